Source: an optimization exercise on an open RTL-to-GDS flow (aim: small area, a short achievable clock period and few clock cycles per item). Production flows keep margins and buffers that such runs may drop. At most, simulation tests tie the RTL to the original design; equivalence was not proved. Runs are listed by start time; runs that overlapped did not see each other's results, and the first one shown may already differ from the original design. Some runs may be left out. An edit can pass the tests and still lose a function that they never use. No functional check of the RTL was part of runs 1, 3, 10, 17, 18 and 23. No activity file was given, so power comes from the tool's default toggle rates.

===== design/flow/config.mk =====
export PLATFORM = sky130hd
export DESIGN_NAME = conv_engine_top
export DESIGN_NICKNAME = conv_engine_top
export VERILOG_FILES = /design/flow/design.v
export SDC_FILE = /design/flow/constraint.sdc
export NUM_CORES = 4
export LEC_CHECK = 0
export CAP_MARGIN = 20
export CORE_MARGIN = 2
export CORE_UTILIZATION = 40
export SLEW_MARGIN = 20

===== design/flow/constraint.sdc =====
create_clock -name core_clock -period 10.0 [get_ports {clk}]
set_input_delay 2.0000 -clock core_clock [delete_from_list [all_inputs] [get_ports {clk}]]
set_output_delay 2.0000 -clock core_clock [all_outputs]
set_load 0.01 [all_outputs]

===== design/flow/design.v =====
package conv_pkg;
    localparam int ACT_W    = 16;
    localparam int WEIGHT_W = 8;
    localparam int ACC_W    = 32;
    localparam int NUM_IN_CHANS = 16;
    localparam int CHAN_W       = 4;
    localparam int NUM_OUT_MAPS = 4;
    localparam int MAP_W        = 2;
    localparam int LAYER_W = 4;
    localparam int COUNT_W = 16;
    typedef enum logic [1:0] {
        ST_WAIT_WEIGHTS = 2'd0,
        ST_COMPUTE      = 2'd1,
        ST_DRAIN        = 2'd2
    } seq_state_t;
endpackage
`timescale 1ns/10ps
module zero_skip_fetch (
    input  logic                         clk,
    input  logic                         reset,
    input  logic                         accept_en,
    input  logic                         layer_start,
    input  logic                         in_valid,
    output logic                         in_ready,
    input  logic [conv_pkg::ACT_W-1:0]   in_act,
    input  logic [conv_pkg::CHAN_W-1:0]  in_chan,
    input  logic                         in_last,
    output logic                         fetch_valid,
    output logic [conv_pkg::ACT_W-1:0]   fetch_act,
    output logic [conv_pkg::CHAN_W-1:0]  fetch_chan,
    output logic                         fetch_last,
    output logic [conv_pkg::COUNT_W-1:0] skipped_count
);
    logic accepted;
    logic keep;
    assign in_ready = accept_en;
    assign accepted = in_valid && in_ready;
    assign keep = (in_act != '0) || in_last;
    always_ff @(posedge clk) begin
        if (reset) begin
            fetch_valid <= 1'b0;
        end else begin
            fetch_valid <= accepted && keep;
        end
    end
    always_ff @(posedge clk) begin
        if (accepted && keep) begin
            fetch_act  <= in_act;
            fetch_chan <= in_chan;
            fetch_last <= in_last;
        end
    end
    always_ff @(posedge clk) begin
        if (reset || layer_start) begin
            skipped_count <= '0;
        end else if (accepted && !keep) begin
            skipped_count <= skipped_count + 1'b1;
        end
    end
endmodule
`timescale 1ns/10ps
module weight_bank (
    input  logic                                                    clk,
    input  logic                                                    reset,
    input  logic                                                    w_wr_en,
    input  logic [conv_pkg::CHAN_W-1:0]                             w_chan,
    input  logic [conv_pkg::MAP_W-1:0]                              w_map,
    input  logic [conv_pkg::WEIGHT_W-1:0]                           w_data,
    input  logic [conv_pkg::CHAN_W-1:0]                             rd_chan,
    output logic [conv_pkg::NUM_OUT_MAPS-1:0][conv_pkg::WEIGHT_W-1:0] rd_weights
);
    logic [conv_pkg::NUM_OUT_MAPS-1:0][conv_pkg::WEIGHT_W-1:0] bank [conv_pkg::NUM_IN_CHANS];
    always_ff @(posedge clk) begin
        if (reset) begin
            for (int c = 0; c < conv_pkg::NUM_IN_CHANS; c++) begin
                bank[c] <= '0;
            end
        end else if (w_wr_en) begin
            bank[w_chan][w_map] <= w_data;
        end
    end
    assign rd_weights = bank[rd_chan];
endmodule
`timescale 1ns/10ps
module pointwise_mac (
    input  logic                                                      clk,
    input  logic                                                      reset,
    input  logic                                                      layer_start,
    input  logic                                                      fetch_valid,
    input  logic [conv_pkg::ACT_W-1:0]                                fetch_act,
    input  logic                                                      fetch_last,
    input  logic [conv_pkg::NUM_OUT_MAPS-1:0][conv_pkg::WEIGHT_W-1:0] rd_weights,
    output logic [conv_pkg::NUM_OUT_MAPS-1:0][conv_pkg::ACC_W-1:0]    acc,
    output logic                                                      layer_computed
);
    logic signed [conv_pkg::ACT_W-1:0] act_s;
    logic signed [conv_pkg::ACC_W-1:0] prod [conv_pkg::NUM_OUT_MAPS];
    assign act_s = $signed(fetch_act);
    always_comb begin
        for (int m = 0; m < conv_pkg::NUM_OUT_MAPS; m++) begin
            prod[m] = act_s * $signed(rd_weights[m]);
        end
    end
    always_ff @(posedge clk) begin
        if (reset || layer_start) begin
            acc <= '0;
        end else if (fetch_valid) begin
            for (int m = 0; m < conv_pkg::NUM_OUT_MAPS; m++) begin
                acc[m] <= acc[m] + prod[m];
            end
        end
    end
    always_ff @(posedge clk) begin
        if (reset) begin
            layer_computed <= 1'b0;
        end else begin
            layer_computed <= fetch_valid && fetch_last;
        end
    end
endmodule
`timescale 1ns/10ps
module relu_drain (
    input  logic                                                   clk,
    input  logic                                                   reset,
    input  logic                                                   drain_start,
    input  logic [conv_pkg::NUM_OUT_MAPS-1:0][conv_pkg::ACC_W-1:0] acc,
    input  logic [conv_pkg::LAYER_W-1:0]                           layer_num,
    output logic                                                   out_valid,
    input  logic                                                   out_ready,
    output logic [conv_pkg::ACC_W-1:0]                             out_data,
    output logic [conv_pkg::MAP_W-1:0]                             out_map,
    output logic [conv_pkg::LAYER_W-1:0]                           out_layer,
    output logic                                                   drain_done
);
    logic [conv_pkg::MAP_W-1:0] map_idx;
    logic [conv_pkg::ACC_W-1:0] sel_acc;
    logic                       xfer;
    logic                       last_map;
    assign xfer     = out_valid && out_ready;
    assign last_map = (map_idx == conv_pkg::MAP_W'(conv_pkg::NUM_OUT_MAPS - 1));
    always_ff @(posedge clk) begin
        if (reset) begin
            out_valid <= 1'b0;
            map_idx   <= '0;
        end else if (drain_start) begin
            out_valid <= 1'b1;
            map_idx   <= '0;
        end else if (xfer) begin
            if (last_map) begin
                out_valid <= 1'b0;
            end else begin
                map_idx <= map_idx + 1'b1;
            end
        end
    end
    assign sel_acc    = acc[map_idx];
    assign out_data   = sel_acc[conv_pkg::ACC_W-1] ? '0 : sel_acc;
    assign out_map    = map_idx;
    assign out_layer  = layer_num;
    assign drain_done = xfer && last_map;
endmodule
`timescale 1ns/10ps
module layer_counter (
    input  logic                         clk,
    input  logic                         reset,
    input  logic                         count_clear,
    input  logic                         layer_step,
    input  logic [conv_pkg::LAYER_W-1:0] num_layers_cfg,
    output logic [conv_pkg::LAYER_W-1:0] layer_num,
    output logic                         last_layer
);
    logic [conv_pkg::LAYER_W-1:0] next_num;
    always_ff @(posedge clk) begin
        if (reset || count_clear) begin
            layer_num <= '0;
        end else if (layer_step) begin
            layer_num <= next_num;
        end
    end
    assign next_num = layer_num + 1'b1;
    assign last_layer = (next_num == num_layers_cfg);
endmodule
`timescale 1ns/10ps
module layer_sequencer (
    input  logic                         clk,
    input  logic                         reset,
    input  logic                         loading,
    input  logic [conv_pkg::LAYER_W-1:0] num_layers,
    input  logic                         layer_computed,
    input  logic                         drain_done,
    input  logic                         last_layer,
    output logic                         need_weights,
    output logic                         accept_en,
    output logic                         layer_start,
    output logic                         drain_start,
    output logic                         layer_step,
    output logic                         count_clear,
    output logic [conv_pkg::LAYER_W-1:0] num_layers_cfg,
    output logic                         run_done
);
    conv_pkg::seq_state_t state;
    logic                 seen_loading;
    logic                 run_active;
    logic                 run_end;
    assign layer_start = (state == conv_pkg::ST_WAIT_WEIGHTS) && seen_loading && !loading;
    assign count_clear = layer_start && !run_active;
    assign drain_start = (state == conv_pkg::ST_COMPUTE) && layer_computed;
    assign layer_step  = (state == conv_pkg::ST_DRAIN) && drain_done;
    assign run_end     = layer_step && last_layer;
    assign need_weights = (state == conv_pkg::ST_WAIT_WEIGHTS);
    assign accept_en    = (state == conv_pkg::ST_COMPUTE);
    always_ff @(posedge clk) begin
        if (reset) begin
            state        <= conv_pkg::ST_WAIT_WEIGHTS;
            seen_loading <= 1'b0;
            run_active   <= 1'b0;
            run_done     <= 1'b0;
        end else begin
            run_done <= run_end;
            case (state)
                conv_pkg::ST_WAIT_WEIGHTS: begin
                    if (loading) begin
                        seen_loading <= 1'b1;
                    end
                    if (layer_start) begin
                        seen_loading <= 1'b0;
                        run_active   <= 1'b1;
                        state        <= conv_pkg::ST_COMPUTE;
                    end
                end
                conv_pkg::ST_COMPUTE: begin
                    if (drain_start) begin
                        state <= conv_pkg::ST_DRAIN;
                    end
                end
                conv_pkg::ST_DRAIN: begin
                    if (layer_step) begin
                        state <= conv_pkg::ST_WAIT_WEIGHTS;
                    end
                    if (run_end) begin
                        run_active <= 1'b0;
                    end
                end
                default: state <= conv_pkg::ST_WAIT_WEIGHTS;
            endcase
        end
    end
    always_ff @(posedge clk) begin
        if (reset) begin
            num_layers_cfg <= conv_pkg::LAYER_W'(1);
        end else if (count_clear) begin
            num_layers_cfg <= (num_layers == '0) ? conv_pkg::LAYER_W'(1) : num_layers;
        end
    end
endmodule
`timescale 1ns/10ps
module conv_engine_top (
    input  logic                            clk,
    input  logic                            reset,
    input  logic                            loading,
    input  logic [conv_pkg::LAYER_W-1:0]    num_layers,
    input  logic                            w_wr_en,
    input  logic [conv_pkg::CHAN_W-1:0]     w_chan,
    input  logic [conv_pkg::MAP_W-1:0]      w_map,
    input  logic [conv_pkg::WEIGHT_W-1:0]   w_data,
    input  logic                            in_valid,
    output logic                            in_ready,
    input  logic [conv_pkg::ACT_W-1:0]      in_act,
    input  logic [conv_pkg::CHAN_W-1:0]     in_chan,
    input  logic                            in_last,
    output logic                            out_valid,
    input  logic                            out_ready,
    output logic [conv_pkg::ACC_W-1:0]      out_data,
    output logic [conv_pkg::MAP_W-1:0]      out_map,
    output logic [conv_pkg::LAYER_W-1:0]    out_layer,
    output logic                            need_weights,
    output logic                            run_done,
    output logic [conv_pkg::COUNT_W-1:0]    skipped_count
);
    logic                                                      accept_en;
    logic                                                      layer_start;
    logic                                                      drain_start;
    logic                                                      drain_done;
    logic                                                      layer_step;
    logic                                                      count_clear;
    logic                                                      layer_computed;
    logic                                                      last_layer;
    logic [conv_pkg::LAYER_W-1:0]                              num_layers_cfg;
    logic [conv_pkg::LAYER_W-1:0]                              layer_num;
    logic                                                      fetch_valid;
    logic [conv_pkg::ACT_W-1:0]                                fetch_act;
    logic [conv_pkg::CHAN_W-1:0]                               fetch_chan;
    logic                                                      fetch_last;
    logic [conv_pkg::NUM_OUT_MAPS-1:0][conv_pkg::WEIGHT_W-1:0] rd_weights;
    logic [conv_pkg::NUM_OUT_MAPS-1:0][conv_pkg::ACC_W-1:0]    acc;
    zero_skip_fetch u_fetch (
        .clk           (clk),
        .reset         (reset),
        .accept_en     (accept_en),
        .layer_start   (layer_start),
        .in_valid      (in_valid),
        .in_ready      (in_ready),
        .in_act        (in_act),
        .in_chan       (in_chan),
        .in_last       (in_last),
        .fetch_valid   (fetch_valid),
        .fetch_act     (fetch_act),
        .fetch_chan    (fetch_chan),
        .fetch_last    (fetch_last),
        .skipped_count (skipped_count)
    );
    weight_bank u_weights (
        .clk        (clk),
        .reset      (reset),
        .w_wr_en    (w_wr_en),
        .w_chan     (w_chan),
        .w_map      (w_map),
        .w_data     (w_data),
        .rd_chan    (fetch_chan),
        .rd_weights (rd_weights)
    );
    pointwise_mac u_mac (
        .clk            (clk),
        .reset          (reset),
        .layer_start    (layer_start),
        .fetch_valid    (fetch_valid),
        .fetch_act      (fetch_act),
        .fetch_last     (fetch_last),
        .rd_weights     (rd_weights),
        .acc            (acc),
        .layer_computed (layer_computed)
    );
    relu_drain u_drain (
        .clk         (clk),
        .reset       (reset),
        .drain_start (drain_start),
        .acc         (acc),
        .layer_num   (layer_num),
        .out_valid   (out_valid),
        .out_ready   (out_ready),
        .out_data    (out_data),
        .out_map     (out_map),
        .out_layer   (out_layer),
        .drain_done  (drain_done)
    );
    layer_counter u_count (
        .clk            (clk),
        .reset          (reset),
        .count_clear    (count_clear),
        .layer_step     (layer_step),
        .num_layers_cfg (num_layers_cfg),
        .layer_num      (layer_num),
        .last_layer     (last_layer)
    );
    layer_sequencer u_seq (
        .clk            (clk),
        .reset          (reset),
        .loading        (loading),
        .num_layers     (num_layers),
        .layer_computed (layer_computed),
        .drain_done     (drain_done),
        .last_layer     (last_layer),
        .need_weights   (need_weights),
        .accept_en      (accept_en),
        .layer_start    (layer_start),
        .drain_start    (drain_start),
        .layer_step     (layer_step),
        .count_clear    (count_clear),
        .num_layers_cfg (num_layers_cfg),
        .run_done       (run_done)
    );
endmodule

===== design/flow/run.sh =====
#!/bin/bash
# synth_recipe.tcl (not shown) runs the flow's synth.tcl, then flattens the netlist and writes it again
# the make line also repeats each setting of config.mk as NAME=value (left out here)
make -C /OpenROAD-flow-scripts/flow DESIGN_CONFIG=/design/flow/config.mk WORK_HOME=/design/flow/orfs CLKGATE_MAP_FILE= SYNTH_SCRIPT=/design/flow/synth_recipe.tcl finish

==> summary.md, run 1 <==
| Metric | Value |
|---|---|
| Max cap viols | 0 |
| Die H | around 370 microns |
| Final period util | 92.2% |
| Worst r2r path cells | 34 |
| Synthesized cell area | around 0.055 sq mm |
| Clk_skew | between 0.02 and 0.025 ns |
| Clock latency on the worst-skew pair | between 0.6 and 0.7 ns |
| CTS Buffer Depth | 3 |
| Post-synthesis cell count | 5,073 |
| Worst reg-to-reg setup slack | ~0.8 ns |
| Placed instance area | between 0.05 and 0.06 sq mm |
| Post-synth EDFFs | between 500 and 600 |
| Post-Syn Area per Cell | roughly 11 sq um |
| Placer Congestion | roughly 0.85 |
| CTS tree | built |
| CP required | 10.63 ns |
| Crit path to | u_mac.acc[31] |
| Global-route wire length before repair | between 200 and 250 mm |
| # fillers | between 10,000 and 15,000 |
| Max frequency | roughly 110 MHz |
| Avg WL per Cell | 20.5 microns |
| Grt total ovfl | 0 |
| Routed Antenna Nets | 0 |
| GRT Total Usage | 20.4% |
| Final Cell Area | ~0.06 sq mm |
| Count leader, synth | and2_1 |
| HP Class | register to register |
| Startpoint Class | register |
| Max Transition Viols Final | 0 |
| PwrDens | 341 mW/mm^2 |
| Multi-input logic area | 0.0323 sq mm |
| Largest net degree at the start of global routing | between 70 and 80 |
| Seq/Total Area, Yosys | 35.3% |
| Worst Max-Slew Pin Slew | roughly 1.2 ns |
| Max IR drop VDD | 0.290 mV |
| Status | timing/DRC/antenna clean |
| Lkg Pwr | between 20 and 25 nW |
| DRC viols | 0 |
| Sequential Area | 0.0193 sq mm |
| CP peak stage delay | around 0.68 ns |
| Area leader, netlist | edfxtp_1 |
| Crit Path Max Fanout | 29 |
| Minimum clock period | 9.22 ns |
| HPWL after detailed placement | approximately 110 mm |
| Root Driver | clkbuf_16 |
| Top-area cell type share of the netlist area | between 20% and 30% |
| Main synth FF type | edfxtp_1 |
| Vias in the first global route | about 38,000 |
| Worst path slowest cell | dfxtp_4 |
| Final nets | approximately 5,900 |
| Final setup vio count | 0 |
| Slew margin rel. | 22.4% |
| Setup TNS | 0 ns |
| Initial Util | roughly two fifths |
| Initial DRT Pass Iterations | 5 |
| Arr. time, crit path | around 9.9 ns |
| Pwr Total | around 21 mW |
| Synth area leaders | edfxtp_1 29%, fa_1 15%, mux4_2 7.7%, and2_1 7.5%, ha_1 7.2% |
| Reg-to-reg endpoint | u_mac.acc[31] |
| FP Rows | about 140 |
| Asr flop ratio synth | 0% |
| Initial DRC count | between 2,000 and 2,500 |
| CTS Buf Count | 78 |
| Mapped Nets | roughly 6,000 |
| Avg Vias per Cell | 5.29 |
| Core Area | around 0.14 sq mm |
| Synth cell types | just over 90 |
| Initial antenna violation count | 5 |
| CTS Hold Bufs | 0 |
| Die X | roughly 370 microns |
| #FFs+latches synth | 699 |
| Ys Warns | 7 |
| Post-CTS Setup Inserts | 0 |
| CTS clk-pin slew, worst paths | 0.06 ns |
| Share of layout cells above drive strength 1 | 9.03% |
| Final Hold Fails | 0 |
| WL final | between 100 and 150 mm |
| RSZ-0062 raised after global routing | false |
| Clock tree sinks | ~700 |
| WS Path Type | register to register |
| Full die area | around 0.14 sq mm |
| Area Overhead vs Synth | 10.1% |
| I/O pin cnt | 103 |
| Crit. End Element | register |
| Port Buf Inserts | a little over 100 |
| Post-synth top cells | 653 x and2_1, 579 x nor2_1, 573 x inv_1 |
| PostCTS Resize Cnt | 0 |
| CTS H-tree lvls | 3 |
| Via count | ~37,000 |
==> where the power goes <==
group / leakage (nW) / internal (mW) / total, mW / switching, mW
registers: 6.40 / 3.27 / 3.37 / 0.100
clock network: 1.28 / 1.70 / 2.97 / 1.26
logic: 16.9 / 5.84 / 14.2 / 8.36
total: 24.5 / 10.8 / 20.5 / 9.72
==> how the worst min path moves through the flow <==
stage,from,end,slack [ns],cells after the start
final,u_fetch.fetch_chan[2],register,0.44,2
after global routing,u_fetch.fetch_chan[2],register,0.47,2
after CTS,u_fetch.fetch_chan[2],register,0.44,2
after detailed placement,u_fetch.fetch_chan[2],register,0.43,2
after global placement,u_fetch.fetch_chan[2],register,0.43,2
after floorplan,u_fetch.fetch_chan[0],register,0.42,2
==> cell type report <==
class / instances / share of cell area (%)
clock buffers: 103 / 3.62
flip-flops and latches: 699 / 32.1
clock inverters: 42 / 0.713
multi-input cells: 3567 / 53.7
inverters: 573 / 3.57
well taps: 1781 / 3.70
repair buffers: 164 / 2.56
diodes: 2 / 0.00831
==> worst max-delay path, delay by kind of cell (launching register included) <==
family          cells  cell delay [ns]
simple gates        6             1.11
buf+inv             5             0.49
mux                 2             0.98
flops               1             0.68
xor+xnor            2             0.22
compound gates     13             2.96
fa+ha+maj           6             2.66
==> stage by stage <==
stage,hold WS [ns],utilization (%),instances,setup slack (ns)
final,0.440,44.4,6931,0.779
after global routing,0.474,44.4,6929,0.0966
after CTS,0.445,44.4,6929,0.783
after detailed placement,0.429,42.5,6784,0.802
after global placement,0.430,42.5,6784,0.856
after floorplan,0.415,-,5073,1.49
==> sequential cells by signal, indices dropped and copies added (netlist names), named ones only <==
register,cells
u_fetch.fetch_chan,4
u_seq.run_active,1
u_drain.out_valid,1
u_seq.state,2
u_seq.run_done,1
u_seq.num_layers_cfg,4
u_count.layer_num,4
u_fetch.fetch_last,1
u_fetch.fetch_valid,1
u_mac.layer_computed,1
u_weights.bank,512
u_mac.acc,128
u_drain.map_idx,2
u_seq.seen_loading,1
u_fetch.skipped_count,16
u_fetch.fetch_act,16
==> cells in the final DEF (no fill, tap or decap), drive strengths merged, types with 106 or more instances in the layout <==
master	instances
ha	315
edfxtp	533
inv	576
nor2	580
and2	653
xnor2	160
fa	416
mux4	188
dfxtp	166
nand2	216
a21oi	142
o21ai	106
==> logic make-up after synthesis <==
kind of cell / Yosys count / share of synthesized area (%)
buffers and inverters: 807 / 5.60
AOI/OAI and AO/OA: 515 / 6.38
xor gates and xnor gates: 226 / 3.62
DFF: 699 / 35.3
muxes: 297 / 9.74
adders and majority gates: 731 / 22.4
other: 1 / 0.00686
and+or+nand+nor: 1797 / 16.9
==> layer usage <==
metal  share of wire [%]  up-vias  track usage (%)
met5              0.0084        -                0
li1                    -    17100                -
met3                 4.6      166             2.47
met1                  45    18500             28.2
met2                  48      873             33.9
met4                 2.7        2             5.80
==> run 2: changes to the inputs <==
==> design/flow/design.v (replaced) <==
package conv_pkg;
    localparam int ACT_W    = 16;
    localparam int WEIGHT_W = 8;
    localparam int ACC_W    = 32;
    localparam int NUM_IN_CHANS = 16;
    localparam int CHAN_W       = 4;
    localparam int NUM_OUT_MAPS = 4;
    localparam int MAP_W        = 2;
    localparam int LAYER_W = 4;
    localparam int COUNT_W = 16;
    typedef enum logic [1:0] {
        ST_WAIT_WEIGHTS = 2'd0,
        ST_COMPUTE      = 2'd1,
        ST_DRAIN        = 2'd2
    } seq_state_t;
endpackage
`timescale 1ns/10ps
module zero_skip_fetch (
    input  logic                                                      clk,
    input  logic                                                      reset,
    input  logic                                                      layer_start,
    input  logic                                                      in_valid,
    input  logic                                                      in_ready,
    input  logic [conv_pkg::ACT_W-1:0]                                in_act,
    input  logic                                                      in_last,
    input  logic [conv_pkg::NUM_OUT_MAPS-1:0][conv_pkg::WEIGHT_W-1:0] rd_weights,
    output logic [conv_pkg::ACT_W-1:0]                                fetch_act,
    output logic [conv_pkg::ACT_W:0]                                  fetch_nact,
    output logic [conv_pkg::NUM_OUT_MAPS-1:0][conv_pkg::WEIGHT_W-1:0] fetch_weights,
    output logic                                                      fetch_last,
    output logic [conv_pkg::COUNT_W-1:0]                              skipped_count
);
    logic beat;
    logic zero_a;
    logic start_a;
    assign beat = in_valid && in_ready && !reset;
    always_ff @(posedge clk) begin
        fetch_last    <= beat && in_last;
        zero_a        <= beat && !in_last && (in_act == '0);
        start_a       <= layer_start && !reset;
        fetch_act     <= beat ? in_act : '0;
        fetch_nact    <= beat ? ('0 - {in_act[conv_pkg::ACT_W-1], in_act}) : '0;
        fetch_weights <= rd_weights;
    end
    always_ff @(posedge clk) begin
        if (reset) begin
            skipped_count <= '0;
        end else if (start_a) begin
            skipped_count <= conv_pkg::COUNT_W'(zero_a);
        end else begin
            skipped_count <= skipped_count + conv_pkg::COUNT_W'(zero_a);
        end
    end
endmodule
`timescale 1ns/10ps
module weight_bank (
    input  logic                                                      clk,
    input  logic                                                      reset,
    input  logic                                                      w_wr_en,
    input  logic [conv_pkg::CHAN_W-1:0]                               w_chan,
    input  logic [conv_pkg::MAP_W-1:0]                                w_map,
    input  logic [conv_pkg::WEIGHT_W-1:0]                             w_data,
    input  logic [conv_pkg::CHAN_W-1:0]                               rd_chan,
    output logic [conv_pkg::NUM_OUT_MAPS-1:0][conv_pkg::WEIGHT_W-1:0] rd_weights
);
    logic [conv_pkg::NUM_OUT_MAPS-1:0][conv_pkg::WEIGHT_W-1:0] bank [conv_pkg::NUM_IN_CHANS];
    logic [conv_pkg::WEIGHT_W-1:0]                             wdata;
    assign wdata = reset ? '0 : w_data;
    always_ff @(posedge clk) begin
        for (int c = 0; c < conv_pkg::NUM_IN_CHANS; c++) begin
            for (int m = 0; m < conv_pkg::NUM_OUT_MAPS; m++) begin
                if (reset || (w_wr_en && (w_chan == c) && (w_map == m))) begin
                    bank[c][m] <= wdata;
                end
            end
        end
    end
    assign rd_weights = bank[rd_chan];
endmodule
`timescale 1ns/10ps
module pointwise_mac (
    input  logic                           clk,
    input  logic                           clear,
    input  logic [conv_pkg::ACT_W-1:0]     act,
    input  logic [conv_pkg::ACT_W:0]       nact,
    input  logic [conv_pkg::WEIGHT_W-1:0]  weight,
    output logic [conv_pkg::ACC_W-1:0]     acc_s,
    output logic [conv_pkg::ACC_W-1:0]     acc_c
);
    function automatic logic [1:0] fa(input logic a, input logic b, input logic c);
        fa = {(a & b) | (a & c) | (b & c), a ^ b ^ c};
    endfunction
    function automatic logic [1:0] ha(input logic a, input logic b);
        ha = {a & b, a ^ b};
    endfunction
    function automatic logic [17:0] booth_row(input logic [2:0] t,
                                              input logic [17:0] p1,
                                              input logic [17:0] p2,
                                              input logic [17:0] n1,
                                              input logic [17:0] n2);
        logic s_p1, s_p2, s_n1, s_n2;
        s_p1 = (t == 3'b001) || (t == 3'b010);
        s_p2 = (t == 3'b011);
        s_n1 = (t == 3'b101) || (t == 3'b110);
        s_n2 = (t == 3'b100);
        booth_row = ({18{s_p1}} & p1) | ({18{s_p2}} & p2) |
                    ({18{s_n1}} & n1) | ({18{s_n2}} & n2);
    endfunction
    logic [17:0] pa, pa2, na, na2;
    logic [17:0] r0, r1, r2, r3;
    logic [31:0] s_next, c_next;
    logic [1:0] h0;
    logic [1:0] f0;
    logic [1:0] f1;
    logic [1:0] h1;
    logic [1:0] f2;
    logic [1:0] f3;
    logic [1:0] f4;
    logic [1:0] f5;
    logic [1:0] f6;
    logic [1:0] f7;
    logic [1:0] f8;
    logic [1:0] f9;
    logic [1:0] f10;
    logic [1:0] f11;
    logic [1:0] f12;
    logic [1:0] f13;
    logic [1:0] f14;
    logic [1:0] f15;
    logic [1:0] f16;
    logic [1:0] f17;
    logic [1:0] f18;
    logic [1:0] f19;
    logic [1:0] f20;
    logic [1:0] f21;
    logic [1:0] f22;
    logic [1:0] f23;
    logic [1:0] f24;
    logic [1:0] f25;
    logic [1:0] f26;
    logic [1:0] f27;
    logic [1:0] f28;
    logic [1:0] h2;
    logic [1:0] f29;
    logic [1:0] h3;
    logic [1:0] h4;
    logic [1:0] f30;
    logic [1:0] f31;
    logic [1:0] f32;
    logic [1:0] f33;
    logic [1:0] f34;
    logic [1:0] f35;
    logic [1:0] f36;
    logic [1:0] f37;
    logic [1:0] f38;
    logic [1:0] f39;
    logic [1:0] f40;
    logic [1:0] f41;
    logic [1:0] f42;
    logic [1:0] f43;
    logic [1:0] f44;
    logic [1:0] f45;
    logic [1:0] f46;
    logic [1:0] f47;
    logic [1:0] f48;
    logic [1:0] f49;
    logic [1:0] f50;
    logic [1:0] h5;
    logic [1:0] h6;
    logic [1:0] h7;
    logic [1:0] h8;
    logic [1:0] h9;
    logic [1:0] h10;
    logic [1:0] h11;
    logic [1:0] h12;
    logic [1:0] h13;
    logic [1:0] f51;
    logic [1:0] f52;
    logic [1:0] f53;
    logic [1:0] f54;
    logic [1:0] f55;
    logic [1:0] f56;
    logic [1:0] f57;
    logic [1:0] f58;
    logic [1:0] f59;
    logic [1:0] f60;
    logic [1:0] f61;
    logic [1:0] f62;
    logic [1:0] f63;
    logic [1:0] f64;
    logic [1:0] f65;
    logic [1:0] f66;
    logic [1:0] f67;
    logic [1:0] f68;
    logic [1:0] f69;
    logic [1:0] f70;
    logic [1:0] f71;
    logic [1:0] f72;
    logic [1:0] f73;
    logic [1:0] f74;
    logic [1:0] f75;
    logic [1:0] f76;
    logic [1:0] f77;
    logic [1:0] f78;
    logic [1:0] f79;
    logic [1:0] f80;
    logic [1:0] f81;
    assign pa  = {{2{act[15]}}, act};
    assign pa2 = {act[15], act, 1'b0};
    assign na  = {nact[16], nact};
    assign na2 = {nact, 1'b0};
    assign r0 = booth_row({weight[1:0], 1'b0}, pa, pa2, na, na2);
    assign r1 = booth_row(weight[3:1],         pa, pa2, na, na2);
    assign r2 = booth_row(weight[5:3],         pa, pa2, na, na2);
    assign r3 = booth_row(weight[7:5],         pa, pa2, na, na2);
    assign h0 = ha(acc_s[4], acc_c[4]);
    assign f0 = fa(acc_s[5], acc_c[5], r0[5]);
    assign f1 = fa(acc_s[6], acc_c[6], r0[6]);
    assign h1 = ha(r1[4], r2[2]);
    assign f2 = fa(acc_s[7], acc_c[7], r0[7]);
    assign f3 = fa(r1[5], r2[3], r3[1]);
    assign f4 = fa(acc_s[8], acc_c[8], r0[8]);
    assign f5 = fa(r1[6], r2[4], r3[2]);
    assign f6 = fa(acc_s[9], acc_c[9], r0[9]);
    assign f7 = fa(r1[7], r2[5], r3[3]);
    assign f8 = fa(acc_s[10], acc_c[10], r0[10]);
    assign f9 = fa(r1[8], r2[6], r3[4]);
    assign f10 = fa(acc_s[11], acc_c[11], r0[11]);
    assign f11 = fa(r1[9], r2[7], r3[5]);
    assign f12 = fa(acc_s[12], acc_c[12], r0[12]);
    assign f13 = fa(r1[10], r2[8], r3[6]);
    assign f14 = fa(acc_s[13], acc_c[13], r0[13]);
    assign f15 = fa(r1[11], r2[9], r3[7]);
    assign f16 = fa(acc_s[14], acc_c[14], r0[14]);
    assign f17 = fa(r1[12], r2[10], r3[8]);
    assign f18 = fa(acc_s[15], acc_c[15], r0[15]);
    assign f19 = fa(r1[13], r2[11], r3[9]);
    assign f20 = fa(acc_s[16], acc_c[16], r0[16]);
    assign f21 = fa(r1[14], r2[12], r3[10]);
    assign f22 = fa(acc_s[17], acc_c[17], r0[17]);
    assign f23 = fa(r1[15], r2[13], r3[11]);
    assign f24 = fa(acc_s[18], acc_c[18], r0[17]);
    assign f25 = fa(r1[16], r2[14], r3[12]);
    assign f26 = fa(acc_s[19], acc_c[19], ~r0[17]);
    assign f27 = fa(~r1[17], r2[15], r3[13]);
    assign f28 = fa(1'b1, acc_s[20], acc_c[20]);
    assign h2 = ha(r2[16], r3[14]);
    assign f29 = fa(acc_s[21], acc_c[21], ~r2[17]);
    assign h3 = ha(1'b1, acc_s[22]);
    assign h4 = ha(acc_s[2], acc_c[2]);
    assign f30 = fa(acc_s[3], acc_c[3], r0[3]);
    assign f31 = fa(h0[0], r0[4], r1[2]);
    assign f32 = fa(f0[0], r1[3], r2[1]);
    assign f33 = fa(f1[0], h1[0], r3[0]);
    assign f34 = fa(f2[0], f3[0], f1[1]);
    assign f35 = fa(f4[0], f5[0], f2[1]);
    assign f36 = fa(f6[0], f7[0], f4[1]);
    assign f37 = fa(f8[0], f9[0], f6[1]);
    assign f38 = fa(f10[0], f11[0], f8[1]);
    assign f39 = fa(f12[0], f13[0], f10[1]);
    assign f40 = fa(f14[0], f15[0], f12[1]);
    assign f41 = fa(f16[0], f17[0], f14[1]);
    assign f42 = fa(f18[0], f19[0], f16[1]);
    assign f43 = fa(f20[0], f21[0], f18[1]);
    assign f44 = fa(f22[0], f23[0], f20[1]);
    assign f45 = fa(f24[0], f25[0], f22[1]);
    assign f46 = fa(f26[0], f27[0], f24[1]);
    assign f47 = fa(f28[0], h2[0], f26[1]);
    assign f48 = fa(f29[0], r3[15], f28[1]);
    assign f49 = fa(h3[0], acc_c[22], r3[16]);
    assign f50 = fa(acc_s[23], acc_c[23], ~r3[17]);
    assign h5 = ha(1'b1, acc_s[24]);
    assign h6 = ha(1'b1, acc_s[25]);
    assign h7 = ha(1'b1, acc_s[26]);
    assign h8 = ha(1'b1, acc_s[27]);
    assign h9 = ha(1'b1, acc_s[28]);
    assign h10 = ha(1'b1, acc_s[29]);
    assign h11 = ha(1'b1, acc_s[30]);
    assign h12 = ha(1'b1, acc_s[31]);
    assign h13 = ha(acc_s[0], acc_c[0]);
    assign f51 = fa(acc_s[1], acc_c[1], r0[1]);
    assign f52 = fa(h4[0], r0[2], r1[0]);
    assign f53 = fa(f30[0], r1[1], h4[1]);
    assign f54 = fa(f31[0], r2[0], f30[1]);
    assign f55 = fa(f32[0], h0[1], f31[1]);
    assign f56 = fa(f33[0], f0[1], f32[1]);
    assign f57 = fa(f34[0], h1[1], f33[1]);
    assign f58 = fa(f35[0], f3[1], f34[1]);
    assign f59 = fa(f36[0], f5[1], f35[1]);
    assign f60 = fa(f37[0], f7[1], f36[1]);
    assign f61 = fa(f38[0], f9[1], f37[1]);
    assign f62 = fa(f39[0], f11[1], f38[1]);
    assign f63 = fa(f40[0], f13[1], f39[1]);
    assign f64 = fa(f41[0], f15[1], f40[1]);
    assign f65 = fa(f42[0], f17[1], f41[1]);
    assign f66 = fa(f43[0], f19[1], f42[1]);
    assign f67 = fa(f44[0], f21[1], f43[1]);
    assign f68 = fa(f45[0], f23[1], f44[1]);
    assign f69 = fa(f46[0], f25[1], f45[1]);
    assign f70 = fa(f47[0], f27[1], f46[1]);
    assign f71 = fa(f48[0], h2[1], f47[1]);
    assign f72 = fa(f49[0], f29[1], f48[1]);
    assign f73 = fa(f50[0], h3[1], f49[1]);
    assign f74 = fa(h5[0], acc_c[24], f50[1]);
    assign f75 = fa(h6[0], acc_c[25], h5[1]);
    assign f76 = fa(h7[0], acc_c[26], h6[1]);
    assign f77 = fa(h8[0], acc_c[27], h7[1]);
    assign f78 = fa(h9[0], acc_c[28], h8[1]);
    assign f79 = fa(h10[0], acc_c[29], h9[1]);
    assign f80 = fa(h11[0], acc_c[30], h10[1]);
    assign f81 = fa(h12[0], acc_c[31], h11[1]);
    assign s_next = {f81[0], f80[0], f79[0], f78[0], f77[0], f76[0], f75[0], f74[0], f73[0], f72[0], f71[0], f70[0], f69[0], f68[0], f67[0], f66[0], f65[0], f64[0], f63[0], f62[0], f61[0], f60[0], f59[0], f58[0], f57[0], f56[0], f55[0], f54[0], f53[0], f52[0], f51[0], h13[0]};
    assign c_next = {f80[1], f79[1], f78[1], f77[1], f76[1], f75[1], f74[1], f73[1], f72[1], f71[1], f70[1], f69[1], f68[1], f67[1], f66[1], f65[1], f64[1], f63[1], f62[1], f61[1], f60[1], f59[1], f58[1], f57[1], f56[1], f55[1], f54[1], f53[1], f52[1], f51[1], h13[1], r0[0]};
    always_ff @(posedge clk) begin
        if (clear) begin
            acc_s <= '0;
            acc_c <= '0;
        end else begin
            acc_s <= s_next;
            acc_c <= c_next;
        end
    end
endmodule
`timescale 1ns/10ps
module relu_drain (
    input  logic                                                   clk,
    input  logic                                                   reset,
    input  logic                                                   drain_start,
    input  logic [conv_pkg::NUM_OUT_MAPS-1:0][conv_pkg::ACC_W-1:0] acc_s,
    input  logic [conv_pkg::NUM_OUT_MAPS-1:0][conv_pkg::ACC_W-1:0] acc_c,
    output logic                                                   out_valid,
    input  logic                                                   out_ready,
    output logic [conv_pkg::ACC_W-1:0]                             out_data,
    output logic [conv_pkg::MAP_W-1:0]                             out_map,
    output logic                                                   drain_done
);
    logic                         xfer;
    logic                         last_map;
    logic                         load;
    logic [conv_pkg::MAP_W-1:0]   rd_sel;
    logic [conv_pkg::ACC_W-1:0]   res;
    assign xfer       = out_valid && out_ready;
    assign last_map   = (out_map == conv_pkg::MAP_W'(conv_pkg::NUM_OUT_MAPS - 1));
    assign drain_done = xfer && last_map;
    assign load       = drain_start || (xfer && !last_map);
    assign res        = acc_s[rd_sel] + acc_c[rd_sel];
    always_ff @(posedge clk) begin
        if (reset) begin
            out_valid <= 1'b0;
            out_map   <= '0;
            rd_sel    <= '0;
        end else begin
            if (drain_start) begin
                out_valid <= 1'b1;
                out_map   <= '0;
            end else if (xfer) begin
                if (last_map) out_valid <= 1'b0;
                else out_map <= out_map + 1'b1;
            end
            if (load) rd_sel <= rd_sel + 1'b1;
        end
    end
    always_ff @(posedge clk) begin
        if (load) out_data <= res[conv_pkg::ACC_W-1] ? '0 : res;
    end
endmodule
`timescale 1ns/10ps
module layer_counter (
    input  logic                         clk,
    input  logic                         reset,
    input  logic                         count_clear,
    input  logic                         layer_step,
    input  logic [conv_pkg::LAYER_W-1:0] num_layers,
    output logic [conv_pkg::LAYER_W-1:0] layer_num,
    output logic                         last_layer
);
    logic [conv_pkg::LAYER_W-1:0] num_layers_cfg;
    always_ff @(posedge clk) begin
        if (reset || count_clear) begin
            layer_num <= '0;
        end else if (layer_step) begin
            layer_num <= layer_num + 1'b1;
        end
    end
    always_ff @(posedge clk) begin
        if (count_clear) begin
            num_layers_cfg <= (num_layers == '0) ? conv_pkg::LAYER_W'(1) : num_layers;
        end
    end
    assign last_layer = ((layer_num + 1'b1) == num_layers_cfg);
endmodule
`timescale 1ns/10ps
module layer_sequencer (
    input  logic clk,
    input  logic reset,
    input  logic loading,
    input  logic fetch_last,
    input  logic drain_done,
    input  logic last_layer,
    output logic need_weights,
    output logic in_ready,
    output logic layer_start,
    output logic drain_start,
    output logic count_clear,
    output logic clear_acc,
    output logic run_done
);
    logic seen_loading;
    logic run_active;
    assign layer_start = need_weights && seen_loading && !loading;
    assign count_clear = layer_start && !run_active;
    always_ff @(posedge clk) begin
        if (reset) begin
            need_weights <= 1'b1;
            seen_loading <= 1'b0;
            run_active   <= 1'b0;
            run_done     <= 1'b0;
            in_ready     <= 1'b0;
            drain_start  <= 1'b0;
        end else begin
            in_ready    <= 1'b1;
            run_done    <= drain_done && last_layer;
            drain_start <= fetch_last;
            if (layer_start) begin
                need_weights <= 1'b0;
                seen_loading <= 1'b0;
                run_active   <= 1'b1;
            end else if (need_weights && loading) begin
                seen_loading <= 1'b1;
            end
            if (drain_done) begin
                need_weights <= 1'b1;
                if (last_layer) run_active <= 1'b0;
            end
        end
    end
    always_ff @(posedge clk) begin
        clear_acc <= reset || drain_done;
    end
endmodule
`timescale 1ns/10ps
module conv_engine_top (
    input  logic                            clk,
    input  logic                            reset,
    input  logic                            loading,
    input  logic [conv_pkg::LAYER_W-1:0]    num_layers,
    input  logic                            w_wr_en,
    input  logic [conv_pkg::CHAN_W-1:0]     w_chan,
    input  logic [conv_pkg::MAP_W-1:0]      w_map,
    input  logic [conv_pkg::WEIGHT_W-1:0]   w_data,
    input  logic                            in_valid,
    output logic                            in_ready,
    input  logic [conv_pkg::ACT_W-1:0]      in_act,
    input  logic [conv_pkg::CHAN_W-1:0]     in_chan,
    input  logic                            in_last,
    output logic                            out_valid,
    input  logic                            out_ready,
    output logic [conv_pkg::ACC_W-1:0]      out_data,
    output logic [conv_pkg::MAP_W-1:0]      out_map,
    output logic [conv_pkg::LAYER_W-1:0]    out_layer,
    output logic                            need_weights,
    output logic                            run_done,
    output logic [conv_pkg::COUNT_W-1:0]    skipped_count
);
    logic                                                      layer_start;
    logic                                                      drain_start;
    logic                                                      drain_done;
    logic                                                      count_clear;
    logic                                                      clear_acc;
    logic                                                      last_layer;
    logic [conv_pkg::NUM_OUT_MAPS-1:0][conv_pkg::WEIGHT_W-1:0] rd_weights;
    logic [conv_pkg::NUM_OUT_MAPS-1:0][conv_pkg::WEIGHT_W-1:0] fetch_weights;
    logic [conv_pkg::ACT_W-1:0]                                fetch_act;
    logic [conv_pkg::ACT_W:0]                                  fetch_nact;
    logic                                                      fetch_last;
    logic [conv_pkg::NUM_OUT_MAPS-1:0][conv_pkg::ACC_W-1:0]    acc_s;
    logic [conv_pkg::NUM_OUT_MAPS-1:0][conv_pkg::ACC_W-1:0]    acc_c;
    weight_bank u_weights (
        .clk        (clk),
        .reset      (reset),
        .w_wr_en    (w_wr_en),
        .w_chan     (w_chan),
        .w_map      (w_map),
        .w_data     (w_data),
        .rd_chan    (in_chan),
        .rd_weights (rd_weights)
    );
    zero_skip_fetch u_fetch (
        .clk           (clk),
        .reset         (reset),
        .layer_start   (layer_start),
        .in_valid      (in_valid),
        .in_ready      (in_ready),
        .in_act        (in_act),
        .in_last       (in_last),
        .rd_weights    (rd_weights),
        .fetch_act     (fetch_act),
        .fetch_nact    (fetch_nact),
        .fetch_weights (fetch_weights),
        .fetch_last    (fetch_last),
        .skipped_count (skipped_count)
    );
    for (genvar m = 0; m < conv_pkg::NUM_OUT_MAPS; m++) begin : g_mac
        pointwise_mac u_mac (
            .clk    (clk),
            .clear  (clear_acc),
            .act    (fetch_act),
            .nact   (fetch_nact),
            .weight (fetch_weights[m]),
            .acc_s  (acc_s[m]),
            .acc_c  (acc_c[m])
        );
    end
    relu_drain u_drain (
        .clk         (clk),
        .reset       (reset),
        .drain_start (drain_start),
        .acc_s       (acc_s),
        .acc_c       (acc_c),
        .out_valid   (out_valid),
        .out_ready   (out_ready),
        .out_data    (out_data),
        .out_map     (out_map),
        .drain_done  (drain_done)
    );
    layer_counter u_count (
        .clk         (clk),
        .reset       (reset),
        .count_clear (count_clear),
        .layer_step  (drain_done),
        .num_layers  (num_layers),
        .layer_num   (out_layer),
        .last_layer  (last_layer)
    );
    layer_sequencer u_seq (
        .clk          (clk),
        .reset        (reset),
        .loading      (loading),
        .fetch_last   (fetch_last),
        .drain_done   (drain_done),
        .last_layer   (last_layer),
        .need_weights (need_weights),
        .in_ready     (in_ready),
        .layer_start  (layer_start),
        .drain_start  (drain_start),
        .count_clear  (count_clear),
        .clear_acc    (clear_acc),
        .run_done     (run_done)
    );
endmodule
==> summary.md, run 2 <==
| Metric | Value |
|---|---|
| Minimum clock period | 4.50 ns (was 9.22 ns) |
| Final nets | 4,583 (was 5,859) |
| Core Area | 0.123 sq mm (was 0.136 sq mm) |
| Post-Syn Area per Cell | 11.8 sq um (was 10.8 sq um) |
| Avg Vias per Cell | 5.89 (was 5.29) |
| Share of layout cells above drive strength 1 | 12.5% (was 9.03%) |
| Placer Congestion | 0.905 (was 0.849) |
| HP Class | register to register (unchanged) |
| CTS tree | built (unchanged) |
| Largest net degree at the start of global routing | 93 (was 74) |
| Via count | 34,600 (was 36,600) |
| Ys Warns | 7 (unchanged) |
| Grt total ovfl | 0 (unchanged) |
| #FFs+latches synth | 902 (was 699) |
| Commonest cells after routing, fill and taps aside | 547 x edfxtp_1, 338 x dfxtp_1, 321 x fa_1 (was 653 x and2_1, 579 x nor2_1, 573 x inv_1) |
| Max IR drop VDD | 0.193 mV (was 0.290 mV) |
| Hold path start | u_weights.bank[0][26] (was u_fetch.fetch_chan[2]) |
| Synth area leaders | edfxtp_1 33%, dfxtp_1 14%, fa_1 13%, a22oi_1 4.2%, mux4_2 4.1% (was edfxtp_1 29%, fa_1 15%, mux4_2 7.7%, and2_1 7.5%, ha_1 7.2%) |
| Top flop regs | u_weights.bank (512), g_mac.u_mac.acc_c (128), g_mac.u_mac.acc_s (128) (was u_weights.bank (512), u_mac.acc (128)) |
| Routed Antenna Nets | 0 (unchanged) |
| Max frequency | 222 MHz (was 108 MHz) |
| Initial Util | 40.3% (about the same) |
| Die H | 357 microns (was 374 microns) |
| Crit path cell chain | buf_4, mux4_2, ha_1, a211o_1, a31oi_1, o21ai_0, a31oi_1, o21ba_2, o21ai_0, mux2i_1, nor3_2 |
| Top-area cell type share of the netlist area | 33.0% (was 29.3%) |
| WS Path Type | register to register (unchanged) |
| Status | timing/DRC/antenna clean (unchanged) |
| Post-synthesis cell count | 4,202 (was 5,073) |
| HPWL after detailed placement | 98.5 mm (was 108 mm) |
| Max Transition Viols Final | 0 (unchanged) |
| CP required | 10.47 ns (was 10.63 ns) |
| Post-synth EDFFs | 547 (was 533) |
| Final setup vio count | 0 (unchanged) |
| Asr flop ratio synth | 0% (unchanged) |
| Reg2reg start | u_drain.rd_sel[1] |
| DRC viols | 0 (unchanged) |
| Max cap viols | 0 (unchanged) |
| Root Driver | clkbuf_16 (unchanged) |
| Area Overhead vs Synth | 12.2% (was 10.1%) |
| Clock latency on the worst-skew pair | 0.74 ns (was 0.69 ns) |
| Initial DRT Pass Iterations | 10 (was 5) |
| GRT Total Usage | 23.9% (was 20.4%) |
| Post-synth top cells | 547 x edfxtp_1, 355 x dfxtp_1, 330 x clkbuf_1 (was 653 x and2_1, 579 x nor2_1, 573 x inv_1) |
| CTS H-tree lvls | 3 (unchanged) |
| CP peak stage delay | 0.61 ns (was 0.68 ns) |
| Post-CTS Setup Inserts | 0 (unchanged) |
| Startpoint Class | register (unchanged) |
| Initial antenna violation count | 5 (unchanged) |
| Initial DRC count | 3,663 (was 2,377) |
| CTS Buffer Depth | 3 (unchanged) |
| Worst Max-Slew Pin Slew | 1.13 ns (was 1.16 ns) |
| Seq/Total Area, Yosys | 47.3% (was 35.3%) |
| Crit. End Element | register (unchanged) |
| Area leader, netlist | edfxtp_1 (unchanged) |
| Main synth FF type | edfxtp_1 (unchanged) |
| CTS Buf Count | 95 (was 78) |
| PostCTS Resize Cnt | 0 (unchanged) |
| Max FFs per register | 512 (unchanged) |
| Die X | 357 microns (was 374 microns) |
| Vias in the first global route | 34,200 (was 37,800) |
| Crit Path Max Fanout | 44 (was 29) |
| Clock tree sinks | 902 (was 699) |
| CTS Hold Bufs | 0 (unchanged) |
| Count leader, synth | edfxtp_1 (was and2_1) |
| Synth cell types | 65 (was 91) |
| Setup TNS | 0 ns (unchanged) |
| Lkg Pwr | 20.7 nW (was 24.5 nW) |
| Finished Layout Cells | 5,876 (was 6,931) |
| I/O pin cnt | 103 (unchanged) |
| FP Rows | 129 (was 135) |
| Slew margin rel. | 24.6% (was 22.4%) |
| CTS clk-pin slew, worst paths | 0.06 ns (about the same) |
| Final period util | 45.0% (was 92.2%) |
| Placed Cells | 5,696 (was 6,784) |
| Avg WL per Cell | 25.8 microns (was 20.5 microns) |
| Arr. time, crit path | 4.97 ns (was 9.85 ns) |
| Port Buf Inserts | 101 (unchanged) |
| Final Hold Fails | 0 (unchanged) |
| Mapped Nets | 4,628 (was 5,849) |
| Clk_skew | 0.0536 ns (was 0.0239 ns) |
| Worst path slowest cell | buf_4 (was dfxtp_4) |
| WL final | 152 mm (was 142 mm) |
| Synthesized cell area | 0.0497 sq mm (was 0.0547 sq mm) |
| RSZ-0062 raised after global routing | false (unchanged) |
| Largest register by flop count | u_weights.bank (unchanged) |
| Global-route wire length before repair | 227 mm (was 223 mm) |
| Full die area | 0.127 sq mm (was 0.140 sq mm) |
| Commonest non-fill, non-tap cell in the layout | edfxtp_1 (was and2_1) |
| PwrDens | 221 mW/mm^2 (was 341 mW/mm^2) |
| CP Launch Point | u_drain.rd_sel[1] |
## run 2: cells by family (layout without fill, tap and decap cells)
group           count (synthesis)  in the layout  synth area share, %
other cells                     1              3              0.00754
fa+ha+maj                     381            381                 14.4
compound gates               1046           1046                 15.3
flops                         902            902                 47.3
buf+inv                       693            728                 5.25
mux                           260            260                 7.73
xor+xnor                       79             79                 1.39
simple gates                  840            840                 8.60
## run 2: final cells by class
type / instances / area, sq um
flip-flops and latches: 902 / 23600
clock buffers: 127 / 2540
multi-input cells: 2607 / 23800
clock inverters: 50 / 619
fillers: 11200 / 67700
diodes: 2 / 5.00
repair buffers: 244 / 2080
well taps: 1637 / 2050
inverters: 307 / 1150
## run 2: power by group
| part | internal [mW] | switching, mW |
|---|---|---|
| clock network | 2.06 | 1.55 |
| registers | 4.52 | 0.421 |
| logic | 1.60 | 2.17 |
| total | 8.18 | 4.14 |
## run 2: critical path: cells and delay by family, from the launching register on
kind	cells	cell delay [ns]
buffers and inverters	1	0.61
adders and majority gates	1	0.42
muxes	2	0.64
DFF	1	0.57
and+or+nand+nor	1	0.06
AOI/OAI and AO/OA	6	1.88
## run 2: path summary, 6_finish.rpt
| check | depth (start not counted) | slack, ns | endpoint |
|---|---|---|---|
| max | 11 | 5.50 | u_drain.out_data[28] |
| min | 1 | 0.47 | u_fetch.fetch_weights[26] |
| max reg2reg | 11 | 5.50 | u_drain.out_data[28] |
| min reg2reg | 1 | 0.47 | u_fetch.fetch_weights[26] |
## run 2: layer usage
layer	GRT usage [%]	up-vias	share of wire, %
met2	37.5	1627	46
met1	31.8	17500	41
met4	12.2	2	5.5
li1	-	15100	-
met3	4.28	339	7.5
met5	0	-	0.0046
## run 2: metrics by stage
stage | util [%] | instance area, sq um | power, mW | hold WS [ns] | worst slack, ns
finish | 45.2 | 55800 | 12.3 | 0.473 | 5.50
global route | 45.2 | 55800 | 13.1 | 0.473 | 5.20
CTS | 45.2 | 55800 | 12.4 | 0.472 | 5.47
detailed placement | 42.6 | 52600 | 8.78 | 0.464 | 5.02
global placement | 42.6 | 52600 | 8.67 | 0.460 | 5.00
floorplan | - | 49700 | 7.62 | 0.414 | 5.48
Testbench counts for the RTL of run 2, summed over its fixed seeds: cycles 10,978, items 6,015.
==> run 3: changes to the inputs <==
--- a/design/flow/design.v
+++ b/design/flow/design.v
@@ -24,3 +24,5 @@
     input  logic [conv_pkg::ACT_W-1:0]                                in_act,
+    input  logic [conv_pkg::CHAN_W-1:0]                               in_chan,
     input  logic                                                      in_last,
+    output logic [conv_pkg::CHAN_W-1:0]                               rd_chan,
     input  logic [conv_pkg::NUM_OUT_MAPS-1:0][conv_pkg::WEIGHT_W-1:0] rd_weights,
@@ -32,12 +34,21 @@
 );
-    logic beat;
-    logic zero_a;
-    logic start_a;
+    logic                       beat;
+    logic                       valid_0;
+    logic                       last_0;
+    logic                       zero_0;
+    logic                       start_0;
+    logic [conv_pkg::ACT_W-1:0] act_0;
     assign beat = in_valid && in_ready && !reset;
     always_ff @(posedge clk) begin
-        fetch_last    <= beat && in_last;
-        zero_a        <= beat && !in_last && (in_act == '0);
-        start_a       <= layer_start && !reset;
-        fetch_act     <= beat ? in_act : '0;
-        fetch_nact    <= beat ? ('0 - {in_act[conv_pkg::ACT_W-1], in_act}) : '0;
+        valid_0 <= beat;
+        last_0  <= beat && in_last;
+        zero_0  <= beat && !in_last && (in_act == '0);
+        start_0 <= layer_start && !reset;
+        act_0   <= in_act;
+        rd_chan <= in_chan;
+    end
+    always_ff @(posedge clk) begin
+        fetch_last    <= last_0 && !reset;
+        fetch_act     <= valid_0 ? act_0 : '0;
+        fetch_nact    <= valid_0 ? ('0 - {act_0[conv_pkg::ACT_W-1], act_0}) : '0;
         fetch_weights <= rd_weights;
@@ -47,6 +58,6 @@
             skipped_count <= '0;
-        end else if (start_a) begin
-            skipped_count <= conv_pkg::COUNT_W'(zero_a);
+        end else if (start_0) begin
+            skipped_count <= conv_pkg::COUNT_W'(zero_0);
         end else begin
-            skipped_count <= skipped_count + conv_pkg::COUNT_W'(zero_a);
+            skipped_count <= skipped_count + conv_pkg::COUNT_W'(zero_0);
         end
@@ -66,4 +77,14 @@
     logic [conv_pkg::NUM_OUT_MAPS-1:0][conv_pkg::WEIGHT_W-1:0] bank [conv_pkg::NUM_IN_CHANS];
-    logic [conv_pkg::WEIGHT_W-1:0]                             wdata;
-    assign wdata = reset ? '0 : w_data;
+    logic                                                      wr_q;
+    logic                                                      rst_q;
+    logic [conv_pkg::CHAN_W-1:0]                               chan_q;
+    logic [conv_pkg::MAP_W-1:0]                                map_q;
+    logic [conv_pkg::WEIGHT_W-1:0]                             data_q;
+    always_ff @(posedge clk) begin
+        rst_q  <= reset;
+        wr_q   <= w_wr_en && !reset;
+        chan_q <= w_chan;
+        map_q  <= w_map;
+        data_q <= reset ? '0 : w_data;
+    end
     always_ff @(posedge clk) begin
@@ -71,4 +92,4 @@
             for (int m = 0; m < conv_pkg::NUM_OUT_MAPS; m++) begin
-                if (reset || (w_wr_en && (w_chan == c) && (w_map == m))) begin
-                    bank[c][m] <= wdata;
+                if (rst_q || (wr_q && (chan_q == c) && (map_q == m))) begin
+                    bank[c][m] <= data_q;
                 end
@@ -339,4 +360,6 @@
     logic                         load;
-    logic [conv_pkg::MAP_W-1:0]   rd_sel;
-    logic [conv_pkg::ACC_W-1:0]   res;
+    logic [conv_pkg::NUM_OUT_MAPS-1:0] rd_sel;
+    logic [conv_pkg::ACC_W-1:0]        sel_s;
+    logic [conv_pkg::ACC_W-1:0]        sel_c;
+    logic [conv_pkg::ACC_W-1:0]        res;
     assign xfer       = out_valid && out_ready;
@@ -345,3 +368,11 @@
     assign load       = drain_start || (xfer && !last_map);
-    assign res        = acc_s[rd_sel] + acc_c[rd_sel];
+    always_comb begin
+        sel_s = '0;
+        sel_c = '0;
+        for (int m = 0; m < conv_pkg::NUM_OUT_MAPS; m++) begin
+            sel_s = sel_s | ({conv_pkg::ACC_W{rd_sel[m]}} & acc_s[m]);
+            sel_c = sel_c | ({conv_pkg::ACC_W{rd_sel[m]}} & acc_c[m]);
+        end
+    end
+    assign res = sel_s + sel_c;
     always_ff @(posedge clk) begin
@@ -350,3 +381,3 @@
             out_map   <= '0;
-            rd_sel    <= '0;
+            rd_sel    <= conv_pkg::NUM_OUT_MAPS'(1);
         end else begin
@@ -359,3 +390,3 @@
             end
-            if (load) rd_sel <= rd_sel + 1'b1;
+            if (load) rd_sel <= {rd_sel[conv_pkg::NUM_OUT_MAPS-2:0], rd_sel[conv_pkg::NUM_OUT_MAPS-1]};
         end
@@ -470,2 +501,3 @@
     logic                                                      last_layer;
+    logic [conv_pkg::CHAN_W-1:0]                               rd_chan;
     logic [conv_pkg::NUM_OUT_MAPS-1:0][conv_pkg::WEIGHT_W-1:0] rd_weights;
@@ -484,3 +516,3 @@
         .w_data     (w_data),
-        .rd_chan    (in_chan),
+        .rd_chan    (rd_chan),
         .rd_weights (rd_weights)
@@ -494,3 +526,5 @@
         .in_act        (in_act),
+        .in_chan       (in_chan),
         .in_last       (in_last),
+        .rd_chan       (rd_chan),
         .rd_weights    (rd_weights),
==> design/flow/flow/run.sh (new file) <==
#!/bin/bash
set -euo pipefail
bash standard.sh SETUP_SLACK_MARGIN=7 finish > standard_flow.log 2>&1
==> design/flow/standard.sh (new file) <==
#!/bin/bash
# synth_recipe.tcl (not shown) runs the flow's synth.tcl, then flattens the netlist and writes it again
# the make line also repeats each setting of config.mk as NAME=value (left out here)
make -C /OpenROAD-flow-scripts/flow DESIGN_CONFIG=/design/flow/config.mk WORK_HOME=/design/flow/orfs CLKGATE_MAP_FILE= SYNTH_SCRIPT=/design/flow/synth_recipe.tcl "${@:-finish}"
--- a/design/flow/config.mk
+++ b/design/flow/config.mk
@@ -7,2 +7,3 @@
 export LEC_CHECK = 0
+export ABC_AREA = 1
 export CAP_MARGIN = 20
removed: design/flow/run.sh
==> summary.md, run 3 <==
| Metric | Value |
|---|---|
| Count leader, synth | nand2_1 (was edfxtp_1) |
| Crit path cell chain | buf_6, nor2_4, nor2_4, nand2_2, clkinvlp_4, buf_4, a221oi_4, fa_1, inv_1, fa_1, fa_2, inv_1, nor2_1 (was buf_4, mux4_2, ha_1, a211o_1, a31oi_1, o21ai_0, a31oi_1, o21ba_2, o21ai_0, mux2i_1, nor3_2) |
| Minimum clock period | 3.41 ns (was 4.50 ns) |
| CTS tree | built (unchanged) |
| FP Rows | 128 (was 129) |
| Worst Max-Slew Pin Slew | 0.994 ns (was 1.13 ns) |
| Crit Path Max Fanout | 7 (was 44) |
| Clock latency on the worst-skew pair | 0.78 ns (was 0.74 ns) |
| Crit path buf inv count | 5 (was 1) |
| Final period util | 34.1% (was 45.0%) |
| Largest delay share family, worst path | adder cells (was compound AO/OA/AOI/OAI gates) |
| CTS H-tree lvls | 3 (unchanged) |
| Clock share of power | 29.4% (was 29.3%) |
| Max Transition Viols Final | 0 (unchanged) |
| CP peak stage delay | 0.58 ns (was 0.61 ns) |
| GRT Total Usage | 27.3% (was 23.9%) |
| Setup TNS | 0 ns (unchanged) |
| Post-synth EDFFs | 547 (unchanged) |
| Post-synthesis cell count | 4,953 (was 4,202) |
| Max cap viols | 0 (unchanged) |
| Worst path slowest cell | fa_2 (was buf_4) |
| Avg Vias per Cell | 5.79 (was 5.89) |
| #FFs+latches synth | 942 (was 902) |
| WL final | 186 mm (was 152 mm) |
| Max frequency | 293 MHz (was 222 MHz) |
| Startpoint Class | register (unchanged) |
| Final nets | 5,829 (was 4,583) |
| Ys Warns | 7 (unchanged) |
| Initial DRT Pass Iterations | 13 (was 10) |
| Final Hold Fails | 0 (unchanged) |
| Min-Delay Path Depth | 2 (was 1) |
| Slew margin rel. | 33.8% (was 24.6%) |
| Grt total ovfl | 0 (unchanged) |
| DRC viols | 0 (unchanged) |
| WP depth | 13 (was 11) |
| RSZ-0062 raised after global routing | true (was false) |
| HPWL after detailed placement | 104 mm (was 98.5 mm) |
| Global-route wire length before repair | 255 mm (was 227 mm) |
| Share of layout cells above drive strength 1 | 29.2% (was 12.5%) |
| Post-Syn Area per Cell | 9.84 sq um (was 11.8 sq um) |
| Largest register by flop count | u_weights.bank (unchanged) |
| Routed Antenna Nets | 0 (unchanged) |
| Hold path start | u_fetch.last_0 (was u_weights.bank[0][26]) |
| Worst r2r path cells | 13 (was 11) |
| Asr flop ratio synth | 0% (unchanged) |
| Internal Power | 8.50 mW (was 8.18 mW) |
| Reg2reg start | u_fetch.fetch_weights[13] (was u_drain.rd_sel[1]) |
| Mapped Nets | 5,379 (was 4,628) |
| Synth area leaders | edfxtp_1 34%, dfxtp_1 16%, fa_1 13%, nand2_1 6.7%, inv_1 6.4% (was edfxtp_1 33%, dfxtp_1 14%, fa_1 13%, a22oi_1 4.2%, mux4_2 4.1%) |
| Area Overhead vs Synth | 32.2% (was 12.2%) |
| Root Driver | clkbuf_16 (unchanged) |
| Clock tree sinks | 942 (was 902) |
| CTS clk-pin slew, worst paths | 0.06 ns (about the same) |
| Full die area | 0.125 sq mm (was 0.127 sq mm) |
| Sw frac | 35.4% (was 33.6%) |
| Gate power share | 33.0% (was 30.6%) |
| Synth cell types | 51 (was 65) |
| Max IR drop VDD | 0.159 mV (was 0.193 mV) |
| Final setup vio count | 0 (unchanged) |
| Max FFs per register | 512 (unchanged) |
| Die H | 353 microns (was 357 microns) |
| Final core occ | 53.1% (was 45.2%) |
| CP Launch Point | u_fetch.fetch_weights[13] (was u_drain.rd_sel[1]) |
| Status | timing/DRC/antenna clean (unchanged) |
| Top-area cell type share of the netlist area | 33.7% (was 33.0%) |
| I/O pin cnt | 103 (unchanged) |
| Placer Congestion | 1.01 (was 0.905) |
| Top flop regs | u_weights.bank (512), g_mac.u_mac.acc_c (128), g_mac.u_mac.acc_s (128) (unchanged) |
| CP required | 10.63 ns (was 10.47 ns) |
| Initial DRC count | 5,480 (was 3,663) |
| Vias in the first global route | 40,000 (was 34,200) |
| Crit. End Element | register (unchanged) |
| Initial Util | 40.1% (was 40.3%) |
| Largest net degree at the start of global routing | 79 (was 93) |
| Commonest cells after routing, fill and taps aside | 821 x nand2_1, 679 x inv_1, 547 x edfxtp_1 (was 547 x edfxtp_1, 338 x dfxtp_1, 321 x fa_1) |
| Core Area | 0.121 sq mm (was 0.123 sq mm) |
| Clk_skew | 0.0834 ns (was 0.0536 ns) |
| Seq pwr share | 37.6% (was 40.1%) |
| Area leader, netlist | edfxtp_1 (unchanged) |
| Post-synth top cells | 868 x nand2_1, 837 x inv_1, 547 x edfxtp_1 (was 547 x edfxtp_1, 355 x dfxtp_1, 330 x clkbuf_1) |
| WS Path Type | register to register (unchanged) |
| CTS Buf Count | 100 (was 95) |
| Seq/Total Area, Yosys | 49.9% (was 47.3%) |
| Via count | 41,200 (was 34,600) |
| Avg WL per Cell | 26.1 microns (was 25.8 microns) |
| Sw Pwr | 4.65 mW (was 4.14 mW) |
| PwrDens | 204 mW/mm^2 (was 221 mW/mm^2) |
| Port Buf Inserts | 101 (unchanged) |
| Lkg Pwr | 25.1 nW (was 20.7 nW) |
| CTS Buffer Depth | 3 (unchanged) |
| Commonest non-fill, non-tap cell in the layout | nand2_1 (was edfxtp_1) |
| Initial antenna violation count | 6 (was 5) |
| Synthesized cell area | 0.0487 sq mm (was 0.0497 sq mm) |
| HP Class | register to register (unchanged) |
| Main synth FF type | edfxtp_1 (unchanged) |
| Arr. time, crit path | 4.05 ns (was 4.97 ns) |
| Die X | 353 microns (was 357 microns) |
-- run 3: cell type report --
type                    count  area [sq um]
clock inverters            63           754
flip-flops and latches    942         24600
fillers                 10300         57000
clock buffers             121          2620
repair buffers            598          6010
multi-input cells        2885         24700
well taps                1625          2030
inverters                 857          3570
diodes                      1          2.50
repair inverters           19           145
-- run 3: metal layers --
| metal | vias to the layer above | wire [microns] | share of wire, % | track usage, % |
|---|---|---|---|---|
| met2 | 2843 | 77000 | 41 | 40.9 |
| met5 | - | 491 | 0.26 | 0.717 |
| li1 | 17500 | - | - | - |
| met1 | 19600 | 68000 | 37 | 34.4 |
| met4 | 24 | 16500 | 8.9 | 15.7 |
| met3 | 1167 | 23800 | 13 | 9.06 |
-- run 3: final timing paths --
| kind | end | slack, ns |
|---|---|---|
| worst max-delay path | g_mac[1].u_mac.acc_s[15] | 6.59 |
| worst max register to register | g_mac[1].u_mac.acc_s[15] | 6.59 |
| worst min-delay path | u_fetch.fetch_last | 0.40 |
| worst min register to register | u_fetch.fetch_last | 0.40 |
-- run 3: power by group through the flow --
stage / clock, mW / combinational [mW] / sequential, mW
floorplan: 0 / 2.14 / 4.92
global placement: 0 / 2.90 / 4.99
detailed placement: 0 / 2.96 / 5.00
CTS: 3.90 / 3.70 / 4.93
global route: 4.07 / 4.68 / 5.00
finish: 3.86 / 4.34 / 4.94
-- run 3: timing repair --
item                                     CTS  global route
setup buffers                            281            92
cloned                                    26            15
endpoints found under the setup margin   297           249
hold buffers                               0             0
pin swaps                                193           201
gates resized for setup                 1117           401
-- run 3: worst reg2reg max path: stages, from the launching register on --
cell	delay, ns
dfxtp_4	0.37
buf_6	0.12
nor2_4	0.13
nor2_4	0.07
nand2_2	0.22
clkinvlp_4	0.18
buf_4	0.23
a221oi_4	0.33
fa_1	0.44
inv_1	0.08
fa_1	0.45
fa_2	0.58
inv_1	0.04
nor2_1	0.10
-- run 3: cell families after synthesis --
family | synth area share (%)
xor+xnor | 0.539
fa+ha+maj | 14.7
other cells | 0.00769
flops | 49.9
buf+inv | 8.84
compound gates | 11.9
simple gates | 14.1
-- run 3: per-stage QoR --
step | instances | power, mW | area, sq um | worst slack [ns] | hold slack (ns)
after floorplan | 4953 | 7.06 | 48800 | 6.82 | 0.388
after global placement | 6512 | 7.89 | 51700 | 5.79 | 0.401
after detailed placement | 6512 | 7.96 | 51700 | 5.88 | 0.399
after CTS | 7003 | 12.5 | 61700 | 6.71 | 0.408
after global routing | 7110 | 13.7 | 64400 | 6.49 | 0.425
final | 7111 | 13.1 | 64400 | 6.59 | 0.403
==> run 4: changes to the inputs <==
--- a/design/flow/design.v
+++ b/design/flow/design.v
@@ -30,3 +30,3 @@
     output logic [conv_pkg::ACT_W:0]                                  fetch_nact,
-    output logic [conv_pkg::NUM_OUT_MAPS-1:0][conv_pkg::WEIGHT_W-1:0] fetch_weights,
+    output logic [conv_pkg::NUM_OUT_MAPS-1:0][15:0]                   fetch_sel,
     output logic                                                      fetch_last,
@@ -41,2 +41,8 @@
     assign beat = in_valid && in_ready && !reset;
+    function automatic logic [3:0] booth_digit(input logic [2:0] t);
+        booth_digit[0] = (t == 3'b001) || (t == 3'b010);
+        booth_digit[1] = (t == 3'b011);
+        booth_digit[2] = (t == 3'b101) || (t == 3'b110);
+        booth_digit[3] = (t == 3'b100);
+    endfunction
     always_ff @(posedge clk) begin
@@ -53,3 +59,8 @@
         fetch_nact    <= valid_0 ? ('0 - {act_0[conv_pkg::ACT_W-1], act_0}) : '0;
-        fetch_weights <= rd_weights;
+        for (int m = 0; m < conv_pkg::NUM_OUT_MAPS; m++) begin
+            fetch_sel[m] <= {booth_digit(rd_weights[m][7:5]),
+                             booth_digit(rd_weights[m][5:3]),
+                             booth_digit(rd_weights[m][3:1]),
+                             booth_digit({rd_weights[m][1:0], 1'b0})};
+        end
     end
@@ -106,3 +117,3 @@
     input  logic [conv_pkg::ACT_W:0]       nact,
-    input  logic [conv_pkg::WEIGHT_W-1:0]  weight,
+    input  logic [15:0]                    booth_sel,
     output logic [conv_pkg::ACC_W-1:0]     acc_s,
@@ -116,3 +127,3 @@
     endfunction
-    function automatic logic [17:0] booth_row(input logic [2:0] t,
+    function automatic logic [17:0] booth_row(input logic [3:0] sel,
                                               input logic [17:0] p1,
@@ -121,9 +132,4 @@
                                               input logic [17:0] n2);
-        logic s_p1, s_p2, s_n1, s_n2;
-        s_p1 = (t == 3'b001) || (t == 3'b010);
-        s_p2 = (t == 3'b011);
-        s_n1 = (t == 3'b101) || (t == 3'b110);
-        s_n2 = (t == 3'b100);
-        booth_row = ({18{s_p1}} & p1) | ({18{s_p2}} & p2) |
-                    ({18{s_n1}} & n1) | ({18{s_n2}} & n2);
+        booth_row = ({18{sel[0]}} & p1) | ({18{sel[1]}} & p2) |
+                    ({18{sel[2]}} & n1) | ({18{sel[3]}} & n2);
     endfunction
@@ -232,6 +238,6 @@
     assign na2 = {nact, 1'b0};
-    assign r0 = booth_row({weight[1:0], 1'b0}, pa, pa2, na, na2);
-    assign r1 = booth_row(weight[3:1],         pa, pa2, na, na2);
-    assign r2 = booth_row(weight[5:3],         pa, pa2, na, na2);
-    assign r3 = booth_row(weight[7:5],         pa, pa2, na, na2);
+    assign r0 = booth_row(booth_sel[3:0],   pa, pa2, na, na2);
+    assign r1 = booth_row(booth_sel[7:4],   pa, pa2, na, na2);
+    assign r2 = booth_row(booth_sel[11:8],  pa, pa2, na, na2);
+    assign r3 = booth_row(booth_sel[15:12], pa, pa2, na, na2);
     assign h0 = ha(acc_s[4], acc_c[4]);
@@ -503,3 +509,3 @@
     logic [conv_pkg::NUM_OUT_MAPS-1:0][conv_pkg::WEIGHT_W-1:0] rd_weights;
-    logic [conv_pkg::NUM_OUT_MAPS-1:0][conv_pkg::WEIGHT_W-1:0] fetch_weights;
+    logic [conv_pkg::NUM_OUT_MAPS-1:0][15:0]                   fetch_sel;
     logic [conv_pkg::ACT_W-1:0]                                fetch_act;
@@ -532,3 +538,3 @@
         .fetch_nact    (fetch_nact),
-        .fetch_weights (fetch_weights),
+        .fetch_sel     (fetch_sel),
         .fetch_last    (fetch_last),
@@ -538,9 +544,9 @@
         pointwise_mac u_mac (
-            .clk    (clk),
-            .clear  (clear_acc),
-            .act    (fetch_act),
-            .nact   (fetch_nact),
-            .weight (fetch_weights[m]),
-            .acc_s  (acc_s[m]),
-            .acc_c  (acc_c[m])
+            .clk       (clk),
+            .clear     (clear_acc),
+            .act       (fetch_act),
+            .nact      (fetch_nact),
+            .booth_sel (fetch_sel[m]),
+            .acc_s     (acc_s[m]),
+            .acc_c     (acc_c[m])
         );
==> design/flow/flow/run.sh (replaced) <==
#!/bin/bash
set -euo pipefail
bash standard.sh SETUP_SLACK_MARGIN=6.5 finish > standard_flow.log 2>&1
==> summary.md, run 4 <==
| Metric | Value |
|---|---|
| Die X | 362 microns (was 353 microns) |
| Reg2reg start | u_fetch.fetch_act[9] (was u_fetch.fetch_weights[13]) |
| Final period util | 35.2% (was 34.1%) |
| HP Class | register to register (unchanged) |
| Asr flop ratio synth | 0% (unchanged) |
| GRT Total Usage | 27.6% (was 27.3%) |
| PwrDens | 211 mW/mm^2 (was 204 mW/mm^2) |
| Internal Power | 8.03 mW (was 8.50 mW) |
| Main synth FF type | edfxtp_1 (unchanged) |
| DRC viols | 0 (unchanged) |
| Max cap viols | 0 (unchanged) |
| #FFs+latches synth | 970 (was 942) |
| Global-route wire length before repair | 267 mm (was 255 mm) |
| Crit path to | g_mac[3].u_mac.acc_s[15] (was g_mac[1].u_mac.acc_s[15]) |
| Port Buf Inserts | 101 (unchanged) |
| Mapped Nets | 6,131 (was 5,379) |
| Worst reg-to-reg setup slack | 6.48 ns (was 6.59 ns) |
| Clock latency on the worst-skew pair | 0.76 ns (was 0.78 ns) |
| Post-synthesis cell count | 5,705 (was 4,953) |
| Max IR drop VDD | 0.165 mV (was 0.159 mV) |
| Synthesized cell area | 0.0513 sq mm (was 0.0487 sq mm) |
| Initial Util | 40.3% (was 40.1%) |
| Max frequency | 284 MHz (was 293 MHz) |
| Initial antenna violation count | 1 (was 6) |
| Top flop regs | u_weights.bank (512), g_mac.u_mac.acc_c (128), g_mac.u_mac.acc_s (128) (unchanged) |
| Area Overhead vs Synth | 12.9% (was 32.2%) |
| Synth area leaders | edfxtp_1 32%, dfxtp_1 16%, fa_1 13%, nand2_1 9.2%, inv_1 6.6% (was edfxtp_1 34%, dfxtp_1 16%, fa_1 13%, nand2_1 6.7%, inv_1 6.4%) |
| Clock tree sinks | 970 (was 942) |
| Count leader, synth | nand2_1 (unchanged) |
| Pwr Total | 12.2 mW (was 13.1 mW) |
| Hold slack final | 0.399 ns (was 0.403 ns) |
| Top-area cell type share of the netlist area | 32.0% (was 33.7%) |
| Largest net degree at the start of global routing | 192 (was 79) |
| Largest register by flop count | u_weights.bank (unchanged) |
| CTS clk-pin slew, worst paths | 0.06 ns (about the same) |
| Synth cell types | 49 (was 51) |
| Minimum clock period | 3.52 ns (was 3.41 ns) |
| Clock share of power | 32.6% (was 29.4%) |
| CTS H-tree lvls | 3 (unchanged) |
| Seq/Total Area, Yosys | 48.5% (was 49.9%) |
| Sw frac | 34.3% (was 35.4%) |
| Via count | 41,300 (was 41,200) |
| Worst Max-Slew Pin Slew | 1.28 ns (was 0.994 ns) |
| CP Launch Point | u_fetch.fetch_act[9] (was u_fetch.fetch_weights[13]) |
| Final core occ | 45.5% (was 53.1%) |
| Avg Vias per Cell | 5.50 (was 5.79) |
| Crit. End Element | register (unchanged) |
| Reg-to-reg endpoint | g_mac[3].u_mac.acc_s[15] (was g_mac[1].u_mac.acc_s[15]) |
| Commonest non-fill, non-tap cell in the layout | nand2_1 (unchanged) |
| Core Area | 0.128 sq mm (was 0.121 sq mm) |
| CTS Buffer Depth | 3 (unchanged) |
| CTS Hold Bufs | 0 (unchanged) |
| Gate power share | 25.2% (was 33.0%) |
| FP Rows | 131 (was 128) |
| I/O pin cnt | 103 (unchanged) |
| Final nets | 6,187 (was 5,829) |
| Initial DRT Pass Iterations | 8 (was 13) |
| Setup TNS | 0 ns (unchanged) |
| # fillers | 12,400 (was 10,300) |
| Full die area | 0.131 sq mm (was 0.125 sq mm) |
| Arr. time, crit path | 4.13 ns (was 4.05 ns) |
| Sw Pwr | 4.18 mW (was 4.65 mW) |
| Initial DRC count | 5,171 (was 5,480) |
| Avg WL per Cell | 24.5 microns (was 26.1 microns) |
| CTS tree | built (unchanged) |
| Max Transition Viols Final | 0 (unchanged) |
| CP required | 10.61 ns (was 10.63 ns) |
| HPWL after detailed placement | 124 mm (was 104 mm) |
| Vias in the first global route | 40,100 (was 40,000) |
| Startpoint Class | register (unchanged) |
| WS Path Type | register to register (unchanged) |
| Placer Congestion | 1.04 (was 1.01) |
| Post-synth top cells | 1,263 x nand2_1, 896 x inv_1, 559 x nor2_1 (was 868 x nand2_1, 837 x inv_1, 547 x edfxtp_1) |
| Ys Warns | 7 (unchanged) |
| Root Driver | clkbuf_16 (unchanged) |
| Die H | 362 microns (was 353 microns) |
| Crit Path Max Fanout | 12 (was 7) |
| RSZ-0062 raised after global routing | true (unchanged) |
| Share of layout cells above drive strength 1 | 7.83% (was 29.2%) |
| Clk_skew | 0.0557 ns (was 0.0834 ns) |
| Grt total ovfl | 0 (unchanged) |
| Worst r2r path cells | 9 (was 13) |
| Final Hold Fails | 0 (unchanged) |
| WL final | 184 mm (was 186 mm) |
| Slew margin rel. | 14.4% (was 33.8%) |
| Post-Syn Area per Cell | 9.00 sq um (was 9.84 sq um) |
| Final setup vio count | 0 (unchanged) |
| Seq pwr share | 42.1% (was 37.6%) |
| Post-synth EDFFs | 547 (unchanged) |
| Area leader, netlist | edfxtp_1 (unchanged) |
| Routed Antenna Nets | 0 (unchanged) |
| CTS Buf Count | 106 (was 100) |
| Max FFs per register | 512 (unchanged) |
| Status | timing/DRC/antenna clean (unchanged) |
| Commonest cells after routing, fill and taps aside | 1,262 x nand2_1, 872 x inv_1, 559 x nor2_1 (was 821 x nand2_1, 679 x inv_1, 547 x edfxtp_1) |
| Lkg Pwr | 24.7 nW (was 25.1 nW) |
==> run 4: cell families (layout without fill, tap and decap cells) <==
family / Yosys count / after routing / synth area share (%)
xor gates and xnor gates: 31 / 31 / 0.529
DFF: 970 / 970 / 48.5
adders and majority gates: 381 / 381 / 14.0
AOI/OAI and AO/OA: 1011 / 1011 / 11.1
other: 1 / 2 / 0.00730
buffers and inverters: 1179 / 1324 / 8.92
and+or+nand+nor: 2132 / 2133 / 17.0
==> run 4: timing repair <==
item / 4_1_cts / 5_1_grt
gates cloned: 8 / 8
hold endpoints to repair: 0 / 0
setup buffers: 11 / 23
setup endpoints to repair: 229 / 146
resized for setup: 117 / 43
pin swaps: 0 / 1
==> run 4: worst min path at each step <==
stage                             from            endpoint  slack [ns]  depth (start not counted)
finish              u_fetch.fetch_last   u_seq.drain_start        0.40                          2
global route            u_fetch.last_0  u_fetch.fetch_last        0.43                          2
CTS                 u_fetch.fetch_last   u_seq.drain_start        0.40                          2
detailed placement  u_fetch.fetch_last   u_seq.drain_start        0.40                          2
global placement    u_fetch.fetch_last   u_seq.drain_start        0.40                          2
floorplan               u_fetch.last_0  u_fetch.fetch_last        0.39                          2
==> run 4: layout make-up <==
cell class	count	area (sq um)	area share (%)
inverters	915	3560	6.13
repair buffers	196	1770	3.06
flip-flops and latches	970	25000	43.0
multi-input cells	3557	22000	37.9
clock inverters	56	568	0.980
clock buffers	142	2950	5.08
diodes	1	2.50	0.00432
repair inverters	15	110	0.190
well taps	1662	2080	3.59
==> run 4: worst max-delay path: stages, from the launching register on <==
cell        delay [ns]
dfxtp_1           0.68
clkinvlp_4        0.54
o22ai_1           0.28
a21oi_1           0.07
o21ai_0           0.13
fa_1              0.56
fa_1              0.53
fa_1              0.50
inv_1             0.07
nor2_1            0.03
==> run 4: power groups by stage <==
stage | logic (mW) | clock network [mW] | registers, mW
floorplan | 2.13 | 0 | 5.03
global placement | 2.92 | 0 | 5.20
detailed placement | 2.99 | 0 | 5.20
CTS | 3.03 | 4.04 | 5.12
global route | 3.51 | 4.19 | 5.19
finish | 3.08 | 3.98 | 5.14
==> run 4: layer usage <==
metal  vias to the layer above  routed length, microns  GRT usage, %
met5                         -                       0             0
met2                      2335                   79300          41.9
met4                         0                   13300          16.3
met1                     19800                   72800          35.8
li1                      18600                       -             -
met3                       635                   18800          6.90
==> run 4: stage by stage <==
step	setup WS [ns]	instances	area [sq um]
6_report	6.48	7514	58000
5_1_grt	6.48	7513	58000
4_1_cts	6.50	7482	57600
3_5_place_dp	5.57	7265	53900
3_3_place_gp	5.64	7262	53800
2_1_floorplan	6.61	5705	51300
Testbench counts for the RTL of run 4, summed over its fixed seeds: cycles 11,078, items 6,015.
==> run 5: changes to the inputs <==
==> design/flow/flow/run.sh (replaced) <==
#!/bin/bash
set -euo pipefail
bash standard.sh SETUP_SLACK_MARGIN=7 finish > standard_flow.log 2>&1
--- a/design/flow/config.mk
+++ b/design/flow/config.mk
@@ -7,3 +7,3 @@
 export LEC_CHECK = 0
-export ABC_AREA = 1
+export ABC_AREA = 0
 export CAP_MARGIN = 20
@@ -12 +12,2 @@
 export SLEW_MARGIN = 20
+export TNS_END_PERCENT = 0
==> summary.md, run 5 <==
| Metric | Value |
|---|---|
| Slew margin rel. | 26.3% (was 14.4%) |
| Routed metal-1 wirelength | 65.0 mm (was 72.8 mm) |
| Reg-to-reg endpoint | u_fetch.fetch_sel[13] (was g_mac[3].u_mac.acc_s[15]) |
| Max frequency | 293 MHz (was 284 MHz) |
| Simple-Gate Fraction of Synth Area | 10.1% (was 17.0%) |
| PwrDens | 211 mW/mm^2 (about the same) |
| Arr. time, crit path | 4.03 ns (was 4.13 ns) |
| Largest register by flop count | u_weights.bank (unchanged) |
| I/O pin cnt | 103 (unchanged) |
| Setup TNS | 0 ns (unchanged) |
| #FFs+latches synth | 970 (unchanged) |
| Initial DRT Pass Iterations | 9 (was 8) |
| Max IR drop VDD | 0.172 mV (was 0.165 mV) |
| Met2 wire len | 74.0 mm (was 79.3 mm) |
| Final worst slack | 6.58 ns (was 6.48 ns) |
| CTS tree | built (unchanged) |
| Crit. End Element | register (unchanged) |
| Post-synthesis cell count | 4,416 (was 5,705) |
| Max cap viols | 0 (unchanged) |
| Top flop regs | u_weights.bank (512), g_mac.u_mac.acc_c (128), g_mac.u_mac.acc_s (128) (unchanged) |
| Crit path to | u_fetch.fetch_sel[13] (was g_mac[3].u_mac.acc_s[15]) |
| Final nets | 4,806 (was 6,187) |
| Final Hold Fails | 0 (unchanged) |
| Via count | 36,500 (was 41,300) |
| Reg2reg start | u_fetch.rd_chan[3] (was u_fetch.fetch_act[9]) |
| Main synth FF type | edfxtp_1 (unchanged) |
| WL final | 164 mm (was 184 mm) |
| Crit Path Max Fanout | 49 (was 12) |
| Avg Vias per Cell | 5.98 (was 5.50) |
| Worst r2r path cells | 8 (was 9) |
| Internal Power | 8.15 mW (was 8.03 mW) |
| Sw frac | 32.0% (was 34.3%) |
| Initial Util | 40.3% (about the same) |
| Area leader, netlist | edfxtp_1 (unchanged) |
| CP peak stage delay | 0.81 ns (was 0.68 ns) |
| Routed Antenna Nets | 0 (unchanged) |
| Largest net degree at the start of global routing | 84 (was 192) |
| CP Launch Point | u_fetch.rd_chan[3] (was u_fetch.fetch_act[9]) |
| DRC viols | 0 (unchanged) |
| Gate power share | 21.2% (was 25.2%) |
| CTS H-tree lvls | 3 (unchanged) |
| CTS clk-pin slew, worst paths | 0.06 ns (about the same) |
| CTS Buf Count | 106 (unchanged) |
| Antenna fix cells | 0 (was 1) |
| Seq pwr share | 44.7% (was 42.1%) |
| Post-synth EDFFs | 547 (unchanged) |
| Main combinational cell family by area after synthesis | compound AO/OA/AOI/OAI gates (was simple AND/OR/NAND/NOR gates) |
| Initial DRC count | 5,223 (was 5,171) |
| Core Area | 0.124 sq mm (was 0.128 sq mm) |
| Count leader, synth | edfxtp_1 (was nand2_1) |
| Max Transition Viols Final | 0 (unchanged) |
| Root Driver | clkbuf_16 (unchanged) |
| Synth cell types | 90 (was 49) |
| # fillers | 11,300 (was 12,400) |
| Status | timing/DRC/antenna clean (unchanged) |
| Vias in the first global route | 35,900 (was 40,100) |
| Final setup vio count | 0 (unchanged) |
| Worst reg-to-reg setup slack | 6.58 ns (was 6.48 ns) |
| Sw Pwr | 3.83 mW (was 4.18 mW) |
| GRT Total Usage | 25.1% (was 27.6%) |
| Crit path buf inv count | 1 (was 2) |
| Asr flop ratio synth | 0% (unchanged) |
| Final period util | 34.2% (was 35.2%) |
| Lkg Pwr | 22.6 nW (was 24.7 nW) |
| Crit path cell chain | buf_8, nand2_1, nor2_1, nand2_1, and3_1, o21ai_0, o22ai_2, and3_1 (was clkinvlp_4, o22ai_1, a21oi_1, o21ai_0, fa_1, fa_1, fa_1, inv_1, nor2_1) |
| Port Buf Inserts | 101 (unchanged) |
| WP depth | 8 (was 9) |
| Post-Syn Area per Cell | 11.3 sq um (was 9.00 sq um) |
| Worst path slowest cell | nor2_1 (was dfxtp_1) |
| Post-synth top cells | 547 x edfxtp_1, 526 x a22oi_1, 423 x dfxtp_1 (was 1,263 x nand2_1, 896 x inv_1, 559 x nor2_1) |
| Post-synthesis adder-cell area fraction | 14.4% (was 14.0%) |
| Routed met3 length | 18.2 mm (was 18.8 mm) |
| Share of layout cells above drive strength 1 | 11.4% (was 7.83%) |
| Synthesized cell area | 0.0500 sq mm (was 0.0513 sq mm) |
| Placer Congestion | 0.899 (was 1.04) |
| Minimum clock period | 3.42 ns (was 3.52 ns) |
| Avg WL per Cell | 26.8 microns (was 24.5 microns) |
| CP required | 10.62 ns (was 10.61 ns) |
| RSZ-0062 raised after global routing | true (unchanged) |
| Largest delay share family, worst path | simple AND/OR/NAND/NOR gates (was adder cells) |
| Clk_skew | 0.0947 ns (was 0.0557 ns) |
| Top-area cell type share of the netlist area | 32.8% (was 32.0%) |
| Top routing layer in use | met5 (was met4) |
| Clock latency on the worst-skew pair | 0.78 ns (was 0.76 ns) |
| HP Class | register to register (unchanged) |
| Xor and xnor area share after synthesis | 1.31% (was 0.529%) |
| Commonest non-fill, non-tap cell in the layout | edfxtp_1 (was nand2_1) |
| Hold slack final | 0.435 ns (was 0.399 ns) |
| HPWL after detailed placement | 106 mm (was 124 mm) |
| Compound-cell area share of the yosys netlist | 16.6% (was 11.1%) |
| Worst Max-Slew Pin Slew | 1.10 ns (was 1.28 ns) |
| Full die area | 0.128 sq mm (was 0.131 sq mm) |
| Ys Warns | 7 (unchanged) |
| Mux contribution to synthesized area | 1.84% (was 0%) |
| Initial antenna violation count | 3 (was 1) |
| Grt total ovfl | 0 (unchanged) |
| FP Rows | 129 (was 131) |
| Synth area leaders | edfxtp_1 33%, dfxtp_1 17%, fa_1 13%, a22oi_1 7.9%, inv_1 2.8% (was edfxtp_1 32%, dfxtp_1 16%, fa_1 13%, nand2_1 9.2%, inv_1 6.6%) |
| Commonest cells after routing, fill and taps aside | 547 x edfxtp_1, 516 x a22oi_1, 383 x dfxtp_1 (was 1,262 x nand2_1, 872 x inv_1, 559 x nor2_1) |
| Seq/Total Area, Yosys | 49.8% (was 48.5%) |
| WS Path Type | register to register (unchanged) |
| CTS Buffer Depth | 3 (unchanged) |
| Mapped Nets | 4,842 (was 6,131) |
| Startpoint Class | register (unchanged) |
| Clock tree sinks | 970 (unchanged) |
| Dpl ws | 5.15 ns (was 5.57 ns) |
| Area Overhead vs Synth | 13.5% (was 12.9%) |
| Max FFs per register | 512 (unchanged) |
| Global-route wire length before repair | 240 mm (was 267 mm) |
| Clock share of power | 34.0% (was 32.6%) |
| Die X | 358 microns (was 362 microns) |
| Die H | 358 microns (was 362 microns) |
-- run 5: cell count changes after synthesis, moves of 110 or more --
| cell | change |
|---|---|
| a21oi_1 | -252 |
| o22ai_1 | -229 |
| nand2_1 | -911 |
| nand3_1 | -110 |
| nor2b_1 | +224 |
| a22oi_1 | +526 |
| inv_1 | -518 |
| o21ai_0 | -248 |
| nor2_1 | -328 |
-- run 5: cells by family after synthesis --
logic type,Yosys count
other cells,1
fa+ha+maj,381
xor+xnor,75
compound gates,1117
simple gates,1036
mux,85
buf+inv,751
flops,970
-- run 5: metal layers --
layer  up-vias  track usage (%)
met4         4             9.47
met5         -                0
met2      2319             39.4
li1      15700                -
met1     18100             34.0
met3       400             5.53
-- run 5: repair_timing --
| action | in CTS | in global routing |
|---|---|---|
| pin swaps | 3 | 14 |
| hold endpoints to repair | 0 | 0 |
| hold buffers | 0 | 0 |
| endpoints found under the setup margin | 249 | 303 |
| resized for setup | 202 | 96 |
| cloned | 1 | 10 |
| setup buffers | 12 | 21 |
-- run 5: final cells by class --
class	instances	area [sq um]	area share, %
repair inverters	1	7.51	0.0132
flip-flops and latches	970	25000	44.0
clock buffers	135	2940	5.19
multi-input cells	2696	22500	39.7
repair buffers	227	2080	3.66
well taps	1637	2050	3.61
inverters	378	1420	2.51
clock inverters	66	726	1.28
-- run 5: power groups by stage --
stage / clock, mW / sequential [mW] / combinational, mW
2_1_floorplan: 0 / 5.03 / 2.03
3_3_place_gp: 0 / 5.42 / 2.39
3_5_place_dp: 0 / 5.42 / 2.45
4_1_cts: 4.12 / 5.33 / 2.51
5_1_grt: 4.28 / 5.41 / 2.92
6_report: 4.08 / 5.36 / 2.54
-- run 5: worst min path at each step --
| stage | from | end | slack [ns] | cells past startpoint |
|---|---|---|---|---|
| final | u_fetch.last_0 | u_fetch.fetch_last | 0.44 | 1 |
| after global routing | u_fetch.last_0 | u_fetch.fetch_last | 0.45 | 1 |
| after CTS | u_fetch.last_0 | u_fetch.fetch_last | 0.44 | 1 |
| after detailed placement | u_fetch.last_0 | u_fetch.fetch_last | 0.43 | 1 |
| after global placement | u_fetch.last_0 | u_fetch.fetch_last | 0.42 | 1 |
| after floorplan | u_fetch.last_0 | u_fetch.fetch_last | 0.41 | 1 |
-- run 5: worst reg2reg max path, delay by kind of cell, from the launching register on --
| family | cells | cell delay, ns |
|---|---|---|
| and+or+nand+nor | 5 | 1.62 |
| DFF | 1 | 0.69 |
| buffers and inverters | 1 | 0.49 |
| AOI/OAI and AO/OA | 2 | 0.50 |
-- run 5: stage by stage --
step,cells,power (mW),cell area [sq um],utilization [%]
3_5_place_dp,5864,7.87,52200,42.1
5_1_grt,6110,12.6,56700,45.8
6_report,6110,12.0,56700,45.8
2_1_floorplan,4416,7.06,50000,-
3_3_place_gp,5864,7.80,52200,42.1
4_1_cts,6078,12.0,56100,45.3
==> run 6: changes to the inputs <==
==> design/flow/flow/run.sh (replaced) <==
#!/bin/bash
set -euo pipefail
bash standard.sh SETUP_SLACK_MARGIN=6.5 finish > standard_flow.log 2>&1
==> summary.md, run 6 <==
| Metric | Value |
|---|---|
| Final core occ | 45.1% (was 45.8%) |
| HPWL after detailed placement | 105 mm (was 106 mm) |
| Lkg Pwr | 22.2 nW (was 22.6 nW) |
| GRT Total Usage | 24.9% (was 25.1%) |
| Synth cell types | 90 (unchanged) |
| Hold path start | u_fetch.last_0 (unchanged) |
| PwrDens | 212 mW/mm^2 (was 211 mW/mm^2) |
| Max FFs per register | 512 (unchanged) |
| Initial DRC count | 4,950 (was 5,223) |
| Worst reg-to-reg setup slack | 6.25 ns (was 6.58 ns) |
| Largest register by flop count | u_weights.bank (unchanged) |
| Synth area leaders | edfxtp_1 33%, dfxtp_1 17%, fa_1 13%, a22oi_1 7.9%, inv_1 2.8% (unchanged) |
| Routed Antenna Nets | 0 (unchanged) |
| Max Transition Viols Final | 0 (unchanged) |
| Main synth FF type | edfxtp_1 (unchanged) |
| Max cap viols | 0 (unchanged) |
| FP Rows | 129 (unchanged) |
| WL final | 160 mm (was 164 mm) |
| Hold slack final | 0.437 ns (was 0.435 ns) |
| Worst r2r path cells | 7 (was 8) |
| I/O pin cnt | 103 (unchanged) |
| Post-synthesis cell count | 4,416 (unchanged) |
| CTS clk-pin slew, worst paths | 0.06 ns (about the same) |
| Crit Path Max Fanout | 48 (was 49) |
| Clock latency on the worst-skew pair | 0.77 ns (was 0.78 ns) |
| Status | timing/DRC/antenna clean (unchanged) |
| HP Class | register to register (unchanged) |
| Setup TNS | 0 ns (unchanged) |
| Clk_skew | 0.0999 ns (was 0.0947 ns) |
| CTS tree | built (unchanged) |
| Post-CTS Setup Inserts | 0 (was 12) |
| CTS H-tree lvls | 3 (unchanged) |
| Post-synth EDFFs | 547 (unchanged) |
| Asr flop ratio synth | 0% (unchanged) |
| Die H | 358 microns (unchanged) |
| Startpoint Class | register (unchanged) |
| Clock tree sinks | 970 (unchanged) |
| Slew margin rel. | 23.3% (was 26.3%) |
| Commonest cells after routing, fill and taps aside | 547 x edfxtp_1, 526 x a22oi_1, 397 x dfxtp_1 (was 547 x edfxtp_1, 516 x a22oi_1, 383 x dfxtp_1) |
| Global-route wire length before repair | 238 mm (was 240 mm) |
| Post-synth top cells | 547 x edfxtp_1, 526 x a22oi_1, 423 x dfxtp_1 (unchanged) |
| Top-area cell type share of the netlist area | 32.8% (unchanged) |
| Minimum clock period | 3.75 ns (was 3.42 ns) |
| Commonest non-fill, non-tap cell in the layout | edfxtp_1 (unchanged) |
| Largest net degree at the start of global routing | 196 (was 84) |
| RSZ-0062 raised after global routing | true (unchanged) |
| Initial DRT Pass Iterations | 8 (was 9) |
| WS Path Type | register to register (unchanged) |
| CP required | 10.65 ns (was 10.62 ns) |
| Pwr Total | 11.9 mW (was 12.0 mW) |
| Initial antenna violation count | 1 (was 3) |
| Avg WL per Cell | 26.3 microns (was 26.8 microns) |
| Core Area | 0.124 sq mm (unchanged) |
| CTS Buf Count | 106 (unchanged) |
| Worst hold endpoint | u_fetch.fetch_last (unchanged) |
| Synthesized cell area | 0.0500 sq mm (unchanged) |
| Worst Max-Slew Pin Slew | 1.15 ns (was 1.10 ns) |
| Arr. time, crit path | 4.40 ns (was 4.03 ns) |
| Root Driver | clkbuf_16 (unchanged) |
| Final nets | 4,756 (was 4,806) |
| Top flop regs | u_weights.bank (512), g_mac.u_mac.acc_c (128), g_mac.u_mac.acc_s (128) (unchanged) |
| Post-Syn Area per Cell | 11.3 sq um (unchanged) |
| Max frequency | 267 MHz (was 293 MHz) |
| CTS Buffer Depth | 3 (unchanged) |
| Seq/Total Area, Yosys | 49.8% (unchanged) |
| Initial Util | 40.3% (unchanged) |
| Placer Congestion | 0.922 (was 0.899) |
| Final Hold Fails | 0 (unchanged) |
| Via count | 36,000 (was 36,500) |
| Min-Delay Path Depth | 1 (unchanged) |
| Vias in the first global route | 35,800 (was 35,900) |
| Final setup vio count | 0 (unchanged) |
| Final period util | 37.5% (was 34.2%) |
| Share of layout cells above drive strength 1 | 7.98% (was 11.4%) |
| Grt total ovfl | 0 (unchanged) |
| Ys Warns | 7 (unchanged) |
| Max IR drop VDD | 0.175 mV (was 0.172 mV) |
| Reg2reg start | u_fetch.rd_chan[1] (was u_fetch.rd_chan[3]) |
| Crit. End Element | register (unchanged) |
| Area Overhead vs Synth | 11.8% (was 13.5%) |
| Avg Vias per Cell | 5.94 (was 5.98) |
| Area leader, netlist | edfxtp_1 (unchanged) |
| DRC viols | 0 (unchanged) |
| Full die area | 0.128 sq mm (unchanged) |
| Port Buf Inserts | 101 (unchanged) |
| Mapped Nets | 4,842 (unchanged) |
| Count leader, synth | edfxtp_1 (unchanged) |
| #FFs+latches synth | 970 (unchanged) |
| Reg-to-reg endpoint | u_fetch.fetch_sel[2] (was u_fetch.fetch_sel[13]) |
| Die X | 358 microns (unchanged) |
-- run 6: cell counts after synthesis --
No cell type changed its count.
-- run 6: final cells by class --
cell class,instances,area [sq um]
Sequential cell,970,24900
Antenna cell,2,5.00
Clock buffer,152,3050
Multi-Input combinational cell,2696,22300
Tap cell,1637,2050
Timing Repair Buffer,178,1630
Inverter,378,1420
Clock inverter,49,566
Fill cell,11400,68000
-- run 6: layer usage --
metal	GRT usage (%)	wire length, microns
met5	0	0
met4	9.15	5980
met3	6.11	17100
met2	39.0	72500
met1	33.5	64000
-- run 6: stage by stage --
stage | instances | setup WS, ns | area [sq um]
final | 6062 | 6.25 | 55900
after global placement | 5856 | 5.33 | 52100
after CTS | 6058 | 6.23 | 55800
after floorplan | 4416 | 6.53 | 50000
after detailed placement | 5857 | 5.67 | 52200
after global routing | 6060 | 6.18 | 55900
-- run 6: logic make-up after synthesis --
group	synth area share, %
AND/OR/NAND/NOR	10.1
buffers and inverters	5.96
AO/OA/AOI/OAI	16.6
multiplexers	1.84
XOR/XNOR	1.31
other	0.00750
flip-flops	49.8
adder cells (fa/ha/maj)	14.4
-- run 6: repair_timing --
| item | 4_1_cts | 5_1_grt |
|---|---|---|
| cloned | 0 | 1 |
| hold buffers | 0 | 0 |
| pin swaps | 0 | 1 |
| resized for setup | 14 | 12 |
| setup endpoints to repair | 178 | 179 |
-- run 6: worst max-delay path, stage by stage (launching register included) --
cell	delay, ns
dfxtp_4	0.73
buf_6	0.51
nand2b_1	0.35
nor2_1	0.78
a32o_1	0.24
a221oi_1	0.10
a21oi_1	0.68
and2_1	0.22
-- run 6: worst max path at each step --
stage	from	cells after the start	slack (ns)	to
floorplan	out_ready	4	6.53	u_drain.out_data[0]
global placement	out_ready	4	5.33	u_drain.out_data[10]
detailed placement	out_ready	4	5.67	u_drain.out_data[10]
CTS	u_drain.rd_sel[0]	12	6.23	u_drain.out_data[22]
global route	u_drain.rd_sel[2]	11	6.18	u_drain.out_data[25]
finish	u_fetch.rd_chan[1]	7	6.25	u_fetch.fetch_sel[2]
-- run 6: power breakdown --
group | internal [mW] | switching [mW] | total (mW)
Clock | 2.32 | 1.71 | 4.03
Combinational | 1.03 | 1.46 | 2.49
Sequential | 4.75 | 0.604 | 5.36
==> run 7: changes to the inputs <==
--- a/design/flow/config.mk
+++ b/design/flow/config.mk
@@ -12,2 +12 @@
 export SLEW_MARGIN = 20
-export TNS_END_PERCENT = 0
==> summary.md, run 7 <==
| Metric | Value |
|---|---|
| Status | timing/DRC/antenna clean (unchanged) |
| CTS Hold Bufs | 0 (unchanged) |
| Initial Util | 40.3% (unchanged) |
| Via count | 35,900 (was 36,000) |
| CTS Buffer Depth | 3 (unchanged) |
| Gate power share | 21.1% (was 21.0%) |
| Setup TNS | 0 ns (unchanged) |
| Max cap viols | 0 (unchanged) |
| Arr. time, crit path | 4.05 ns (was 4.40 ns) |
| Max IR drop VDD | 0.175 mV (about the same) |
| Worst r2r path cells | 7 (unchanged) |
| Final nets | 4,759 (was 4,756) |
| Internal Power | 8.11 mW (was 8.10 mW) |
| Full die area | 0.128 sq mm (unchanged) |
| Asr flop ratio synth | 0% (unchanged) |
| Routed Antenna Nets | 0 (unchanged) |
| Final Hold Fails | 0 (unchanged) |
| I/O pin cnt | 103 (unchanged) |
| Avg Vias per Cell | 5.92 (was 5.94) |
| PwrDens | 212 mW/mm^2 (about the same) |
| Share of layout cells above drive strength 1 | 8.56% (was 7.98%) |
| DRC viols | 0 (unchanged) |
| Seq/Total Area, Yosys | 49.8% (unchanged) |
| Final period util | 34.5% (was 37.5%) |
| Top-area cell type share of the netlist area | 32.8% (unchanged) |
| Initial DRT Pass Iterations | 10 (was 8) |
| Multi-input logic area | 0.0224 sq mm (was 0.0223 sq mm) |
| Global-route wire length before repair | 238 mm (about the same) |
| Main combinational cell family by area after synthesis | compound AO/OA/AOI/OAI gates (unchanged) |
| Clock tree sinks | 970 (unchanged) |
| Mux contribution to synthesized area | 1.84% (unchanged) |
| Avg WL per Cell | 26.4 microns (was 26.3 microns) |
| CTS Buf Count | 106 (unchanged) |
| Synthesized cell area | 0.0500 sq mm (unchanged) |
| Slew margin rel. | 24.0% (was 23.3%) |
| Placed Cells | 5,857 (unchanged) |
| Vias in the first global route | 35,900 (was 35,800) |
| Crit Path Max Fanout | 42 (was 48) |
| Area leader, netlist | edfxtp_1 (unchanged) |
| Largest net degree at the start of global routing | 196 (unchanged) |
| Min-Delay Path Depth | 1 (unchanged) |
| Top flop regs | u_weights.bank (512), g_mac.u_mac.acc_c (128), g_mac.u_mac.acc_s (128) (unchanged) |
| Sw frac | 31.8% (about the same) |
| Area Overhead vs Synth | 12.1% (was 11.8%) |
| WS Path Type | register to register (unchanged) |
| Worst reg-to-reg setup slack | 6.55 ns (was 6.25 ns) |
| Commonest non-fill, non-tap cell in the layout | edfxtp_1 (unchanged) |
| CP required | 10.60 ns (was 10.65 ns) |
| Reg-to-reg endpoint | u_fetch.fetch_sel[22] (was u_fetch.fetch_sel[2]) |
| Sequential Area | 0.0250 sq mm (was 0.0249 sq mm) |
| Die H | 358 microns (unchanged) |
| Commonest cells after routing, fill and taps aside | 547 x edfxtp_1, 526 x a22oi_1, 390 x dfxtp_1 (was 547 x edfxtp_1, 526 x a22oi_1, 397 x dfxtp_1) |
| Post-synth EDFFs | 547 (unchanged) |
| Ys Warns | 7 (unchanged) |
| Minimum clock period | 3.45 ns (was 3.75 ns) |
| Initial DRC count | 4,724 (was 4,950) |
| CTS H-tree lvls | 3 (unchanged) |
| Reg2reg start | u_fetch.rd_chan[0] (was u_fetch.rd_chan[1]) |
| WL final | 160 mm (about the same) |
| Clock latency on the worst-skew pair | 0.78 ns (was 0.77 ns) |
| Antenna fix cells | 0 (was 2) |
| Startpoint Class | register (unchanged) |
| Lkg Pwr | 22.4 nW (was 22.2 nW) |
| Synth cell types | 90 (unchanged) |
| FP Rows | 129 (unchanged) |
| GRT Total Usage | 24.9% (about the same) |
| Die X | 358 microns (unchanged) |
| Seq pwr share | 45.0% (was 45.1%) |
| Max Transition Viols Final | 0 (unchanged) |
| HP Class | register to register (unchanged) |
| Post-synth top cells | 547 x edfxtp_1, 526 x a22oi_1, 423 x dfxtp_1 (unchanged) |
| Post-synthesis cell count | 4,416 (unchanged) |
| CTS clk-pin slew, worst paths | 0.06 ns (about the same) |
| HPWL after detailed placement | 105 mm (unchanged) |
| Xor and xnor area share after synthesis | 1.31% (unchanged) |
| Max FFs per register | 512 (unchanged) |
| Sw Pwr | 3.78 mW (about the same) |
| #FFs+latches synth | 970 (unchanged) |
| Worst Max-Slew Pin Slew | 1.14 ns (was 1.15 ns) |
| Hold path start | u_fetch.last_0 (unchanged) |
| # fillers | 11,400 (about the same) |
| Final setup vio count | 0 (unchanged) |
| Clock share of power | 33.9% (about the same) |
| Worst hold endpoint | u_fetch.fetch_last (unchanged) |
| Placer Congestion | 0.922 (unchanged) |
| Mapped Nets | 4,842 (unchanged) |
| Placed instance area | 0.0522 sq mm (unchanged) |
| Core Area | 0.124 sq mm (unchanged) |
| Synth area leaders | edfxtp_1 33%, dfxtp_1 17%, fa_1 13%, a22oi_1 7.9%, inv_1 2.8% (unchanged) |
| RSZ-0062 raised after global routing | true (unchanged) |
| Grt total ovfl | 0 (unchanged) |
| Max frequency | 290 MHz (was 267 MHz) |
| Main synth FF type | edfxtp_1 (unchanged) |
| Crit. End Element | register (unchanged) |
| Post-synthesis adder-cell area fraction | 14.4% (unchanged) |
| CTS tree | built (unchanged) |
| Largest register by flop count | u_weights.bank (unchanged) |
| Compound-cell area share of the yosys netlist | 16.6% (unchanged) |
| Port Buf Inserts | 101 (unchanged) |
| Initial antenna violation count | 1 (unchanged) |
| Count leader, synth | edfxtp_1 (unchanged) |
| Root Driver | clkbuf_16 (unchanged) |
| Simple-Gate Fraction of Synth Area | 10.1% (unchanged) |
| Finished Layout Cells | 6,063 (was 6,062) |
| Clk_skew | 0.109 ns (was 0.0999 ns) |
| Post-Syn Area per Cell | 11.3 sq um (unchanged) |
| Final Cell Area | 0.0561 sq mm (was 0.0559 sq mm) |
## run 7: worst max-delay path by stage
stage,slack (ns),end,from,cells past startpoint
after detailed placement,5.67,u_drain.out_data[10],out_ready,4
final,6.55,u_fetch.fetch_sel[22],u_fetch.rd_chan[0],7
after global placement,5.33,u_drain.out_data[10],out_ready,4
after floorplan,6.53,u_drain.out_data[0],out_ready,4
after CTS,6.50,out_data[24],u_drain.out_data[24],1
after global routing,6.47,u_drain.out_data[20],u_drain.rd_sel[1],12
## run 7: stage by stage
| stage | hold WS (ns) | setup slack [ns] | power [mW] | utilization [%] |
|---|---|---|---|---|
| 6_report | 0.437 | 6.55 | 11.9 | 45.2 |
| 5_1_grt | 0.462 | 6.47 | 12.5 | 45.2 |
| 4_1_cts | 0.440 | 6.50 | 11.9 | 45.1 |
| 3_5_place_dp | 0.426 | 5.67 | 7.87 | 42.1 |
| 3_3_place_gp | 0.424 | 5.33 | 7.80 | 42.1 |
| 2_1_floorplan | 0.414 | 6.53 | 7.06 | - |
## run 7: what timing repair did
action / in CTS / in global routing
setup endpoints to repair: 178 / 72
setup buffers: 0 / 3
pin swaps: 2 / 1
gates cloned: 1 / 0
gates resized for setup: 97 / 36
## run 7: routing by layer
metal  up-vias  share of wire, %  track usage (%)
met4         0               4.0             9.26
met2      2025                45             39.1
met5         -                 0                0
met1     17900                40             33.4
met3       408                11             6.23
li1      15600                 -                -
## run 7: cell type report
| cell class | count | share of cell area, % |
|---|---|---|
| Timing Repair Buffer | 181 | 2.95 |
| Inverter | 378 | 2.53 |
| Multi-Input combinational cell | 2696 | 39.9 |
| Clock buffer | 152 | 5.44 |
| Clock inverter | 49 | 1.01 |
| Tap cell | 1637 | 3.65 |
| Sequential cell | 970 | 44.5 |
## run 7: cells by family (layout without fill, tap and decap cells)
kind of cell    Yosys count  in the layout
compound gates         1117           1117
other cells               1              1
fa+ha+maj               381            381
buf+inv                 751            760
mux                      85             85
flops                   970            970
simple gates           1036           1037
xor+xnor                 75             75
## run 7: power by group through the flow
stage | clock network [mW] | logic (mW) | registers (mW)
2_1_floorplan | 0 | 2.03 | 5.03
3_3_place_gp | 0 | 2.40 | 5.40
3_5_place_dp | 0 | 2.46 | 5.41
4_1_cts | 4.08 | 2.50 | 5.33
5_1_grt | 4.24 | 2.89 | 5.41
6_report | 4.03 | 2.51 | 5.36
## run 7: worst max-delay path, stage by stage (launching register included)
cell and delay, ns:
dfxtp_4 0.74, and2b_1 0.82, nand2_1 0.12, o21ai_0 0.21, a22oi_1 0.17, a31oi_1 0.84
xor2_1 0.25, nor2b_1 0.07
==> run 8: changes to the inputs <==
--- a/design/flow/design.v
+++ b/design/flow/design.v
@@ -26,3 +26,3 @@
     input  logic                                                      in_last,
-    output logic [conv_pkg::CHAN_W-1:0]                               rd_chan,
+    output logic [conv_pkg::NUM_IN_CHANS-1:0]                         rd_chan_oh,
     input  logic [conv_pkg::NUM_OUT_MAPS-1:0][conv_pkg::WEIGHT_W-1:0] rd_weights,
@@ -53,3 +53,5 @@
         act_0   <= in_act;
-        rd_chan <= in_chan;
+        for (int c = 0; c < conv_pkg::NUM_IN_CHANS; c++) begin
+            rd_chan_oh[c] <= (in_chan == c);
+        end
     end
@@ -84,3 +86,3 @@
     input  logic [conv_pkg::WEIGHT_W-1:0]                             w_data,
-    input  logic [conv_pkg::CHAN_W-1:0]                               rd_chan,
+    input  logic [conv_pkg::NUM_IN_CHANS-1:0]                         rd_chan_oh,
     output logic [conv_pkg::NUM_OUT_MAPS-1:0][conv_pkg::WEIGHT_W-1:0] rd_weights
@@ -109,3 +111,8 @@
     end
-    assign rd_weights = bank[rd_chan];
+    always_comb begin
+        rd_weights = '0;
+        for (int c = 0; c < conv_pkg::NUM_IN_CHANS; c++) begin
+            rd_weights = rd_weights | ({(conv_pkg::NUM_OUT_MAPS * conv_pkg::WEIGHT_W){rd_chan_oh[c]}} & bank[c]);
+        end
+    end
 endmodule
@@ -507,3 +514,3 @@
     logic                                                      last_layer;
-    logic [conv_pkg::CHAN_W-1:0]                               rd_chan;
+    logic [conv_pkg::NUM_IN_CHANS-1:0]                         rd_chan_oh;
     logic [conv_pkg::NUM_OUT_MAPS-1:0][conv_pkg::WEIGHT_W-1:0] rd_weights;
@@ -522,3 +529,3 @@
         .w_data     (w_data),
-        .rd_chan    (rd_chan),
+        .rd_chan_oh (rd_chan_oh),
         .rd_weights (rd_weights)
@@ -534,3 +541,3 @@
         .in_last       (in_last),
-        .rd_chan       (rd_chan),
+        .rd_chan_oh    (rd_chan_oh),
         .rd_weights    (rd_weights),
==> design/flow/flow/run.sh (replaced) <==
#!/bin/bash
set -euo pipefail
bash standard.sh SETUP_SLACK_MARGIN=7 "BUFFER_PORTS_ARGS=-buffer_cell sky130_fd_sc_hd__buf_2" finish > standard_flow.log 2>&1
--- a/design/flow/config.mk
+++ b/design/flow/config.mk
@@ -12 +12,2 @@
 export SLEW_MARGIN = 20
+export TNS_END_PERCENT = 0
==> summary.md, run 8 <==
| Metric | Value |
|---|---|
| Status | timing/DRC/antenna clean (unchanged) |
| Hold path start | u_fetch.last_0 (unchanged) |
| Full die area | 0.123 sq mm (was 0.128 sq mm) |
| Worst Max-Slew Pin Slew | 1.21 ns (was 1.14 ns) |
| Max IR drop VDD | 0.184 mV (was 0.175 mV) |
| Count leader, synth | a22oi_1 (was edfxtp_1) |
| CTS Buffer Depth | 3 (unchanged) |
| Crit path to | u_drain.out_data[5] (was u_fetch.fetch_sel[22]) |
| GRT Total Usage | 23.8% (was 24.9%) |
| Main synth FF type | edfxtp_1 (unchanged) |
| Startpoint Class | register (unchanged) |
| CTS tree | built (unchanged) |
| Seq/Total Area, Yosys | 52.2% (was 49.8%) |
| Avg Vias per Cell | 5.84 (was 5.92) |
| PwrDens | 219 mW/mm^2 (was 212 mW/mm^2) |
| DRC viols | 0 (unchanged) |
| Worst reg-to-reg setup slack | 6.64 ns (was 6.55 ns) |
| Max cap viols | 0 (unchanged) |
| Largest register by flop count | u_weights.bank (unchanged) |
| Area leader, netlist | edfxtp_1 (unchanged) |
| Max frequency | 298 MHz (was 290 MHz) |
| Die H | 351 microns (was 358 microns) |
| Arr. time, crit path | 3.84 ns (was 4.05 ns) |
| CP Launch Point | u_drain.rd_sel[1] (was u_fetch.rd_chan[0]) |
| Post-synthesis cell count | 4,104 (was 4,416) |
| Crit Path Max Fanout | 16 (was 42) |
| CTS Buf Count | 104 (was 106) |
| Top-area cell type share of the netlist area | 34.1% (was 32.8%) |
| Final period util | 33.6% (was 34.5%) |
| Area Overhead vs Synth | 13.4% (was 12.1%) |
| Synth cell types | 61 (was 90) |
| WS Path Type | register to register (unchanged) |
| Clock tree sinks | 982 (was 970) |
| #FFs+latches synth | 982 (was 970) |
| Synth area leaders | edfxtp_1 34%, dfxtp_1 18%, fa_1 13%, a22oi_1 9.4%, inv_1 2.8% (was edfxtp_1 33%, dfxtp_1 17%, fa_1 13%, a22oi_1 7.9%, inv_1 2.8%) |
| Worst r2r path cells | 14 (was 7) |
| Mapped Nets | 4,530 (was 4,842) |
| Minimum clock period | 3.36 ns (was 3.45 ns) |
| Post-synth EDFFs | 547 (unchanged) |
| Grt total ovfl | 0 (unchanged) |
| CTS H-tree lvls | 3 (unchanged) |
| Crit. End Element | register (unchanged) |
| Reg-to-reg endpoint | u_drain.out_data[5] (was u_fetch.fetch_sel[22]) |
| Avg WL per Cell | 25.8 microns (was 26.4 microns) |
| Initial DRT Pass Iterations | 12 (was 10) |
| Ys Warns | 7 (unchanged) |
| Core Area | 0.120 sq mm (was 0.124 sq mm) |
| Via count | 33,700 (was 35,900) |
| Lkg Pwr | 21.6 nW (was 22.4 nW) |
| Asr flop ratio synth | 0% (unchanged) |
| CTS clk-pin slew, worst paths | 0.06 ns (about the same) |
| Initial DRC count | 4,590 (was 4,724) |
| Post-Syn Area per Cell | 11.7 sq um (was 11.3 sq um) |
| Die X | 351 microns (was 358 microns) |
| HPWL after detailed placement | 91.7 mm (was 105 mm) |
| Synthesized cell area | 0.0482 sq mm (was 0.0500 sq mm) |
| Final nets | 4,492 (was 4,759) |
| RSZ-0062 raised after global routing | true (unchanged) |
| Final Hold Fails | 0 (unchanged) |
| Setup TNS | 0 ns (unchanged) |
| Commonest cells after routing, fill and taps aside | 578 x a22oi_1, 547 x edfxtp_1, 407 x dfxtp_1 (was 547 x edfxtp_1, 526 x a22oi_1, 390 x dfxtp_1) |
| Global-route wire length before repair | 219 mm (was 238 mm) |
| Worst path slowest cell | dfxtp_4 (was a31oi_1) |
| Port Buf Inserts | 101 (unchanged) |
| # fillers | 10,900 (was 11,400) |
| Initial antenna violation count | 3 (was 1) |
| FP Rows | 127 (was 129) |
| Clock latency on the worst-skew pair | 0.76 ns (was 0.78 ns) |
| Clk_skew | 0.0862 ns (was 0.109 ns) |
| Initial Util | 40.3% (about the same) |
| CTS Hold Bufs | 0 (unchanged) |
| Final setup vio count | 0 (unchanged) |
| Reg2reg start | u_drain.rd_sel[1] (was u_fetch.rd_chan[0]) |
| Commonest non-fill, non-tap cell in the layout | a22oi_1 (was edfxtp_1) |
| Share of layout cells above drive strength 1 | 11.7% (was 8.56%) |
| Max Transition Viols Final | 0 (unchanged) |
| Vias in the first global route | 33,300 (was 35,900) |
| Placer Congestion | 0.938 (was 0.922) |
| Largest net degree at the start of global routing | 215 (was 196) |
| Crit path cell chain | clkbuf_16, a22oi_1, nand2_1, ha_4, and4_4, o211ai_1, nand2b_4, a31oi_4, a31o_4, a21oi_4, a211oi_4, buf_6, buf_12, nor2_2 (was and2b_1, nand2_1, o21ai_0, a22oi_1, a31oi_1, xor2_1, nor2b_1) |
| HP Class | register to register (unchanged) |
| Top flop regs | u_weights.bank (512), g_mac.u_mac.acc_c (128), g_mac.u_mac.acc_s (128) (unchanged) |
| Max FFs per register | 512 (unchanged) |
| Pwr Total | 12.0 mW (was 11.9 mW) |
| Routed Antenna Nets | 0 (unchanged) |
| I/O pin cnt | 103 (unchanged) |
| Root Driver | clkbuf_16 (unchanged) |
| CP required | 10.48 ns (was 10.60 ns) |
| WL final | 149 mm (was 160 mm) |
| CP peak stage delay | 0.42 ns (was 0.84 ns) |
| Min-Delay Path Depth | 1 (unchanged) |
| Slew margin rel. | 18.9% (was 24.0%) |
| Post-synth top cells | 600 x a22oi_1, 547 x edfxtp_1, 435 x dfxtp_1 (was 547 x edfxtp_1, 526 x a22oi_1, 423 x dfxtp_1) |
[run 8: how the worst min path moves through the flow]
stage / endpoint / slack (ns)
detailed placement: u_fetch.fetch_last / 0.44
global placement: u_seq.drain_start / 0.45
global route: u_fetch.fetch_last / 0.47
CTS: u_fetch.fetch_last / 0.45
finish: u_fetch.fetch_last / 0.45
floorplan: u_fetch.fetch_last / 0.41
[run 8: power breakdown]
group	switching (mW)	internal (mW)	leakage, nW
combinational	1.45	1.08	11.1
clock	1.69	2.29	1.74
sequential	0.640	4.82	8.84
[run 8: metal layers]
layer / wire length, microns / global-route usage [%] / part of all wire [%] / vias to the layer above
met5: 0 / 0 / 0 / -
met4: 4320 / 7.00 / 2.9 / 0
met3: 16300 / 6.48 / 11 / 312
met2: 65800 / 35.9 / 44 / 1946
met1: 62400 / 33.5 / 42 / 16800
li1: - / - / - / 14600
[run 8: final cells by class]
type | instances | area (sq um) | share of cell area (%)
tap | 1612 | 2020 | 3.69
clock inverter | 52 | 654 | 1.20
clock buffer | 144 | 2920 | 5.34
inverter | 360 | 1360 | 2.48
multi-input combinational | 2418 | 20900 | 38.3
antenna | 1 | 2.50 | 0.00458
sequential | 982 | 25200 | 46.1
timing repair buffer | 200 | 1540 | 2.81
[run 8: through the flow]
stage | worst slack [ns] | hold slack (ns) | cell area [sq um] | util (%) | instances
4_1_cts | 6.60 | 0.454 | 53900 | 45.1 | 5754
3_3_place_gp | 5.24 | 0.449 | 49900 | 41.7 | 5541
5_1_grt | 6.56 | 0.472 | 54600 | 45.6 | 5768
6_report | 6.64 | 0.449 | 54600 | 45.6 | 5769
2_1_floorplan | 6.75 | 0.414 | 48200 | - | 4104
3_5_place_dp | 5.30 | 0.437 | 50000 | 41.8 | 5542
[run 8: kinds of logic after synthesis]
| kind of cell | share of synthesized area, % |
|---|---|
| AO/OA/AOI/OAI | 16.3 |
| XOR/XNOR | 1.49 |
| adder cells (fa/ha/maj) | 14.9 |
| buffers and inverters | 5.55 |
| flip-flops | 52.2 |
| multiplexers | 0.145 |
| other | 0.00779 |
| AND/OR/NAND/NOR | 9.41 |
[run 8: repair_timing]
item                       CTS  global route
setup buffers               13             8
setup endpoints to repair  213           226
hold endpoints to repair     0             0
pin swaps                    7            27
resized for setup           29            93
gates cloned                 3             6
[run 8: critical path: cells and delay by family, from the launching register on]
family | cells | cell delay (ns)
AO/OA/AOI/OAI | 6 | 1.18
adder cells (fa/ha/maj) | 1 | 0.32
buffers and inverters | 3 | 0.50
flip-flops | 1 | 0.42
AND/OR/NAND/NOR | 4 | 0.66
Testbench counts for the RTL of run 8, summed over its fixed seeds: cycles 11,078, items 6,015.
==> run 9: changes to the inputs <==
--- a/design/flow/config.mk
+++ b/design/flow/config.mk
@@ -12,2 +12 @@
 export SLEW_MARGIN = 20
-export TNS_END_PERCENT = 0
==> summary.md, run 9 <==
| Metric | Value |
|---|---|
| Internal Power | 8.21 mW (was 8.19 mW) |
| CTS Buffer Depth | 3 (unchanged) |
| CP peak stage delay | 0.47 ns (was 0.42 ns) |
| Reg2reg start | u_drain.rd_sel[3] (was u_drain.rd_sel[1]) |
| Root Driver | clkbuf_16 (unchanged) |
| Initial DRT Pass Iterations | 10 (was 12) |
| Sw Pwr | 3.84 mW (was 3.78 mW) |
| Largest delay share family, worst path | flip-flops (was compound AO/OA/AOI/OAI gates) |
| Full die area | 0.123 sq mm (unchanged) |
| Avg Vias per Cell | 5.83 (was 5.84) |
| Initial Util | 40.3% (unchanged) |
| Grt total ovfl | 0 (unchanged) |
| Ys Warns | 7 (unchanged) |
| Final nets | 4,560 (was 4,492) |
| Final period util | 33.8% (was 33.6%) |
| Pwr Total | 12.1 mW (was 12.0 mW) |
| CTS Buf Count | 103 (was 104) |
| Max cap viols | 0 (unchanged) |
| #FFs+latches synth | 982 (unchanged) |
| Setup TNS | 0 ns (unchanged) |
| Asr flop ratio synth | 0% (unchanged) |
| Grt peak-use layer | met2 (unchanged) |
| Slew margin rel. | 26.1% (was 18.9%) |
| Top flop regs | u_weights.bank (512), g_mac.u_mac.acc_c (128), g_mac.u_mac.acc_s (128) (unchanged) |
| Clk_skew | 0.0887 ns (was 0.0862 ns) |
| Clock share of power | 32.7% (was 33.3%) |
| Grt met3 use | 7.32% (was 6.48%) |
| Post-synth EDFFs | 547 (unchanged) |
| Share of layout cells above drive strength 1 | 16.1% (was 11.7%) |
| Crit path cell chain | buf_6 (was clkbuf_16, a22oi_1, nand2_1, ha_4, and4_4, o211ai_1, nand2b_4, a31oi_4, a31o_4, a21oi_4, a211oi_4, buf_6, buf_12, nor2_2) |
| Final setup vio count | 0 (unchanged) |
| Top-area cell type share of the netlist area | 34.1% (unchanged) |
| Crit. End Element | output pin (was register) |
| Global-route wire length before repair | 225 mm (was 219 mm) |
| Crit Path Max Fanout | 1 (was 16) |
| Port Buf Inserts | 101 (unchanged) |
| Synthesized cell area | 0.0482 sq mm (unchanged) |
| Commonest cells after routing, fill and taps aside | 558 x a22oi_1, 547 x edfxtp_1, 359 x inv_1 (was 578 x a22oi_1, 547 x edfxtp_1, 407 x dfxtp_1) |
| Gate power share | 21.0% (was 21.1%) |
| Met1 usage | 34.1% (was 33.5%) |
| Area Overhead vs Synth | 16.5% (was 13.4%) |
| Mapped Nets | 4,530 (unchanged) |
| Worst reg-to-reg setup slack | 6.71 ns (was 6.64 ns) |
| HP Class | register to register (unchanged) |
| Reg-to-reg endpoint | u_drain.out_data[10] (was u_drain.out_data[5]) |
| Clock tree sinks | 982 (unchanged) |
| Initial DRC count | 4,409 (was 4,590) |
| Crit path buf inv count | 1 (was 3) |
| Worst r2r path cells | 16 (was 14) |
| Largest net degree at the start of global routing | 90 (was 215) |
| Final Hold Fails | 0 (unchanged) |
| Die X | 351 microns (unchanged) |
| Avg WL per Cell | 25.9 microns (was 25.8 microns) |
| Seq/Total Area, Yosys | 52.2% (unchanged) |
| WS Path Type | register to output pin (was register to register) |
| Initial antenna violation count | 6 (was 3) |
| Lkg Pwr | 22.2 nW (was 21.6 nW) |
| Max frequency | 295 MHz (was 298 MHz) |
| WL final | 152 mm (was 149 mm) |
| Post-synthesis cell count | 4,104 (unchanged) |
| Worst path slowest cell | edfxtp_1 (was dfxtp_4) |
| Synth cell types | 61 (unchanged) |
| Clock latency on the worst-skew pair | 0.76 ns (about the same) |
| Die H | 351 microns (unchanged) |
| Core Area | 0.120 sq mm (unchanged) |
| Crit path to | out_data[16] (was u_drain.out_data[5]) |
| Sw frac | 31.9% (was 31.6%) |
| Via count | 34,000 (was 33,700) |
| PwrDens | 215 mW/mm^2 (was 219 mW/mm^2) |
| Count leader, synth | a22oi_1 (unchanged) |
| Commonest non-fill, non-tap cell in the layout | a22oi_1 (unchanged) |
| Arr. time, crit path | 1.38 ns (was 3.84 ns) |
| CP Launch Point | u_drain.out_data[16] (was u_drain.rd_sel[1]) |
| Minimum clock period | 3.38 ns (was 3.36 ns) |
| CTS clk-pin slew, worst paths | 0.06 ns (about the same) |
| Max FFs per register | 512 (unchanged) |
| Max Transition Viols Final | 0 (unchanged) |
| Worst Max-Slew Pin Slew | 1.11 ns (was 1.21 ns) |
| Placer Congestion | 0.918 (was 0.938) |
| WP depth | 1 (was 14) |
| Status | timing/DRC/antenna clean (unchanged) |
| I/O pin cnt | 103 (unchanged) |
| CTS Hold Bufs | 0 (unchanged) |
| Post-Syn Area per Cell | 11.7 sq um (unchanged) |
| Largest register by flop count | u_weights.bank (unchanged) |
| Area leader, netlist | edfxtp_1 (unchanged) |
| Max IR drop VDD | 0.172 mV (was 0.184 mV) |
| Post-synth top cells | 600 x a22oi_1, 547 x edfxtp_1, 435 x dfxtp_1 (unchanged) |
| CTS H-tree lvls | 3 (unchanged) |
| Vias in the first global route | 33,900 (was 33,300) |
| Routed Antenna Nets | 0 (unchanged) |
| HPWL after detailed placement | 93.1 mm (was 91.7 mm) |
| Synth area leaders | edfxtp_1 34%, dfxtp_1 18%, fa_1 13%, a22oi_1 9.4%, inv_1 2.8% (unchanged) |
| RSZ-0062 raised after global routing | true (unchanged) |
| CTS tree | built (unchanged) |
| Main synth FF type | edfxtp_1 (unchanged) |
| DRC viols | 0 (unchanged) |
| FP Rows | 127 (unchanged) |
| Grt met2 use | 37.0% (was 35.9%) |
| CP required | 8.00 ns (was 10.48 ns) |
| GRT Total Usage | 24.4% (was 23.8%) |
| Seq pwr share | 46.3% (was 45.6%) |
| Startpoint Class | register (unchanged) |
run 9: final cells by class:
class | instances | area (sq um)
Fill cell | 10500 | 63600
Sequential cell | 982 | 25300
Multi-Input combinational cell | 2419 | 21200
Clock buffer | 160 | 3030
Timing Repair Buffer | 267 | 2660
Tap cell | 1612 | 2020
Inverter | 360 | 1360
Clock inverter | 35 | 487
Antenna cell | 4 | 10.0
Timing Repair inverter | 1 | 7.51
run 9: logic make-up (layout without fill, tap and decap cells):
family                   Yosys count  in the layout  share of synthesized area (%)
multiplexers                       7              7                          0.145
adder cells (fa/ha/maj)          381            381                           14.9
AO/OA/AOI/OAI                   1029           1030                           16.3
XOR/XNOR                          81             81                           1.49
buffers and inverters            704            823                           5.55
AND/OR/NAND/NOR                  919            919                           9.41
flip-flops                       982            982                           52.2
other                              1              5                        0.00779
run 9: routing by layer:
| layer | part of all wire, % | wire length, microns | vias to the layer above |
|---|---|---|---|
| met1 | 42 | 63300 | 17100 |
| met4 | 2.5 | 3770 | 4 |
| li1 | - | - | 14700 |
| met2 | 44 | 67000 | 1913 |
| met3 | 11 | 17400 | 293 |
| met5 | 0.013 | 19 | - |
run 9: repair_timing:
action,in CTS,in global routing
setup buffers,75,13
setup endpoints to repair,245,204
gates cloned,18,2
resized for setup,238,107
pin swaps,59,36
run 9: stage by stage:
stage | instance area (sq um) | instances | worst slack [ns] | utilization, % | hold slack (ns)
2_1_floorplan | 48500 | 4104 | 6.75 | - | 0.414
3_3_place_gp | 50000 | 5533 | 5.61 | 41.8 | 0.434
3_5_place_dp | 50000 | 5533 | 5.51 | 41.8 | 0.431
4_1_cts | 55500 | 5821 | 6.59 | 46.4 | 0.452
5_1_grt | 56100 | 5840 | 6.60 | 46.9 | 0.470
6_report | 56100 | 5840 | 6.62 | 46.9 | 0.446
run 9: worst min path at each step:
stage                        from  slack, ns  cells after the start            endpoint
2_1_floorplan      u_fetch.last_0       0.41                      1  u_fetch.fetch_last
3_5_place_dp   u_fetch.fetch_last       0.43                      1   u_seq.drain_start
5_1_grt            u_fetch.last_0       0.47                      1  u_fetch.fetch_last
6_report       u_fetch.fetch_last       0.45                      1   u_seq.drain_start
3_3_place_gp   u_fetch.fetch_last       0.43                      1   u_seq.drain_start
4_1_cts        u_fetch.fetch_last       0.45                      1   u_seq.drain_start
run 9: power by group through the flow:
stage	Sequential [mW]	Combinational, mW	Clock, mW
after floorplan	5.11	1.92	0
after global placement	5.61	2.21	0
after detailed placement	5.60	2.26	0
after CTS	5.53	2.48	3.99
after global routing	5.62	2.91	4.14
final	5.58	2.53	3.94
==> run 10: changes to the inputs <==
--- a/design/flow/design.v
+++ b/design/flow/design.v
@@ -34,8 +34,5 @@
 );
-    logic                       beat;
-    logic                       valid_0;
-    logic                       last_0;
-    logic                       zero_0;
-    logic                       start_0;
-    logic [conv_pkg::ACT_W-1:0] act_0;
+    logic beat;
+    logic zero_a;
+    logic start_a;
     assign beat = in_valid && in_ready && !reset;
@@ -47,10 +44,5 @@
     endfunction
-    always_ff @(posedge clk) begin
-        valid_0 <= beat;
-        last_0  <= beat && in_last;
-        zero_0  <= beat && !in_last && (in_act == '0);
-        start_0 <= layer_start && !reset;
-        act_0   <= in_act;
+    always_comb begin
         for (int c = 0; c < conv_pkg::NUM_IN_CHANS; c++) begin
-            rd_chan_oh[c] <= (in_chan == c);
+            rd_chan_oh[c] = (in_chan == c);
         end
@@ -58,5 +50,7 @@
     always_ff @(posedge clk) begin
-        fetch_last    <= last_0 && !reset;
-        fetch_act     <= valid_0 ? act_0 : '0;
-        fetch_nact    <= valid_0 ? ('0 - {act_0[conv_pkg::ACT_W-1], act_0}) : '0;
+        fetch_last <= beat && in_last;
+        zero_a     <= beat && !in_last && (in_act == '0);
+        start_a    <= layer_start && !reset;
+        fetch_act  <= beat ? in_act : '0;
+        fetch_nact <= beat ? ('0 - {in_act[conv_pkg::ACT_W-1], in_act}) : '0;
         for (int m = 0; m < conv_pkg::NUM_OUT_MAPS; m++) begin
@@ -71,6 +65,6 @@
             skipped_count <= '0;
-        end else if (start_0) begin
-            skipped_count <= conv_pkg::COUNT_W'(zero_0);
+        end else if (start_a) begin
+            skipped_count <= conv_pkg::COUNT_W'(zero_a);
         end else begin
-            skipped_count <= skipped_count + conv_pkg::COUNT_W'(zero_0);
+            skipped_count <= skipped_count + conv_pkg::COUNT_W'(zero_a);
         end
@@ -90,14 +84,4 @@
     logic [conv_pkg::NUM_OUT_MAPS-1:0][conv_pkg::WEIGHT_W-1:0] bank [conv_pkg::NUM_IN_CHANS];
-    logic                                                      wr_q;
-    logic                                                      rst_q;
-    logic [conv_pkg::CHAN_W-1:0]                               chan_q;
-    logic [conv_pkg::MAP_W-1:0]                                map_q;
-    logic [conv_pkg::WEIGHT_W-1:0]                             data_q;
-    always_ff @(posedge clk) begin
-        rst_q  <= reset;
-        wr_q   <= w_wr_en && !reset;
-        chan_q <= w_chan;
-        map_q  <= w_map;
-        data_q <= reset ? '0 : w_data;
-    end
+    logic [conv_pkg::WEIGHT_W-1:0]                             wdata;
+    assign wdata = reset ? '0 : w_data;
     always_ff @(posedge clk) begin
@@ -105,4 +89,4 @@
             for (int m = 0; m < conv_pkg::NUM_OUT_MAPS; m++) begin
-                if (rst_q || (wr_q && (chan_q == c) && (map_q == m))) begin
-                    bank[c][m] <= data_q;
+                if (reset || (w_wr_en && (w_chan == c) && (w_map == m))) begin
+                    bank[c][m] <= wdata;
                 end
--- a/design/flow/config.mk
+++ b/design/flow/config.mk
@@ -12 +12,2 @@
 export SLEW_MARGIN = 20
+export TNS_END_PERCENT = 0
==> summary.md, run 10 <==
| Metric | Value |
|---|---|
| CTS clk-pin slew, worst paths | 0.06 ns (about the same) |
| Final Hold Fails | 0 (unchanged) |
| Final nets | 4,469 (was 4,560) |
| Lkg Pwr | 21.0 nW (was 22.2 nW) |
| Post-synth top cells | 605 x a22oi_1, 547 x edfxtp_1, 385 x dfxtp_1 (was 600 x a22oi_1, 547 x edfxtp_1, 435 x dfxtp_1) |
| Post-Syn Area per Cell | 11.5 sq um (was 11.7 sq um) |
| Routed metal-1 wirelength | 58.9 mm (was 63.3 mm) |
| Share of layout cells above drive strength 1 | 13.5% (was 16.1%) |
| Largest register by flop count | u_weights.bank (unchanged) |
| Routed met3 length | 15.3 mm (was 17.4 mm) |
| Avg WL per Cell | 26.6 microns (was 25.9 microns) |
| Placer Congestion | 0.892 (was 0.918) |
| Final setup vio count | 0 (unchanged) |
| I/O pin cnt | 103 (unchanged) |
| Max FFs per register | 512 (unchanged) |
| PwrDens | 220 mW/mm^2 (was 215 mW/mm^2) |
| Grt total ovfl | 0 (unchanged) |
| CP Launch Point | w_wr_en (was u_drain.out_data[16]) |
| Dpl ws | 5.13 ns (was 5.51 ns) |
| Synth area leaders | edfxtp_1 35%, dfxtp_1 16%, fa_1 14%, a22oi_1 9.7%, inv_1 2.8% (was edfxtp_1 34%, dfxtp_1 18%, fa_1 13%, a22oi_1 9.4%, inv_1 2.8%) |
| Max IR drop VDD | 0.170 mV (was 0.172 mV) |
| Mux contribution to synthesized area | 0.149% (was 0.145%) |
| Area leader, netlist | edfxtp_1 (unchanged) |
| RSZ-0062 raised after global routing | true (unchanged) |
| Max cap viols | 0 (unchanged) |
| CP peak stage delay | 1.19 ns (was 0.47 ns) |
| HP Class | register to register (unchanged) |
| Crit. End Element | register (was output pin) |
| Internal Power | 8.04 mW (was 8.21 mW) |
| Top routing layer in use | met5 (unchanged) |
| Reg-to-reg endpoint | u_drain.out_data[5] (was u_drain.out_data[10]) |
| Vias in the first global route | 34,300 (was 33,900) |
| CTS Hold Bufs | 0 (unchanged) |
| GRT Total Usage | 24.7% (was 24.4%) |
| Minimum clock period | 3.64 ns (was 3.38 ns) |
| Max Transition Viols Final | 0 (unchanged) |
| Worst Max-Slew Pin Slew | 1.25 ns (was 1.11 ns) |
| Worst r2r path cells | 14 (was 16) |
| WS Path Type | primary input to register (was register to output pin) |
| Seq pwr share | 44.6% (was 46.3%) |
| Clk_skew | 0.0531 ns (was 0.0887 ns) |
| Worst path slowest cell | o31ai_2 (was edfxtp_1) |
| Die X | 347 microns (was 351 microns) |
| #FFs+latches synth | 932 (was 982) |
| HPWL after detailed placement | 93.9 mm (was 93.1 mm) |
| Min-Delay Path Depth | 2 (was 1) |
| Sw Pwr | 3.77 mW (was 3.84 mW) |
| Clock latency on the worst-skew pair | 0.73 ns (was 0.76 ns) |
| CTS Buffer Depth | 3 (unchanged) |
| Max frequency | 275 MHz (was 295 MHz) |
| WL final | 150 mm (was 152 mm) |
| CTS Buf Count | 97 (was 103) |
| DRC viols | 0 (unchanged) |
| Top flop regs | u_weights.bank (512), g_mac.u_mac.acc_c (128), g_mac.u_mac.acc_s (128) (unchanged) |
| Global-route wire length before repair | 224 mm (was 225 mm) |
| Startpoint Class | primary input (was register) |
| Post-synth EDFFs | 547 (unchanged) |
| Area Overhead vs Synth | 14.0% (was 16.5%) |
| Crit Path Max Fanout | 13 (was 1) |
| # fillers | 10,500 (about the same) |
| Crit path buf inv count | 1 (unchanged) |
| Commonest cells after routing, fill and taps aside | 592 x a22oi_1, 547 x edfxtp_1, 358 x dfxtp_1 (was 558 x a22oi_1, 547 x edfxtp_1, 359 x inv_1) |
| Routed Antenna Nets | 0 (unchanged) |
| Initial DRC count | 4,721 (was 4,409) |
| Finished Layout Cells | 5,652 (was 5,840) |
| Reg2reg start | u_drain.rd_sel[2] (was u_drain.rd_sel[3]) |
| Synth cell types | 52 (was 61) |
| Top-area cell type share of the netlist area | 34.9% (was 34.1%) |
| CP required | 10.33 ns (was 8.00 ns) |
| Post-synthesis adder-cell area fraction | 15.3% (was 14.9%) |
| Final period util | 36.4% (was 33.8%) |
| Placed Cells | 5,428 (was 5,533) |
| Via count | 33,900 (was 34,000) |
| Core Area | 0.117 sq mm (was 0.120 sq mm) |
| Simple-Gate Fraction of Synth Area | 9.69% (was 9.41%) |
| Post-synthesis cell count | 4,080 (was 4,104) |
| Clock tree sinks | 932 (was 982) |
| Slew margin rel. | 16.8% (was 26.1%) |
| Avg Vias per Cell | 6.00 (was 5.83) |
| Clock share of power | 33.0% (was 32.7%) |
| Largest delay share family, worst path | compound AO/OA/AOI/OAI gates (was flip-flops) |
| Initial Util | 40.4% (was 40.3%) |
| Main synth FF type | edfxtp_1 (unchanged) |
| Synthesized cell area | 0.0471 sq mm (was 0.0482 sq mm) |
| Pwr Total | 11.8 mW (was 12.1 mW) |
| Compound-cell area share of the yosys netlist | 16.6% (was 16.3%) |
| Seq/Total Area, Yosys | 51.3% (was 52.2%) |
| Setup TNS | 0 ns (unchanged) |
| Initial antenna violation count | 6 (unchanged) |
| Asr flop ratio synth | 0% (unchanged) |
| Xor and xnor area share after synthesis | 1.34% (was 1.49%) |
| FP Rows | 125 (was 127) |
| Ys Warns | 7 (unchanged) |
| CTS H-tree lvls | 3 (unchanged) |
| Worst reg-to-reg setup slack | 6.42 ns (was 6.71 ns) |
| Met2 wire len | 70.0 mm (was 67.0 mm) |
| Largest net degree at the start of global routing | 96 (was 90) |
| Gate power share | 22.5% (was 21.0%) |
| Main combinational cell family by area after synthesis | compound AO/OA/AOI/OAI gates (unchanged) |
| Arr. time, crit path | 3.98 ns (was 1.38 ns) |
| Sw frac | 31.9% (about the same) |
| Count leader, synth | a22oi_1 (unchanged) |
| Status | timing/DRC/antenna clean (unchanged) |
| Crit path to | u_weights.bank[15][6] (was out_data[16]) |
| Crit path cell chain | buf_2, nand3_1, o31ai_2 (was buf_6) |
| CTS tree | built (unchanged) |
| Final worst slack | 6.36 ns (was 6.62 ns) |
| Commonest non-fill, non-tap cell in the layout | a22oi_1 (unchanged) |
| Die H | 347 microns (was 351 microns) |
| Port Buf Inserts | 101 (unchanged) |
| WP depth | 3 (was 1) |
| Initial DRT Pass Iterations | 10 (unchanged) |
| Mapped Nets | 4,506 (was 4,530) |
| Full die area | 0.120 sq mm (was 0.123 sq mm) |
| Root Driver | clkbuf_16 (unchanged) |
==> run 10: cell count changes after synthesis, moves of 24 or more <==
cell,before,now
dfxtp_1,435,385
a21o_1,59,17
o31ai_1,0,41
nand3_1,52,80
o21ai_0,41,69
o21bai_1,28,4
==> run 10: area by class of cell <==
cell class	instances	area (sq um)	area share, %
Clock inverter	57	782	1.46
Antenna cell	2	5.00	0.00933
Timing Repair Buffer	213	1670	3.11
Clock buffer	125	2690	5.01
Inverter	354	1330	2.48
Sequential cell	932	24200	45.1
Multi-Input combinational cell	2445	21100	39.3
Tap cell	1524	1910	3.55
==> run 10: cell families (layout without fill, tap and decap cells) <==
| kind of cell | after synthesis | after routing |
|---|---|---|
| AOI/OAI and AO/OA | 1035 | 1035 |
| and+or+nand+nor | 949 | 949 |
| DFF | 932 | 932 |
| buffers and inverters | 703 | 749 |
| adders and majority gates | 381 | 381 |
| xor gates and xnor gates | 72 | 72 |
| muxes | 7 | 7 |
| other | 1 | 3 |
==> run 10: timing repair <==
action | in CTS | in global routing
setup buffers | 27 | 4
gates cloned | 7 | 1
gates resized for setup | 109 | 38
setup endpoints to repair | 888 | 946
pin swaps | 28 | 17
==> run 10: worst min path at each step <==
stage / start / end / slack (ns)
detailed placement: u_seq.run_active / u_seq.run_active / 0.48
CTS: u_seq.run_active / u_seq.run_active / 0.49
global route: u_seq.run_active / u_seq.run_active / 0.50
global placement: u_seq.run_active / u_seq.run_active / 0.47
floorplan: u_fetch.fetch_last / u_seq.drain_start / 0.41
finish: u_seq.run_active / u_seq.run_active / 0.48
==> run 10: worst register-to-register path: stages, from the launching register on <==
cell,delay (ns)
dfxtp_4,0.40
buf_12,0.16
buf_16,0.15
a22oi_1,0.26
nand2_1,0.18
ha_4,0.34
nand3_1,0.08
or4_4,0.53
o22ai_4,0.18
a211oi_2,0.13
or4_4,0.44
o211ai_4,0.16
buf_6,0.16
buf_12,0.10
a221oi_1,0.05
==> run 10: through the flow <==
step                      instance area (sq um)  hold slack, ns  util [%]
after floorplan                           47300           0.414         -
after global placement                    49100           0.471      42.1
after detailed placement                  49100           0.479      42.1
after CTS                                 53400           0.488      45.9
after global routing                      53700           0.500      46.0
final                                     53700           0.484      46.0
==> run 10: power groups by stage <==
stage / Clock (mW) / Combinational (mW) / Sequential, mW
after floorplan: 0 / 1.99 / 4.88
after global placement: 0 / 2.31 / 5.30
after detailed placement: 0 / 2.38 / 5.30
after CTS: 3.95 / 2.64 / 5.22
after global routing: 4.10 / 3.04 / 5.30
final: 3.89 / 2.65 / 5.26
==> run 10: per-layer routing <==
layer	vias up	track usage (%)
li1	14600	-
met1	16900	32.5
met2	1991	39.7
met3	427	5.73
met4	4	9.79
met5	-	0
==> run 11: changes to the inputs <==
==> design/flow/design.v: back to that of run 8 <==
--- a/design/flow/config.mk
+++ b/design/flow/config.mk
@@ -10,3 +10,5 @@
 export CORE_MARGIN = 2
-export CORE_UTILIZATION = 40
+export CORE_UTILIZATION = 55
+export CTS_BUF_LIST = sky130_fd_sc_hd__clkbuf_4 sky130_fd_sc_hd__clkbuf_8
+export CTS_CLUSTER_SIZE = 30
 export SLEW_MARGIN = 20
==> summary.md, run 11 <==
| Metric | Value |
|---|---|
| CTS H-tree lvls | 4 (was 3) |
| Mapped Nets | 4,530 (was 4,506) |
| Final Hold Fails | 0 (unchanged) |
| Initial antenna violation count | 7 (was 6) |
| CTS Buffer Depth | 3 (unchanged) |
| Post-synth top cells | 600 x a22oi_1, 547 x edfxtp_1, 435 x dfxtp_1 (was 605 x a22oi_1, 547 x edfxtp_1, 385 x dfxtp_1) |
| Gate power share | 20.3% (was 22.5%) |
| Seq pwr share | 47.7% (was 44.6%) |
| Sequential Area | 0.0252 sq mm (was 0.0242 sq mm) |
| Sw Pwr | 3.76 mW (was 3.77 mW) |
| Max FFs per register | 512 (unchanged) |
| Final nets | 4,527 (was 4,469) |
| Full die area | 0.0899 sq mm (was 0.120 sq mm) |
| Final period util | 34.8% (was 36.4%) |
| Routed Antenna Nets | 0 (unchanged) |
| Max frequency | 287 MHz (was 275 MHz) |
| Mux contribution to synthesized area | 0.145% (was 0.149%) |
| Post-Syn Area per Cell | 11.7 sq um (was 11.5 sq um) |
| Clock share of power | 32.0% (was 33.0%) |
| Synthesized cell area | 0.0482 sq mm (was 0.0471 sq mm) |
| Die H | 300 microns (was 347 microns) |
| FP Rows | 108 (was 125) |
| CP peak stage delay | 0.45 ns (was 1.19 ns) |
| Largest delay share family, worst path | flip-flops (was compound AO/OA/AOI/OAI gates) |
| Grt peak-use layer | met2 (unchanged) |
| Share of layout cells above drive strength 1 | 12.8% (was 13.5%) |
| Crit path buf inv count | 1 (unchanged) |
| Post-synthesis adder-cell area fraction | 14.9% (was 15.3%) |
| HP Class | register to register (unchanged) |
| Max Transition Viols Final | 0 (unchanged) |
| Top flop regs | u_weights.bank (512), g_mac.u_mac.acc_c (128), g_mac.u_mac.acc_s (128) (unchanged) |
| Slew margin rel. | 12.9% (was 16.8%) |
| CTS clk-pin slew, worst paths | 0.06 ns (about the same) |
| Status | timing/DRC/antenna clean (unchanged) |
| Initial DRC count | 4,464 (was 4,721) |
| I/O pin cnt | 103 (unchanged) |
| Seq/Total Area, Yosys | 52.2% (was 51.3%) |
| Clock latency on the worst-skew pair | 0.89 ns (was 0.73 ns) |
| Startpoint Class | register (was primary input) |
| Ys Warns | 7 (unchanged) |
| Main synth FF type | edfxtp_1 (unchanged) |
| Grt met2 use | 55.3% (was 39.7%) |
| Initial Util | 55.5% (was 40.4%) |
| Grt total ovfl | 0 (unchanged) |
| Commonest non-fill, non-tap cell in the layout | a22oi_1 (unchanged) |
| Final worst slack | 6.52 ns (was 6.36 ns) |
| Max IR drop VDD | 0.142 mV (was 0.170 mV) |
| CTS tree | built (unchanged) |
| Setup TNS | 0 ns (unchanged) |
| Crit. End Element | output pin (was register) |
| Met1 usage | 44.8% (was 32.5%) |
| Vias in the first global route | 35,800 (was 34,300) |
| Avg WL per Cell | 28.8 microns (was 26.6 microns) |
| Avg Vias per Cell | 6.43 (was 6.00) |
| Synth cell types | 61 (was 52) |
| CTS Buf Count | 163 (was 97) |
| Post-synth EDFFs | 547 (unchanged) |
| Synth area leaders | edfxtp_1 34%, dfxtp_1 18%, fa_1 13%, a22oi_1 9.4%, inv_1 2.8% (was edfxtp_1 35%, dfxtp_1 16%, fa_1 14%, a22oi_1 9.7%, inv_1 2.8%) |
| Final core occ | 61.4% (was 46.0%) |
| Commonest cells after routing, fill and taps aside | 599 x a22oi_1, 547 x edfxtp_1, 400 x dfxtp_1 (was 592 x a22oi_1, 547 x edfxtp_1, 358 x dfxtp_1) |
| Compound-cell area share of the yosys netlist | 16.3% (was 16.6%) |
| Main combinational cell family by area after synthesis | compound AO/OA/AOI/OAI gates (unchanged) |
| Arr. time, crit path | 1.48 ns (was 3.98 ns) |
| WL final | 155 mm (was 150 mm) |
| Area Overhead vs Synth | 10.6% (was 14.0%) |
| Largest net degree at the start of global routing | 74 (was 96) |
| Grt met3 use | 8.45% (was 5.73%) |
| # fillers | 6,972 (was 10,500) |
| Simple-Gate Fraction of Synth Area | 9.41% (was 9.69%) |
| Pwr Total | 11.7 mW (was 11.8 mW) |
| Internal Power | 7.91 mW (was 8.04 mW) |
| Dpl ws | 5.33 ns (was 5.13 ns) |
| PwrDens | 219 mW/mm^2 (was 220 mW/mm^2) |
| RSZ-0062 raised after global routing | true (unchanged) |
| Multi-input logic area | 0.0206 sq mm (was 0.0211 sq mm) |
| WS Path Type | register to output pin (was primary input to register) |
| Crit path cell chain | buf_2 (was buf_2, nand3_1, o31ai_2) |
| Minimum clock period | 3.48 ns (was 3.64 ns) |
| DRC viols | 0 (unchanged) |
| Xor and xnor area share after synthesis | 1.49% (was 1.34%) |
| Count leader, synth | a22oi_1 (unchanged) |
| #FFs+latches synth | 982 (was 932) |
| Initial DRT Pass Iterations | 9 (was 10) |
| Sw frac | 32.2% (was 31.9%) |
| Clk_skew | 0.0522 ns (was 0.0531 ns) |
| CP required | 8.00 ns (was 10.33 ns) |
| Max cap viols | 0 (unchanged) |
| Die X | 300 microns (was 347 microns) |
| Top-area cell type share of the netlist area | 34.1% (was 34.9%) |
| Port Buf Inserts | 101 (unchanged) |
| Worst path slowest cell | edfxtp_1 (was o31ai_2) |
| Crit Path Max Fanout | 1 (was 13) |
| Asr flop ratio synth | 0% (unchanged) |
| Via count | 34,700 (was 33,900) |
| CTS Hold Bufs | 0 (unchanged) |
| Clock tree sinks | 982 (was 932) |
| Worst Max-Slew Pin Slew | 1.30 ns (was 1.25 ns) |
| Global-route wire length before repair | 230 mm (was 224 mm) |
| Post-synthesis cell count | 4,104 (was 4,080) |
| Placer Congestion | 0.940 (was 0.892) |
| Final setup vio count | 0 (unchanged) |
| GRT Total Usage | 34.8% (was 24.7%) |
| Area leader, netlist | edfxtp_1 (unchanged) |
| Root Driver | clkbuf_8 (was clkbuf_16) |
| Largest register by flop count | u_weights.bank (unchanged) |
| Lkg Pwr | 21.6 nW (was 21.0 nW) |
| HPWL after detailed placement | 98.3 mm (was 93.9 mm) |
| Core Area | 0.0868 sq mm (was 0.117 sq mm) |
[run 11: cell families after synthesis]
logic type,count (synthesis)
simple gates,919
other cells,1
flops,982
mux,7
xor+xnor,81
compound gates,1029
fa+ha+maj,381
buf+inv,704
[run 11: area by class of cell]
class,instances,area share [%]
sequential,982,47.3
multi-input combinational,2419,38.6
clock buffer,257,5.82
tap,1155,2.71
inverter,360,2.54
timing repair buffer,174,2.32
clock inverter,38,0.676
antenna,4,0.0188
timing repair inverter,1,0.0141
[run 11: final timing paths]
path | startpoint | to | slack [ns] | cells after the start
setup / recovery | u_drain.out_data[19] | out_data[19] | 6.52 | 1
hold / removal | u_fetch.last_0 | u_fetch.fetch_last | 0.44 | 1
setup reg to reg | u_fetch.fetch_sel[50] | g_mac[3].u_mac.acc_s[15] | 6.62 | 6
hold reg to reg | u_fetch.last_0 | u_fetch.fetch_last | 0.44 | 1
[run 11: what timing repair did]
item / in CTS / in global routing
cloned: 6 / 1
pin swaps: 5 / 4
setup buffers: 8 / 0
resized for setup: 22 / 29
setup endpoints to repair: 256 / 259
endpoints found under the hold margin: 0 / 0
[run 11: power by group through the flow]
stage	registers [mW]	logic, mW	clock network (mW)
detailed placement	5.59	2.28	0
global route	5.60	2.72	3.95
finish	5.57	2.36	3.73
floorplan	5.11	1.89	0
global placement	5.58	2.20	0
CTS	5.51	2.35	3.79
[run 11: through the flow]
stage	instance area (sq um)	hold WS, ns	cells
final	53300	0.442	5390
after global routing	53300	0.467	5389
after CTS	53100	0.451	5384
after detailed placement	49300	0.438	5075
after global placement	49300	0.419	5073
after floorplan	48200	0.414	4104
[run 11: per-layer routing]
| layer | share of wire [%] | up-vias |
|---|---|---|
| li1 | - | 14700 |
| met1 | 38 | 17200 |
| met2 | 47 | 2210 |
| met3 | 10 | 509 |
| met4 | 5.0 | 10 |
| met5 | 0.093 | - |
Testbench counts for the RTL of run 11, summed over its fixed seeds: cycles 11,078, items 6,015.
==> run 12: changes to the inputs <==
--- a/design/flow/config.mk
+++ b/design/flow/config.mk
@@ -10,3 +10,3 @@
 export CORE_MARGIN = 2
-export CORE_UTILIZATION = 55
+export CORE_UTILIZATION = 40
 export CTS_BUF_LIST = sky130_fd_sc_hd__clkbuf_4 sky130_fd_sc_hd__clkbuf_8
==> summary.md, run 12 <==
| Metric | Value |
|---|---|
| CP required | 8.00 ns (about the same) |
| WS Path Type | register to output pin (unchanged) |
| Lkg Pwr | 21.6 nW (about the same) |
| Asr flop ratio synth | 0% (unchanged) |
| HPWL after detailed placement | 91.7 mm (was 98.3 mm) |
| Hold slack final | 0.446 ns (was 0.442 ns) |
| Sw frac | 32.3% (was 32.2%) |
| Crit path cell chain | buf_2 (unchanged) |
| Setup TNS | 0 ns (unchanged) |
| GRT Total Usage | 23.8% (was 34.8%) |
| Top-area cell type share of the netlist area | 34.1% (unchanged) |
| CTS Buffer Depth | 3 (unchanged) |
| Gate power share | 21.0% (was 20.3%) |
| Via count | 33,900 (was 34,700) |
| Placed instance area | 0.0500 sq mm (was 0.0493 sq mm) |
| WP depth | 1 (unchanged) |
| Max frequency | 289 MHz (was 287 MHz) |
| #FFs+latches synth | 982 (unchanged) |
| Crit path buf inv count | 1 (unchanged) |
| Synthesized cell area | 0.0482 sq mm (unchanged) |
| Port Buf Inserts | 101 (unchanged) |
| Commonest cells after routing, fill and taps aside | 600 x a22oi_1, 547 x edfxtp_1, 406 x dfxtp_1 (was 599 x a22oi_1, 547 x edfxtp_1, 400 x dfxtp_1) |
| CTS tree | built (unchanged) |
| Avg Vias per Cell | 5.78 (was 6.43) |
| Min-Delay Path Depth | 1 (unchanged) |
| Top flop regs | u_weights.bank (512), g_mac.u_mac.acc_c (128), g_mac.u_mac.acc_s (128) (unchanged) |
| CTS H-tree lvls | 4 (unchanged) |
| Crit Path Max Fanout | 1 (unchanged) |
| Minimum clock period | 3.47 ns (was 3.48 ns) |
| Area Overhead vs Synth | 11.5% (was 10.6%) |
| Max FFs per register | 512 (unchanged) |
| Routed Antenna Nets | 0 (unchanged) |
| WL final | 148 mm (was 155 mm) |
| Full die area | 0.123 sq mm (was 0.0899 sq mm) |
| Post-Syn Area per Cell | 11.7 sq um (unchanged) |
| Internal Power | 7.82 mW (was 7.91 mW) |
| Share of layout cells above drive strength 1 | 12.1% (was 12.8%) |
| Area leader, netlist | edfxtp_1 (unchanged) |
| Initial DRT Pass Iterations | 7 (was 9) |
| Largest register by flop count | u_weights.bank (unchanged) |
| Finished Layout Cells | 5,856 (was 5,390) |
| CP peak stage delay | 0.45 ns (about the same) |
| Pwr Total | 11.6 mW (was 11.7 mW) |
| HP Class | register to register (unchanged) |
| Seq/Total Area, Yosys | 52.2% (unchanged) |
| Avg WL per Cell | 25.2 microns (was 28.8 microns) |
| RSZ-0062 raised after global routing | true (unchanged) |
| Final nets | 4,540 (was 4,527) |
| Final Cell Area | 0.0537 sq mm (was 0.0533 sq mm) |
| Mapped Nets | 4,530 (unchanged) |
| CTS Buf Count | 166 (was 163) |
| Worst Max-Slew Pin Slew | 1.17 ns (was 1.30 ns) |
| Crit. End Element | output pin (unchanged) |
| Die H | 351 microns (was 300 microns) |
| Initial antenna violation count | 4 (was 7) |
| CTS clk-pin slew, worst paths | 0.06 ns (about the same) |
| Grt total ovfl | 0 (unchanged) |
| Largest delay share family, worst path | flip-flops (unchanged) |
| Synth cell types | 61 (unchanged) |
| Global-route wire length before repair | 219 mm (was 230 mm) |
| Post-synth EDFFs | 547 (unchanged) |
| Root Driver | clkbuf_8 (unchanged) |
| Status | timing/DRC/antenna clean (unchanged) |
| Max Transition Viols Final | 0 (unchanged) |
| Worst path slowest cell | edfxtp_1 (unchanged) |
| Initial Util | 40.3% (was 55.5%) |
| Worst r2r path cells | 15 (was 6) |
| Placed Cells | 5,542 (was 5,075) |
| PwrDens | 215 mW/mm^2 (was 219 mW/mm^2) |
| Core Area | 0.120 sq mm (was 0.0868 sq mm) |
| Largest net degree at the start of global routing | 215 (was 74) |
| Initial DRC count | 4,449 (was 4,464) |
| Synth area leaders | edfxtp_1 34%, dfxtp_1 18%, fa_1 13%, a22oi_1 9.4%, inv_1 2.8% (unchanged) |
| Placer Congestion | 0.938 (was 0.940) |
| Final setup vio count | 0 (unchanged) |
| # fillers | 11,000 (was 6,972) |
| Post-synth top cells | 600 x a22oi_1, 547 x edfxtp_1, 435 x dfxtp_1 (unchanged) |
| Final period util | 34.7% (was 34.8%) |
| Die X | 351 microns (was 300 microns) |
| Post-synthesis cell count | 4,104 (unchanged) |
| Clock latency on the worst-skew pair | 0.87 ns (was 0.89 ns) |
| Sw Pwr | 3.74 mW (was 3.76 mW) |
| Multi-input logic area | 0.0205 sq mm (was 0.0206 sq mm) |
| Seq pwr share | 47.2% (was 47.7%) |
| Max cap viols | 0 (unchanged) |
| Clk_skew | 0.0614 ns (was 0.0522 ns) |
| Clock tree sinks | 982 (unchanged) |
| I/O pin cnt | 103 (unchanged) |
| Max IR drop VDD | 0.128 mV (was 0.142 mV) |
| Startpoint Class | register (unchanged) |
| Arr. time, crit path | 1.47 ns (was 1.48 ns) |
| Main synth FF type | edfxtp_1 (unchanged) |
| Final Hold Fails | 0 (unchanged) |
| DRC viols | 0 (unchanged) |
| Slew margin rel. | 21.7% (was 12.9%) |
| Sequential Area | 0.0252 sq mm (about the same) |
| Vias in the first global route | 33,800 (was 35,800) |
| Ys Warns | 7 (unchanged) |
| CTS Hold Bufs | 0 (unchanged) |
| Count leader, synth | a22oi_1 (unchanged) |
| Clock share of power | 31.8% (was 32.0%) |
| FP Rows | 127 (was 108) |
| Commonest non-fill, non-tap cell in the layout | a22oi_1 (unchanged) |
[run 12: cell counts after synthesis]
No cell type changed its count.
[run 12: final cells by class]
cell class,count,area share (%)
multi-input cells,2418,38.1
clock buffers,235,5.34
clock inverters,62,0.944
flip-flops and latches,982,46.9
repair buffers,186,2.41
inverters,360,2.52
well taps,1612,3.76
diodes,1,0.00466
[run 12: worst reg2reg max path, delay by kind of cell, from the launching register on]
family | cells | cell delay [ns]
buf+inv | 3 | 0.50
fa+ha+maj | 1 | 0.34
flops | 1 | 0.35
simple gates | 3 | 0.23
compound gates | 8 | 1.71
[run 12: cells by family (layout without fill, tap and decap cells)]
| kind of cell | count (synthesis) | in the layout | share of synthesized area (%) |
|---|---|---|---|
| compound gates | 1029 | 1029 | 16.3 |
| other cells | 1 | 2 | 0.00779 |
| xor+xnor | 81 | 81 | 1.49 |
| fa+ha+maj | 381 | 381 | 14.9 |
| mux | 7 | 7 | 0.145 |
| simple gates | 919 | 919 | 9.41 |
| buf+inv | 704 | 843 | 5.55 |
| flops | 982 | 982 | 52.2 |
[run 12: metal layers]
layer  part of all wire, %  track usage [%]  vias up  wire length (microns)
li1                      -                -    14700                      -
met1                    42             33.3    16900                  62500
met2                    44             35.6     1946                  65200
met3                    11             6.80      314                  15900
met4                   2.6             7.53        0                   3900
met5                     0                0        -                      0
[run 12: worst paths after layout]
kind | start | to | slack [ns]
setup / recovery | u_drain.out_data[7] | out_data[7] | 6.53
hold / removal | u_fetch.last_0 | u_fetch.fetch_last | 0.45
setup reg to reg | u_drain.rd_sel[1] | u_drain.out_data[30] | 6.63
hold reg to reg | u_fetch.last_0 | u_fetch.fetch_last | 0.45
[run 12: timing repair]
| item | CTS | global route |
|---|---|---|
| pin swaps | 2 | 7 |
| gates cloned | 0 | 3 |
| setup buffers | 8 | 4 |
| resized for setup | 20 | 17 |
| endpoints found under the hold margin | 0 | 0 |
| endpoints found under the setup margin | 199 | 226 |
[run 12: power by group through the flow]
| stage | sequential (mW) | combinational (mW) | clock [mW] |
|---|---|---|---|
| 3_3_place_gp | 5.51 | 2.30 | 0 |
| 6_report | 5.46 | 2.43 | 3.67 |
| 3_5_place_dp | 5.51 | 2.36 | 0 |
| 4_1_cts | 5.43 | 2.40 | 3.74 |
| 2_1_floorplan | 5.11 | 1.89 | 0 |
| 5_1_grt | 5.50 | 2.79 | 3.90 |
[run 12: stage by stage]
stage,utilization (%),setup WS (ns)
2_1_floorplan,-,6.75
3_3_place_gp,41.7,5.24
3_5_place_dp,41.8,5.30
4_1_cts,44.7,6.48
5_1_grt,44.9,6.50
6_report,44.9,6.53
==> run 13: changes to the inputs <==
==> design/flow/flow/run.sh (replaced) <==
#!/bin/bash
set -euo pipefail
bash standard.sh SETUP_SLACK_MARGIN=7.5 "BUFFER_PORTS_ARGS=-buffer_cell sky130_fd_sc_hd__buf_2" finish > standard_flow.log 2>&1
==> summary.md, run 13 <==
| Metric | Value |
|---|---|
| Avg Vias per Cell | 5.78 (unchanged) |
| CTS tree | built (unchanged) |
| Mapped Nets | 4,530 (unchanged) |
| Largest register by flop count | u_weights.bank (unchanged) |
| Largest delay share family, worst path | flip-flops (unchanged) |
| Initial DRT Pass Iterations | 7 (unchanged) |
| Crit. End Element | output pin (unchanged) |
| HP Class | register to register (unchanged) |
| Simple-Gate Fraction of Synth Area | 9.41% (unchanged) |
| Worst r2r path cells | 15 (unchanged) |
| DRC viols | 0 (unchanged) |
| Top flop regs | u_weights.bank (512), g_mac.u_mac.acc_c (128), g_mac.u_mac.acc_s (128) (unchanged) |
| Sw frac | 32.3% (unchanged) |
| Minimum clock period | 3.47 ns (unchanged) |
| Max Transition Viols Final | 0 (unchanged) |
| Seq/Total Area, Yosys | 52.2% (unchanged) |
| Placed instance area | 0.0500 sq mm (unchanged) |
| Clk_skew | 0.0614 ns (unchanged) |
| CTS Buffer Depth | 3 (unchanged) |
| Initial Util | 40.3% (unchanged) |
| Mux contribution to synthesized area | 0.145% (unchanged) |
| Max cap viols | 0 (unchanged) |
| FP Rows | 127 (unchanged) |
| Dpl ws | 5.30 ns (unchanged) |
| CTS Hold Bufs | 0 (unchanged) |
| Crit path buf inv count | 1 (unchanged) |
| Sw Pwr | 3.74 mW (unchanged) |
| Status | timing/DRC/antenna clean (unchanged) |
| GRT Total Usage | 23.8% (unchanged) |
| # fillers | 11,000 (unchanged) |
| CP peak stage delay | 0.45 ns (about the same) |
| Clock latency on the worst-skew pair | 0.87 ns (about the same) |
| Setup TNS | 0 ns (unchanged) |
| Share of layout cells above drive strength 1 | 12.1% (unchanged) |
| Arr. time, crit path | 1.47 ns (about the same) |
| Reg-to-reg endpoint | u_drain.out_data[30] (unchanged) |
| Final Hold Fails | 0 (unchanged) |
| Gate power share | 21.0% (about the same) |
| Initial DRC count | 4,449 (unchanged) |
| Crit path to | out_data[7] (unchanged) |
| CP Launch Point | u_drain.out_data[7] (unchanged) |
| Internal Power | 7.82 mW (unchanged) |
| Post-synth top cells | 600 x a22oi_1, 547 x edfxtp_1, 435 x dfxtp_1 (unchanged) |
| Final setup vio count | 0 (unchanged) |
| Hold path start | u_fetch.last_0 (unchanged) |
| Synth cell types | 61 (unchanged) |
| Die H | 351 microns (unchanged) |
| Main synth FF type | edfxtp_1 (unchanged) |
| Clock tree sinks | 982 (unchanged) |
| Synth area leaders | edfxtp_1 34%, dfxtp_1 18%, fa_1 13%, a22oi_1 9.4%, inv_1 2.8% (unchanged) |
| Area leader, netlist | edfxtp_1 (unchanged) |
| Post-synth EDFFs | 547 (unchanged) |
| Root Driver | clkbuf_8 (unchanged) |
| Commonest cells after routing, fill and taps aside | 600 x a22oi_1, 547 x edfxtp_1, 406 x dfxtp_1 (unchanged) |
| Lkg Pwr | 21.6 nW (unchanged) |
| Worst Max-Slew Pin Slew | 1.17 ns (unchanged) |
| WL final | 148 mm (unchanged) |
| Max IR drop VDD | 0.128 mV (unchanged) |
| Clock share of power | 31.8% (about the same) |
| WP depth | 1 (unchanged) |
| Final period util | 34.7% (unchanged) |
| #FFs+latches synth | 982 (unchanged) |
| Xor and xnor area share after synthesis | 1.49% (unchanged) |
| Max FFs per register | 512 (unchanged) |
| Avg WL per Cell | 25.2 microns (unchanged) |
| Worst reg-to-reg setup slack | 6.63 ns (about the same) |
| Crit path cell chain | buf_2 (unchanged) |
| Post-synthesis adder-cell area fraction | 14.9% (unchanged) |
| I/O pin cnt | 103 (unchanged) |
| Startpoint Class | register (unchanged) |
| Area Overhead vs Synth | 11.5% (unchanged) |
| CTS Buf Count | 166 (unchanged) |
| Initial antenna violation count | 4 (unchanged) |
| Synthesized cell area | 0.0482 sq mm (unchanged) |
| Grt total ovfl | 0 (unchanged) |
| Main combinational cell family by area after synthesis | compound AO/OA/AOI/OAI gates (unchanged) |
| Post-synthesis cell count | 4,104 (unchanged) |
| Compound-cell area share of the yosys netlist | 16.3% (unchanged) |
| Asr flop ratio synth | 0% (unchanged) |
| Seq pwr share | 47.2% (about the same) |
| Commonest non-fill, non-tap cell in the layout | a22oi_1 (unchanged) |
| HPWL after detailed placement | 91.7 mm (unchanged) |
| PwrDens | 215 mW/mm^2 (unchanged) |
| Port Buf Inserts | 101 (unchanged) |
| Multi-input logic area | 0.0205 sq mm (unchanged) |
| Final worst slack | 6.53 ns (unchanged) |
| Global-route wire length before repair | 219 mm (unchanged) |
| Worst path slowest cell | edfxtp_1 (unchanged) |
| Largest net degree at the start of global routing | 215 (unchanged) |
| Final Cell Area | 0.0537 sq mm (unchanged) |
| CP required | 8.00 ns (about the same) |
| Vias in the first global route | 33,800 (unchanged) |
| Post-Syn Area per Cell | 11.7 sq um (unchanged) |
| Pwr Total | 11.6 mW (unchanged) |
| Die X | 351 microns (unchanged) |
| CTS clk-pin slew, worst paths | 0.06 ns (about the same) |
| Final nets | 4,540 (unchanged) |
| Via count | 33,900 (unchanged) |
| RSZ-0062 raised after global routing | true (unchanged) |
| WS Path Type | register to output pin (unchanged) |
| Top-area cell type share of the netlist area | 34.1% (unchanged) |
| Full die area | 0.123 sq mm (unchanged) |
| Final core occ | 44.9% (unchanged) |
| Core Area | 0.120 sq mm (unchanged) |
| Crit Path Max Fanout | 1 (unchanged) |
| Sequential Area | 0.0252 sq mm (unchanged) |
| Placer Congestion | 0.938 (unchanged) |
| Slew margin rel. | 21.7% (unchanged) |
| Reg2reg start | u_drain.rd_sel[1] (unchanged) |
| Routed Antenna Nets | 0 (unchanged) |
| Count leader, synth | a22oi_1 (unchanged) |
| Max frequency | 289 MHz (unchanged) |
| Ys Warns | 7 (unchanged) |
| CTS H-tree lvls | 4 (unchanged) |
run 13: metal layers:
metal | track usage (%) | routed length (microns) | share of wire (%)
met1 | 33.3 | 62500 | 42
met5 | 0 | 0 | 0
met2 | 35.6 | 65200 | 44
met4 | 7.53 | 3900 | 2.6
met3 | 6.80 | 15900 | 11
run 13: through the flow:
stage | hold slack [ns] | cells
global route | 0.471 | 5856
finish | 0.446 | 5856
CTS | 0.459 | 5847
floorplan | 0.414 | 4104
detailed placement | 0.437 | 5542
global placement | 0.449 | 5541
run 13: power groups by stage:
stage | clock, mW | sequential, mW | combinational, mW
CTS | 3.74 | 5.43 | 2.40
finish | 3.67 | 5.46 | 2.43
detailed placement | 0 | 5.51 | 2.36
global placement | 0 | 5.51 | 2.30
global route | 3.90 | 5.50 | 2.79
floorplan | 0 | 5.11 | 1.89
run 13: repair_timing:
item | CTS | global route
resized for setup | 20 | 17
setup buffers | 8 | 4
gates cloned | 0 | 3
pin swaps | 2 | 7
setup endpoints to repair | 297 | 370
run 13: kinds of logic (layout without fill, tap and decap cells):
family                     Yosys count  in the layout
xor gates and xnor gates            81             81
muxes                                7              7
DFF                                982            982
and+or+nand+nor                    919            919
other                                1              2
buffers and inverters              704            843
AOI/OAI and AO/OA                 1029           1029
adders and majority gates          381            381
run 13: area by class of cell:
type                       count  share of cell area (%)
antenna                        1                 0.00466
tap                         1612                    3.76
clock inverter                62                   0.944
inverter                     360                    2.52
multi-input combinational   2418                    38.1
timing repair buffer         186                    2.41
sequential                   982                    46.9
clock buffer                 235                    5.34
run 13: worst min-delay path by stage:
stage / to / slack [ns] / depth (start not counted)
5_1_grt: u_fetch.fetch_last / 0.47 / 1
2_1_floorplan: u_fetch.fetch_last / 0.41 / 1
6_report: u_fetch.fetch_last / 0.45 / 1
3_5_place_dp: u_fetch.fetch_last / 0.44 / 1
4_1_cts: u_seq.drain_start / 0.46 / 1
3_3_place_gp: u_seq.drain_start / 0.45 / 1
==> run 14: changes to the inputs <==
==> design/flow/flow/run.sh (replaced) <==
#!/bin/bash
set -euo pipefail
bash standard.sh SETUP_SLACK_MARGIN=7 "BUFFER_PORTS_ARGS=-buffer_cell sky130_fd_sc_hd__buf_2" finish > standard_flow.log 2>&1
--- a/design/flow/config.mk
+++ b/design/flow/config.mk
@@ -8,3 +8,3 @@
 export ABC_AREA = 0
-export CAP_MARGIN = 20
+export CAP_MARGIN = 0
 export CORE_MARGIN = 2
@@ -13,3 +13,3 @@
 export CTS_CLUSTER_SIZE = 30
-export SLEW_MARGIN = 20
+export SLEW_MARGIN = 0
 export TNS_END_PERCENT = 0
==> summary.md, run 14 <==
| Metric | Value |
|---|---|
| Status | timing/DRC/antenna clean (unchanged) |
| WL final | 148 mm (about the same) |
| Routed Antenna Nets | 0 (unchanged) |
| Seq pwr share | 46.3% (was 47.2%) |
| CP Launch Point | u_drain.out_data[16] (was u_drain.out_data[7]) |
| Share of layout cells above drive strength 1 | 12.5% (was 12.1%) |
| Clk_skew | 0.0655 ns (was 0.0614 ns) |
| CP peak stage delay | 0.43 ns (was 0.45 ns) |
| Grt total ovfl | 0 (unchanged) |
| Max cap viols | 0 (unchanged) |
| Crit Path Max Fanout | 1 (unchanged) |
| CP required | 8.00 ns (about the same) |
| Setup TNS | 0 ns (unchanged) |
| Final nets | 4,541 (was 4,540) |
| Root Driver | clkbuf_8 (unchanged) |
| Placer Congestion | 0.938 (unchanged) |
| Initial antenna violation count | 4 (unchanged) |
| CTS Buf Count | 166 (unchanged) |
| Top flop regs | u_weights.bank (512), g_mac.u_mac.acc_c (128), g_mac.u_mac.acc_s (128) (unchanged) |
| Commonest cells after routing, fill and taps aside | 599 x a22oi_1, 547 x edfxtp_1, 406 x dfxtp_1 (was 600 x a22oi_1, 547 x edfxtp_1, 406 x dfxtp_1) |
| Seq/Total Area, Yosys | 52.2% (unchanged) |
| Minimum clock period | 3.48 ns (was 3.47 ns) |
| Initial Util | 40.3% (unchanged) |
| Final period util | 34.8% (was 34.7%) |
| Area leader, netlist | edfxtp_1 (unchanged) |
| Worst path slowest cell | edfxtp_1 (unchanged) |
| Crit path buf inv count | 1 (unchanged) |
| Max FFs per register | 512 (unchanged) |
| Reg2reg start | u_drain.rd_sel[2] (was u_drain.rd_sel[1]) |
| Worst hold endpoint | u_fetch.fetch_last (unchanged) |
| WS Path Type | register to output pin (unchanged) |
| Slew margin rel. | 7.83% (was 21.7%) |
| HPWL after detailed placement | 91.8 mm (was 91.7 mm) |
| Crit. End Element | output pin (unchanged) |
| Mapped Nets | 4,530 (unchanged) |
| Worst r2r path cells | 14 (was 15) |
| Initial DRT Pass Iterations | 14 (was 7) |
| I/O pin cnt | 103 (unchanged) |
| CTS H-tree lvls | 4 (unchanged) |
| HP Class | register to register (unchanged) |
| Count leader, synth | a22oi_1 (unchanged) |
| Largest delay share family, worst path | flip-flops (unchanged) |
| Sw frac | 32.3% (about the same) |
| Die H | 351 microns (unchanged) |
| Internal Power | 7.97 mW (was 7.82 mW) |
| PwrDens | 218 mW/mm^2 (was 215 mW/mm^2) |
| CTS tree | built (unchanged) |
| Die X | 351 microns (unchanged) |
| Min-Delay Path Depth | 1 (unchanged) |
| Core Area | 0.120 sq mm (unchanged) |
| Final setup vio count | 0 (unchanged) |
| Arr. time, crit path | 1.48 ns (was 1.47 ns) |
| Initial DRC count | 4,477 (was 4,449) |
| Largest register by flop count | u_weights.bank (unchanged) |
| Worst Max-Slew Pin Slew | 1.38 ns (was 1.17 ns) |
| Area Overhead vs Synth | 12.1% (was 11.5%) |
| Clock share of power | 33.0% (was 31.8%) |
| Max IR drop VDD | 0.131 mV (was 0.128 mV) |
| #FFs+latches synth | 982 (unchanged) |
| Max Transition Viols Final | 0 (unchanged) |
| RSZ-0062 raised after global routing | true (unchanged) |
| Reg-to-reg endpoint | u_drain.out_data[11] (was u_drain.out_data[30]) |
| Hold path start | u_fetch.last_0 (unchanged) |
| Full die area | 0.123 sq mm (unchanged) |
| Port Buf Inserts | 101 (unchanged) |
| Gate power share | 20.7% (was 21.0%) |
| Global-route wire length before repair | 220 mm (was 219 mm) |
| Ys Warns | 7 (unchanged) |
| Avg WL per Cell | 25.2 microns (about the same) |
| CTS Buffer Depth | 3 (unchanged) |
| Sw Pwr | 3.80 mW (was 3.74 mW) |
| Synth area leaders | edfxtp_1 34%, dfxtp_1 18%, fa_1 13%, a22oi_1 9.4%, inv_1 2.8% (unchanged) |
| Commonest non-fill, non-tap cell in the layout | a22oi_1 (unchanged) |
| CTS Hold Bufs | 0 (unchanged) |
| Main synth FF type | edfxtp_1 (unchanged) |
| Lkg Pwr | 21.7 nW (was 21.6 nW) |
| Post-synth EDFFs | 547 (unchanged) |
| Clock tree sinks | 982 (unchanged) |
| Avg Vias per Cell | 5.76 (was 5.78) |
| Synth cell types | 61 (unchanged) |
| Vias in the first global route | 33,800 (about the same) |
| Top-area cell type share of the netlist area | 34.1% (unchanged) |
| Asr flop ratio synth | 0% (unchanged) |
| Worst reg-to-reg setup slack | 6.59 ns (was 6.63 ns) |
| CTS clk-pin slew, worst paths | 0.06 ns (about the same) |
| Final Hold Fails | 0 (unchanged) |
| # fillers | 11,000 (about the same) |
| Clock latency on the worst-skew pair | 0.90 ns (was 0.87 ns) |
| GRT Total Usage | 23.9% (was 23.8%) |
| Post-synthesis cell count | 4,104 (unchanged) |
| Crit path cell chain | buf_2 (unchanged) |
| Max frequency | 287 MHz (was 289 MHz) |
| Pwr Total | 11.8 mW (was 11.6 mW) |
| Post-Syn Area per Cell | 11.7 sq um (unchanged) |
| Via count | 33,800 (was 33,900) |
| FP Rows | 127 (unchanged) |
| DRC viols | 0 (unchanged) |
| Synthesized cell area | 0.0482 sq mm (unchanged) |
| Largest net degree at the start of global routing | 215 (unchanged) |
| Post-synth top cells | 600 x a22oi_1, 547 x edfxtp_1, 435 x dfxtp_1 (unchanged) |
| Startpoint Class | register (unchanged) |
[run 14: final cells by class]
class                      count  area, sq um  area share [%]
tap                         1612         2020            3.74
antenna                        1         2.50         0.00464
inverter                     360         1360            2.51
clock inverter                60          603            1.12
sequential                   982        25200            46.7
multi-input combinational   2419        20500            38.0
clock buffer                 250         3030            5.61
timing repair buffer         186         1280            2.38
[run 14: kinds of logic (layout without fill, tap and decap cells)]
family	count (synthesis)	in the layout	share of synthesized area (%)
mux	7	7	0.145
flops	982	982	52.2
compound gates	1029	1030	16.3
other cells	1	2	0.00779
fa+ha+maj	381	381	14.9
xor+xnor	81	81	1.49
buf+inv	704	856	5.55
simple gates	919	919	9.41
[run 14: worst max-delay path by stage]
stage | endpoint | slack [ns] | cells past startpoint
2_1_floorplan | u_drain.out_data[0] | 6.75 | 4
3_3_place_gp | u_drain.out_data[29] | 5.24 | 13
3_5_place_dp | u_drain.out_data[5] | 5.08 | 13
4_1_cts | out_data[7] | 6.43 | 1
5_1_grt | u_drain.out_data[11] | 6.43 | 14
6_report | out_data[16] | 6.52 | 1
[run 14: routing by layer]
metal	vias up	GRT usage (%)	share of wire (%)
li1	14700	-	-
met5	-	0.157	0
met4	0	7.59	2.7
met3	301	6.90	11
met2	1928	36.0	44
met1	16900	33.1	42
[run 14: timing repair]
action / 4_1_cts / 5_1_grt
cloned: 1 / 2
resized for setup: 21 / 24
endpoints found under the hold margin: 0 / 0
setup buffers: 11 / 4
setup endpoints to repair: 205 / 226
pin swaps: 3 / 8
[run 14: power by group through the flow]
stage	Sequential [mW]	Clock [mW]	Combinational, mW
after floorplan	5.11	0	1.89
after global placement	5.51	0	2.30
after detailed placement	5.51	0	2.35
after CTS	5.43	3.95	2.43
after global routing	5.50	4.12	2.80
final	5.46	3.88	2.44
[run 14: through the flow]
stage               hold WS [ns]  util (%)  area [sq um]  setup slack, ns  std cells
floorplan                  0.414         -         48200             6.75       4104
global placement           0.449      41.7         49900             5.24       5541
detailed placement         0.439      41.7         49900             5.08       5541
CTS                        0.454      44.9         53800             6.43       5863
global route               0.470      45.1         54000             6.43       5870
finish                     0.442      45.1         54000             6.52       5870
==> run 15: changes to the inputs <==
--- a/design/flow/config.mk
+++ b/design/flow/config.mk
@@ -8,8 +8,8 @@
 export ABC_AREA = 0
-export CAP_MARGIN = 0
+export CAP_MARGIN = 20
 export CORE_MARGIN = 2
 export CORE_UTILIZATION = 40
-export CTS_BUF_LIST = sky130_fd_sc_hd__clkbuf_4 sky130_fd_sc_hd__clkbuf_8
+export CTS_BUF_LIST = sky130_fd_sc_hd__clkbuf_8 sky130_fd_sc_hd__clkbuf_16
 export CTS_CLUSTER_SIZE = 30
-export SLEW_MARGIN = 0
+export SLEW_MARGIN = 20
 export TNS_END_PERCENT = 0
==> summary.md, run 15 <==
| Metric | Value |
|---|---|
| Status | timing/DRC/antenna clean (unchanged) |
| PwrDens | 219 mW/mm^2 (was 218 mW/mm^2) |
| Final nets | 4,492 (was 4,541) |
| Initial Util | 40.3% (unchanged) |
| Share of layout cells above drive strength 1 | 11.5% (was 12.5%) |
| GRT Total Usage | 23.8% (was 23.9%) |
| Routed Antenna Nets | 0 (unchanged) |
| Initial antenna violation count | 3 (was 4) |
| HPWL after detailed placement | 91.7 mm (was 91.8 mm) |
| DRC viols | 0 (unchanged) |
| CTS Buffer Depth | 3 (unchanged) |
| Lkg Pwr | 21.8 nW (was 21.7 nW) |
| Largest register by flop count | u_weights.bank (unchanged) |
| Post-Syn Area per Cell | 11.7 sq um (unchanged) |
| HP Class | register to register (unchanged) |
| CTS H-tree lvls | 3 (was 4) |
| Max FFs per register | 512 (unchanged) |
| Root Driver | clkbuf_16 (was clkbuf_8) |
| Grt total ovfl | 0 (unchanged) |
| Final period util | 33.4% (was 34.8%) |
| # fillers | 10,900 (was 11,000) |
| Antenna fix cells | 0 (was 1) |
| Final worst slack | 6.66 ns (was 6.52 ns) |
| Synth cell types | 61 (unchanged) |
| Post-synthesis cell count | 4,104 (unchanged) |
| Worst reg-to-reg setup slack | 6.68 ns (was 6.59 ns) |
| CTS clk-pin slew, worst paths | 0.06 ns (about the same) |
| Mapped Nets | 4,530 (unchanged) |
| Core Area | 0.120 sq mm (unchanged) |
| Minimum clock period | 3.34 ns (was 3.48 ns) |
| CTS tree | built (unchanged) |
| FP Rows | 127 (unchanged) |
| Initial DRT Pass Iterations | 8 (was 14) |
| Commonest cells after routing, fill and taps aside | 581 x a22oi_1, 547 x edfxtp_1, 407 x dfxtp_1 (was 599 x a22oi_1, 547 x edfxtp_1, 406 x dfxtp_1) |
| Dpl ws | 5.30 ns (was 5.08 ns) |
| Die X | 351 microns (unchanged) |
| Max Transition Viols Final | 0 (unchanged) |
| Largest net degree at the start of global routing | 215 (unchanged) |
| Global-route wire length before repair | 219 mm (was 220 mm) |
| Seq/Total Area, Yosys | 52.2% (unchanged) |
| Final setup vio count | 0 (unchanged) |
| Top flop regs | u_weights.bank (512), g_mac.u_mac.acc_c (128), g_mac.u_mac.acc_s (128) (unchanged) |
| Post-synth EDFFs | 547 (unchanged) |
| Commonest non-fill, non-tap cell in the layout | a22oi_1 (unchanged) |
| Area Overhead vs Synth | 13.2% (was 12.1%) |
| Clk_skew | 0.0857 ns (was 0.0655 ns) |
| Crit path cell chain | buf_2 (unchanged) |
| Crit Path Max Fanout | 1 (unchanged) |
| Worst path slowest cell | edfxtp_1 (unchanged) |
| Via count | 33,800 (about the same) |
| Synth area leaders | edfxtp_1 34%, dfxtp_1 18%, fa_1 13%, a22oi_1 9.4%, inv_1 2.8% (unchanged) |
| CP required | 8.00 ns (about the same) |
| Full die area | 0.123 sq mm (unchanged) |
| Area leader, netlist | edfxtp_1 (unchanged) |
| Initial DRC count | 4,779 (was 4,477) |
| CTS Buf Count | 104 (was 166) |
| #FFs+latches synth | 982 (unchanged) |
| Slew margin rel. | 20.8% (was 7.83%) |
| I/O pin cnt | 103 (unchanged) |
| Avg WL per Cell | 25.9 microns (was 25.2 microns) |
| Clock latency on the worst-skew pair | 0.76 ns (was 0.90 ns) |
| Final Hold Fails | 0 (unchanged) |
| Crit path buf inv count | 1 (unchanged) |
| Count leader, synth | a22oi_1 (unchanged) |
| Main synth FF type | edfxtp_1 (unchanged) |
| Max cap viols | 0 (unchanged) |
| Largest delay share family, worst path | flip-flops (unchanged) |
| Port Buf Inserts | 101 (unchanged) |
| WL final | 149 mm (was 148 mm) |
| Ys Warns | 7 (unchanged) |
| RSZ-0062 raised after global routing | true (unchanged) |
| CP peak stage delay | 0.44 ns (was 0.43 ns) |
| Arr. time, crit path | 1.34 ns (was 1.48 ns) |
| WS Path Type | register to output pin (unchanged) |
| Placer Congestion | 0.938 (unchanged) |
| Synthesized cell area | 0.0482 sq mm (unchanged) |
| Die H | 351 microns (unchanged) |
| Max IR drop VDD | 0.168 mV (was 0.131 mV) |
| Worst Max-Slew Pin Slew | 1.19 ns (was 1.38 ns) |
| Clock tree sinks | 982 (unchanged) |
| Crit. End Element | output pin (unchanged) |
| Max frequency | 299 MHz (was 287 MHz) |
| Asr flop ratio synth | 0% (unchanged) |
| Vias in the first global route | 33,300 (was 33,800) |
| Post-synth top cells | 600 x a22oi_1, 547 x edfxtp_1, 435 x dfxtp_1 (unchanged) |
| Setup TNS | 0 ns (unchanged) |
| Avg Vias per Cell | 5.86 (was 5.76) |
| Top-area cell type share of the netlist area | 34.1% (unchanged) |
| CTS Hold Bufs | 0 (unchanged) |
| Startpoint Class | register (unchanged) |
==> run 15: path summary, 6_finish.rpt <==
| kind | start | cells after the start | end |
|---|---|---|---|
| max | u_drain.out_data[24] | 1 | out_data[24] |
| min | u_fetch.last_0 | 1 | u_fetch.fetch_last |
| max reg2reg | u_drain.rd_sel[1] | 15 | u_drain.out_data[5] |
| min reg2reg | u_fetch.last_0 | 1 | u_fetch.fetch_last |
==> run 15: repair_timing <==
action,4_1_cts,5_1_grt
setup buffers,12,9
cloned,3,6
endpoints found under the setup margin,213,226
gates resized for setup,29,78
pin swaps,7,23
==> run 15: kinds of logic after synthesis <==
| group | after synthesis | synth area share (%) |
|---|---|---|
| other | 1 | 0.00779 |
| XOR/XNOR | 81 | 1.49 |
| flip-flops | 982 | 52.2 |
| AO/OA/AOI/OAI | 1029 | 16.3 |
| AND/OR/NAND/NOR | 919 | 9.41 |
| multiplexers | 7 | 0.145 |
| buffers and inverters | 704 | 5.55 |
| adder cells (fa/ha/maj) | 381 | 14.9 |
==> run 15: final cells by class <==
class	instances	area (sq um)	area share (%)
clock buffers	119	2820	5.17
clock inverters	77	748	1.37
inverters	360	1360	2.48
multi-input cells	2418	20900	38.3
flip-flops and latches	982	25200	46.2
well taps	1612	2020	3.70
repair buffers	200	1520	2.79
==> run 15: through the flow <==
step / area (sq um) / cells / hold WS, ns / total power, mW / util, %
2_1_floorplan: 48200 / 4104 / 0.414 / 7.01 / -
3_3_place_gp: 49900 / 5541 / 0.449 / 7.81 / 41.7
3_5_place_dp: 50000 / 5542 / 0.437 / 7.86 / 41.8
4_1_cts: 53900 / 5753 / 0.454 / 11.9 / 45.0
5_1_grt: 54500 / 5768 / 0.472 / 12.5 / 45.6
6_report: 54500 / 5768 / 0.449 / 11.9 / 45.6
==> run 15: report_power, final <==
part / internal (mW) / switching, mW
combinational: 1.07 / 1.44
clock: 2.26 / 1.69
sequential: 4.82 / 0.642
==> run 15: metal layers <==
layer	track usage [%]	vias to the layer above	share of wire, %
met3	6.50	330	11
met1	33.6	16800	42
met4	7.01	0	3.0
li1	-	14600	-
met5	0	-	0
met2	35.8	2009	44
==> run 16: changes to the inputs <==
--- a/design/flow/config.mk
+++ b/design/flow/config.mk
@@ -11,4 +11,5 @@
 export CORE_UTILIZATION = 40
-export CTS_BUF_LIST = sky130_fd_sc_hd__clkbuf_8 sky130_fd_sc_hd__clkbuf_16
+export CTS_BUF_LIST = sky130_fd_sc_hd__clkbuf_4 sky130_fd_sc_hd__clkbuf_8
 export CTS_CLUSTER_SIZE = 30
+export GPL_TIMING_DRIVEN = 0
 export SLEW_MARGIN = 20
==> summary.md, run 16 <==
| Metric | Value |
|---|---|
| Status | timing/DRC/antenna clean (unchanged) |
| Most common cell type on the critical path | fa_1 |
| Slew margin rel. | 14.8% (was 20.8%) |
| Synth area leaders | edfxtp_1 34%, dfxtp_1 18%, fa_1 13%, a22oi_1 9.4%, inv_1 2.8% (unchanged) |
| #FFs+latches synth | 982 (unchanged) |
| CTS H-tree lvls | 4 (was 3) |
| Global-route wire length before repair | 284 mm (was 219 mm) |
| Crit Path Max Fanout | 10 (was 1) |
| Top flop regs | u_weights.bank (512), g_mac.u_mac.acc_c (128), g_mac.u_mac.acc_s (128) (unchanged) |
| Arr. time, crit path | 4.51 ns (was 1.34 ns) |
| Initial Util | 40.3% (unchanged) |
| Startpoint Class | register (unchanged) |
| Initial DRC count | 6,196 (was 4,779) |
| Max frequency | 267 MHz (was 299 MHz) |
| Main synth FF type | edfxtp_1 (unchanged) |
| Die H | 351 microns (unchanged) |
| Avg Vias per Cell | 6.09 (was 5.86) |
| Area leader, netlist | edfxtp_1 (unchanged) |
| Post-synthesis cell count | 4,104 (unchanged) |
| Clock latency on the worst-skew pair | 0.95 ns (was 0.76 ns) |
| Worst Max-Slew Pin Slew | 1.28 ns (was 1.19 ns) |
| Ys Warns | 7 (unchanged) |
| Final nets | 4,845 (was 4,492) |
| Top-area cell type share of the netlist area | 34.1% (unchanged) |
| Count leader, synth | a22oi_1 (unchanged) |
| Post-synth top cells | 600 x a22oi_1, 547 x edfxtp_1, 435 x dfxtp_1 (unchanged) |
| Root Driver | clkbuf_8 (was clkbuf_16) |
| Crit path cell chain | clkbuf_1, clkbuf_2, a22oi_1, nand2_1, fa_1, fa_1, fa_1, nor2b_1 (was buf_2) |
| Commonest cells after routing, fill and taps aside | 560 x a22oi_1, 547 x edfxtp_1, 419 x dfxtp_1 (was 581 x a22oi_1, 547 x edfxtp_1, 407 x dfxtp_1) |
| Synth cell types | 61 (unchanged) |
| Asr flop ratio synth | 0% (unchanged) |
| CP peak stage delay | 0.65 ns (was 0.44 ns) |
| Clk_skew | 0.0454 ns (was 0.0857 ns) |
| Hold slack final | 0.438 ns (was 0.449 ns) |
| CTS tree | built (unchanged) |
| Mapped Nets | 4,530 (unchanged) |
| CTS clk-pin slew, worst paths | 0.06 ns (about the same) |
| Vias in the first global route | 36,600 (was 33,300) |
| Largest net degree at the start of global routing | 65 (was 215) |
| Clock tree sinks | 982 (unchanged) |
| Max Transition Viols Final | 0 (unchanged) |
| Grt total ovfl | 0 (unchanged) |
| Die X | 351 microns (unchanged) |
| Final period util | 37.4% (was 33.4%) |
| CTS Buffer Depth | 3 (unchanged) |
| CP required | 10.77 ns (was 8.00 ns) |
| PwrDens | 219 mW/mm^2 (about the same) |
| Minimum clock period | 3.74 ns (was 3.34 ns) |
| Post-Syn Area per Cell | 11.7 sq um (unchanged) |
| Core Area | 0.120 sq mm (unchanged) |
| Initial DRT Pass Iterations | 10 (was 8) |
| Final Hold Fails | 0 (unchanged) |
| WS Path Type | register to register (was register to output pin) |
| CTS Hold Bufs | 0 (unchanged) |
| CTS Buf Count | 167 (was 104) |
| Initial antenna violation count | 13 (was 3) |
| HPWL after detailed placement | 148 mm (was 91.7 mm) |
| Worst path slowest cell | clkbuf_1 (was edfxtp_1) |
| Full die area | 0.123 sq mm (unchanged) |
| FP Rows | 127 (unchanged) |
| Final setup vio count | 0 (unchanged) |
| Placer Congestion | 1.10 (was 0.938) |
| Post-synth EDFFs | 547 (unchanged) |
| Largest register by flop count | u_weights.bank (unchanged) |
| Avg WL per Cell | 33.5 microns (was 25.9 microns) |
| WL final | 207 mm (was 149 mm) |
| Max IR drop VDD | 0.174 mV (was 0.168 mV) |
| Crit. End Element | register (was output pin) |
| HP Class | register to register (unchanged) |
| Port Buf Inserts | 101 (unchanged) |
| RSZ-0062 raised after global routing | true (unchanged) |
| I/O pin cnt | 103 (unchanged) |
| Commonest non-fill, non-tap cell in the layout | a22oi_1 (unchanged) |
| Share of layout cells above drive strength 1 | 16.4% (was 11.5%) |
| DRC viols | 0 (unchanged) |
| Synthesized cell area | 0.0482 sq mm (unchanged) |
| Lkg Pwr | 22.6 nW (was 21.8 nW) |
| Routed Antenna Nets | 0 (unchanged) |
| Seq/Total Area, Yosys | 52.2% (unchanged) |
| GRT Total Usage | 33.4% (was 23.8%) |
| Area Overhead vs Synth | 16.4% (was 13.2%) |
| Setup TNS | 0 ns (unchanged) |
| Max FFs per register | 512 (unchanged) |
| Via count | 37,600 (was 33,800) |
| Max cap viols | 0 (unchanged) |
| # fillers | 11,000 (was 10,900) |
run 16: cell counts after synthesis:
Identical to the previous run, type by type.
run 16: final timing paths:
kind / start / to / slack (ns) / cells after the start
min reg2reg: u_fetch.last_0 / u_fetch.fetch_last / 0.44 / 1
min: u_fetch.last_0 / u_fetch.fetch_last / 0.44 / 1
max reg2reg: u_fetch.fetch_sel[60] / g_mac[3].u_mac.acc_s[13] / 6.26 / 8
max: u_fetch.fetch_sel[60] / g_mac[3].u_mac.acc_s[13] / 6.26 / 8
run 16: repair_timing:
| action | in CTS | in global routing |
|---|---|---|
| resized for setup | 278 | 114 |
| setup buffers | 20 | 9 |
| cloned | 3 | 3 |
| setup endpoints to repair | 312 | 291 |
| hold endpoints to repair | 0 | 0 |
| pin swaps | 44 | 46 |
run 16: cell type report:
cell class	instances	area, sq um	share of cell area, %
diodes	5	12.5	0.0223
repair buffers	146	1020	1.83
multi-input cells	2418	21100	37.6
plain buffers	344	1880	3.35
well taps	1612	2020	3.60
clock buffers	239	2950	5.27
flip-flops and latches	982	25200	44.9
clock inverters	67	576	1.03
inverters	360	1360	2.42
run 16: cells by family after synthesis:
| group | count (synthesis) | synth area share, % |
|---|---|---|
| AOI/OAI and AO/OA | 1029 | 16.3 |
| xor gates and xnor gates | 81 | 1.49 |
| adders and majority gates | 381 | 14.9 |
| buffers and inverters | 704 | 5.55 |
| DFF | 982 | 52.2 |
| muxes | 7 | 0.145 |
| other | 1 | 0.00779 |
| and+or+nand+nor | 919 | 9.41 |
run 16: layer usage:
metal	GRT usage (%)	vias to the layer above	part of all wire, %	wire [microns]
met4	14.9	6	4.9	10200
li1	-	15400	-	-
met5	1.81	-	0.15	302
met3	11.3	557	13	26900
met2	45.3	2724	40	83100
met1	47.8	18900	42	86300
run 16: critical path, delay by kind of cell (launching register included):
kind	cells	cell delay [ns]
AO/OA/AOI/OAI	1	0.17
AND/OR/NAND/NOR	2	0.31
adder cells (fa/ha/maj)	3	1.60
flip-flops	1	0.31
buffers and inverters	2	1.18
run 16: stage by stage:
step	setup WS (ns)	util [%]	total power, mW	cell area, sq um	cells
floorplan	6.75	-	7.01	48200	4104
global route	6.27	46.8	12.8	56000	6171
CTS	6.43	46.5	12.2	55600	6155
finish	6.26	46.8	12.3	56100	6173
detailed placement	4.41	42.6	8.18	51000	5826
global placement	4.40	42.4	8.12	50700	5817
run 16: power by group:
| part | switching (mW) | internal (mW) | leakage [nW] | total [mW] |
|---|---|---|---|---|
| registers | 0.375 | 4.82 | 8.84 | 5.19 |
| clock network | 1.79 | 2.04 | 1.88 | 3.84 |
| logic | 2.10 | 1.14 | 11.9 | 3.24 |
==> run 17: changes to the inputs <==
--- a/design/flow/design.v
+++ b/design/flow/design.v
@@ -374,2 +374,3 @@
     logic [conv_pkg::NUM_OUT_MAPS-1:0] rd_sel;
+    logic [conv_pkg::NUM_OUT_MAPS-1:0] rd_sel_n;
     logic [conv_pkg::ACC_W-1:0]        sel_s;
@@ -386,3 +387,3 @@
             sel_s = sel_s | ({conv_pkg::ACC_W{rd_sel[m]}} & acc_s[m]);
-            sel_c = sel_c | ({conv_pkg::ACC_W{rd_sel[m]}} & acc_c[m]);
+            sel_c = sel_c | ({conv_pkg::ACC_W{!rd_sel_n[m]}} & acc_c[m]);
         end
@@ -395,2 +396,3 @@
             rd_sel    <= conv_pkg::NUM_OUT_MAPS'(1);
+            rd_sel_n  <= ~conv_pkg::NUM_OUT_MAPS'(1);
         end else begin
@@ -403,3 +405,6 @@
             end
-            if (load) rd_sel <= {rd_sel[conv_pkg::NUM_OUT_MAPS-2:0], rd_sel[conv_pkg::NUM_OUT_MAPS-1]};
+            if (load) begin
+                rd_sel   <= {rd_sel[conv_pkg::NUM_OUT_MAPS-2:0], rd_sel[conv_pkg::NUM_OUT_MAPS-1]};
+                rd_sel_n <= {rd_sel_n[conv_pkg::NUM_OUT_MAPS-2:0], rd_sel_n[conv_pkg::NUM_OUT_MAPS-1]};
+            end
         end
--- a/design/flow/config.mk
+++ b/design/flow/config.mk
@@ -13,3 +13,2 @@
 export CTS_CLUSTER_SIZE = 30
-export GPL_TIMING_DRIVEN = 0
 export SLEW_MARGIN = 20
==> summary.md, run 17 <==
| Metric | Value |
|---|---|
| I/O pin cnt | 103 (unchanged) |
| Max cap viols | 0 (unchanged) |
| Initial DRC count | 4,262 (was 6,196) |
| Grt total ovfl | 0 (unchanged) |
| Initial antenna violation count | 3 (was 13) |
| Final setup vio count | 0 (unchanged) |
| Max frequency | 289 MHz (was 267 MHz) |
| Dpl ws | 5.99 ns (was 4.41 ns) |
| Synth area leaders | edfxtp_1 34%, dfxtp_1 18%, fa_1 13%, a22oi_1 9.0%, inv_1 2.8% (was edfxtp_1 34%, dfxtp_1 18%, fa_1 13%, a22oi_1 9.4%, inv_1 2.8%) |
| Seq/Total Area, Yosys | 52.1% (was 52.2%) |
| Area Overhead vs Synth | 11.7% (was 16.4%) |
| Post-synthesis cell count | 4,134 (was 4,104) |
| Final worst slack | 6.54 ns (was 6.26 ns) |
| Final nets | 4,561 (was 4,845) |
| Largest delay share family, worst path | flip-flops (was adder cells) |
| WS Path Type | register to output pin (was register to register) |
| Commonest non-fill, non-tap cell in the layout | a22oi_1 (unchanged) |
| CTS H-tree lvls | 4 (unchanged) |
| Avg WL per Cell | 25.9 microns (was 33.5 microns) |
| Largest net degree at the start of global routing | 87 (was 65) |
| Crit path cell chain | buf_2 (was clkbuf_1, clkbuf_2, a22oi_1, nand2_1, fa_1, fa_1, fa_1, nor2b_1) |
| CTS Buf Count | 167 (unchanged) |
| Max FFs per register | 512 (unchanged) |
| Slew margin rel. | 24.2% (was 14.8%) |
| CP Launch Point | u_drain.out_data[2] (was u_fetch.fetch_sel[60]) |
| Avg Vias per Cell | 5.80 (was 6.09) |
| Routed metal-1 wirelength | 65.4 mm (was 86.3 mm) |
| Routed met3 length | 15.4 mm (was 26.9 mm) |
| Setup TNS | 0 ns (unchanged) |
| PwrDens | 224 mW/mm^2 (was 219 mW/mm^2) |
| Share of layout cells above drive strength 1 | 12.8% (was 16.4%) |
| Post-synth top cells | 581 x a22oi_1, 547 x edfxtp_1, 439 x dfxtp_1 (was 600 x a22oi_1, 547 x edfxtp_1, 435 x dfxtp_1) |
| Met2 wire len | 67.8 mm (was 83.1 mm) |
| Lkg Pwr | 21.7 nW (was 22.6 nW) |
| Top flop regs | u_weights.bank (512), g_mac.u_mac.acc_c (128), g_mac.u_mac.acc_s (128) (unchanged) |
| Full die area | 0.124 sq mm (was 0.123 sq mm) |
| Synthesized cell area | 0.0484 sq mm (was 0.0482 sq mm) |
| Vias in the first global route | 34,100 (was 36,600) |
| Initial Util | 40.4% (was 40.3%) |
| CTS clk-pin slew, worst paths | 0.06 ns (about the same) |
| Placer Congestion | 0.942 (was 1.10) |
| HPWL after detailed placement | 98.2 mm (was 148 mm) |
| Final core occ | 45.1% (was 46.8%) |
| Top routing layer in use | met5 (unchanged) |
| Final period util | 34.6% (was 37.4%) |
| Clock tree sinks | 986 (was 982) |
| Max Transition Viols Final | 0 (unchanged) |
| GRT Total Usage | 24.5% (was 33.4%) |
| Global-route wire length before repair | 228 mm (was 284 mm) |
| Via count | 34,100 (was 37,600) |
| WL final | 153 mm (was 207 mm) |
| Main synth FF type | edfxtp_1 (unchanged) |
| Reg2reg start | u_drain.rd_sel[0] (was u_fetch.fetch_sel[60]) |
| Core Area | 0.120 sq mm (about the same) |
| Hold path start | u_fetch.fetch_last (was u_fetch.last_0) |
| Root Driver | clkbuf_8 (unchanged) |
| Routed Antenna Nets | 0 (unchanged) |
| RSZ-0062 raised after global routing | true (unchanged) |
| Worst path slowest cell | edfxtp_1 (was clkbuf_1) |
| Ys Warns | 7 (unchanged) |
| Area leader, netlist | edfxtp_1 (unchanged) |
| CP required | 8.00 ns (was 10.77 ns) |
| Status | timing/DRC/antenna clean (unchanged) |
| Startpoint Class | register (unchanged) |
| CTS tree | built (unchanged) |
| CP peak stage delay | 0.40 ns (was 0.65 ns) |
| Final Hold Fails | 0 (unchanged) |
| Clk_skew | 0.0580 ns (was 0.0454 ns) |
| Die H | 352 microns (was 351 microns) |
| Minimum clock period | 3.46 ns (was 3.74 ns) |
| Clock latency on the worst-skew pair | 0.90 ns (was 0.95 ns) |
| Die X | 352 microns (was 351 microns) |
| Largest register by flop count | u_weights.bank (unchanged) |
| HP Class | register to register (unchanged) |
| Count leader, synth | a22oi_1 (unchanged) |
| DRC viols | 0 (unchanged) |
| Synth cell types | 68 (was 61) |
| Crit path buf inv count | 1 (was 2) |
| Crit Path Max Fanout | 1 (was 10) |
| Port Buf Inserts | 101 (unchanged) |
| Max IR drop VDD | 0.174 mV (about the same) |
| Post-synth EDFFs | 547 (unchanged) |
| Asr flop ratio synth | 0% (unchanged) |
| Arr. time, crit path | 1.46 ns (was 4.51 ns) |
| Initial DRT Pass Iterations | 9 (was 10) |
| Worst Max-Slew Pin Slew | 1.14 ns (was 1.28 ns) |
| CTS Buffer Depth | 3 (unchanged) |
| Post-Syn Area per Cell | 11.7 sq um (about the same) |
| #FFs+latches synth | 986 (was 982) |
| Mapped Nets | 4,560 (was 4,530) |
| Top-area cell type share of the netlist area | 33.9% (was 34.1%) |
| FP Rows | 127 (unchanged) |
| Crit. End Element | output pin (was register) |
| Commonest cells after routing, fill and taps aside | 580 x a22oi_1, 547 x edfxtp_1, 407 x dfxtp_1 (was 560 x a22oi_1, 547 x edfxtp_1, 419 x dfxtp_1) |
[run 17: cell count changes after synthesis, sizes merged, moves of 4 or more]
cell / delta
or3: +5
dfxtp: +4
a21oi: -5
nor2: +15
nand2: -20
o221ai: +24
a22oi: -19
xor2: -6
o21a: +6
a21o: +5
[run 17: final cells by class]
class	instances	area (sq um)
Antenna cell	2	5.00
Clock buffer	251	3090
Clock inverter	56	557
Fill cell	11000	65900
Inverter	364	1390
Multi-Input combinational cell	2440	20700
Sequential cell	986	25300
Tap cell	1612	2020
Timing Repair Buffer	176	1100
[run 17: routing by layer]
layer  vias up  track usage, %
met3       278            6.25
li1      14800               -
met2      1882            36.7
met4         2            7.40
met5         -               0
met1     17100            34.8
[run 17: path summary, 6_finish.rpt]
check,end,slack [ns],depth (start not counted)
worst max-delay path,out_data[2],6.54,1
worst min-delay path,u_seq.drain_start,0.44,1
worst max register to register,u_drain.out_data[26],6.56,13
worst min register to register,u_seq.drain_start,0.44,1
[run 17: logic make-up after synthesis]
| family | Yosys count | synth area share, % |
|---|---|---|
| buffers and inverters | 708 | 5.50 |
| other | 1 | 0.00774 |
| DFF | 986 | 52.1 |
| AOI/OAI and AO/OA | 1047 | 16.5 |
| adders and majority gates | 381 | 14.8 |
| muxes | 10 | 0.207 |
| xor gates and xnor gates | 75 | 1.37 |
| and+or+nand+nor | 926 | 9.51 |
[run 17: through the flow]
stage                     cell area (sq um)  cells  power, mW  hold WS (ns)
after floorplan                       48500   4134       7.26         0.414
after global routing                  54100   5887       12.8         0.470
after detailed placement              50200   5573       8.19         0.428
after CTS                             54000   5884       12.1         0.447
final                                 54100   5887       12.1         0.438
after global placement                50200   5570       8.15         0.427
[run 17: what timing repair did]
action                     4_1_cts  5_1_grt
setup buffers                    4        1
hold buffers                     0        0
resized for setup               16       30
gates cloned                     0        0
pin swaps                        3        1
setup endpoints to repair      198      228
[run 17: report_power, final]
group / total, mW / internal [mW] / switching, mW
Sequential: 5.58 / 4.85 / 0.737
Clock: 3.90 / 2.16 / 1.74
Combinational: 2.62 / 1.11 / 1.51
==> run 18: changes to the inputs <==
--- a/design/flow/config.mk
+++ b/design/flow/config.mk
@@ -11,4 +11,2 @@
 export CORE_UTILIZATION = 40
-export CTS_BUF_LIST = sky130_fd_sc_hd__clkbuf_4 sky130_fd_sc_hd__clkbuf_8
-export CTS_CLUSTER_SIZE = 30
 export SLEW_MARGIN = 20
==> summary.md, run 18 <==
| Metric | Value |
|---|---|
| Status | timing/DRC/antenna clean (unchanged) |
| WS Path Type | register to register (was register to output pin) |
| FP Rows | 127 (unchanged) |
| CTS tree | built (unchanged) |
| Clk_skew | 0.0823 ns (was 0.0580 ns) |
| CTS H-tree lvls | 3 (was 4) |
| Synthesized cell area | 0.0484 sq mm (unchanged) |
| Asr flop ratio synth | 0% (unchanged) |
| CTS clk-pin slew, worst paths | 0.06 ns (about the same) |
| Area leader, netlist | edfxtp_1 (unchanged) |
| Area Overhead vs Synth | 12.9% (was 11.7%) |
| Grt total ovfl | 0 (unchanged) |
| Post-synthesis cell count | 4,134 (unchanged) |
| Initial antenna violation count | 1 (was 3) |
| Largest register by flop count | u_weights.bank (unchanged) |
| DRC viols | 0 (unchanged) |
| CTS Hold Bufs | 0 (unchanged) |
| Max FFs per register | 512 (unchanged) |
| CTS Buffer Depth | 3 (unchanged) |
| Clock tree sinks | 986 (unchanged) |
| Synth area leaders | edfxtp_1 34%, dfxtp_1 18%, fa_1 13%, a22oi_1 9.0%, inv_1 2.8% (unchanged) |
| Worst Max-Slew Pin Slew | 1.11 ns (was 1.14 ns) |
| Setup TNS | 0 ns (unchanged) |
| Max cap viols | 0 (unchanged) |
| Clock latency on the worst-skew pair | 0.74 ns (was 0.90 ns) |
| Max IR drop VDD | 0.189 mV (was 0.174 mV) |
| Root Driver | clkbuf_16 (was clkbuf_8) |
| Placed Cells | 5,573 (unchanged) |
| RSZ-0062 raised after global routing | true (unchanged) |
| Final worst slack | 6.62 ns (was 6.54 ns) |
| # fillers | 10,900 (was 11,000) |
| Count leader, synth | a22oi_1 (unchanged) |
| Initial DRT Pass Iterations | 8 (was 9) |
| Dpl ws | 5.99 ns (unchanged) |
| Max frequency | 295 MHz (was 289 MHz) |
| Crit Path Max Fanout | 6 (was 1) |
| Avg WL per Cell | 26.3 microns (was 25.9 microns) |
| Final nets | 4,520 (was 4,561) |
| Antenna fix cells | 0 (was 2) |
| Share of layout cells above drive strength 1 | 11.7% (was 12.8%) |
| Commonest cells after routing, fill and taps aside | 575 x a22oi_1, 547 x edfxtp_1, 404 x dfxtp_1 (was 580 x a22oi_1, 547 x edfxtp_1, 407 x dfxtp_1) |
| Post-Syn Area per Cell | 11.7 sq um (unchanged) |
| Final period util | 33.8% (was 34.6%) |
| Post-synth EDFFs | 547 (unchanged) |
| I/O pin cnt | 103 (unchanged) |
| Via count | 34,000 (was 34,100) |
| Lkg Pwr | 21.7 nW (about the same) |
| Final Hold Fails | 0 (unchanged) |
| Final Cell Area | 0.0547 sq mm (was 0.0541 sq mm) |
| Max Transition Viols Final | 0 (unchanged) |
| Crit. End Element | register (was output pin) |
| CP required | 10.46 ns (was 8.00 ns) |
| Avg Vias per Cell | 5.87 (was 5.80) |
| Arr. time, crit path | 3.85 ns (was 1.46 ns) |
| Commonest non-fill, non-tap cell in the layout | a22oi_1 (unchanged) |
| Vias in the first global route | 33,600 (was 34,100) |
| GRT Total Usage | 24.2% (was 24.5%) |
| Seq/Total Area, Yosys | 52.1% (unchanged) |
| Pwr Total | 12.4 mW (was 12.1 mW) |
| Initial Util | 40.4% (unchanged) |
| Final core occ | 45.6% (was 45.1%) |
| Final setup vio count | 0 (unchanged) |
| Routed Antenna Nets | 0 (unchanged) |
| Post-synth top cells | 581 x a22oi_1, 547 x edfxtp_1, 439 x dfxtp_1 (unchanged) |
| HPWL after detailed placement | 98.2 mm (unchanged) |
| #FFs+latches synth | 986 (unchanged) |
| Largest net degree at the start of global routing | 87 (unchanged) |
| Synth cell types | 68 (unchanged) |
| HP Class | register to register (unchanged) |
| Full die area | 0.124 sq mm (unchanged) |
| Top-area cell type share of the netlist area | 33.9% (unchanged) |
| WL final | 153 mm (about the same) |
| Ys Warns | 7 (unchanged) |
| CTS Buf Count | 104 (was 167) |
| Top flop regs | u_weights.bank (512), g_mac.u_mac.acc_c (128), g_mac.u_mac.acc_s (128) (unchanged) |
| Slew margin rel. | 25.7% (was 24.2%) |
| Startpoint Class | register (unchanged) |
| Die H | 352 microns (unchanged) |
| Mapped Nets | 4,560 (unchanged) |
| Minimum clock period | 3.38 ns (was 3.46 ns) |
| Initial DRC count | 4,503 (was 4,262) |
| Port Buf Inserts | 101 (unchanged) |
| Core Area | 0.120 sq mm (unchanged) |
| Placed instance area | 0.0502 sq mm (unchanged) |
| Placer Congestion | 0.942 (unchanged) |
| Finished Layout Cells | 5,796 (was 5,887) |
| Global-route wire length before repair | 227 mm (was 228 mm) |
| Die X | 352 microns (unchanged) |
| Main synth FF type | edfxtp_1 (unchanged) |
| Worst reg-to-reg setup slack | 6.62 ns (was 6.56 ns) |
| Hold slack final | 0.436 ns (was 0.438 ns) |
| PwrDens | 228 mW/mm^2 (was 224 mW/mm^2) |
-- run 18: cell counts after synthesis --
Identical to the previous run, type by type.
-- run 18: cell type report --
cell class / instances / area (sq um) / area share (%)
timing repair buffer: 198 / 1430 / 2.62
clock buffer: 144 / 2900 / 5.30
sequential: 986 / 25300 / 46.2
tap: 1612 / 2020 / 3.69
inverter: 364 / 1390 / 2.54
multi-input combinational: 2440 / 21000 / 38.4
clock inverter: 52 / 702 / 1.28
-- run 18: final timing paths --
kind,start,cells after the start,to
max,u_drain.rd_sel_n[1],15,u_drain.out_data[29]
min,u_fetch.fetch_last,1,u_seq.drain_start
max reg2reg,u_drain.rd_sel_n[1],15,u_drain.out_data[29]
min reg2reg,u_fetch.fetch_last,1,u_seq.drain_start
-- run 18: where the power goes --
| group | switching (mW) | leakage [nW] | internal [mW] |
|---|---|---|---|
| combinational | 1.59 | 11.1 | 1.26 |
| clock | 1.69 | 1.75 | 2.33 |
| sequential | 0.739 | 8.89 | 4.84 |
| total | 4.02 | 21.7 | 8.43 |
-- run 18: critical path, stage by stage, from the launching register on --
cell        delay [ns]
dfxtp_2           0.36
clkinvlp_4        0.20
clkbuf_16         0.22
clkbuf_2          0.15
a22oi_1           0.18
nand2_1           0.14
ha_4              0.31
o211ai_1          0.12
o21ai_2           0.25
buf_4             0.15
o211ai_1          0.17
a31oi_2           0.34
o21ai_2           0.12
o211ai_1          0.21
xnor2_1           0.15
nor2_1            0.06
-- run 18: logic make-up (layout without fill, tap and decap cells) --
logic type | after synthesis | in the layout | synth area share, %
buf+inv | 708 | 758 | 5.50
xor+xnor | 75 | 75 | 1.37
compound gates | 1047 | 1047 | 16.5
simple gates | 926 | 926 | 9.51
fa+ha+maj | 381 | 381 | 14.8
other cells | 1 | 1 | 0.00774
flops | 986 | 986 | 52.1
mux | 10 | 10 | 0.207
-- run 18: what timing repair did --
action / in CTS / in global routing
endpoints found under the setup margin: 214 / 256
resized for setup: 49 / 67
pin swaps: 7 / 29
gates cloned: 1 / 5
setup buffers: 6 / 15
-- run 18: layer usage --
layer	vias up	GRT usage (%)	share of wire, %
met5	-	0	0.0085
met4	2	6.86	2.6
met3	282	5.13	10
met2	1844	36.9	45
met1	17100	34.9	42
li1	14700	-	-
==> run 19: changes to the inputs <==
--- a/design/flow/design.v
+++ b/design/flow/design.v
@@ -374,3 +374,2 @@
     logic [conv_pkg::NUM_OUT_MAPS-1:0] rd_sel;
-    logic [conv_pkg::NUM_OUT_MAPS-1:0] rd_sel_n;
     logic [conv_pkg::ACC_W-1:0]        sel_s;
@@ -387,3 +386,3 @@
             sel_s = sel_s | ({conv_pkg::ACC_W{rd_sel[m]}} & acc_s[m]);
-            sel_c = sel_c | ({conv_pkg::ACC_W{!rd_sel_n[m]}} & acc_c[m]);
+            sel_c = sel_c | ({conv_pkg::ACC_W{rd_sel[m]}} & acc_c[m]);
         end
@@ -396,3 +395,2 @@
             rd_sel    <= conv_pkg::NUM_OUT_MAPS'(1);
-            rd_sel_n  <= ~conv_pkg::NUM_OUT_MAPS'(1);
         end else begin
@@ -405,6 +403,3 @@
             end
-            if (load) begin
-                rd_sel   <= {rd_sel[conv_pkg::NUM_OUT_MAPS-2:0], rd_sel[conv_pkg::NUM_OUT_MAPS-1]};
-                rd_sel_n <= {rd_sel_n[conv_pkg::NUM_OUT_MAPS-2:0], rd_sel_n[conv_pkg::NUM_OUT_MAPS-1]};
-            end
+            if (load) rd_sel <= {rd_sel[conv_pkg::NUM_OUT_MAPS-2:0], rd_sel[conv_pkg::NUM_OUT_MAPS-1]};
         end
--- a/design/flow/config.mk
+++ b/design/flow/config.mk
@@ -11,2 +11,5 @@
 export CORE_UTILIZATION = 40
+export CTS_BUF_LIST = sky130_fd_sc_hd__clkbuf_4 sky130_fd_sc_hd__clkbuf_8 sky130_fd_sc_hd__clkbuf_16
+export CTS_CLUSTER_DIAMETER = 140
+export CTS_CLUSTER_SIZE = 25
 export SLEW_MARGIN = 20
==> summary.md, run 19 <==
| Metric | Value |
|---|---|
| Mapped Nets | 4,530 (was 4,560) |
| WS Path Type | register to output pin (was register to register) |
| Routed Antenna Nets | 0 (unchanged) |
| CTS Buffer Depth | 3 (unchanged) |
| Share of layout cells above drive strength 1 | 9.93% (was 11.7%) |
| Slew margin rel. | 22.1% (was 25.7%) |
| Internal Power | 6.86 mW (was 8.43 mW) |
| Die X | 351 microns (was 352 microns) |
| DRC viols | 0 (unchanged) |
| Lkg Pwr | 20.6 nW (was 21.7 nW) |
| Largest delay share family, worst path | flip-flops (was compound AO/OA/AOI/OAI gates) |
| Initial antenna violation count | 3 (was 1) |
| CTS tree | built (unchanged) |
| Main synth FF type | edfxtp_1 (unchanged) |
| Post-synth top cells | 600 x a22oi_1, 547 x edfxtp_1, 435 x dfxtp_1 (was 581 x a22oi_1, 547 x edfxtp_1, 439 x dfxtp_1) |
| Grt met2 use | 35.5% (was 36.9%) |
| #FFs+latches synth | 982 (was 986) |
| Max IR drop VDD | 0.143 mV (was 0.189 mV) |
| Crit. End Element | output pin (was register) |
| Avg Vias per Cell | 5.88 (was 5.87) |
| CTS Hold Bufs | 0 (unchanged) |
| CP peak stage delay | 0.46 ns (was 0.36 ns) |
| CP required | 8.00 ns (was 10.46 ns) |
| Crit Path Max Fanout | 1 (was 6) |
| Setup TNS | 0 ns (unchanged) |
| Area leader, netlist | edfxtp_1 (unchanged) |
| Commonest non-fill, non-tap cell in the layout | a22oi_1 (unchanged) |
| PwrDens | 196 mW/mm^2 (was 228 mW/mm^2) |
| Reg2reg start | u_drain.rd_sel[0] (was u_drain.rd_sel_n[1]) |
| Clk_skew | 0.0704 ns (was 0.0823 ns) |
| Synth area leaders | edfxtp_1 34%, dfxtp_1 18%, fa_1 13%, a22oi_1 9.4%, inv_1 2.8% (was edfxtp_1 34%, dfxtp_1 18%, fa_1 13%, a22oi_1 9.0%, inv_1 2.8%) |
| WL final | 147 mm (was 153 mm) |
| Commonest cells after routing, fill and taps aside | 573 x a22oi_1, 547 x edfxtp_1, 406 x dfxtp_1 (was 575 x a22oi_1, 547 x edfxtp_1, 404 x dfxtp_1) |
| Placer Congestion | 0.938 (was 0.942) |
| Sw frac | 33.2% (was 32.3%) |
| Clock tree sinks | 982 (was 986) |
| Max FFs per register | 512 (unchanged) |
| CTS Buf Count | 46 (was 104) |
| Hold slack final | 0.450 ns (was 0.436 ns) |
| Largest register by flop count | u_weights.bank (unchanged) |
| Max Transition Viols Final | 0 (unchanged) |
| Root Driver | clkbuf_16 (unchanged) |
| Final period util | 33.3% (was 33.8%) |
| Max frequency | 300 MHz (was 295 MHz) |
| Seq/Total Area, Yosys | 52.2% (was 52.1%) |
| Hold path start | u_fetch.last_0 (was u_fetch.fetch_last) |
| Global-route wire length before repair | 217 mm (was 227 mm) |
| Post-synth EDFFs | 547 (unchanged) |
| Die H | 351 microns (was 352 microns) |
| Synthesized cell area | 0.0482 sq mm (was 0.0484 sq mm) |
| Pwr Total | 10.3 mW (was 12.4 mW) |
| Final nets | 4,432 (was 4,520) |
| Port Buf Inserts | 101 (unchanged) |
| HP Class | register to register (unchanged) |
| Core Area | 0.120 sq mm (about the same) |
| Post-Syn Area per Cell | 11.7 sq um (about the same) |
| Startpoint Class | register (unchanged) |
| RSZ-0062 raised after global routing | true (unchanged) |
| Synth cell types | 61 (was 68) |
| Crit path buf inv count | 1 (was 4) |
| Vias in the first global route | 32,600 (was 33,600) |
| Arr. time, crit path | 1.33 ns (was 3.85 ns) |
| Minimum clock period | 3.33 ns (was 3.38 ns) |
| CTS H-tree lvls | 2 (was 3) |
| Top flop regs | u_weights.bank (512), g_mac.u_mac.acc_c (128), g_mac.u_mac.acc_s (128) (unchanged) |
| Met1 usage | 33.5% (was 34.9%) |
| Via count | 33,200 (was 34,000) |
| Status | timing/DRC/antenna clean (unchanged) |
| Grt peak-use layer | met2 (unchanged) |
| Worst path slowest cell | edfxtp_1 (was dfxtp_2) |
| CP Launch Point | u_drain.out_data[22] (was u_drain.rd_sel_n[1]) |
| Clock share of power | 22.6% (was 32.3%) |
| Final Hold Fails | 0 (unchanged) |
| Crit path cell chain | buf_2 (was clkinvlp_4, clkbuf_16, clkbuf_2, a22oi_1, nand2_1, ha_4, o211ai_1, o21ai_2, buf_4, o211ai_1, a31oi_2, o21ai_2, o211ai_1, xnor2_1, nor2_1) |
| Initial Util | 40.3% (was 40.4%) |
| Grt met3 use | 5.88% (was 5.13%) |
| Post-synthesis cell count | 4,104 (was 4,134) |
| Ys Warns | 7 (unchanged) |
| Max cap viols | 0 (unchanged) |
| CTS clk-pin slew, worst paths | 0.10 ns (was 0.06 ns) |
| Initial DRC count | 4,186 (was 4,503) |
| Full die area | 0.123 sq mm (was 0.124 sq mm) |
| I/O pin cnt | 103 (unchanged) |
| Worst Max-Slew Pin Slew | 1.17 ns (was 1.11 ns) |
| Gate power share | 24.4% (was 22.9%) |
| FP Rows | 127 (unchanged) |
| Initial DRT Pass Iterations | 10 (was 8) |
| Area Overhead vs Synth | 8.86% (was 12.9%) |
| Grt total ovfl | 0 (unchanged) |
| Sw Pwr | 3.42 mW (was 4.02 mW) |
| GRT Total Usage | 23.4% (was 24.2%) |
| Clock latency on the worst-skew pair | 0.72 ns (was 0.74 ns) |
| Count leader, synth | a22oi_1 (unchanged) |
| Final setup vio count | 0 (unchanged) |
| Avg WL per Cell | 25.9 microns (was 26.3 microns) |
| Asr flop ratio synth | 0% (unchanged) |
| Largest net degree at the start of global routing | 215 (was 87) |
| Top-area cell type share of the netlist area | 34.1% (was 33.9%) |
| HPWL after detailed placement | 91.7 mm (was 98.2 mm) |
| Seq pwr share | 53.0% (was 44.8%) |
| Final core occ | 43.8% (was 45.6%) |
run 19: changes by cell type after synthesis, sizes merged, moves of 4 or more:
cell	delta
o21a	-6
nand2	+20
a21o	-5
a21oi	+5
nor2	-15
a22oi	+19
xor2	+6
dfxtp	-4
o221ai	-24
or3	-5
run 19: what timing repair did:
action                                  in CTS  in global routing
setup buffers                               15                  7
endpoints found under the setup margin     207                225
gates cloned                                 3                  3
gates resized for setup                     48                 65
pin swaps                                   11                 38
run 19: final timing paths:
kind | slack, ns | endpoint | depth (start not counted)
worst max register to register | 6.68 | u_drain.out_data[5] | 15
worst min-delay path | 0.45 | u_fetch.fetch_last | 1
worst max-delay path | 6.67 | out_data[22] | 1
worst min register to register | 0.45 | u_fetch.fetch_last | 1
run 19: per-layer routing:
| metal | up-vias | share of wire (%) |
|---|---|---|
| li1 | 14400 | - |
| met1 | 16600 | 42 |
| met2 | 1942 | 44 |
| met3 | 275 | 11 |
| met4 | 0 | 2.9 |
| met5 | - | 0 |
run 19: through the flow:
| stage | area, sq um | cells | worst slack, ns |
|---|---|---|---|
| 2_1_floorplan | 48200 | 4104 | 6.75 |
| 3_3_place_gp | 49900 | 5541 | 5.24 |
| 3_5_place_dp | 50000 | 5542 | 5.30 |
| 4_1_cts | 52000 | 5642 | 6.63 |
| 5_1_grt | 52400 | 5652 | 6.56 |
| 6_report | 52400 | 5653 | 6.67 |
run 19: final cells by class:
| type | instances | area, sq um |
|---|---|---|
| clock inverter | 7 | 119 |
| fill | 11100 | 67200 |
| inverter | 360 | 1360 |
| antenna | 1 | 2.50 |
| clock buffer | 75 | 1370 |
| multi-input combinational | 2418 | 20900 |
| tap | 1612 | 2020 |
| sequential | 982 | 25200 |
| timing repair buffer | 198 | 1440 |
run 19: kinds of logic after synthesis:
logic type / share of synthesized area [%]
buffers and inverters: 5.55
multiplexers: 0.145
flip-flops: 52.2
XOR/XNOR: 1.49
AO/OA/AOI/OAI: 16.3
AND/OR/NAND/NOR: 9.41
adder cells (fa/ha/maj): 14.9
other: 0.00779
run 19: power groups by stage:
| stage | combinational [mW] | sequential (mW) | clock (mW) |
|---|---|---|---|
| 6_report | 2.51 | 5.45 | 2.32 |
| 5_1_grt | 2.88 | 5.50 | 2.49 |
| 4_1_cts | 2.47 | 5.41 | 2.36 |
| 3_5_place_dp | 2.36 | 5.51 | 0 |
| 3_3_place_gp | 2.30 | 5.51 | 0 |
| 2_1_floorplan | 1.89 | 5.11 | 0 |
Testbench counts for the RTL of run 19, summed over its fixed seeds: cycles 11,078, items 6,015.
==> run 20: changes to the inputs <==
--- a/design/flow/config.mk
+++ b/design/flow/config.mk
@@ -12,4 +12,4 @@
 export CTS_BUF_LIST = sky130_fd_sc_hd__clkbuf_4 sky130_fd_sc_hd__clkbuf_8 sky130_fd_sc_hd__clkbuf_16
-export CTS_CLUSTER_DIAMETER = 140
-export CTS_CLUSTER_SIZE = 25
+export CTS_CLUSTER_DIAMETER = 120
+export CTS_CLUSTER_SIZE = 20
 export SLEW_MARGIN = 20
==> summary.md, run 20 <==
| Metric | Value |
|---|---|
| Status | timing/DRC/antenna clean (unchanged) |
| HPWL after detailed placement | 91.7 mm (unchanged) |
| I/O pin cnt | 103 (unchanged) |
| Synthesized cell area | 0.0482 sq mm (unchanged) |
| Sw frac | 32.9% (was 33.2%) |
| Seq/Total Area, Yosys | 52.2% (unchanged) |
| #FFs+latches synth | 982 (unchanged) |
| Main synth FF type | edfxtp_1 (unchanged) |
| Arr. time, crit path | 1.35 ns (was 1.33 ns) |
| Crit Path Max Fanout | 1 (unchanged) |
| Simple-Gate Fraction of Synth Area | 9.41% (unchanged) |
| Post-Syn Area per Cell | 11.7 sq um (unchanged) |
| Initial DRT Pass Iterations | 9 (was 10) |
| CTS clk-pin slew, worst paths | 0.09 ns (was 0.10 ns) |
| Internal Power | 7.05 mW (was 6.86 mW) |
| Placer Congestion | 0.938 (unchanged) |
| Clk_skew | 0.0845 ns (was 0.0704 ns) |
| WS Path Type | register to output pin (unchanged) |
| FP Rows | 127 (unchanged) |
| Worst Max-Slew Pin Slew | 1.18 ns (was 1.17 ns) |
| Die H | 351 microns (unchanged) |
| Grt total ovfl | 0 (unchanged) |
| Dpl ws | 5.30 ns (unchanged) |
| Post-synth EDFFs | 547 (unchanged) |
| Seq pwr share | 51.9% (was 53.0%) |
| Root Driver | clkbuf_16 (unchanged) |
| CP required | 8.00 ns (about the same) |
| Final period util | 33.5% (was 33.3%) |
| Avg Vias per Cell | 5.84 (was 5.88) |
| CTS Buf Count | 55 (was 46) |
| Asr flop ratio synth | 0% (unchanged) |
| Gate power share | 24.0% (was 24.4%) |
| Final worst slack | 6.65 ns (was 6.67 ns) |
| Avg WL per Cell | 26.0 microns (was 25.9 microns) |
| Max IR drop VDD | 0.145 mV (was 0.143 mV) |
| CP peak stage delay | 0.46 ns (about the same) |
| Share of layout cells above drive strength 1 | 10.7% (was 9.93%) |
| Via count | 33,200 (about the same) |
| Clock latency on the worst-skew pair | 0.72 ns (about the same) |
| Global-route wire length before repair | 217 mm (about the same) |
| Top-area cell type share of the netlist area | 34.1% (unchanged) |
| Initial DRC count | 4,458 (was 4,186) |
| Largest delay share family, worst path | flip-flops (unchanged) |
| HP Class | register to register (unchanged) |
| Compound-cell area share of the yosys netlist | 16.3% (unchanged) |
| Core Area | 0.120 sq mm (unchanged) |
| DRC viols | 0 (unchanged) |
| Area Overhead vs Synth | 9.76% (was 8.86%) |
| GRT Total Usage | 23.5% (was 23.4%) |
| Initial Util | 40.3% (unchanged) |
| Max cap viols | 0 (unchanged) |
| Post-synth top cells | 600 x a22oi_1, 547 x edfxtp_1, 435 x dfxtp_1 (unchanged) |
| Synth area leaders | edfxtp_1 34%, dfxtp_1 18%, fa_1 13%, a22oi_1 9.4%, inv_1 2.8% (unchanged) |
| Clock tree sinks | 982 (unchanged) |
| Max Transition Viols Final | 0 (unchanged) |
| Setup TNS | 0 ns (unchanged) |
| Max frequency | 299 MHz (was 300 MHz) |
| Hold slack final | 0.452 ns (was 0.450 ns) |
| Mux contribution to synthesized area | 0.145% (unchanged) |
| Area leader, netlist | edfxtp_1 (unchanged) |
| Routed Antenna Nets | 0 (unchanged) |
| Initial antenna violation count | 3 (unchanged) |
| Full die area | 0.123 sq mm (unchanged) |
| Port Buf Inserts | 101 (unchanged) |
| Crit path buf inv count | 1 (unchanged) |
| Main combinational cell family by area after synthesis | compound AO/OA/AOI/OAI gates (unchanged) |
| Commonest cells after routing, fill and taps aside | 566 x a22oi_1, 547 x edfxtp_1, 405 x dfxtp_1 (was 573 x a22oi_1, 547 x edfxtp_1, 406 x dfxtp_1) |
| Commonest non-fill, non-tap cell in the layout | a22oi_1 (unchanged) |
| Lkg Pwr | 20.8 nW (was 20.6 nW) |
| Minimum clock period | 3.35 ns (was 3.33 ns) |
| Mapped Nets | 4,530 (unchanged) |
| RSZ-0062 raised after global routing | true (unchanged) |
| WL final | 147 mm (about the same) |
| Synth cell types | 61 (unchanged) |
| Die X | 351 microns (unchanged) |
| Post-synthesis cell count | 4,104 (unchanged) |
| Clock share of power | 24.2% (was 22.6%) |
| Crit path cell chain | buf_2 (unchanged) |
| CTS tree | built (unchanged) |
| PwrDens | 199 mW/mm^2 (was 196 mW/mm^2) |
| Largest net degree at the start of global routing | 215 (unchanged) |
| CTS H-tree lvls | 2 (unchanged) |
| Ys Warns | 7 (unchanged) |
| Final core occ | 44.2% (was 43.8%) |
| Final Hold Fails | 0 (unchanged) |
| Startpoint Class | register (unchanged) |
| Xor and xnor area share after synthesis | 1.49% (unchanged) |
| Sw Pwr | 3.46 mW (was 3.42 mW) |
| Largest register by flop count | u_weights.bank (unchanged) |
| Count leader, synth | a22oi_1 (unchanged) |
| CTS Buffer Depth | 3 (unchanged) |
| Final setup vio count | 0 (unchanged) |
| Post-synthesis adder-cell area fraction | 14.9% (unchanged) |
| Vias in the first global route | 32,700 (was 32,600) |
| Max FFs per register | 512 (unchanged) |
| Crit. End Element | output pin (unchanged) |
| Final nets | 4,445 (was 4,432) |
| Slew margin rel. | 21.2% (was 22.1%) |
| Worst path slowest cell | edfxtp_1 (unchanged) |
| Top flop regs | u_weights.bank (512), g_mac.u_mac.acc_c (128), g_mac.u_mac.acc_s (128) (unchanged) |
-- run 20: cell count changes in the layout (fill, tap and decap cells not counted), moves of 3 or more --
cell	before	now
nand2_1	278	275
a22oi_2	27	34
clkbuf_4	29	37
buf_6	2	5
nand2_2	3	6
clkbuf_16	49	60
inv_16	3	0
a22oi_1	573	566
-- run 20: cells by family (layout without fill, tap and decap cells) --
logic type      Yosys count  in the layout
fa+ha+maj               381            381
buf+inv                 704            660
compound gates         1029           1029
flops                   982            982
mux                       7              7
simple gates            919            919
xor+xnor                 81             81
other cells               1              2
-- run 20: final timing paths --
kind	start	to	slack (ns)	depth (start not counted)
min reg2reg	u_fetch.last_0	u_fetch.fetch_last	0.45	1
max	u_drain.out_data[7]	out_data[7]	6.65	1
min	u_fetch.last_0	u_fetch.fetch_last	0.45	1
max reg2reg	u_drain.rd_sel[3]	u_drain.out_data[5]	6.66	16
-- run 20: what timing repair did --
| action | CTS | global route |
|---|---|---|
| gates resized for setup | 39 | 94 |
| cloned | 3 | 5 |
| pin swaps | 8 | 41 |
| setup endpoints to repair | 196 | 225 |
| setup buffers | 15 | 9 |
| hold buffers | 0 | 0 |
-- run 20: power by group through the flow --
| stage | Clock [mW] | Combinational (mW) | Sequential (mW) |
|---|---|---|---|
| after global placement | 0 | 2.30 | 5.51 |
| after detailed placement | 0 | 2.36 | 5.51 |
| final | 2.54 | 2.52 | 5.45 |
| after floorplan | 0 | 1.89 | 5.11 |
| after global routing | 2.71 | 2.89 | 5.50 |
| after CTS | 2.58 | 2.45 | 5.42 |
-- run 20: layout make-up --
cell class	count	area (sq um)
Fill cell	11000	66800
Timing Repair Buffer	202	1530
Antenna cell	1	2.50
Clock inverter	5	110
Sequential cell	982	25200
Multi-Input combinational cell	2418	21000
Clock buffer	93	1670
Inverter	360	1360
Tap cell	1612	2020
-- run 20: per-layer routing --
layer / up-vias / track usage (%) / wire [microns]
met5: - / 0 / 0
met4: 0 / 6.40 / 3850
met3: 271 / 5.83 / 15600
met2: 1831 / 35.5 / 65600
met1: 16600 / 33.7 / 62400
li1: 14400 / - / -
-- run 20: through the flow --
step / instance area, sq um / power, mW / cells
6_report: 52900 / 10.5 / 5673
3_5_place_dp: 50000 / 7.86 / 5542
2_1_floorplan: 48200 / 7.01 / 4104
3_3_place_gp: 49900 / 7.81 / 5541
5_1_grt: 52900 / 11.1 / 5673
4_1_cts: 52100 / 10.5 / 5658
==> run 21: changes to the inputs <==
--- a/design/flow/config.mk
+++ b/design/flow/config.mk
@@ -12,3 +12,3 @@
 export CTS_BUF_LIST = sky130_fd_sc_hd__clkbuf_4 sky130_fd_sc_hd__clkbuf_8 sky130_fd_sc_hd__clkbuf_16
-export CTS_CLUSTER_DIAMETER = 120
+export CTS_CLUSTER_DIAMETER = 140
 export CTS_CLUSTER_SIZE = 20
==> summary.md, run 21 <==
| Metric | Value |
|---|---|
| Status | timing/DRC/antenna clean (unchanged) |
| Initial DRC count | 4,576 (was 4,458) |
| GRT Total Usage | 23.5% (about the same) |
| Die H | 351 microns (unchanged) |
| Sw Pwr | 3.46 mW (about the same) |
| CTS Buffer Depth | 3 (unchanged) |
| Root Driver | clkbuf_16 (unchanged) |
| Final period util | 33.4% (was 33.5%) |
| Area Overhead vs Synth | 9.68% (was 9.76%) |
| Main combinational cell family by area after synthesis | compound AO/OA/AOI/OAI gates (unchanged) |
| Clock share of power | 24.2% (about the same) |
| Final setup vio count | 0 (unchanged) |
| Commonest cells after routing, fill and taps aside | 570 x a22oi_1, 547 x edfxtp_1, 404 x dfxtp_1 (was 566 x a22oi_1, 547 x edfxtp_1, 405 x dfxtp_1) |
| PwrDens | 199 mW/mm^2 (about the same) |
| CTS Buf Count | 55 (unchanged) |
| Max FFs per register | 512 (unchanged) |
| Final nets | 4,445 (unchanged) |
| Setup TNS | 0 ns (unchanged) |
| CTS Hold Bufs | 0 (unchanged) |
| Main synth FF type | edfxtp_1 (unchanged) |
| Worst Max-Slew Pin Slew | 1.15 ns (was 1.18 ns) |
| #FFs+latches synth | 982 (unchanged) |
| Top-area cell type share of the netlist area | 34.1% (unchanged) |
| Synthesized cell area | 0.0482 sq mm (unchanged) |
| Largest net degree at the start of global routing | 215 (unchanged) |
| Gate power share | 23.9% (was 24.0%) |
| Internal Power | 7.05 mW (about the same) |
| HP Class | register to register (unchanged) |
| Worst path slowest cell | edfxtp_1 (unchanged) |
| Mapped Nets | 4,530 (unchanged) |
| RSZ-0062 raised after global routing | true (unchanged) |
| Commonest non-fill, non-tap cell in the layout | a22oi_1 (unchanged) |
| Slew margin rel. | 23.0% (was 21.2%) |
| Post-Syn Area per Cell | 11.7 sq um (unchanged) |
| Clk_skew | 0.0952 ns (was 0.0845 ns) |
| WS Path Type | register to output pin (unchanged) |
| Avg WL per Cell | 26.0 microns (about the same) |
| Share of layout cells above drive strength 1 | 10.5% (was 10.7%) |
| Mux contribution to synthesized area | 0.145% (unchanged) |
| Post-synthesis adder-cell area fraction | 14.9% (unchanged) |
| Via count | 33,300 (was 33,200) |
| CTS clk-pin slew, worst paths | 0.10 ns (was 0.09 ns) |
| Final Hold Fails | 0 (unchanged) |
| Grt total ovfl | 0 (unchanged) |
| Routed Antenna Nets | 0 (unchanged) |
| Full die area | 0.123 sq mm (unchanged) |
| Initial DRT Pass Iterations | 9 (unchanged) |
| Clock latency on the worst-skew pair | 0.72 ns (about the same) |
| Area leader, netlist | edfxtp_1 (unchanged) |
| Initial Util | 40.3% (unchanged) |
| Seq pwr share | 51.9% (about the same) |
| Crit Path Max Fanout | 1 (unchanged) |
| Post-synthesis cell count | 4,104 (unchanged) |
| Minimum clock period | 3.34 ns (was 3.35 ns) |
| I/O pin cnt | 103 (unchanged) |
| Synth cell types | 61 (unchanged) |
| Top flop regs | u_weights.bank (512), g_mac.u_mac.acc_c (128), g_mac.u_mac.acc_s (128) (unchanged) |
| Ys Warns | 7 (unchanged) |
| HPWL after detailed placement | 91.7 mm (unchanged) |
| Compound-cell area share of the yosys netlist | 16.3% (unchanged) |
| Largest register by flop count | u_weights.bank (unchanged) |
| Post-synth top cells | 600 x a22oi_1, 547 x edfxtp_1, 435 x dfxtp_1 (unchanged) |
| Max cap viols | 0 (unchanged) |
| CP peak stage delay | 0.45 ns (was 0.46 ns) |
| Global-route wire length before repair | 217 mm (about the same) |
| Seq/Total Area, Yosys | 52.2% (unchanged) |
| Largest delay share family, worst path | flip-flops (unchanged) |
| Core Area | 0.120 sq mm (unchanged) |
| DRC viols | 0 (unchanged) |
| Clock tree sinks | 982 (unchanged) |
| Placer Congestion | 0.938 (unchanged) |
| CTS tree | built (unchanged) |
| Crit path cell chain | buf_2 (unchanged) |
| Xor and xnor area share after synthesis | 1.49% (unchanged) |
| Max IR drop VDD | 0.142 mV (was 0.145 mV) |
| Lkg Pwr | 20.8 nW (about the same) |
| Arr. time, crit path | 1.34 ns (was 1.35 ns) |
| Crit path buf inv count | 1 (unchanged) |
| Sw frac | 32.9% (about the same) |
| Max frequency | 299 MHz (about the same) |
| CP required | 8.00 ns (about the same) |
| Crit. End Element | output pin (unchanged) |
| Port Buf Inserts | 101 (unchanged) |
| Max Transition Viols Final | 0 (unchanged) |
| FP Rows | 127 (unchanged) |
| Pwr Total | 10.5 mW (about the same) |
| Initial antenna violation count | 3 (unchanged) |
| Synth area leaders | edfxtp_1 34%, dfxtp_1 18%, fa_1 13%, a22oi_1 9.4%, inv_1 2.8% (unchanged) |
| CTS H-tree lvls | 2 (unchanged) |
| Asr flop ratio synth | 0% (unchanged) |
| WL final | 148 mm (was 147 mm) |
| Die X | 351 microns (unchanged) |
| Simple-Gate Fraction of Synth Area | 9.41% (unchanged) |
| Count leader, synth | a22oi_1 (unchanged) |
| Post-synth EDFFs | 547 (unchanged) |
| Avg Vias per Cell | 5.86 (was 5.84) |
| Startpoint Class | register (unchanged) |
| Vias in the first global route | 32,700 (about the same) |
==> run 21: logic make-up (layout without fill, tap and decap cells) <==
group | after synthesis | in the layout
compound gates | 1029 | 1029
xor+xnor | 81 | 81
fa+ha+maj | 381 | 381
buf+inv | 704 | 660
flops | 982 | 982
mux | 7 | 7
other cells | 1 | 2
simple gates | 919 | 919
==> run 21: power by group through the flow <==
| stage | Combinational, mW | Sequential [mW] | Clock (mW) |
|---|---|---|---|
| finish | 2.52 | 5.45 | 2.54 |
| global route | 2.88 | 5.50 | 2.71 |
| CTS | 2.45 | 5.42 | 2.58 |
| detailed placement | 2.36 | 5.51 | 0 |
| global placement | 2.30 | 5.51 | 0 |
| floorplan | 1.89 | 5.11 | 0 |
==> run 21: metal layers <==
| layer | global-route usage, % | part of all wire [%] | vias up |
|---|---|---|---|
| met4 | 6.47 | 2.6 | 0 |
| met1 | 33.8 | 42 | 16600 |
| met5 | 0 | 0 | - |
| met3 | 5.67 | 11 | 259 |
| li1 | - | - | 14400 |
| met2 | 35.5 | 44 | 1981 |
==> run 21: final timing paths <==
kind / start / endpoint / slack [ns] / depth (start not counted)
max: u_drain.out_data[22] / out_data[22] / 6.66 / 1
min: u_fetch.last_0 / u_fetch.fetch_last / 0.45 / 1
max reg2reg: u_drain.rd_sel[1] / u_drain.out_data[13] / 6.66 / 14
min reg2reg: u_fetch.last_0 / u_fetch.fetch_last / 0.45 / 1
==> run 21: repair_timing <==
| item | 4_1_cts | 5_1_grt |
|---|---|---|
| cloned | 3 | 5 |
| setup endpoints to repair | 193 | 225 |
| gates resized for setup | 39 | 89 |
| setup buffers | 15 | 9 |
| pin swaps | 8 | 41 |
==> run 21: area by class of cell <==
type                    instances  area, sq um
clock buffers                  93         1670
well taps                    1612         2020
diodes                          1         2.50
repair buffers                202         1530
multi-input cells            2418        21000
flip-flops and latches        982        25200
fillers                     11000        66800
clock inverters                 5          110
inverters                     360         1360
==> run 21: metrics by stage <==
| stage | util, % | hold WS, ns | cells | worst slack (ns) | cell area (sq um) |
|---|---|---|---|---|---|
| CTS | 43.6 | 0.462 | 5658 | 6.61 | 52100 |
| global route | 44.1 | 0.472 | 5673 | 6.55 | 52800 |
| finish | 44.1 | 0.452 | 5673 | 6.66 | 52800 |
| global placement | 41.7 | 0.449 | 5541 | 5.24 | 49900 |
| detailed placement | 41.8 | 0.437 | 5542 | 5.30 | 50000 |
| floorplan | - | 0.414 | 4104 | 6.75 | 48200 |
==> run 22: changes to the inputs <==
--- a/design/flow/config.mk
+++ b/design/flow/config.mk
@@ -12,4 +12,4 @@
 export CTS_BUF_LIST = sky130_fd_sc_hd__clkbuf_4 sky130_fd_sc_hd__clkbuf_8 sky130_fd_sc_hd__clkbuf_16
-export CTS_CLUSTER_DIAMETER = 140
-export CTS_CLUSTER_SIZE = 20
+export CTS_CLUSTER_DIAMETER = 120
+export CTS_CLUSTER_SIZE = 25
 export SLEW_MARGIN = 20
==> summary.md, run 22 <==
| Metric | Value |
|---|---|
| Status | timing/DRC/antenna clean (unchanged) |
| Avg Vias per Cell | 5.85 (was 5.86) |
| CTS Buffer Depth | 3 (unchanged) |
| Largest delay share family, worst path | flip-flops (unchanged) |
| Lkg Pwr | 20.7 nW (was 20.8 nW) |
| Seq/Total Area, Yosys | 52.2% (unchanged) |
| Routed Antenna Nets | 0 (unchanged) |
| Final setup vio count | 0 (unchanged) |
| Area Overhead vs Synth | 9.40% (was 9.68%) |
| I/O pin cnt | 103 (unchanged) |
| Hold slack final | 0.451 ns (was 0.452 ns) |
| Startpoint Class | register (unchanged) |
| Max Transition Viols Final | 0 (unchanged) |
| Clock tree sinks | 982 (unchanged) |
| HP Class | register to register (unchanged) |
| Area leader, netlist | edfxtp_1 (unchanged) |
| CTS clk-pin slew, worst paths | 0.10 ns (about the same) |
| Top-area cell type share of the netlist area | 34.1% (unchanged) |
| Final Hold Fails | 0 (unchanged) |
| Mapped Nets | 4,530 (unchanged) |
| Commonest cells after routing, fill and taps aside | 561 x a22oi_1, 547 x edfxtp_1, 406 x dfxtp_1 (was 570 x a22oi_1, 547 x edfxtp_1, 404 x dfxtp_1) |
| HPWL after detailed placement | 91.7 mm (unchanged) |
| Post-synth top cells | 600 x a22oi_1, 547 x edfxtp_1, 435 x dfxtp_1 (unchanged) |
| DRC viols | 0 (unchanged) |
| Final worst slack | 6.65 ns (was 6.66 ns) |
| #FFs+latches synth | 982 (unchanged) |
| Synth cell types | 61 (unchanged) |
| Crit path buf inv count | 1 (unchanged) |
| WL final | 147 mm (was 148 mm) |
| Initial DRC count | 4,412 (was 4,576) |
| CTS tree | built (unchanged) |
| Post-synth EDFFs | 547 (unchanged) |
| Initial antenna violation count | 3 (unchanged) |
| Max cap viols | 0 (unchanged) |
| Ys Warns | 7 (unchanged) |
| Port Buf Inserts | 101 (unchanged) |
| Die X | 351 microns (unchanged) |
| Arr. time, crit path | 1.35 ns (was 1.34 ns) |
| Dpl ws | 5.30 ns (unchanged) |
| Initial DRT Pass Iterations | 10 (was 9) |
| Setup TNS | 0 ns (unchanged) |
| Pwr Total | 10.3 mW (was 10.5 mW) |
| Slew margin rel. | 10.6% (was 23.0%) |
| Crit path cell chain | buf_2 (unchanged) |
| Crit Path Max Fanout | 1 (unchanged) |
| PwrDens | 196 mW/mm^2 (was 199 mW/mm^2) |
| Share of layout cells above drive strength 1 | 10.7% (was 10.5%) |
| Worst Max-Slew Pin Slew | 1.34 ns (was 1.15 ns) |
| Full die area | 0.123 sq mm (unchanged) |
| Post-Syn Area per Cell | 11.7 sq um (unchanged) |
| Vias in the first global route | 32,700 (about the same) |
| Clk_skew | 0.0827 ns (was 0.0952 ns) |
| Largest register by flop count | u_weights.bank (unchanged) |
| Asr flop ratio synth | 0% (unchanged) |
| Count leader, synth | a22oi_1 (unchanged) |
| Max FFs per register | 512 (unchanged) |
| CTS H-tree lvls | 2 (unchanged) |
| Core Area | 0.120 sq mm (unchanged) |
| Worst path slowest cell | edfxtp_1 (unchanged) |
| Clock latency on the worst-skew pair | 0.73 ns (was 0.72 ns) |
| CP required | 8.00 ns (about the same) |
| Initial Util | 40.3% (unchanged) |
| Post-synthesis cell count | 4,104 (unchanged) |
| Top flop regs | u_weights.bank (512), g_mac.u_mac.acc_c (128), g_mac.u_mac.acc_s (128) (unchanged) |
| Via count | 33,100 (was 33,300) |
| GRT Total Usage | 23.4% (was 23.5%) |
| Minimum clock period | 3.35 ns (was 3.34 ns) |
| Synthesized cell area | 0.0482 sq mm (unchanged) |
| Main synth FF type | edfxtp_1 (unchanged) |
| Grt total ovfl | 0 (unchanged) |
| CP peak stage delay | 0.47 ns (was 0.45 ns) |
| RSZ-0062 raised after global routing | true (unchanged) |
| Avg WL per Cell | 25.9 microns (was 26.0 microns) |
| Largest net degree at the start of global routing | 215 (unchanged) |
| Die H | 351 microns (unchanged) |
| CTS Hold Bufs | 0 (unchanged) |
| Commonest non-fill, non-tap cell in the layout | a22oi_1 (unchanged) |
| Root Driver | clkbuf_16 (unchanged) |
| FP Rows | 127 (unchanged) |
| CTS Buf Count | 47 (was 55) |
| Max IR drop VDD | 0.149 mV (was 0.142 mV) |
| Global-route wire length before repair | 216 mm (was 217 mm) |
| Crit. End Element | output pin (unchanged) |
| WS Path Type | register to output pin (unchanged) |
| Synth area leaders | edfxtp_1 34%, dfxtp_1 18%, fa_1 13%, a22oi_1 9.4%, inv_1 2.8% (unchanged) |
| Max frequency | 298 MHz (was 299 MHz) |
| Final nets | 4,436 (was 4,445) |
| Final period util | 33.5% (was 33.4%) |
| Placer Congestion | 0.938 (unchanged) |
-- run 22: cell counts after synthesis --
No cell type changed its count.
-- run 22: final cells by class --
class                           count  area [sq um]
Inverter                          360          1360
Clock inverter                     11           176
Antenna cell                        1          2.50
Sequential cell                   982         25200
Timing Repair Buffer              201          1520
Tap cell                         1612          2020
Multi-Input combinational cell   2418         21000
Clock buffer                       75          1390
Fill cell                       11000         67000
-- run 22: path summary, 6_finish.rpt --
kind | depth (start not counted) | start | slack (ns) | end
worst max-delay path | 1 | u_drain.out_data[7] | 6.65 | out_data[7]
worst min-delay path | 1 | u_fetch.last_0 | 0.45 | u_fetch.fetch_last
worst max register to register | 15 | u_drain.rd_sel[0] | 6.65 | u_drain.out_data[13]
worst min register to register | 1 | u_fetch.last_0 | 0.45 | u_fetch.fetch_last
-- run 22: repair_timing --
item / in CTS / in global routing
endpoints found under the setup margin: 209 / 225
cloned: 3 / 5
pin swaps: 10 / 45
gates resized for setup: 50 / 95
setup buffers: 14 / 9
-- run 22: stage by stage --
stage               util [%]  area (sq um)  cells
floorplan                  -         48200   4104
global placement        41.7         49900   5541
detailed placement      41.8         50000   5542
CTS                     43.5         52100   5645
global route            44.0         52700   5660
finish                  44.0         52700   5660
-- run 22: per-layer routing --
metal | vias up | part of all wire (%) | GRT usage (%)
li1 | 14400 | - | -
met2 | 1828 | 44 | 35.5
met1 | 16600 | 42 | 33.5
met5 | - | 0 | 0
met3 | 259 | 11 | 5.73
met4 | 0 | 2.7 | 6.32
-- run 22: where the power goes --
| group | total, mW | leakage, nW | switching [mW] | internal, mW |
|---|---|---|---|---|
| Combinational | 2.53 | 11.1 | 1.44 | 1.08 |
| Sequential | 5.46 | 8.84 | 0.647 | 4.81 |
| Clock | 2.36 | 0.780 | 1.36 | 1.00 |
| Total | 10.3 | 20.7 | 3.45 | 6.89 |
-- run 22: kinds of logic after synthesis --
group,Yosys count,share of synthesized area [%]
xor gates and xnor gates,81,1.49
buffers and inverters,704,5.55
muxes,7,0.145
adders and majority gates,381,14.9
DFF,982,52.2
and+or+nand+nor,919,9.41
AOI/OAI and AO/OA,1029,16.3
other,1,0.00779
==> run 23: changes to the inputs <==
--- a/design/flow/design.v
+++ b/design/flow/design.v
@@ -374,2 +374,3 @@
     logic [conv_pkg::NUM_OUT_MAPS-1:0] rd_sel;
+    logic [conv_pkg::NUM_OUT_MAPS-1:0] rd_sel_n;
     logic [conv_pkg::ACC_W-1:0]        sel_s;
@@ -386,3 +387,3 @@
             sel_s = sel_s | ({conv_pkg::ACC_W{rd_sel[m]}} & acc_s[m]);
-            sel_c = sel_c | ({conv_pkg::ACC_W{rd_sel[m]}} & acc_c[m]);
+            sel_c = sel_c | ({conv_pkg::ACC_W{!rd_sel_n[m]}} & acc_c[m]);
         end
@@ -395,2 +396,3 @@
             rd_sel    <= conv_pkg::NUM_OUT_MAPS'(1);
+            rd_sel_n  <= ~conv_pkg::NUM_OUT_MAPS'(1);
         end else begin
@@ -403,3 +405,6 @@
             end
-            if (load) rd_sel <= {rd_sel[conv_pkg::NUM_OUT_MAPS-2:0], rd_sel[conv_pkg::NUM_OUT_MAPS-1]};
+            if (load) begin
+                rd_sel   <= {rd_sel[conv_pkg::NUM_OUT_MAPS-2:0], rd_sel[conv_pkg::NUM_OUT_MAPS-1]};
+                rd_sel_n <= {rd_sel_n[conv_pkg::NUM_OUT_MAPS-2:0], rd_sel_n[conv_pkg::NUM_OUT_MAPS-1]};
+            end
         end
--- a/design/flow/config.mk
+++ b/design/flow/config.mk
@@ -12,3 +12,3 @@
 export CTS_BUF_LIST = sky130_fd_sc_hd__clkbuf_4 sky130_fd_sc_hd__clkbuf_8 sky130_fd_sc_hd__clkbuf_16
-export CTS_CLUSTER_DIAMETER = 120
+export CTS_CLUSTER_DIAMETER = 140
 export CTS_CLUSTER_SIZE = 25
==> summary.md, run 23 <==
| Metric | Value |
|---|---|
| Status | timing/DRC/antenna clean (unchanged) |
| HP Class | register to register (unchanged) |
| Clock latency on the worst-skew pair | 0.70 ns (was 0.73 ns) |
| Finished Layout Cells | 5,668 (was 5,660) |
| Via count | 33,300 (was 33,100) |
| Commonest non-fill, non-tap cell in the layout | a22oi_1 (unchanged) |
| Max Transition Viols Final | 0 (unchanged) |
| Top-area cell type share of the netlist area | 33.9% (was 34.1%) |
| Root Driver | clkbuf_16 (unchanged) |
| Asr flop ratio synth | 0% (unchanged) |
| WL final | 151 mm (was 147 mm) |
| Global-route wire length before repair | 225 mm (was 216 mm) |
| Commonest cells after routing, fill and taps aside | 580 x a22oi_1, 547 x edfxtp_1, 401 x dfxtp_1 (was 561 x a22oi_1, 547 x edfxtp_1, 406 x dfxtp_1) |
| Clock tree sinks | 986 (was 982) |
| Max IR drop VDD | 0.165 mV (was 0.149 mV) |
| Clk_skew | 0.0449 ns (was 0.0827 ns) |
| Minimum clock period | 3.28 ns (was 3.35 ns) |
| HPWL after detailed placement | 98.2 mm (was 91.7 mm) |
| Max cap viols | 0 (unchanged) |
| RSZ-0062 raised after global routing | true (unchanged) |
| Lkg Pwr | 20.6 nW (was 20.7 nW) |
| FP Rows | 127 (unchanged) |
| CTS Buf Count | 45 (was 47) |
| Pwr Total | 10.5 mW (was 10.3 mW) |
| CTS H-tree lvls | 2 (unchanged) |
| Placed Cells | 5,573 (was 5,542) |
| Seq/Total Area, Yosys | 52.1% (was 52.2%) |
| Initial DRT Pass Iterations | 10 (unchanged) |
| Area Overhead vs Synth | 7.83% (was 9.40%) |
| Largest register by flop count | u_weights.bank (unchanged) |
| Grt total ovfl | 0 (unchanged) |
| PwrDens | 202 mW/mm^2 (was 196 mW/mm^2) |
| Placer Congestion | 0.942 (was 0.938) |
| Min-Delay Path Depth | 1 (unchanged) |
| Share of layout cells above drive strength 1 | 9.05% (was 10.7%) |
| Avg WL per Cell | 26.6 microns (was 25.9 microns) |
| Post-synth EDFFs | 547 (unchanged) |
| Routed Antenna Nets | 0 (unchanged) |
| Final nets | 4,450 (was 4,436) |
| I/O pin cnt | 103 (unchanged) |
| Final period util | 32.8% (was 33.5%) |
| DRC viols | 0 (unchanged) |
| Setup TNS | 0 ns (unchanged) |
| Worst r2r path cells | 14 (was 15) |
| CTS tree | built (unchanged) |
| Post-synth top cells | 581 x a22oi_1, 547 x edfxtp_1, 439 x dfxtp_1 (was 600 x a22oi_1, 547 x edfxtp_1, 435 x dfxtp_1) |
| Final Cell Area | 0.0522 sq mm (was 0.0527 sq mm) |
| Crit. End Element | register (was output pin) |
| Mapped Nets | 4,560 (was 4,530) |
| Full die area | 0.124 sq mm (was 0.123 sq mm) |
| Arr. time, crit path | 3.78 ns (was 1.35 ns) |
| Final Hold Fails | 0 (unchanged) |
| CTS Hold Bufs | 0 (unchanged) |
| Startpoint Class | register (unchanged) |
| Placed instance area | 0.0502 sq mm (was 0.0500 sq mm) |
| Die X | 352 microns (was 351 microns) |
| Max frequency | 305 MHz (was 298 MHz) |
| #FFs+latches synth | 986 (was 982) |
| CTS Buffer Depth | 3 (unchanged) |
| Synth cell types | 68 (was 61) |
| CTS clk-pin slew, worst paths | 0.11 ns (was 0.10 ns) |
| Slew margin rel. | 24.5% (was 10.6%) |
| Worst Max-Slew Pin Slew | 1.13 ns (was 1.34 ns) |
| WS Path Type | register to register (was register to output pin) |
| Max FFs per register | 512 (unchanged) |
| Port Buf Inserts | 101 (unchanged) |
| Synth area leaders | edfxtp_1 34%, dfxtp_1 18%, fa_1 13%, a22oi_1 9.0%, inv_1 2.8% (was edfxtp_1 34%, dfxtp_1 18%, fa_1 13%, a22oi_1 9.4%, inv_1 2.8%) |
| Count leader, synth | a22oi_1 (unchanged) |
| Area leader, netlist | edfxtp_1 (unchanged) |
| Post-synthesis cell count | 4,134 (was 4,104) |
| Vias in the first global route | 32,900 (was 32,700) |
| Post-Syn Area per Cell | 11.7 sq um (about the same) |
| Core Area | 0.120 sq mm (about the same) |
| Crit Path Max Fanout | 31 (was 1) |
| Final setup vio count | 0 (unchanged) |
| Synthesized cell area | 0.0484 sq mm (was 0.0482 sq mm) |
| Ys Warns | 7 (unchanged) |
| GRT Total Usage | 23.9% (was 23.4%) |
| Antenna fix cells | 0 (was 1) |
| Avg Vias per Cell | 5.88 (was 5.85) |
| Largest net degree at the start of global routing | 87 (was 215) |
| Initial antenna violation count | 1 (was 3) |
| # fillers | 11,100 (was 11,000) |
| Initial Util | 40.4% (was 40.3%) |
| Initial DRC count | 4,415 (was 4,412) |
| Die H | 352 microns (was 351 microns) |
| CP required | 10.50 ns (was 8.00 ns) |
| Top flop regs | u_weights.bank (512), g_mac.u_mac.acc_c (128), g_mac.u_mac.acc_s (128) (unchanged) |
| Main synth FF type | edfxtp_1 (unchanged) |
## run 23: changes by cell type in the layout (fill, tap and decap cells not counted), sizes merged, moves of 6 or more
| cell | before | now |
|---|---|---|
| nor2 | 197 | 212 |
| a22oi | 600 | 581 |
| o221ai | 1 | 25 |
| xor2 | 30 | 24 |
| o21a | 22 | 28 |
| buf | 196 | 183 |
| nand2 | 281 | 261 |
## run 23: repair_timing
action,in CTS,in global routing
pin swaps,7,11
gates resized for setup,49,30
endpoints found under the setup margin,232,258
cloned,0,4
setup buffers,7,5
## run 23: worst paths after layout
check	endpoint	from	slack, ns
setup / recovery	u_drain.out_data[26]	u_drain.rd_sel_n[0]	6.72
hold / removal	u_seq.drain_start	u_fetch.fetch_last	0.45
setup reg to reg	u_drain.out_data[26]	u_drain.rd_sel_n[0]	6.72
hold reg to reg	u_seq.drain_start	u_fetch.fetch_last	0.45
## run 23: metal layers
layer	wire [microns]	global-route usage, %
met1	64400	35.0
met5	11	0
met3	15500	4.60
met2	67500	36.6
met4	3540	5.55
## run 23: area by class of cell
type / count / area [sq um] / share of cell area [%]
clock buffers: 73 / 1340 / 2.57
flip-flops and latches: 986 / 25300 / 48.4
inverters: 364 / 1390 / 2.66
repair buffers: 187 / 1320 / 2.52
well taps: 1612 / 2020 / 3.86
clock inverters: 6 / 145 / 0.278
multi-input cells: 2440 / 20700 / 39.7
## run 23: kinds of logic (layout without fill, tap and decap cells)
logic type,count (synthesis),count (layout),share of synthesized area [%]
multiplexers,10,10,0.207
other,1,1,0.00774
XOR/XNOR,75,75,1.37
adder cells (fa/ha/maj),381,381,14.8
flip-flops,986,986,52.1
AND/OR/NAND/NOR,926,926,9.51
buffers and inverters,708,630,5.50
AO/OA/AOI/OAI,1047,1047,16.5
## run 23: where the power goes
part	switching, mW	internal, mW
clock network	1.34	1.00
registers	0.734	4.83
logic	1.51	1.13
## run 23: per-stage QoR
| stage | worst slack, ns | hold slack [ns] | utilization (%) |
|---|---|---|---|
| finish | 6.72 | 0.445 | 43.5 |
| global route | 6.59 | 0.470 | 43.5 |
| CTS | 6.69 | 0.453 | 43.3 |
| detailed placement | 5.99 | 0.428 | 41.9 |
| global placement | 6.09 | 0.427 | 41.8 |
| floorplan | 6.72 | 0.414 | - |
## run 23: worst max-delay path, stage by stage (launching register included)
cell and delay [ns]:
dfxtp_2 0.38, clkinvlp_4 0.10, buf_4 0.19, a22oi_1 0.21, o221ai_1 0.17, ha_1 0.38
a21oi_1 0.21, o21ai_2 0.14, a2111oi_4 0.35, o221ai_2 0.18, nand3_1 0.13, a21oi_2 0.07
xnor2_2 0.15, buf_12 0.18, nor4b_2 0.28
==> run 24: changes to the inputs <==
--- a/design/flow/design.v
+++ b/design/flow/design.v
@@ -373,2 +373,3 @@
     logic                         load;
+    localparam logic [conv_pkg::NUM_OUT_MAPS-1:0] SEL_MAP0 = 1;
     logic [conv_pkg::NUM_OUT_MAPS-1:0] rd_sel;
@@ -395,4 +396,4 @@
             out_map   <= '0;
-            rd_sel    <= conv_pkg::NUM_OUT_MAPS'(1);
-            rd_sel_n  <= ~conv_pkg::NUM_OUT_MAPS'(1);
+            rd_sel    <= SEL_MAP0;
+            rd_sel_n  <= ~SEL_MAP0;
         end else begin
==> summary.md, run 24 <==
| Metric | Value |
|---|---|
| Status | timing/DRC/antenna clean (unchanged) |
| Ys Warns | 7 (unchanged) |
| Area leader, netlist | edfxtp_1 (unchanged) |
| HP Class | register to register (unchanged) |
| CTS clk-pin slew, worst paths | 0.11 ns (about the same) |
| Core Area | 0.120 sq mm (unchanged) |
| PwrDens | 196 mW/mm^2 (was 202 mW/mm^2) |
| Die H | 352 microns (about the same) |
| Max FFs per register | 512 (unchanged) |
| Final nets | 4,479 (was 4,450) |
| Crit path buf inv count | 1 (was 3) |
| CP required | 8.00 ns (was 10.50 ns) |
| Clock share of power | 22.9% (was 22.2%) |
| Crit path to | out_data[21] (was u_drain.out_data[26]) |
| Setup TNS | 0 ns (unchanged) |
| Max frequency | 297 MHz (was 305 MHz) |
| Clk_skew | 0.0525 ns (was 0.0449 ns) |
| Area Overhead vs Synth | 8.95% (was 7.83%) |
| Asr flop ratio synth | 0% (unchanged) |
| WP depth | 1 (was 14) |
| CTS Buf Count | 47 (was 45) |
| Internal Power | 6.95 mW (was 6.96 mW) |
| Min-Delay Path Depth | 1 (unchanged) |
| Synth area leaders | edfxtp_1 34%, dfxtp_1 18%, fa_1 13%, a22oi_1 9.0%, nor2b_1 2.8% (was edfxtp_1 34%, dfxtp_1 18%, fa_1 13%, a22oi_1 9.0%, inv_1 2.8%) |
| Startpoint Class | register (unchanged) |
| Mapped Nets | 4,560 (unchanged) |
| Seq pwr share | 53.2% (was 52.8%) |
| Initial antenna violation count | 3 (was 1) |
| Largest register by flop count | u_weights.bank (unchanged) |
| Max Transition Viols Final | 0 (unchanged) |
| Die X | 352 microns (about the same) |
| Synth cell types | 68 (unchanged) |
| Commonest cells after routing, fill and taps aside | 574 x a22oi_1, 547 x edfxtp_1, 409 x dfxtp_1 (was 580 x a22oi_1, 547 x edfxtp_1, 401 x dfxtp_1) |
| Crit. End Element | output pin (was register) |
| Sw frac | 33.0% (was 34.0%) |
| Clock latency on the worst-skew pair | 0.70 ns (about the same) |
| Crit Path Max Fanout | 1 (was 31) |
| Worst path slowest cell | edfxtp_1 (was dfxtp_2) |
| CP peak stage delay | 0.50 ns (was 0.38 ns) |
| Via count | 33,400 (was 33,300) |
| CTS H-tree lvls | 2 (unchanged) |
| Max IR drop VDD | 0.156 mV (was 0.165 mV) |
| WS Path Type | register to output pin (was register to register) |
| Routed Antenna Nets | 0 (unchanged) |
| Initial DRC count | 4,437 (was 4,415) |
| Synthesized cell area | 0.0484 sq mm (about the same) |
| HPWL after detailed placement | 93.2 mm (was 98.2 mm) |
| Final setup vio count | 0 (unchanged) |
| Global-route wire length before repair | 219 mm (was 225 mm) |
| Placer Congestion | 0.947 (was 0.942) |
| I/O pin cnt | 103 (unchanged) |
| CTS tree | built (unchanged) |
| Root Driver | clkbuf_16 (unchanged) |
| Worst reg-to-reg setup slack | 6.67 ns (was 6.72 ns) |
| Post-synth top cells | 581 x a22oi_1, 547 x edfxtp_1, 439 x dfxtp_1 (unchanged) |
| GRT Total Usage | 23.2% (was 23.9%) |
| CTS Buffer Depth | 3 (unchanged) |
| Minimum clock period | 3.37 ns (was 3.28 ns) |
| Seq/Total Area, Yosys | 52.1% (about the same) |
| Post-Syn Area per Cell | 11.7 sq um (about the same) |
| Final Hold Fails | 0 (unchanged) |
| Post-synth EDFFs | 547 (unchanged) |
| Clock tree sinks | 986 (unchanged) |
| Post-synthesis cell count | 4,134 (unchanged) |
| WL final | 147 mm (was 151 mm) |
| FP Rows | 127 (unchanged) |
| Arr. time, crit path | 1.37 ns (was 3.78 ns) |
| Share of layout cells above drive strength 1 | 10.2% (was 9.05%) |
| # fillers | 11,100 (about the same) |
| Sw Pwr | 3.42 mW (was 3.59 mW) |
| Crit path cell chain | buf_2 (was clkinvlp_4, buf_4, a22oi_1, o221ai_1, ha_1, a21oi_1, o21ai_2, a2111oi_4, o221ai_2, nand3_1, a21oi_2, xnor2_2, buf_12, nor4b_2) |
| Initial Util | 40.4% (about the same) |
| Full die area | 0.124 sq mm (about the same) |
| Commonest non-fill, non-tap cell in the layout | a22oi_1 (unchanged) |
| Largest net degree at the start of global routing | 90 (was 87) |
| Worst r2r path cells | 16 (was 14) |
| Placed instance area | 0.0501 sq mm (was 0.0502 sq mm) |
| Avg Vias per Cell | 5.85 (was 5.88) |
| Final Cell Area | 0.0528 sq mm (was 0.0522 sq mm) |
| Port Buf Inserts | 101 (unchanged) |
| Slew margin rel. | 24.0% (was 24.5%) |
| Top flop regs | u_weights.bank (512), g_mac.u_mac.acc_c (128), g_mac.u_mac.acc_s (128) (unchanged) |
| Gate power share | 23.9% (was 25.0%) |
| Pwr Total | 10.4 mW (was 10.5 mW) |
| Max cap viols | 0 (unchanged) |
| CP Launch Point | u_drain.out_data[21] (was u_drain.rd_sel_n[0]) |
| CTS Hold Bufs | 0 (unchanged) |
| Lkg Pwr | 20.8 nW (was 20.6 nW) |
| Worst Max-Slew Pin Slew | 1.14 ns (was 1.13 ns) |
| RSZ-0062 raised after global routing | true (unchanged) |
| Reg-to-reg endpoint | u_drain.out_data[26] (unchanged) |
| Top-area cell type share of the netlist area | 33.9% (about the same) |
| Initial DRT Pass Iterations | 10 (unchanged) |
| Grt total ovfl | 0 (unchanged) |
| Vias in the first global route | 32,700 (was 32,900) |
| Avg WL per Cell | 25.8 microns (was 26.6 microns) |
| Main synth FF type | edfxtp_1 (unchanged) |
| #FFs+latches synth | 986 (unchanged) |
| Final period util | 33.7% (was 32.8%) |
| Count leader, synth | a22oi_1 (unchanged) |
| Reg2reg start | u_drain.rd_sel_n[0] (unchanged) |
| DRC viols | 0 (unchanged) |
| Largest delay share family, worst path | flip-flops (was compound AO/OA/AOI/OAI gates) |
## run 24: cell types whose count changed in the layout (fill, tap and decap cells not counted), moves of 4 or more
| cell | delta |
|---|---|
| buf_6 | +4 |
| dfxtp_2 | -8 |
| a22oi_2 | +6 |
| ha_1 | -6 |
| dfxtp_1 | +8 |
| buf_4 | +18 |
| ha_4 | +5 |
| a22oi_1 | -6 |
| clkinvlp_4 | +4 |
## run 24: worst min path at each step
stage | start | to
after floorplan | u_fetch.last_0 | u_fetch.fetch_last
after global placement | u_fetch.fetch_last | u_seq.drain_start
after detailed placement | u_fetch.fetch_last | u_seq.drain_start
after CTS | u_fetch.act_0[15] | u_fetch.fetch_nact[16]
after global routing | u_fetch.act_0[15] | u_fetch.fetch_nact[16]
final | u_fetch.act_0[15] | u_fetch.fetch_nact[16]
## run 24: timing repair
action | 4_1_cts | 5_1_grt
setup buffers | 11 | 34
cloned | 2 | 6
endpoints found under the setup margin | 257 | 268
pin swaps | 7 | 39
gates resized for setup | 35 | 80
## run 24: cell type report
| cell class | instances | area (sq um) | area share [%] |
|---|---|---|---|
| timing repair buffer | 212 | 1570 | 2.97 |
| sequential | 986 | 25300 | 47.9 |
| multi-input combinational | 2440 | 20900 | 39.7 |
| inverter | 364 | 1380 | 2.62 |
| clock buffer | 75 | 1390 | 2.64 |
| timing repair inverter | 2 | 15.0 | 0.0285 |
| clock inverter | 10 | 178 | 0.337 |
| antenna | 1 | 2.50 | 0.00474 |
| tap | 1612 | 2020 | 3.82 |
## run 24: routing by layer
layer	wire [microns]	track usage (%)	part of all wire, %	up-vias
met5	0	0	0	-
met4	7720	10.7	5.2	0
met3	13000	3.60	8.8	315
met2	67100	36.6	46	1852
met1	59300	31.5	40	16600
li1	-	-	-	14600
## run 24: power by group through the flow
stage | Combinational [mW] | Clock [mW] | Sequential [mW]
2_1_floorplan | 1.91 | 0 | 5.12
3_3_place_gp | 2.23 | 0 | 5.56
3_5_place_dp | 2.28 | 0 | 5.57
4_1_cts | 2.33 | 2.43 | 5.48
5_1_grt | 2.85 | 2.56 | 5.56
6_report | 2.47 | 2.38 | 5.51
## run 24: kinds of logic after synthesis
group / synth area share, %
compound gates: 16.6
flops: 52.1
simple gates: 9.51
buf+inv: 5.50
fa+ha+maj: 14.8
xor+xnor: 1.37
mux: 0.165
other cells: 0.00774
## run 24: worst register-to-register path: stages, from the launching register on
cell        delay, ns
dfxtp_4          0.42
clkinvlp_4       0.16
buf_12           0.17
buf_6            0.11
a22oi_2          0.14
o221ai_2         0.13
ha_2             0.22
a21o_1           0.18
a211o_1          0.30
a2111oi_4        0.26
o221ai_2         0.18
nand3_2          0.13
a21oi_4          0.08
xnor2_4          0.16
buf_6            0.16
buf_12           0.14
nor4b_4          0.23
## run 24: metrics by stage
step	hold WS [ns]	util [%]	std cells	setup slack [ns]
floorplan	0.414	-	4134	6.69
global placement	0.435	41.8	5562	5.98
detailed placement	0.439	41.8	5562	5.86
CTS	0.453	43.3	5660	6.62
global route	0.480	44.0	5702	6.54
finish	0.450	44.0	5702	6.63
Testbench counts for the RTL of run 24, summed over its fixed seeds: cycles 11,078, items 6,015.

[port drivers added, routing unchanged]
Ports are ideal in the flow. The routed layouts listed here were re-timed in OpenROAD.
Step 1 (the two cells are an assumption about what drives the block):
set clk [get_ports {clk}]
set_driving_cell -lib_cell sky130_fd_sc_hd__clkbuf_16 $clk
set_driving_cell -lib_cell sky130_fd_sc_hd__buf_2 [delete_from_list [all_inputs] $clk]
Step 2 times the ports against the registers' clock, not the clock port: input delays grow and output delays shrink by t, the midpoint of the rising clock arrivals with the driver on.
a / b / c = no drivers / after step 1 / after step 2; a / b = the first two.
run	shift t [ns]	slack for setup (ns)	clock arrival spread, ns	worst data-port slew with drivers (ns)
run 1	0.750	0.779 / 0.779 / 0.779	0.027 / 0.027	0.10
run 2	0.785	5.499 / 5.499 / 5.194	0.054 / 0.054	0.12
run 3	0.805	6.587 / 6.587 / 6.341	0.085 / 0.085	0.07
run 4	0.820	6.482 / 6.481 / 6.035	0.075 / 0.076	0.06
run 5	0.802	6.583 / 6.583 / 6.077	0.115 / 0.116	0.11
run 6	0.795	6.251 / 6.217 / 5.575	0.101 / 0.101	0.12
run 7	0.804	6.553 / 6.482 / 6.001	0.112 / 0.112	0.11
run 8	0.790	6.641 / 6.574 / 6.307	0.094 / 0.094	0.14
run 9	0.793	6.615 / 6.543 / 6.402	0.096 / 0.096	0.11
run 10	0.770	6.358 / 6.406 / 5.635	0.054 / 0.053	0.17
run 11	0.931	6.519 / 6.453 / 6.094	0.058 / 0.058	0.13
run 12	0.916	6.534 / 6.461 / 6.323	0.068 / 0.068	0.12
run 13	0.916	6.534 / 6.461 / 6.323	0.068 / 0.068	0.12
run 14	0.942	6.522 / 6.451 / 6.326	0.073 / 0.073	0.12
run 15	0.789	6.657 / 6.581 / 6.309	0.092 / 0.093	0.12
run 16	1.012	6.259 / 6.259 / 6.253	0.051 / 0.051	0.12
run 17	0.948	6.539 / 6.466 / 6.258	0.065 / 0.066	0.08
run 18	0.770	6.616 / 6.616 / 6.195	0.090 / 0.090	0.08
run 19	0.755	6.665 / 6.593 / 6.350	0.070 / 0.070	0.14
run 20	0.757	6.653 / 6.576 / 6.363	0.084 / 0.084	0.13
run 21	0.752	6.656 / 6.579 / 6.364	0.097 / 0.097	0.13
run 22	0.764	6.647 / 6.570 / 6.346	0.084 / 0.083	0.13
run 23	0.748	6.718 / 6.660 / 6.250	0.046 / 0.047	0.08
run 24	0.750	6.633 / 6.560 / 6.094	0.055 / 0.055	0.07
After both steps every run listed still meets setup and hold. For run 10, which loses most, drivers alone change the setup slack by +0.048 ns; drivers and shift together by -0.723 ns.
